From an optimization exercise on the open Yosys and OpenROAD flow, aimed at small area, a short achievable clock period and few clock cycles per item; shortcuts taken in it are not production practice. RTL that was checked went through simulation tests only; none was proved equivalent to the original. Runs are listed by start time; runs that overlapped did not see each other's results, and the first one shown may already differ from the original design. The series may have gaps, and a smaller design here may also do less where the tests do not look. For runs 5 and 6, only the layout was checked, not whether the RTL still works. Power and IR drop assume default switching activity.

**flow/run.sh**
```bash
#!/bin/bash
# synth_recipe.tcl (not shown) runs the flow's synth.tcl, then flattens the netlist and writes it again
# the make line also repeats each setting of config.mk as NAME=value (left out here)
make -C /OpenROAD-flow-scripts/flow DESIGN_CONFIG=/design/flow/config.mk WORK_HOME=/design/flow/orfs CLKGATE_MAP_FILE= SYNTH_SCRIPT=/design/flow/synth_recipe.tcl finish
```
**flow/config.mk**
```make
export PLATFORM = sky130hd
export DESIGN_NAME = tick_cpu_job_scheduler
export DESIGN_NICKNAME = tick_cpu_job_scheduler
export VERILOG_FILES = /design/flow/design.v
export SDC_FILE = /design/flow/constraint.sdc
export NUM_CORES = 4
export LEC_CHECK = 0
export CAP_MARGIN = 20
export CORE_MARGIN = 2
export CORE_UTILIZATION = 40
export SLEW_MARGIN = 20
```
**flow/constraint.sdc**
```tcl
create_clock -name core_clock -period 10.0 [get_ports {clk}]
set_input_delay 2.0000 -clock core_clock [delete_from_list [all_inputs] [get_ports {clk}]]
set_output_delay 2.0000 -clock core_clock [all_outputs]
set_load 0.01 [all_outputs]
```
**flow/design.v**
```verilog
package tcjs_pkg;
	localparam int MAX_JOBS_DEF  = 16;
	localparam int TIME_BITS_DEF = 32;
	localparam int ID_W    = 8;
	localparam int BURST_W = 16;
	localparam int PRIO_W  = 8;
	localparam int ARR_W   = 32;
	localparam int TICK_W  = 32;
	localparam int SUM_W   = 48;
	localparam int DONE_W  = 16;
	localparam int MODE_W  = 3;
	localparam int QUANT_W = 16;
	localparam int CFG_W   = 16;
	localparam int CIDX_W  = 1;
	localparam logic OP_ADD  = 1'b0;
	localparam logic OP_TICK = 1'b1;
	localparam logic [CIDX_W-1:0] CFG_MODE    = 1'd0;
	localparam logic [CIDX_W-1:0] CFG_QUANTUM = 1'd1;
	localparam logic [MODE_W-1:0] MODE_FCFS    = 3'd0;
	localparam logic [MODE_W-1:0] MODE_SJF_NP  = 3'd1;
	localparam logic [MODE_W-1:0] MODE_SJF_P   = 3'd2;
	localparam logic [MODE_W-1:0] MODE_PRIO_NP = 3'd3;
	localparam logic [MODE_W-1:0] MODE_PRIO_P  = 3'd4;
	localparam logic [MODE_W-1:0] MODE_RR      = 3'd5;
	typedef enum logic [1:0] {
		SLOT_EMPTY,
		SLOT_WAIT,
		SLOT_READY
	} slot_st_t;
	typedef enum logic [3:0] {
		ST_IDLE,
		ST_DECODE,
		ST_ADD_SCAN,
		ST_ADMIT,
		ST_PICK_INIT,
		ST_PICK_SCAN,
		ST_RUN,
		ST_WAIT_CALC,
		ST_FIX,
		ST_OUT
	} ctrl_st_t;
	typedef struct packed {
		logic latch;
		logic add_step;
		logic set_full;
		logic adm_step;
		logic adm_end;
		logic pick_clear;
		logic take_lock;
		logic pick_step;
		logic run;
		logic wait_calc;
		logic fix;
		logic out_load;
	} dp_cmd_t;
	typedef struct packed {
		logic op;
		logic slot_empty;
		logic adm_done;
		logic lock_hit;
		logic mode_none;
		logic out_free;
	} dp_stat_t;
endpackage
module tcjs_ctrl #(
	parameter int MAX_JOBS = tcjs_pkg::MAX_JOBS_DEF,
	parameter int CNT_W    = $clog2(MAX_JOBS + 1)
) (
	input  logic                 clk,
	input  logic                 arst_n,
	input  logic                 in_valid,
	input  tcjs_pkg::dp_stat_t   stat,
	output tcjs_pkg::dp_cmd_t    cmd,
	output logic [CNT_W-1:0]     idx,
	output logic                 idle
);
	tcjs_pkg::ctrl_st_t state_q;
	tcjs_pkg::ctrl_st_t state_d;
	logic [CNT_W-1:0] idx_q, idx_d;
	logic last_slot;
	assign last_slot = (idx_q == CNT_W'(MAX_JOBS - 1));
	assign idx  = idx_q;
	assign idle = (state_q == tcjs_pkg::ST_IDLE);
	always_ff @(posedge clk or negedge arst_n) begin
		if (!arst_n) begin
			state_q <= tcjs_pkg::ST_IDLE;
			idx_q   <= '0;
		end else begin
			state_q <= state_d;
			idx_q   <= idx_d;
		end
	end
	always_comb begin
		state_d = state_q;
		idx_d   = idx_q;
		case (state_q)
			tcjs_pkg::ST_IDLE: begin
				idx_d = '0;
				if (in_valid) state_d = tcjs_pkg::ST_DECODE;
			end
			tcjs_pkg::ST_DECODE: begin
				idx_d   = '0;
				state_d = (stat.op == tcjs_pkg::OP_ADD) ? tcjs_pkg::ST_ADD_SCAN : tcjs_pkg::ST_ADMIT;
			end
			tcjs_pkg::ST_ADD_SCAN: begin
				if (stat.slot_empty || last_slot) state_d = tcjs_pkg::ST_OUT;
				else idx_d = idx_q + 1'b1;
			end
			tcjs_pkg::ST_ADMIT: begin
				if (stat.adm_done) begin
					state_d = tcjs_pkg::ST_PICK_INIT;
					idx_d   = '0;
				end else begin
					idx_d = idx_q + 1'b1;
				end
			end
			tcjs_pkg::ST_PICK_INIT: begin
				idx_d = '0;
				if (stat.lock_hit || stat.mode_none) state_d = tcjs_pkg::ST_RUN;
				else state_d = tcjs_pkg::ST_PICK_SCAN;
			end
			tcjs_pkg::ST_PICK_SCAN: begin
				if (last_slot) state_d = tcjs_pkg::ST_RUN;
				else idx_d = idx_q + 1'b1;
			end
			tcjs_pkg::ST_RUN:       state_d = tcjs_pkg::ST_WAIT_CALC;
			tcjs_pkg::ST_WAIT_CALC: state_d = tcjs_pkg::ST_FIX;
			tcjs_pkg::ST_FIX:       state_d = tcjs_pkg::ST_OUT;
			tcjs_pkg::ST_OUT: begin
				if (stat.out_free) state_d = tcjs_pkg::ST_IDLE;
			end
			default: state_d = tcjs_pkg::ST_IDLE;
		endcase
	end
	always_comb begin
		cmd = '0;
		case (state_q)
			tcjs_pkg::ST_IDLE:     cmd.latch = in_valid;
			tcjs_pkg::ST_ADD_SCAN: begin
				cmd.add_step = stat.slot_empty;
				cmd.set_full = !stat.slot_empty && last_slot;
			end
			tcjs_pkg::ST_ADMIT: begin
				cmd.adm_step = !stat.adm_done;
				cmd.adm_end  = stat.adm_done;
			end
			tcjs_pkg::ST_PICK_INIT: begin
				cmd.pick_clear = 1'b1;
				cmd.take_lock  = stat.lock_hit;
			end
			tcjs_pkg::ST_PICK_SCAN: cmd.pick_step = 1'b1;
			tcjs_pkg::ST_RUN:       cmd.run = 1'b1;
			tcjs_pkg::ST_WAIT_CALC: cmd.wait_calc = 1'b1;
			tcjs_pkg::ST_FIX:       cmd.fix = 1'b1;
			tcjs_pkg::ST_OUT:       cmd.out_load = stat.out_free;
			default:      cmd = '0;
		endcase
	end
endmodule
module tcjs_datapath #(
	parameter int MAX_JOBS  = tcjs_pkg::MAX_JOBS_DEF,
	parameter int TIME_BITS = tcjs_pkg::TIME_BITS_DEF,
	parameter int CNT_W     = $clog2(MAX_JOBS + 1)
) (
	input  logic                          clk,
	input  logic                          arst_n,
	input  tcjs_pkg::dp_cmd_t             cmd,
	input  logic [CNT_W-1:0]              idx,
	output tcjs_pkg::dp_stat_t            stat,
	input  logic                          cfg_write,
	input  logic [tcjs_pkg::CIDX_W-1:0]   cfg_index,
	input  logic [tcjs_pkg::CFG_W-1:0]    cfg_data,
	input  logic                          operation,
	input  logic [tcjs_pkg::ID_W-1:0]     job_id,
	input  logic [tcjs_pkg::BURST_W-1:0]  job_burst,
	input  logic [tcjs_pkg::PRIO_W-1:0]   job_priority,
	input  logic [tcjs_pkg::ARR_W-1:0]    job_arrival,
	input  logic                          out_stall,
	output logic                          out_valid,
	output logic                          table_full,
	output logic                          running_valid,
	output logic [tcjs_pkg::ID_W-1:0]     running_id,
	output logic                          job_finished,
	output logic [tcjs_pkg::TICK_W-1:0]   turnaround_ticks,
	output logic [tcjs_pkg::TICK_W-1:0]   waiting_ticks,
	output logic [tcjs_pkg::SUM_W-1:0]    sum_turnaround,
	output logic [tcjs_pkg::SUM_W-1:0]    sum_waiting,
	output logic [tcjs_pkg::DONE_W-1:0]   done_count,
	output logic [tcjs_pkg::TICK_W-1:0]   now_tick
);
	localparam int IDX_W = (MAX_JOBS > 1) ? $clog2(MAX_JOBS) : 1;
	logic [tcjs_pkg::MODE_W-1:0]  mode_q;
	logic [tcjs_pkg::QUANT_W-1:0] quant_q;
	tcjs_pkg::slot_st_t            status_q [MAX_JOBS];
	logic [tcjs_pkg::ID_W-1:0]     ident_q  [MAX_JOBS];
	logic [tcjs_pkg::BURST_W-1:0]  remain_q [MAX_JOBS];
	logic [tcjs_pkg::BURST_W-1:0]  orig_q   [MAX_JOBS];
	logic [tcjs_pkg::PRIO_W-1:0]   urg_q    [MAX_JOBS];
	logic [TIME_BITS-1:0] arr_q   [MAX_JOBS];
	logic [IDX_W-1:0]    order_q  [MAX_JOBS];
	logic [IDX_W-1:0]    waitq_q  [MAX_JOBS];
	logic [CNT_W-1:0]    oc_q, wcnt_q, kept_q;
	logic [TIME_BITS-1:0] time_q;
	logic [tcjs_pkg::QUANT_W-1:0]  ql_q;
	logic [IDX_W-1:0]    lock_slot_q;
	logic                lock_valid_q;
	logic [tcjs_pkg::SUM_W-1:0]    tot_turn_q, tot_wait_q;
	logic [tcjs_pkg::DONE_W-1:0]   fin_cnt_q;
	logic                op_q;
	logic [tcjs_pkg::ID_W-1:0]     in_id_q;
	logic [tcjs_pkg::BURST_W-1:0]  in_burst_q;
	logic [tcjs_pkg::PRIO_W-1:0]   in_prio_q;
	logic [TIME_BITS-1:0] in_arr_q;
	logic [IDX_W-1:0]    best_q;
	logic [tcjs_pkg::BURST_W-1:0]  bkey_q;
	logic [IDX_W-1:0]    bord_q;
	logic                bv_q;
	logic                rm_q, rot_q;
	logic                full_q, rv_q, fin_q;
	logic [tcjs_pkg::ID_W-1:0]     rid_q;
	logic [tcjs_pkg::TICK_W-1:0]   tat_q, wt_q, now_q;
	logic                ov_q;
	logic [IDX_W-1:0]    slot_i, rank_i, wslot, rp;
	logic [tcjs_pkg::BURST_W-1:0]  key_i;
	logic                better;
	logic                arrived;
	logic                done;
	logic [TIME_BITS-1:0] t_raw;
	logic [tcjs_pkg::TICK_W-1:0]   tat_sat;
	logic [tcjs_pkg::QUANT_W-1:0]  qv, ql0, ql_dec;
	logic                key_mode_burst, key_mode_prio, np_mode;
	assign slot_i = idx[IDX_W-1:0];
	assign rank_i = idx[IDX_W-1:0];
	assign wslot  = waitq_q[rank_i];
	assign rp     = cmd.adm_step ? wslot : (cmd.pick_step ? slot_i : best_q);
	assign key_mode_burst = (mode_q == tcjs_pkg::MODE_SJF_NP) || (mode_q == tcjs_pkg::MODE_SJF_P);
	assign key_mode_prio  = (mode_q == tcjs_pkg::MODE_PRIO_NP) || (mode_q == tcjs_pkg::MODE_PRIO_P);
	assign np_mode        = (mode_q == tcjs_pkg::MODE_SJF_NP) || (mode_q == tcjs_pkg::MODE_PRIO_NP);
	assign key_i = key_mode_burst ? remain_q[rp] :
	               key_mode_prio  ? tcjs_pkg::BURST_W'(urg_q[rp]) : '0;
	assign better = (status_q[rp] == tcjs_pkg::SLOT_READY) &&
	                (!bv_q || (key_i < bkey_q) || (key_i == bkey_q && order_q[rp] < bord_q));
	assign arrived = (arr_q[rp] <= time_q);
	assign done    = (remain_q[rp] <= tcjs_pkg::BURST_W'(1));
	assign t_raw   = time_q + TIME_BITS'(1) - arr_q[rp];
	assign tat_sat = (64'(t_raw) > 64'hFFFF_FFFF) ? '1 : tcjs_pkg::TICK_W'(t_raw);
	assign qv     = (quant_q == '0) ? tcjs_pkg::QUANT_W'(1) : quant_q;
	assign ql0    = (ql_q == '0) ? qv : ql_q;
	assign ql_dec = ql0 - 1'b1;
	assign stat.op         = op_q;
	assign stat.slot_empty = (status_q[slot_i] == tcjs_pkg::SLOT_EMPTY);
	assign stat.adm_done   = (idx >= wcnt_q);
	assign stat.lock_hit   = np_mode && lock_valid_q && (status_q[lock_slot_q] == tcjs_pkg::SLOT_READY);
	assign stat.mode_none  = (mode_q > tcjs_pkg::MODE_RR);
	assign stat.out_free   = !ov_q || !out_stall;
	always_ff @(posedge clk or negedge arst_n) begin
		if (!arst_n) begin
			mode_q  <= tcjs_pkg::MODE_FCFS;
			quant_q <= tcjs_pkg::QUANT_W'(1);
		end else if (cfg_write) begin
			case (cfg_index)
				tcjs_pkg::CFG_MODE:    mode_q  <= cfg_data[tcjs_pkg::MODE_W-1:0];
				tcjs_pkg::CFG_QUANTUM: quant_q <= cfg_data[tcjs_pkg::QUANT_W-1:0];
				default:     mode_q  <= mode_q;
			endcase
		end
	end
	always_ff @(posedge clk or negedge arst_n) begin
		if (!arst_n) begin
			for (int i = 0; i < MAX_JOBS; i++) status_q[i] <= tcjs_pkg::SLOT_EMPTY;
		end else begin
			if (cmd.add_step) status_q[slot_i] <= tcjs_pkg::SLOT_WAIT;
			if (cmd.adm_step && arrived) status_q[wslot] <= tcjs_pkg::SLOT_READY;
			if (cmd.fix && rm_q) status_q[best_q] <= tcjs_pkg::SLOT_EMPTY;
		end
	end
	always_ff @(posedge clk) begin
		if (cmd.add_step) begin
			ident_q[slot_i]  <= in_id_q;
			remain_q[slot_i] <= (in_burst_q == '0) ? tcjs_pkg::BURST_W'(1) : in_burst_q;
			orig_q[slot_i]   <= (in_burst_q == '0) ? tcjs_pkg::BURST_W'(1) : in_burst_q;
			urg_q[slot_i]    <= in_prio_q;
			arr_q[slot_i]    <= in_arr_q;
			waitq_q[wcnt_q[IDX_W-1:0]] <= slot_i;
		end
		if (cmd.adm_step && !arrived) waitq_q[kept_q[IDX_W-1:0]] <= wslot;
		if (cmd.run && bv_q && !done) remain_q[best_q] <= remain_q[best_q] - 1'b1;
	end
	always_ff @(posedge clk) begin
		for (int i = 0; i < MAX_JOBS; i++) begin
			if (cmd.adm_step && arrived && wslot == IDX_W'(i)) begin
				order_q[i] <= oc_q[IDX_W-1:0];
			end else if (cmd.fix && (rm_q || rot_q)) begin
				if (rot_q && best_q == IDX_W'(i))
					order_q[i] <= IDX_W'(oc_q - 1'b1);
				else if (status_q[i] == tcjs_pkg::SLOT_READY && best_q != IDX_W'(i) &&
				         order_q[i] > order_q[best_q])
					order_q[i] <= order_q[i] - 1'b1;
			end
		end
	end
	always_ff @(posedge clk or negedge arst_n) begin
		if (!arst_n) begin
			oc_q         <= '0;
			wcnt_q       <= '0;
			kept_q       <= '0;
			time_q       <= '0;
			ql_q         <= '0;
			lock_slot_q  <= '0;
			lock_valid_q <= 1'b0;
			tot_turn_q   <= '0;
			tot_wait_q   <= '0;
			fin_cnt_q    <= '0;
			bv_q         <= 1'b0;
			rm_q         <= 1'b0;
			rot_q        <= 1'b0;
			ov_q         <= 1'b0;
		end else begin
			if (cmd.latch) begin
				kept_q <= '0;
				bv_q   <= 1'b0;
				rm_q   <= 1'b0;
				rot_q  <= 1'b0;
			end
			if (cmd.add_step) wcnt_q <= wcnt_q + 1'b1;
			if (cmd.adm_step) begin
				if (arrived) oc_q <= oc_q + 1'b1;
				else kept_q <= kept_q + 1'b1;
			end
			if (cmd.adm_end) wcnt_q <= kept_q;
			if (cmd.pick_clear) begin
				bv_q <= cmd.take_lock;
				if (cmd.take_lock) best_q <= lock_slot_q;
			end
			if (cmd.pick_step && better) begin
				bv_q   <= 1'b1;
				best_q <= slot_i;
				bkey_q <= key_i;
				bord_q <= order_q[rp];
			end
			if (cmd.run) begin
				if (np_mode) begin
					lock_valid_q <= bv_q && !done;
					lock_slot_q  <= bv_q ? best_q : '0;
				end else if (mode_q <= tcjs_pkg::MODE_RR) begin
					lock_valid_q <= 1'b0;
				end
				rm_q <= bv_q && done;
				if (bv_q && mode_q == tcjs_pkg::MODE_RR) begin
					if (done) begin
						ql_q <= qv;
					end else if (ql_dec == '0) begin
						ql_q  <= qv;
						rot_q <= 1'b1;
					end else begin
						ql_q <= ql_dec;
					end
				end
			end
			if (cmd.fix) begin
				time_q <= time_q + 1'b1;
				if (fin_q) begin
					tot_turn_q <= tot_turn_q + tcjs_pkg::SUM_W'(tat_q);
					tot_wait_q <= tot_wait_q + tcjs_pkg::SUM_W'(wt_q);
					fin_cnt_q  <= fin_cnt_q + 1'b1;
				end
				if (rm_q) oc_q <= oc_q - 1'b1;
			end
			if (cmd.out_load) ov_q <= 1'b1;
			else if (!out_stall) ov_q <= 1'b0;
		end
	end
	always_ff @(posedge clk) begin
		if (cmd.latch) begin
			op_q       <= operation;
			in_id_q    <= job_id;
			in_burst_q <= job_burst;
			in_prio_q  <= job_priority;
			in_arr_q   <= TIME_BITS'(job_arrival);
			full_q     <= 1'b0;
			rv_q       <= 1'b0;
			fin_q      <= 1'b0;
			rid_q      <= '0;
			tat_q      <= '0;
			wt_q       <= '0;
			now_q      <= tcjs_pkg::TICK_W'(64'(time_q));
		end
		if (cmd.set_full) full_q <= 1'b1;
		if (cmd.run && bv_q) begin
			rv_q  <= 1'b1;
			rid_q <= ident_q[best_q];
			fin_q <= done;
			if (done) tat_q <= tat_sat;
		end
		if (cmd.wait_calc && fin_q) begin
			wt_q <= (tat_q > tcjs_pkg::TICK_W'(orig_q[best_q])) ? tat_q - tcjs_pkg::TICK_W'(orig_q[best_q]) : '0;
		end
		if (cmd.out_load) begin
			table_full       <= full_q;
			running_valid    <= rv_q;
			running_id       <= rid_q;
			job_finished     <= fin_q;
			turnaround_ticks <= tat_q;
			waiting_ticks    <= wt_q;
			sum_turnaround   <= tot_turn_q;
			sum_waiting      <= tot_wait_q;
			done_count       <= fin_cnt_q;
			now_tick         <= now_q;
		end
	end
	assign out_valid = ov_q;
endmodule
module tick_cpu_job_scheduler #(
	parameter int MAX_JOBS  = tcjs_pkg::MAX_JOBS_DEF,
	parameter int TIME_BITS = tcjs_pkg::TIME_BITS_DEF
) (
	input  logic                          clk,
	input  logic                          arst_n,
	input  logic                          cfg_write,
	input  logic [tcjs_pkg::CIDX_W-1:0]   cfg_index,
	input  logic [tcjs_pkg::CFG_W-1:0]    cfg_data,
	input  logic                          in_valid,
	output logic                          in_stall,
	input  logic                          operation,
	input  logic [tcjs_pkg::ID_W-1:0]     job_id,
	input  logic [tcjs_pkg::BURST_W-1:0]  job_burst,
	input  logic [tcjs_pkg::PRIO_W-1:0]   job_priority,
	input  logic [tcjs_pkg::ARR_W-1:0]    job_arrival,
	output logic                          out_valid,
	input  logic                          out_stall,
	output logic                          table_full,
	output logic                          running_valid,
	output logic [tcjs_pkg::ID_W-1:0]     running_id,
	output logic                          job_finished,
	output logic [tcjs_pkg::TICK_W-1:0]   turnaround_ticks,
	output logic [tcjs_pkg::TICK_W-1:0]   waiting_ticks,
	output logic [tcjs_pkg::SUM_W-1:0]    sum_turnaround,
	output logic [tcjs_pkg::SUM_W-1:0]    sum_waiting,
	output logic [tcjs_pkg::DONE_W-1:0]   done_count,
	output logic [tcjs_pkg::TICK_W-1:0]   now_tick
);
	localparam int CNT_W = $clog2(MAX_JOBS + 1);
	tcjs_pkg::dp_cmd_t          cmd;
	tcjs_pkg::dp_stat_t         stat;
	logic [CNT_W-1:0] idx;
	logic             idle;
	assign in_stall = !idle;
	tcjs_ctrl #(
		.MAX_JOBS (MAX_JOBS),
		.CNT_W    (CNT_W)
	) u_ctrl (
		.clk      (clk),
		.arst_n   (arst_n),
		.in_valid (in_valid),
		.stat     (stat),
		.cmd      (cmd),
		.idx      (idx),
		.idle     (idle)
	);
	tcjs_datapath #(
		.MAX_JOBS  (MAX_JOBS),
		.TIME_BITS (TIME_BITS),
		.CNT_W     (CNT_W)
	) u_dp (
		.clk              (clk),
		.arst_n           (arst_n),
		.cmd              (cmd),
		.idx              (idx),
		.stat             (stat),
		.cfg_write        (cfg_write),
		.cfg_index        (cfg_index),
		.cfg_data         (cfg_data),
		.operation        (operation),
		.job_id           (job_id),
		.job_burst        (job_burst),
		.job_priority     (job_priority),
		.job_arrival      (job_arrival),
		.out_stall        (out_stall),
		.out_valid        (out_valid),
		.table_full       (table_full),
		.running_valid    (running_valid),
		.running_id       (running_id),
		.job_finished     (job_finished),
		.turnaround_ticks (turnaround_ticks),
		.waiting_ticks    (waiting_ticks),
		.sum_turnaround   (sum_turnaround),
		.sum_waiting      (sum_waiting),
		.done_count       (done_count),
		.now_tick         (now_tick)
	);
endmodule
```
==> results.sh, run 1 <==
export IMPL_placedCellCount=9983
export IMPL_cts_max_path_buffers=3
export IMPL_routabilityCongestion=0.958
export IMPL_antenna_found_initial=10
export IMPL_placement_setup_worst_slack_ns=1.71
export IMPL_worst_voltage_drop_across_the_vdd_grid_v=0.000186
export IMPL_critPathCaptureType="flip-flop"
export IMPL_post_route_drc_count=0
export IMPL_synth_net_count=7239
export IMPL_synthDominantAreaCellType="edfxtp_1"
export IMPL_fin_nets=7538
export IMPL_pwr_density_cell_mw_per_mm2=252
export IMPL_row_count=177
export IMPL_yosysWarnings=4
export IMPL_post_route_cell_area_mm2=0.107
export IMPL_grt_first_pass_wirelength_mm=407
export IMPL_clk_pin_slew_worst_setup_hold_paths_ns=0.07
export IMPL_mappedNetlistArea_mm2=0.0934
export IMPL_report_power_total_mw=27.1
export IMPL_tritoncts_num_buffers=210
export IMPL_synth_flop_cell="edfxtp_1"
export IMPL_timing_critical_path_slowest_cell_delay_ns=0.63
export IMPL_tritoncts_clock_tree="done"
export IMPL_drt_initial_drc_count=7416
export IMPL_dp_hpwl_mm=178
export IMPL_hp_class="reg -> reg"
export IMPL_final_core_util=0.462
export IMPL_floorplan_initialDensity=0.402
export IMPL_achievable_frequency_ghz=0.120
export IMPL_post_cts_resized_instances=0
export IMPL_worst_slew_margin_rel=0.176
export IMPL_worstPathArrival_ns=8.85
export IMPL_total_global_route_track_usage=0.231
export IMPL_num_vias=60900
export IMPL_globalRouteOverflowTotal=0
export IMPL_finalMaxSlewViolations=0
export IMPL_max_slew_worst_pin_slew_ns=1.24
export IMPL_worst_hold_slack_across_all_endpoints_ns=0.411
export IMPL_drt_vias_per_instance=5.86
export IMPL_die_height_um=487
export IMPL_critical_path_required_ns=10.53
export IMPL_ant_nets=0
export IMPL_final_period_utilization=0.832
export IMPL_floorplan_io_pins=308
export IMPL_post_dp_cell_area_mm2=0.100
export IMPL_ys_seq_area_frac=0.648
export IMPL_grt_start_max_net_pins=118
export IMPL_cts_root_buf="clkbuf_16"
export IMPL_power_static_leakage_nw=38.2
export IMPL_timing_setup_tns_ns=0
export IMPL_hold_buffers_post_cts=0
export IMPL_ff_latch_count_synth=2070
export IMPL_chipWidth_um=487
export IMPL_average_cell_area_after_synthesis_um2=13.6
export IMPL_finalNonFillerCells=10400
export IMPL_drtPass1Iterations=6
export IMPL_timing_critical_path_fanout_max=61
export IMPL_number_of_maximum_capacitance_constraint_violations=0
export IMPL_core_region_area_mm2=0.232
export IMPL_buffer_ports_inserted=307
export IMPL_synthCells=6857
export IMPL_yosys_area_top_type_share=0.575
export IMPL_timing_final_hold_violations=0
export IMPL_synth_distinct_cells=85
export IMPL_routed_wire_length_per_instance_um=26.9
export IMPL_cts_repair_timing_setup_buffer_count=0
export IMPL_finalSetupViolCount=0
export IMPL_critPathMostFrequentCell="buf_4"
export IMPL_run_status="finished clean"
export IMPL_final_setup_skew_ns=0.0404
export IMPL_cts_sinks=2070
export IMPL_die_area_mm2=0.237
export IMPL_clk_latency_ns=0.89
export IMPL_finalWirelength_mm=280
export IMPL_asyncSetResetFlopFracSynth=0.117
export IMPL_synthTopCellsByArea="edfxtp_1 (58%), dfrtp_1 (6.5%), mux4_2 (6.4%), ha_1 (3.9%), nand2_1 (3.3%)"
export IMPL_critical_path_startpoint_type="flip-flop"
export IMPL_min_period_ns=8.32
export IMPL_grt_setup_unrepaired="no"
export IMPL_grt_pass1_vias=59400
export IMPL_clock_tree_htree_level_count=4
export IMPL_proportion_of_layout_cells_with_a_drive_suffix_above_1=0.121
export IMPL_worst_path_max_delay_cell="mux2i_4"
export IMPL_crit_type="reg -> reg"
export IMPL_synth_edf_count=1789
export IMPL_worst_slack_setup_final_ns=1.68
export IMPL_area_grow_syn2layout_pct=15.0
[worst max-delay path, delay by kind of cell (launching register included)]
family / cells / cell delay [ns]
flip-flops: 1 / 0.35
adder cells (fa/ha/maj): 1 / 0.19
AND/OR/NAND/NOR: 8 / 2.28
AO/OA/AOI/OAI: 9 / 1.23
buffers and inverters: 6 / 1.96
multiplexers: 4 / 1.88
[power by group]
group,internal (mW),leakage (nW),switching [mW],total [mW]
sequential,10.3,19.6,0.814,11.1
clock,4.48,3.34,3.41,7.89
combinational,2.90,15.3,5.21,8.11
total,17.7,38.2,9.43,27.1
[synth_stat cells (all sizes together) (58+ instances only)]
master and number:
edfxtp 1789, nand2 829, o21ai 313, clkbuf 306, a21oi 293, ha 290
mux4 266, nor2 263, inv 260, dfrtp 242, nand3 190, xnor2 157
and3 153, a31oi 145, nor3 122, a211oi 106, o22ai 101, xor2 84
a21o 80, buf 78, nand4 76, a22oi 58
[routing by layer]
metal,track usage,wire (um),part of all wire,up-vias
met2,0.364,128000,0.46,2753
li1,-,-,-,26800
met5,0,67,0.00024,-
met4,0.0948,12000,0.043,10
met3,0.0388,21800,0.078,560
met1,0.319,118000,0.42,30800
[cells by family (layout without fill, tap and decap cells)]
| kind of cell | after synthesis | count (layout) | share of synthesized area |
|---|---|---|---|
| compound gates | 1358 | 1358 | 0.0935 |
| xor+xnor | 241 | 241 | 0.0226 |
| fa+ha+maj | 295 | 295 | 0.0399 |
| buf+inv | 644 | 1126 | 0.0267 |
| flops | 2070 | 2070 | 0.648 |
| mux | 353 | 353 | 0.0741 |
| other cells | 0 | 9 | 0 |
| simple gates | 1896 | 1896 | 0.0947 |
[path summary, 6_finish.rpt]
path                                                       to                   startpoint  slack (ns)  cells after the start
worst max-delay path            u_dp.waitq_q[15][1]$_DFFE_PP_  u_ctrl.idx_q[0]$_DFFE_PN0P_        1.68                     28
min in group asynchronous        u_dp.quant_q[10]$_DFFE_PN0P_                       arst_n        1.05                      1
worst min register to register    u_dp.now_tick[31]$_DFFE_PP_     u_dp.now_q[31]$_DFFE_PP_        0.41                      0
max in group asynchronous         u_dp.time_q[12]$_DFFE_PN0P_                       arst_n        7.23                      3
worst max register to register  u_dp.waitq_q[15][1]$_DFFE_PP_  u_ctrl.idx_q[0]$_DFFE_PN0P_        1.68                     28
worst min-delay path              u_dp.now_tick[31]$_DFFE_PP_     u_dp.now_q[31]$_DFFE_PP_        0.41                      0
[cell type report]
class / instances / area [um2]
Antenna cell: 9 / 22.5
Clock buffer: 273 / 5720
Clock inverter: 122 / 1210
Fill cell: 20200 / 125000
Inverter: 260 / 981
Multi-Input combinational cell: 4143 / 30700
Sequential cell: 2070 / 60600
Tap cell: 3043 / 3810
Timing Repair Buffer: 471 / 4420
[state kept, by name, summed over array words and instances, names as in the netlist, 64 cells and up, named ones only]
signal and cells:
u_dp.arr_q 512, u_dp.ident_q 128, u_dp.order_q 64, u_dp.orig_q 256, u_dp.remain_q 256, u_dp.urg_q 128
u_dp.waitq_q 64
[layout by cell type, fill, tap and decap left out, types with 76 or more instances in the layout]
cell             netlist  layout
nand2_1              829     828
a21o_1                80      79
dfrtp_1              242     240
a211oi_1             106     106
buf_4                  6     153
o22ai_1              101      99
nor2_1               263     259
o21ai_0              277     271
clkbuf_16              0     214
ha_1                 290     290
edfxtp_1            1789    1789
nor3_1               122     119
mux4_2               266     266
clkdlybuf4s50_1        0     306
xnor2_1              157     157
nand4_1               76      76
xor2_1                84      83
a21oi_1              290     275
a31oi_1              145     144
nand3_1              190     189
inv_1                260     259
and3_1               153     152
Testbench counts, summed over its fixed seeds: cycles 134,489, items 7,200.
==> run 2, diff against run 1 <==
==> flow/design.v (replaced) <==
package tcjs_pkg;
	localparam int MAX_JOBS_DEF  = 16;
	localparam int TIME_BITS_DEF = 32;
	localparam int ID_W    = 8;
	localparam int BURST_W = 16;
	localparam int PRIO_W  = 8;
	localparam int ARR_W   = 32;
	localparam int TICK_W  = 32;
	localparam int SUM_W   = 48;
	localparam int DONE_W  = 16;
	localparam int MODE_W  = 3;
	localparam int QUANT_W = 16;
	localparam int CFG_W   = 16;
	localparam int CIDX_W  = 1;
endpackage
module tcjs_grp4 #(
	parameter int KW = 16
) (
	input  logic [3:0]        v,
	input  logic [4*KW-1:0]   key,      
	input  logic [15:0]       prec,     
	output logic [3:0]        win
);
	logic [3:0] beats [4];
	always_comb begin
		for (int x = 0; x < 4; x++) begin
			beats[x] = '0;
			for (int y = 0; y < 4; y++) begin
				if (x < y) begin
					beats[x][y] = ({!v[x], key[x*KW +: KW], !prec[4*x+y]} < {!v[y], key[y*KW +: KW], 1'b1}) ? 1'b1 : 1'b0;
				end
			end
		end
		for (int x = 0; x < 4; x++)
			for (int y = 0; y < 4; y++)
				if (x > y) beats[x][y] = !beats[y][x];
		for (int x = 0; x < 4; x++) begin
			win[x] = 1'b1;
			for (int y = 0; y < 4; y++)
				if (x != y) win[x] = win[x] & beats[x][y];
		end
	end
endmodule
module tcjs_datapath (
	input  logic        clk,
	input  logic        arst_n,
	input  logic        cfg_write,
	input  logic        cfg_index,
	input  logic [15:0] cfg_data,
	input  logic        in_valid,
	output logic        in_stall,
	input  logic        operation,
	input  logic [7:0]  job_id,
	input  logic [15:0] job_burst,
	input  logic [7:0]  job_priority,
	input  logic [31:0] job_arrival,
	output logic        out_valid,
	input  logic        out_stall,
	output logic        table_full,
	output logic        running_valid,
	output logic [7:0]  running_id,
	output logic        job_finished,
	output logic [31:0] turnaround_ticks,
	output logic [31:0] waiting_ticks,
	output logic [47:0] sum_turnaround,
	output logic [47:0] sum_waiting,
	output logic [15:0] done_count,
	output logic [31:0] now_tick
);
	localparam int N = 16;
	logic [2:0]  mode_q;
	logic [15:0] quant_q;
	always_ff @(posedge clk or negedge arst_n) begin
		if (!arst_n) begin
			mode_q  <= 3'd0;
			quant_q <= 16'd1;
		end else if (cfg_write) begin
			if (cfg_index == 1'b0) mode_q <= cfg_data[2:0];
			else quant_q <= cfg_data;
		end
	end
	logic iv_q, mv_q, ov_q;
	logic        ib_op;
	logic [7:0]  ib_id;
	logic [15:0] ib_burst;
	logic [7:0]  ib_prio;
	logic [31:0] ib_arr;
	logic o_free, m_free, ex;
	assign o_free = !ov_q || !out_stall;
	assign m_free = !mv_q || o_free;
	assign ex     = m_free && (iv_q || in_valid);
	assign in_stall = iv_q;
	always_ff @(posedge clk or negedge arst_n) begin
		if (!arst_n) iv_q <= 1'b0;
		else if (iv_q) iv_q <= !m_free;
		else iv_q <= in_valid && !m_free;
	end
	always_ff @(posedge clk) begin
		if (!iv_q) begin
			ib_op    <= operation;
			ib_id    <= job_id;
			ib_burst <= job_burst;
			ib_prio  <= job_priority;
			ib_arr   <= job_arrival;
		end
	end
	logic        e_op;
	logic [7:0]  e_id;
	logic [15:0] e_burst;
	logic [7:0]  e_prio;
	logic [31:0] e_arr;
	assign e_op    = iv_q ? ib_op    : operation;
	assign e_id    = iv_q ? ib_id    : job_id;
	assign e_burst = iv_q ? ib_burst : job_burst;
	assign e_prio  = iv_q ? ib_prio  : job_priority;
	assign e_arr   = iv_q ? ib_arr   : job_arrival;
	logic ex_add, ex_tick;
	assign ex_add  = ex && !e_op;
	assign ex_tick = ex && e_op;
	logic [N-1:0] w_q, r_q, a_q;           
	logic [7:0]   id_q   [N];
	logic [7:0]   pr_q   [N];
	logic [31:0]  arr_q  [N];
	logic [15:0]  orig_q [N];
	logic [15:0]  rr_q   [N];              
	logic [N-1:0] p_q    [N];              
	logic [31:0]  t_q;
	logic [15:0]  s_q;
	logic         lock_v_q;
	logic [3:0]   lock_s_q;
	logic [31:0] t_inc;
	assign t_inc = t_q + 32'd1;
	logic [N-1:0] prec [N];
	always_comb begin
		for (int i = 0; i < N; i++)
			for (int j = 0; j < N; j++)
				prec[i][j] = (i < j) ? p_q[i][j] : ((i > j) ? !p_q[j][i] : 1'b0);
	end
	logic [N-1:0] empty, add_sel;
	logic         full;
	always_comb begin
		empty = ~(w_q | r_q);
		add_sel = '0;
		for (int i = N - 1; i >= 0; i--)
			if (empty[i]) add_sel = N'(1) << i;
	end
	assign full = (empty == '0);
	logic [15:0] add_rr, add_orig;
	logic        add_arrived;
	assign add_rr      = (e_burst == 16'd0) ? 16'd0 : e_burst - 16'd1;
	assign add_orig    = (e_burst == 16'd0) ? 16'd1 : e_burst;
	assign add_arrived = (e_arr <= t_q);
	logic [N-1:0] adm, rdy;
	assign adm = w_q & a_q;
	assign rdy = r_q | adm;
	logic key_burst, key_prio, np_mode, run_mode;
	assign key_burst = (mode_q == 3'd1) || (mode_q == 3'd2);
	assign key_prio  = (mode_q == 3'd3) || (mode_q == 3'd4);
	assign np_mode   = (mode_q == 3'd1) || (mode_q == 3'd3);
	assign run_mode  = (mode_q <= 3'd5);
	logic [15:0] key [N];
	always_comb begin
		for (int i = 0; i < N; i++)
			key[i] = key_burst ? rr_q[i] : (key_prio ? {8'd0, pr_q[i]} : 16'd0);
	end
	logic [3:0]  gwin [4];
	logic [3:0]  gv;
	logic [15:0] gkey [4];
	logic [1:0]  gidx [4];
	for (genvar g = 0; g < 4; g++) begin : g_l1
		logic [63:0] k4;
		logic [15:0] p4;
		always_comb begin
			for (int x = 0; x < 4; x++) begin
				k4[x*16 +: 16] = key[4*g+x];
				for (int y = 0; y < 4; y++) p4[4*x+y] = prec[4*g+x][4*g+y];
			end
		end
		tcjs_grp4 #(.KW(16)) u_grp (.v(rdy[4*g +: 4]), .key(k4), .prec(p4), .win(gwin[g]));
		always_comb begin
			gv[g] = |rdy[4*g +: 4];
			gkey[g] = '0;
			for (int x = 0; x < 4; x++) if (gwin[g][x]) gkey[g] = gkey[g] | k4[x*16 +: 16];
			gidx[g] = {gwin[g][3] | gwin[g][2], gwin[g][3] | gwin[g][1]};
		end
	end
	logic [15:0] p2;
	logic [63:0] k2;
	always_comb begin
		for (int x = 0; x < 4; x++) begin
			k2[x*16 +: 16] = gkey[x];
			for (int y = 0; y < 4; y++)
				p2[4*x+y] = (x == y) ? 1'b0 : prec[{2'(x), gidx[x]}][{2'(y), gidx[y]}];
		end
	end
	logic [3:0] twin;
	tcjs_grp4 #(.KW(16)) u_top (.v(gv), .key(k2), .prec(p2), .win(twin));
	logic [N-1:0] tree_win;
	always_comb begin
		for (int i = 0; i < N; i++) tree_win[i] = twin[i/4] & gwin[i/4][i%4];
	end
	logic         lock_hit;
	logic [N-1:0] lock_oh, win;
	logic         ran;
	assign lock_oh  = N'(1) << lock_s_q;
	assign lock_hit = np_mode && lock_v_q && rdy[lock_s_q];
	assign ran      = run_mode && (rdy != '0);
	assign win      = !ran ? '0 : (lock_hit ? lock_oh : tree_win);
	logic [3:0] widx;
	always_comb begin
		widx = '0;
		for (int i = 0; i < N; i++) if (win[i]) widx = widx | 4'(i);
	end
	logic [N-1:0] zero;
	always_comb for (int i = 0; i < N; i++) zero[i] = (rr_q[i] == 16'd0);
	logic done;
	assign done = |(win & zero);
	logic [15:0] rr_w, rr_dec;
	always_comb begin
		rr_w = '0;
		for (int i = 0; i < N; i++) if (win[i]) rr_w = rr_w | rr_q[i];
	end
	assign rr_dec = rr_w - 16'd1;
	logic [15:0] qv, s0, s1, s_next;
	logic        rot;
	assign qv = (quant_q == 16'd0) ? 16'd1 : quant_q;
	assign s0 = (s_q == 16'd0) ? qv : s_q;
	assign s1 = s0 - 16'd1;
	assign rot = ran && (mode_q == 3'd5) && !done && (s1 == 16'd0);
	assign s_next = (done || s1 == 16'd0) ? qv : s1;
	logic [N-1:0] add_oh, adm_oh, wrest_oh, rot_oh, rdy_oh;
	assign add_oh   = (ex_add && !full) ? add_sel : '0;
	assign adm_oh   = ex_tick ? adm : '0;
	assign wrest_oh = w_q & ~a_q;
	assign rdy_oh   = rdy;
	assign rot_oh   = (ex_tick && rot) ? win : '0;
	always_ff @(posedge clk or negedge arst_n) begin
		if (!arst_n) begin
			w_q      <= '0;
			r_q      <= '0;
			t_q      <= '0;
			s_q      <= '0;
			lock_v_q <= 1'b0;
			lock_s_q <= '0;
		end else if (ex_add) begin
			if (!full) w_q <= w_q | add_sel;
		end else if (ex_tick) begin
			w_q <= w_q & ~adm;
			r_q <= rdy & ~(done ? win : '0);
			t_q <= t_inc;
			if (np_mode) begin
				lock_v_q <= ran && !done;
				lock_s_q <= ran ? widx : 4'd0;
			end else if (run_mode) begin
				lock_v_q <= 1'b0;
			end
			if (ran && mode_q == 3'd5) s_q <= s_next;
		end
	end
	always_ff @(posedge clk) begin
		for (int i = 0; i < N; i++) begin
			if (ex_add && add_sel[i] && !full) begin
				id_q[i]   <= e_id;
				pr_q[i]   <= e_prio;
				arr_q[i]  <= e_arr;
				orig_q[i] <= add_orig;
				rr_q[i]   <= add_rr;
				a_q[i]    <= add_arrived;
			end else if (ex_tick) begin
				a_q[i] <= (arr_q[i] == t_inc);
				if (win[i] && !done) rr_q[i] <= rr_dec;
			end
		end
		for (int i = 0; i < N; i++)
			for (int j = i + 1; j < N; j++)
				if (add_oh[j]) p_q[i][j] <= 1'b1;
				else if (add_oh[i]) p_q[i][j] <= 1'b0;
				else if (rot_oh[j] && rdy_oh[i]) p_q[i][j] <= 1'b1;
				else if (rot_oh[i] && rdy_oh[j]) p_q[i][j] <= 1'b0;
				else if (adm_oh[i] && wrest_oh[j]) p_q[i][j] <= 1'b1;
				else if (adm_oh[j] && wrest_oh[i]) p_q[i][j] <= 1'b0;
	end
	logic       m_full, m_rv, m_fin, m_tick;
	logic [3:0] m_idx;
	always_ff @(posedge clk or negedge arst_n) begin
		if (!arst_n) mv_q <= 1'b0;
		else if (m_free) mv_q <= ex;
	end
	always_ff @(posedge clk) begin
		if (m_free && ex) begin
			m_tick <= e_op;
			m_full <= !e_op && full;
			m_rv   <= e_op && ran;
			m_fin  <= e_op && ran && done;
			m_idx  <= widx;
		end
	end
	logic [31:0] tat, wt, o_orig;
	assign o_orig = {16'd0, orig_q[m_idx]};
	assign tat = t_q - arr_q[m_idx];
	assign wt  = (tat > o_orig) ? tat - o_orig : 32'd0;
	always_ff @(posedge clk or negedge arst_n) begin
		if (!arst_n) begin
			ov_q           <= 1'b0;
			sum_turnaround <= '0;
			sum_waiting    <= '0;
			done_count     <= '0;
		end else if (o_free) begin
			ov_q <= mv_q;
			if (mv_q && m_fin) begin
				sum_turnaround <= sum_turnaround + {16'd0, tat};
				sum_waiting    <= sum_waiting + {16'd0, wt};
				done_count     <= done_count + 16'd1;
			end
		end
	end
	always_ff @(posedge clk) begin
		if (o_free && mv_q) begin
			table_full       <= m_full;
			running_valid    <= m_rv;
			running_id       <= m_rv ? id_q[m_idx] : 8'd0;
			job_finished     <= m_fin;
			turnaround_ticks <= m_fin ? tat : 32'd0;
			waiting_ticks    <= m_fin ? wt : 32'd0;
			now_tick         <= m_tick ? t_q - 32'd1 : t_q;
		end
	end
	assign out_valid = ov_q;
endmodule
module tick_cpu_job_scheduler #(
	parameter int MAX_JOBS  = tcjs_pkg::MAX_JOBS_DEF,
	parameter int TIME_BITS = tcjs_pkg::TIME_BITS_DEF
) (
	input  logic                          clk,
	input  logic                          arst_n,
	input  logic                          cfg_write,
	input  logic [tcjs_pkg::CIDX_W-1:0]   cfg_index,
	input  logic [tcjs_pkg::CFG_W-1:0]    cfg_data,
	input  logic                          in_valid,
	output logic                          in_stall,
	input  logic                          operation,
	input  logic [tcjs_pkg::ID_W-1:0]     job_id,
	input  logic [tcjs_pkg::BURST_W-1:0]  job_burst,
	input  logic [tcjs_pkg::PRIO_W-1:0]   job_priority,
	input  logic [tcjs_pkg::ARR_W-1:0]    job_arrival,
	output logic                          out_valid,
	input  logic                          out_stall,
	output logic                          table_full,
	output logic                          running_valid,
	output logic [tcjs_pkg::ID_W-1:0]     running_id,
	output logic                          job_finished,
	output logic [tcjs_pkg::TICK_W-1:0]   turnaround_ticks,
	output logic [tcjs_pkg::TICK_W-1:0]   waiting_ticks,
	output logic [tcjs_pkg::SUM_W-1:0]    sum_turnaround,
	output logic [tcjs_pkg::SUM_W-1:0]    sum_waiting,
	output logic [tcjs_pkg::DONE_W-1:0]   done_count,
	output logic [tcjs_pkg::TICK_W-1:0]   now_tick
);
	tcjs_datapath u_dp (
		.clk              (clk),
		.arst_n           (arst_n),
		.cfg_write        (cfg_write),
		.cfg_index        (cfg_index),
		.cfg_data         (cfg_data),
		.in_valid         (in_valid),
		.in_stall         (in_stall),
		.operation        (operation),
		.job_id           (job_id),
		.job_burst        (job_burst),
		.job_priority     (job_priority),
		.job_arrival      (job_arrival),
		.out_valid        (out_valid),
		.out_stall        (out_stall),
		.table_full       (table_full),
		.running_valid    (running_valid),
		.running_id       (running_id),
		.job_finished     (job_finished),
		.turnaround_ticks (turnaround_ticks),
		.waiting_ticks    (waiting_ticks),
		.sum_turnaround   (sum_turnaround),
		.sum_waiting      (sum_waiting),
		.done_count       (done_count),
		.now_tick         (now_tick)
	);
endmodule
==> results.sh, run 2 <==
export IMPL_run_status="failed layout checks"
export IMPL_check_faults="setup timing"
export IMPL_yosysWarnings=24
export IMPL_clk_latency_ns=0.95
export IMPL_die_height_um=518
export IMPL_finalMaxSlewViolations=0
export IMPL_yosys_area_top_type_share=0.401
export IMPL_timing_critical_path_slowest_cell_delay_ns=0.71
export IMPL_globalRouteOverflowTotal=0
export IMPL_antenna_found_initial=58
export IMPL_die_area_mm2=0.269
export IMPL_routed_wire_length_per_instance_um=37.0
export IMPL_grt_first_pass_wirelength_mm=768
export IMPL_average_cell_area_after_synthesis_um2=10.6
export IMPL_max_slew_worst_pin_slew_ns=1.40
export IMPL_synth_flop_cell="edfxtp_1"
export IMPL_finalWirelength_mm=563
export IMPL_ant_nets=0
export IMPL_cts_max_path_buffers=4
export IMPL_clk_pin_slew_worst_setup_hold_paths_ns=0.06
export IMPL_final_setup_skew_ns=0.0543
export IMPL_fill_cells=23700
export IMPL_cts_root_buf="clkbuf_16"
export IMPL_min_period_ns=10.02
export IMPL_fin_nets=12200
export IMPL_critical_path_required_ns=10.72
export IMPL_chipWidth_um=518
export IMPL_ys_top_cells_by_count="edfxtp_1 (1411), nand2_1 (922), ha_1 (649), a22oi_1 (545), o21ai_0 (498)"
export IMPL_synthCells=9979
export IMPL_cts_sinks=1815
export IMPL_worstPathArrival_ns=10.74
export IMPL_drtPass1Iterations=13
export IMPL_num_vias=99300
export IMPL_worst_slew_margin_rel=0.0554
export IMPL_synth_net_count=10700
export IMPL_synth_edf_count=1411
export IMPL_total_global_route_track_usage=0.404
export IMPL_timing_setup_tns_ns=-0.0242
export IMPL_timing_final_hold_violations=0
export IMPL_routabilityCongestion=1.20
export IMPL_floorplan_initialDensity=0.403
export IMPL_most_frequent_standard_cell_in_the_layout_excluding_fill_and_tap_cells="buf_4"
export IMPL_synthDominantAreaCellType="edfxtp_1"
export IMPL_worst_path_max_delay_cell="nor4_4"
export IMPL_grt_start_max_net_pins=147
export IMPL_synthTopCellsByArea="edfxtp_1 (40%), ha_1 (7.7%), dfrtp_1 (5.2%), xnor2_1 (3.9%), a22oi_1 (3.9%)"
export IMPL_mappedNetlistArea_mm2=0.106
export IMPL_clock_tree_htree_level_count=4
export IMPL_most_numerous_cell_in_the_yosys_netlist="edfxtp_1"
export IMPL_ff_latch_count_synth=1815
export IMPL_crit_type="reg -> reg"
export IMPL_drt_initial_drc_count=15300
export IMPL_number_of_maximum_capacitance_constraint_violations=0
export IMPL_worst_slack_setup_final_ns=-0.0196
export IMPL_grt_pass1_vias=93800
export IMPL_finalSetupViolCount=2
export IMPL_final_period_utilization=1.00
export IMPL_largest_registers="u_dp.arr_q (512), u_dp.orig_q (256), u_dp.rr_q (256)"
export IMPL_synth_distinct_cells=119
export IMPL_row_count=188
export IMPL_proportion_of_layout_cells_with_a_drive_suffix_above_1=0.211
export IMPL_worst_hold_slack_across_all_endpoints_ns=0.436
export IMPL_buffer_ports_inserted=307
export IMPL_critPathMostFrequentCell="buf_4"
export IMPL_post_route_drc_count=0
export IMPL_tritoncts_clock_tree="done"
export IMPL_critPathCaptureType="flip-flop"
export IMPL_area_grow_syn2layout_pct=26.3
export IMPL_drt_vias_per_instance=6.53
export IMPL_largest_register_ff_count=512
export IMPL_timing_critical_path_fanout_max=22
export IMPL_largest_register="u_dp.arr_q"
export IMPL_achievable_frequency_ghz=0.0998
export IMPL_critical_path_startpoint_type="flip-flop"
export IMPL_floorplan_io_pins=308
export IMPL_placement_setup_worst_slack_ns=-0.895
export IMPL_layout_cells_most_common_list="buf_4 (1437), edfxtp_1 (1411), nand2_1 (907)"
export IMPL_dp_hpwl_mm=417
export IMPL_asyncSetResetFlopFracSynth=0.121
export IMPL_ys_seq_area_frac=0.487
export IMPL_hp_class="reg -> reg"
export IMPL_tritoncts_num_buffers=209
export IMPL_core_region_area_mm2=0.263
-- run 2: cell types whose count changed in the layout (fill, tap and decap cells not counted), sizes merged, moves of 139 or more --
cell	change
buf	+1430
edfxtp	-378
xnor2	+314
xor2	+212
nand4	+172
ha	+359
a21oi	+139
a22oi	+487
dfxtp	+147
mux4	-261
o21ai	+197
nor2	+219
nor4	+182
-- run 2: cell families after synthesis --
logic type / after synthesis / share of synthesized area
simple gates: 2905 / 0.139
buf+inv: 967 / 0.0365
xor+xnor: 767 / 0.0635
compound gates: 2739 / 0.182
flops: 1815 / 0.487
fa+ha+maj: 655 / 0.0777
mux: 131 / 0.0144
-- run 2: worst paths after layout --
check                                            from                           to  slack [ns]  cells after the start
setup / recovery           u_dp.mode_q[0]$_DFFE_PN0P_   u_dp.rr_q[5][14]$_DFFE_PP_       -0.02                     39
hold reg to reg                 u_dp.m_full$_DFFE_PP_    u_dp.table_full$_DFFE_PP_        0.44                      0
max in group asynchronous                      arst_n      u_dp.t_q[4]$_DFFE_PN0P_        7.45                      2
min in group asynchronous                      arst_n  u_dp.quant_q[5]$_DFFE_PN0P_        1.05                      1
hold / removal                  u_dp.m_full$_DFFE_PP_    u_dp.table_full$_DFFE_PP_        0.44                      0
setup reg to reg           u_dp.mode_q[0]$_DFFE_PN0P_   u_dp.rr_q[5][14]$_DFFE_PP_       -0.02                     39
-- run 2: per-layer routing --
layer,track usage,vias to the layer above,routed length [um]
met3,0.112,1694,62900
met5,0.00978,-,620
met1,0.522,49300,218000
met4,0.251,45,43400
met2,0.596,6944,238000
li1,-,41300,-
-- run 2: stage by stage --
step / util / cells / area (um2)
floorplan: - / 9979 / 106000
global placement: 0.474 / 14700 / 124000
detailed placement: 0.474 / 14700 / 125000
CTS: 0.503 / 15100 / 132000
global route: 0.508 / 15200 / 134000
finish: 0.508 / 15200 / 134000
-- run 2: repair_timing --
action	in CTS	in global routing
hold buffers	0	0
setup buffers	14	24
gates cloned	0	4
setup endpoints to repair	670	486
pin swaps	16	68
resized for setup	74	238
-- run 2: final cells by class --
cell class	instances	area [um2]	area share
sequential	1815	51600	0.386
inverter	350	1380	0.0103
clock buffer	272	5780	0.0432
timing repair buffer	1903	16800	0.126
antenna	35	87.6	0.000656
tap	3515	4400	0.0329
multi-input combinational	7197	52200	0.391
clock inverter	116	1400	0.0105
-- run 2: critical path, delay by kind of cell (launching register included) --
family / cells / cell delay, ns
compound gates: 12 / 3.62
fa+ha+maj: 2 / 0.52
buf+inv: 12 / 2.11
flops: 1 / 0.44
simple gates: 13 / 3.12
Testbench counts for the RTL of run 2, summed over its fixed seeds: cycles 7,376, items 7,200.
Power of run 2 is not shown: the default activity estimate is doubtful for this run.
==> run 3, diff against run 2 <==
--- a/flow/design.v
+++ b/flow/design.v
@@ -19,16 +19,24 @@
 	input  logic [3:0]        v,
 	input  logic [4*KW-1:0]   key,      
-	input  logic [15:0]       prec,     
+	input  logic [15:0]       prec,
 	output logic [3:0]        win
 );
+	localparam int W = KW + 2;
 	logic [3:0] beats [4];
+	logic [3:0] lt_xy [4];
+	for (genvar x = 0; x < 4; x++) begin : g_x
+		for (genvar y = x + 1; y < 4; y++) begin : g_y
+			tcjs_lt #(.W(W)) u_lt (
+				.a  ({!v[x], key[x*KW +: KW], !prec[4*x+y]}),
+				.b  ({!v[y], key[y*KW +: KW], 1'b1}),
+				.lt (lt_xy[x][y])
+			);
+		end
+	end
 	always_comb begin
 		for (int x = 0; x < 4; x++) begin
 			beats[x] = '0;
-			for (int y = 0; y < 4; y++) begin
-				if (x < y) begin
-					beats[x][y] = ({!v[x], key[x*KW +: KW], !prec[4*x+y]} < {!v[y], key[y*KW +: KW], 1'b1}) ? 1'b1 : 1'b0;
-				end
-			end
+			for (int y = 0; y < 4; y++)
+				if (x < y) beats[x][y] = lt_xy[x][y];
 		end
 		for (int x = 0; x < 4; x++)
@@ -42,4 +50,40 @@
 	end
 endmodule
+module tcjs_lt #(
+	parameter int W = 18
+) (
+	input  logic [W-1:0] a,
+	input  logic [W-1:0] b,
+	output logic         lt
+);
+	logic [31:0] l0, g0;
+	logic [15:0] l1, g1;
+	logic [7:0]  l2, g2;
+	logic [3:0]  l3, g3;
+	logic [1:0]  l4, g4;
+	always_comb begin
+		l0 = '0;
+		g0 = '0;
+		l0[W-1:0] = ~a & b;
+		g0[W-1:0] = a & ~b;
+	end
+	for (genvar k = 0; k < 16; k++) begin : g_1
+		assign l1[k] = l0[2*k+1] | (~g0[2*k+1] & l0[2*k]);
+		assign g1[k] = g0[2*k+1] | (~l0[2*k+1] & g0[2*k]);
+	end
+	for (genvar k = 0; k < 8; k++) begin : g_2
+		assign l2[k] = l1[2*k+1] | (~g1[2*k+1] & l1[2*k]);
+		assign g2[k] = g1[2*k+1] | (~l1[2*k+1] & g1[2*k]);
+	end
+	for (genvar k = 0; k < 4; k++) begin : g_3
+		assign l3[k] = l2[2*k+1] | (~g2[2*k+1] & l2[2*k]);
+		assign g3[k] = g2[2*k+1] | (~l2[2*k+1] & g2[2*k]);
+	end
+	for (genvar k = 0; k < 2; k++) begin : g_4
+		assign l4[k] = l3[2*k+1] | (~g3[2*k+1] & l3[2*k]);
+		assign g4[k] = g3[2*k+1] | (~l3[2*k+1] & g3[2*k]);
+	end
+	assign lt = l4[1] | (~g4[1] & l4[0]);
+endmodule
 module tcjs_datapath (
 	input  logic        clk,
@@ -69,16 +113,27 @@
 );
 	localparam int N = 16;
-	logic [2:0]  mode_q;
 	logic [15:0] quant_q;
+	logic key_burst, key_prio, np_mode, run_mode, rr_mode;
 	always_ff @(posedge clk or negedge arst_n) begin
 		if (!arst_n) begin
-			mode_q  <= 3'd0;
-			quant_q <= 16'd1;
+			quant_q   <= 16'd1;
+			key_burst <= 1'b0;
+			key_prio  <= 1'b0;
+			np_mode   <= 1'b0;
+			run_mode  <= 1'b1;
+			rr_mode   <= 1'b0;
 		end else if (cfg_write) begin
-			if (cfg_index == 1'b0) mode_q <= cfg_data[2:0];
-			else quant_q <= cfg_data;
+			if (cfg_index == 1'b0) begin
+				key_burst <= (cfg_data[2:0] == 3'd1) || (cfg_data[2:0] == 3'd2);
+				key_prio  <= (cfg_data[2:0] == 3'd3) || (cfg_data[2:0] == 3'd4);
+				np_mode   <= (cfg_data[2:0] == 3'd1) || (cfg_data[2:0] == 3'd3);
+				run_mode  <= (cfg_data[2:0] <= 3'd5);
+				rr_mode   <= (cfg_data[2:0] == 3'd5);
+			end else begin
+				quant_q <= cfg_data;
+			end
 		end
 	end
-	logic iv_q, mv_q, ov_q;
+	logic iv_q, mv_q, nv_q, ov_q;
 	logic        ib_op;
 	logic [7:0]  ib_id;
@@ -86,7 +141,8 @@
 	logic [7:0]  ib_prio;
 	logic [31:0] ib_arr;
-	logic o_free, m_free, ex;
+	logic o_free, n_free, m_free, ex;
 	assign o_free = !ov_q || !out_stall;
-	assign m_free = !mv_q || o_free;
+	assign n_free = !nv_q || o_free;
+	assign m_free = !mv_q || n_free;
 	assign ex     = m_free && (iv_q || in_valid);
 	assign in_stall = iv_q;
@@ -154,13 +210,8 @@
 	assign adm = w_q & a_q;
 	assign rdy = r_q | adm;
-	logic key_burst, key_prio, np_mode, run_mode;
-	assign key_burst = (mode_q == 3'd1) || (mode_q == 3'd2);
-	assign key_prio  = (mode_q == 3'd3) || (mode_q == 3'd4);
-	assign np_mode   = (mode_q == 3'd1) || (mode_q == 3'd3);
-	assign run_mode  = (mode_q <= 3'd5);
 	logic [15:0] key [N];
 	always_comb begin
 		for (int i = 0; i < N; i++)
-			key[i] = key_burst ? rr_q[i] : (key_prio ? {8'd0, pr_q[i]} : 16'd0);
+			key[i] = (rr_q[i] & {16{key_burst}}) | ({8'd0, pr_q[i]} & {16{key_prio}});
 	end
 	logic [3:0]  gwin [4];
@@ -213,13 +264,16 @@
 	end
 	logic [N-1:0] zero;
-	always_comb for (int i = 0; i < N; i++) zero[i] = (rr_q[i] == 16'd0);
-	logic done;
-	assign done = |(win & zero);
-	logic [15:0] rr_w, rr_dec;
+	logic [15:0]  rr_m1 [N];
 	always_comb begin
-		rr_w = '0;
-		for (int i = 0; i < N; i++) if (win[i]) rr_w = rr_w | rr_q[i];
+		for (int i = 0; i < N; i++) begin
+			zero[i]  = (rr_q[i] == 16'd0);
+			rr_m1[i] = rr_q[i] - 16'd1;
+		end
 	end
-	assign rr_dec = rr_w - 16'd1;
+	logic         done;
+	logic [N-1:0] fin_oh, dec_oh;
+	assign fin_oh = win & zero;
+	assign dec_oh = win & ~zero;
+	assign done   = |fin_oh;
 	logic [15:0] qv, s0, s1, s_next;
 	logic        rot;
@@ -227,5 +281,5 @@
 	assign s0 = (s_q == 16'd0) ? qv : s_q;
 	assign s1 = s0 - 16'd1;
-	assign rot = ran && (mode_q == 3'd5) && !done && (s1 == 16'd0);
+	assign rot = rr_mode && (s1 == 16'd0);
 	assign s_next = (done || s1 == 16'd0) ? qv : s1;
 	logic [N-1:0] add_oh, adm_oh, wrest_oh, rot_oh, rdy_oh;
@@ -234,5 +288,5 @@
 	assign wrest_oh = w_q & ~a_q;
 	assign rdy_oh   = rdy;
-	assign rot_oh   = (ex_tick && rot) ? win : '0;
+	assign rot_oh   = (ex_tick && rot) ? dec_oh : '0;
 	always_ff @(posedge clk or negedge arst_n) begin
 		if (!arst_n) begin
@@ -247,5 +301,5 @@
 		end else if (ex_tick) begin
 			w_q <= w_q & ~adm;
-			r_q <= rdy & ~(done ? win : '0);
+			r_q <= rdy & ~fin_oh;
 			t_q <= t_inc;
 			if (np_mode) begin
@@ -255,5 +309,5 @@
 				lock_v_q <= 1'b0;
 			end
-			if (ran && mode_q == 3'd5) s_q <= s_next;
+			if (ran && rr_mode) s_q <= s_next;
 		end
 	end
@@ -269,5 +323,5 @@
 			end else if (ex_tick) begin
 				a_q[i] <= (arr_q[i] == t_inc);
-				if (win[i] && !done) rr_q[i] <= rr_dec;
+				if (dec_oh[i]) rr_q[i] <= rr_m1[i];
 			end
 		end
@@ -296,8 +350,31 @@
 		end
 	end
-	logic [31:0] tat, wt, o_orig;
-	assign o_orig = {16'd0, orig_q[m_idx]};
-	assign tat = t_q - arr_q[m_idx];
-	assign wt  = (tat > o_orig) ? tat - o_orig : 32'd0;
+	logic        n_full, n_rv, n_fin, n_tick;
+	logic [7:0]  n_id;
+	logic [31:0] n_tat;
+	logic [15:0] n_orig;
+	always_ff @(posedge clk or negedge arst_n) begin
+		if (!arst_n) nv_q <= 1'b0;
+		else if (n_free) nv_q <= mv_q;
+	end
+	always_ff @(posedge clk) begin
+		if (n_free && mv_q) begin
+			n_tick <= m_tick;
+			n_full <= m_full;
+			n_rv   <= m_rv;
+			n_fin  <= m_fin;
+			n_id   <= m_rv ? id_q[m_idx] : 8'd0;
+			n_tat  <= m_fin ? t_q - arr_q[m_idx] : 32'd0;
+			n_orig <= orig_q[m_idx];
+		end
+	end
+	logic [31:0] wt;
+	logic [47:0] sw_add;
+	logic        wt_neg;
+	logic [1:0]  t_ahead;
+	assign wt_neg   = (n_tat[31:16] == 16'd0) && (n_tat[15:0] < n_orig);
+	assign wt       = wt_neg ? 32'd0 : n_tat - {16'd0, n_orig};
+	assign sw_add   = sum_waiting + {16'd0, n_tat} - {32'd0, n_orig};
+	assign t_ahead  = {1'b0, n_tick} + {1'b0, mv_q && m_tick};
 	always_ff @(posedge clk or negedge arst_n) begin
 		if (!arst_n) begin
@@ -307,8 +384,8 @@
 			done_count     <= '0;
 		end else if (o_free) begin
-			ov_q <= mv_q;
-			if (mv_q && m_fin) begin
-				sum_turnaround <= sum_turnaround + {16'd0, tat};
-				sum_waiting    <= sum_waiting + {16'd0, wt};
+			ov_q <= nv_q;
+			if (nv_q && n_fin) begin
+				sum_turnaround <= sum_turnaround + {16'd0, n_tat};
+				if (!wt_neg) sum_waiting <= sw_add;
 				done_count     <= done_count + 16'd1;
 			end
@@ -316,12 +393,12 @@
 	end
 	always_ff @(posedge clk) begin
-		if (o_free && mv_q) begin
-			table_full       <= m_full;
-			running_valid    <= m_rv;
-			running_id       <= m_rv ? id_q[m_idx] : 8'd0;
-			job_finished     <= m_fin;
-			turnaround_ticks <= m_fin ? tat : 32'd0;
-			waiting_ticks    <= m_fin ? wt : 32'd0;
-			now_tick         <= m_tick ? t_q - 32'd1 : t_q;
+		if (o_free && nv_q) begin
+			table_full       <= n_full;
+			running_valid    <= n_rv;
+			running_id       <= n_id;
+			job_finished     <= n_fin;
+			turnaround_ticks <= n_tat;
+			waiting_ticks    <= wt;
+			now_tick         <= t_q - {30'd0, t_ahead};
 		end
 	end
==> results.sh, run 3 <==
export IMPL_power_static_leakage_nw=43.5
export IMPL_pwr_density_cell_mw_per_mm2=268
export IMPL_ys_top_cells_by_count="edfxtp_1 (1471), nand2_1 (1031), o21ai_0 (759), nor2_1 (662), a21oi_1 (641)"
export IMPL_synthSimpleGateAreaFrac=0.144
export IMPL_share_clk_of_total_power=0.238
export IMPL_cts_sinks=1878
export IMPL_cts_max_path_buffers=4
export IMPL_worstReg2RegEnd="u_dp.rr_q[3][9]$_DFFE_PP_"
export IMPL_worst_slack_setup_final_ns=1.43
export IMPL_synth_flop_cell="edfxtp_1"
export IMPL_min_path_cells=0
export IMPL_yosys_area_top_type_share=0.396
export IMPL_largest_register_ff_count=512
export IMPL_drt_initial_drc_count=14500
export IMPL_floorplan_initialDensity=0.403
export IMPL_max_slew_worst_pin_slew_ns=1.14
export IMPL_largest_registers="u_dp.arr_q (512), u_dp.orig_q (256), u_dp.rr_q (256)"
export IMPL_critPathCaptureType="flip-flop"
export IMPL_grt_setup_unrepaired="no"
export IMPL_chipWidth_um=532
export IMPL_finalWirelength_mm=494
export IMPL_cts_repair_timing_setup_buffer_count=0
export IMPL_grt_start_max_net_pins=111
export IMPL_globalRouteOverflowTotal=0
export IMPL_clk_latency_ns=0.97
export IMPL_post_synthesis_share_of_cell_area_spent_on_full_adders_half_adders_and_majority_gates=0.0380
export IMPL_synth_xor_xnor_area_share=0.0740
export IMPL_synth_compound_gate_area_share=0.204
export IMPL_largest_register="u_dp.arr_q"
export IMPL_worstPathArrival_ns=9.09
export IMPL_power_switching_share=0.421
export IMPL_first_element_of_the_critical_path="u_dp.key_burst$_DFFE_PN0P_"
export IMPL_seqPwrFrac=0.324
export IMPL_critical_path_required_ns=10.52
export IMPL_largest_family_of_logic_cells_by_synthesized_area="compound AO/OA/AOI/OAI gates"
export IMPL_ant_nets=0
export IMPL_timing_final_hold_violations=0
export IMPL_placement_setup_worst_slack_ns=1.62
export IMPL_placedCellCount=14800
export IMPL_tritoncts_num_buffers=216
export IMPL_dr_wl_met2_mm=222
export IMPL_hp_start="u_dp.n_id[4]$_SDFFCE_PN0P_"
export IMPL_min_period_ns=8.57
export IMPL_synth_edf_count=1471
export IMPL_grt_first_pass_wirelength_mm=696
export IMPL_wire_length_on_met3_mm=49.5
export IMPL_average_cell_area_after_synthesis_um2=9.95
export IMPL_post_route_drc_count=0
export IMPL_total_global_route_track_usage=0.335
export IMPL_worst_hold_slack_across_all_endpoints_ns=0.427
export IMPL_synthDominantAreaCellType="edfxtp_1"
export IMPL_switchingPower_mw=14.3
export IMPL_met1Wirelength_mm=195
export IMPL_synth_distinct_cells=141
export IMPL_critical_path_startpoint_type="flip-flop"
export IMPL_most_frequent_standard_cell_in_the_layout_excluding_fill_and_tap_cells="edfxtp_1"
export IMPL_r2r_start="u_dp.key_burst$_DFFE_PN0P_"
export IMPL_synthCells=11200
export IMPL_core_region_area_mm2=0.277
export IMPL_worst_slew_margin_rel=0.239
export IMPL_ys_seq_area_frac=0.479
export IMPL_num_vias=98400
export IMPL_area_grow_syn2layout_pct=13.2
export IMPL_die_area_mm2=0.283
export IMPL_worst_voltage_drop_across_the_vdd_grid_v=0.000179
export IMPL_proportion_of_layout_cells_with_a_drive_suffix_above_1=0.0913
export IMPL_clock_tree_htree_level_count=4
export IMPL_fin_nets=11600
export IMPL_finalNonFillerCells=15200
export IMPL_finalSetupViolCount=0
export IMPL_synth_net_count=11500
export IMPL_row_count=193
export IMPL_final_setup_skew_ns=0.143
export IMPL_top_signal_layer_used="met5"
export IMPL_mappedNetlistArea_mm2=0.112
export IMPL_timing_setup_tns_ns=0
export IMPL_crit_type="reg -> reg"
export IMPL_layout_cells_most_common_list="edfxtp_1 (1471), nand2_1 (1028), o21ai_0 (753)"
export IMPL_post_cts_resized_instances=0
export IMPL_floorplan_io_pins=308
export IMPL_hold_buffers_post_cts=0
export IMPL_finalMaxSlewViolations=0
export IMPL_synthTopCellsByArea="edfxtp_1 (40%), dfrtp_1 (4.9%), xnor2_1 (4.7%), nand2_1 (3.5%), o21ai_0 (3.4%)"
export IMPL_hp_class="reg -> reg"
export IMPL_die_height_um=532
export IMPL_routabilityCongestion=1.03
export IMPL_number_of_maximum_capacitance_constraint_violations=0
export IMPL_timing_critical_path_fanout_max=54
export IMPL_ff_latch_count_synth=1878
export IMPL_drt_vias_per_instance=6.46
export IMPL_antenna_found_initial=36
export IMPL_fill_cells=26000
export IMPL_most_numerous_cell_in_the_yosys_netlist="edfxtp_1"
export IMPL_synth_area_mux_share=0.0119
export IMPL_dp_hpwl_mm=347
export IMPL_asyncSetResetFlopFracSynth=0.118
export IMPL_buffer_ports_inserted=307
export IMPL_routed_wire_length_per_instance_um=32.4
export IMPL_ff2ff_setup_slack_ns=1.43
export IMPL_run_status="finished clean"
export IMPL_power_share_combinational=0.438
export IMPL_achievable_frequency_ghz=0.117
export IMPL_yosysWarnings=29
export IMPL_clk_pin_slew_worst_setup_hold_paths_ns=0.06
export IMPL_worstHoldEndpoint="u_dp.running_id[4]$_DFFE_PP_"
export IMPL_tritoncts_clock_tree="done"
export IMPL_drtPass1Iterations=9
export IMPL_final_period_utilization=0.857
export IMPL_reg2regPathDepth=23
export IMPL_grt_pass1_vias=93500
export IMPL_power_report_internal_total_mw=19.6
export IMPL_cts_root_buf="clkbuf_16"
## run 3: how the worst max path moves through the flow
stage,end,slack (ns),cells past startpoint
CTS,u_dp.rr_q[2][6]$_DFFE_PP_,1.63,25
finish,u_dp.rr_q[3][9]$_DFFE_PP_,1.43,23
global placement,u_dp.rr_q[14][3]$_DFFE_PP_,1.47,22
floorplan,u_dp.rr_q[2][0]$_DFFE_PP_,3.25,24
global route,u_dp.rr_q[3][9]$_DFFE_PP_,1.24,25
detailed placement,u_dp.s_q[9]$_DFFE_PN0P_,1.62,22
## run 3: layout make-up
type	instances	area (um2)	share of cell area
clock buffers	295	6030	0.0478
well taps	3705	4640	0.0367
clock inverters	104	1020	0.00805
repair buffers	647	5770	0.0457
flip-flops and latches	1878	53400	0.423
inverters	514	1970	0.0156
multi-input cells	8082	53300	0.422
diodes	22	55.1	0.000436
## run 3: critical path: stages (launching register included)
cell	delay, ns
dfrtp_4	0.84
buf_4	0.65
a2111oi_0	0.35
o31ai_1	0.55
o221ai_1	0.20
o21ai_0	0.48
o2111ai_1	0.22
nand3_1	0.30
nor3_2	0.08
buf_4	0.26
a221oi_1	0.98
and2_1	0.43
o21ai_0	0.13
a211oi_1	0.34
o22ai_1	0.16
a31oi_1	0.23
o31ai_2	0.13
buf_4	0.16
nor4b_4	0.57
a31oi_1	0.18
nor2_1	0.37
nand2_1	0.11
o21ai_1	0.13
buf_4	0.31
## run 3: logic make-up after synthesis
kind of cell | after synthesis
simple gates | 3280
compound gates | 3391
buf+inv | 1253
mux | 116
xor+xnor | 942
flops | 1878
fa+ha+maj | 353
## run 3: stage by stage
step,utilization,power (mW),area [um2]
2_1_floorplan,-,19.6,112000
3_3_place_gp,0.430,25.3,119000
3_5_place_dp,0.430,25.5,119000
4_1_cts,0.455,33.6,126000
5_1_grt,0.456,35.3,126000
6_report,0.456,33.8,126000
## run 3: routing by layer
| metal | GRT usage | vias to the layer above |
|---|---|---|
| li1 | - | 42200 |
| met1 | 0.440 | 48700 |
| met2 | 0.526 | 6179 |
| met3 | 0.0668 | 1280 |
| met4 | 0.168 | 12 |
| met5 | 0 | - |
## run 3: power by group through the flow
stage          Sequential [mW]  Combinational [mW]  Clock, mW
5_1_grt                   11.0                15.9       8.41
3_3_place_gp              11.0                14.3          0
3_5_place_dp              11.0                14.4          0
4_1_cts                   10.9                14.5       8.14
2_1_floorplan             10.4                9.22          0
6_report                  11.0                14.8       8.05
Testbench counts for the RTL of run 3, summed over its fixed seeds: cycles 7,424, items 7,200.
==> run 4, diff against run 3 <==
--- a/flow/config.mk
+++ b/flow/config.mk
@@ -9,3 +9,4 @@
 export CORE_MARGIN = 2
 export CORE_UTILIZATION = 40
+export SETUP_SLACK_MARGIN = 2.5
 export SLEW_MARGIN = 20
==> results.sh, run 4 <==
export IMPL_run_status="finished clean"
export IMPL_hp_start="u_dp.n_id[4]$_SDFFCE_PN0P_"
export IMPL_clk_pin_slew_worst_setup_hold_paths_ns=0.06
export IMPL_die_area_mm2=0.283
export IMPL_synthCells=11200
export IMPL_clock_tree_htree_level_count=4
export IMPL_synthTopCellsByArea="edfxtp_1 (40%), dfrtp_1 (4.9%), xnor2_1 (4.7%), nand2_1 (3.5%), o21ai_0 (3.4%)"
export IMPL_most_frequent_standard_cell_in_the_layout_excluding_fill_and_tap_cells="edfxtp_1"
export IMPL_floorplan_io_pins=308
export IMPL_grt_peak_use_layer="met2"
export IMPL_grt_setup_unrepaired="yes"
export IMPL_synth_net_count=11500
export IMPL_grt_pass1_vias=93900
export IMPL_ys_seq_area_frac=0.479
export IMPL_yosysWarnings=29
export IMPL_grt_use_met2=0.528
export IMPL_r2r_start="u_dp.key_burst$_DFFE_PN0P_"
export IMPL_mappedNetlistArea_mm2=0.112
export IMPL_hp_class="reg -> reg"
export IMPL_power_static_leakage_nw=44.1
export IMPL_average_cell_area_after_synthesis_um2=9.95
export IMPL_drt_initial_drc_count=14600
export IMPL_grt_met3_usage=0.0684
export IMPL_largest_registers="u_dp.arr_q (512), u_dp.orig_q (256), u_dp.rr_q (256)"
export IMPL_max_slew_worst_pin_slew_ns=1.18
export IMPL_antenna_found_initial=40
export IMPL_area_grow_syn2layout_pct=14.4
export IMPL_num_vias=99100
export IMPL_timing_final_hold_violations=0
export IMPL_pwr_density_cell_mw_per_mm2=269
export IMPL_ys_top_cells_by_count="edfxtp_1 (1471), nand2_1 (1031), o21ai_0 (759), nor2_1 (662), a21oi_1 (641)"
export IMPL_yosys_area_top_type_share=0.396
export IMPL_finalWirelength_mm=499
export IMPL_final_setup_skew_ns=0.143
export IMPL_critical_path_startpoint_type="flip-flop"
export IMPL_total_global_route_track_usage=0.338
export IMPL_most_numerous_cell_in_the_yosys_netlist="edfxtp_1"
export IMPL_timing_critical_path_fanout_max=59
export IMPL_worstPathArrival_ns=8.14
export IMPL_die_height_um=532
export IMPL_proportion_of_layout_cells_with_a_drive_suffix_above_1=0.104
export IMPL_crit_type="reg -> reg"
export IMPL_final_core_util=0.461
export IMPL_row_count=193
export IMPL_synth_distinct_cells=141
export IMPL_routed_wire_length_per_instance_um=32.6
export IMPL_min_period_ns=7.59
export IMPL_cts_root_buf="clkbuf_16"
export IMPL_drtPass1Iterations=9
export IMPL_critPathCaptureType="flip-flop"
export IMPL_clk_latency_ns=0.97
export IMPL_finalMaxSlewViolations=0
export IMPL_tritoncts_num_buffers=216
export IMPL_asyncSetResetFlopFracSynth=0.118
export IMPL_min_path_cells=0
export IMPL_final_period_utilization=0.759
export IMPL_cts_sinks=1878
export IMPL_grt_first_pass_wirelength_mm=700
export IMPL_chipWidth_um=532
export IMPL_globalRouteOverflowTotal=0
export IMPL_timing_setup_tns_ns=0
export IMPL_critical_path_required_ns=10.55
export IMPL_worstHoldEndpoint="u_dp.running_id[4]$_DFFE_PP_"
export IMPL_post_route_drc_count=0
export IMPL_core_region_area_mm2=0.277
export IMPL_ant_nets=0
export IMPL_tritoncts_clock_tree="done"
export IMPL_reg2regPathDepth=25
export IMPL_layout_cells_most_common_list="edfxtp_1 (1471), nand2_1 (1024), o21ai_0 (751)"
export IMPL_synth_edf_count=1471
export IMPL_floorplan_initialDensity=0.403
export IMPL_drt_vias_per_instance=6.46
export IMPL_achievable_frequency_ghz=0.132
export IMPL_largest_register_ff_count=512
export IMPL_fin_nets=11700
export IMPL_ff_latch_count_synth=1878
export IMPL_worstReg2RegEnd="u_dp.rr_q[14][14]$_DFFE_PP_"
export IMPL_synthDominantAreaCellType="edfxtp_1"
export IMPL_cts_max_path_buffers=4
export IMPL_grt_start_max_net_pins=111
export IMPL_routabilityCongestion=1.03
export IMPL_ff2ff_setup_slack_ns=2.41
export IMPL_grt_use_met1=0.442
export IMPL_buffer_ports_inserted=307
export IMPL_synth_flop_cell="edfxtp_1"
export IMPL_dp_hpwl_mm=347
export IMPL_largest_register="u_dp.arr_q"
export IMPL_worst_slew_margin_rel=0.209
export IMPL_finalSetupViolCount=0
export IMPL_hold_buffers_post_cts=0
export IMPL_worst_voltage_drop_across_the_vdd_grid_v=0.000183
export IMPL_number_of_maximum_capacitance_constraint_violations=0
==> run 4: changes by cell type in the layout (fill, tap and decap cells not counted), moves of 6 or more <==
cell       before  now
buf_4         327  382
buf_6           0   17
a22oi_1       476  467
a22oi_2         4   13
buf_12         11   19
nor3_4          1    9
a2111oi_0      19   12
diode_2        22   15
a2111oi_1       2    8
a211oi_1       84   78
nand2b_1      160  154
nor2_2         14   20
nor3_2         17   11
==> run 4: cells by family after synthesis <==
kind of cell,share of synthesized area
AO/OA/AOI/OAI,0.204
AND/OR/NAND/NOR,0.144
flip-flops,0.479
buffers and inverters,0.0490
XOR/XNOR,0.0740
adder cells (fa/ha/maj),0.0380
multiplexers,0.0119
==> run 4: critical path, cell delays in order (launching register included) <==
cell and delay, ns:
dfrtp_4 0.53, buf_12 0.17, clkbuf_8 0.28, a22oi_2 0.40
a21oi_1 0.20, a221oi_1 0.35, a31oi_1 0.08, o31ai_1 0.53
o21a_1 0.25, a21oi_1 0.11, buf_4 0.21, and2_4 0.24
a2111oi_2 0.64, buf_4 0.29, inv_1 0.09, o22ai_1 0.29
o221ai_1 0.21, nor4b_1 0.30, o311a_1 0.20, o22a_1 0.24
nor3_1 0.09, nor3_2 0.33, a31o_2 0.25, nand2_1 0.27
o31ai_4 0.33, buf_4 0.32
==> run 4: through the flow <==
step / setup slack, ns / instances / total power [mW] / cell area, um2 / hold WS (ns)
after detailed placement: 1.62 / 14800 / 25.5 / 119000 / 0.407
after CTS: 2.50 / 15300 / 33.8 / 127000 / 0.424
final: 2.41 / 15300 / 34.3 / 128000 / 0.426
after global routing: 2.41 / 15300 / 35.7 / 128000 / 0.436
after floorplan: 3.25 / 11200 / 19.6 / 112000 / 0.400
after global placement: 1.47 / 14800 / 25.3 / 119000 / 0.404
==> run 4: layout make-up <==
cell class	count	area [um2]
sequential	1878	53400
fill	25900	149000
timing repair buffer	735	6710
clock inverter	104	1020
antenna	15	37.5
multi-input combinational	8088	53800
inverter	514	1980
tap	3705	4640
clock buffer	295	6030
==> run 4: repair_timing <==
action,in CTS,in global routing
cloned,6,3
pin swaps,16,18
gates resized for setup,43,102
setup buffers,42,43
endpoints found under the setup margin,417,413
==> run 4: metal layers <==
layer  up-vias  routed length (um)
li1      42500                   -
met1     48900              195000
met3      1375               51900
met5         -                 129
met2      6371              222000
met4        18               30100
==> run 4: worst max path at each step <==
stage | startpoint | to | slack (ns) | cells past startpoint
2_1_floorplan | u_dp.key_burst$_DFFE_PN0P_ | u_dp.rr_q[2][0]$_DFFE_PP_ | 3.25 | 24
3_3_place_gp | u_dp.key_burst$_DFFE_PN0P_ | u_dp.rr_q[14][3]$_DFFE_PP_ | 1.47 | 22
3_5_place_dp | u_dp.key_prio$_DFFE_PN0P_ | u_dp.s_q[9]$_DFFE_PN0P_ | 1.62 | 22
4_1_cts | u_dp.key_prio$_DFFE_PN0P_ | u_dp.rr_q[14][6]$_DFFE_PP_ | 2.50 | 24
5_1_grt | u_dp.key_burst$_DFFE_PN0P_ | u_dp.rr_q[14][1]$_DFFE_PP_ | 2.41 | 23
6_report | u_dp.key_burst$_DFFE_PN0P_ | u_dp.rr_q[14][14]$_DFFE_PP_ | 2.41 | 25
==> run 4: power breakdown <==
group / internal (mW) / total (mW) / switching (mW)
clock: 4.59 / 8.06 / 3.47
sequential: 9.62 / 10.9 / 1.28
combinational: 5.62 / 15.3 / 9.73
total: 19.8 / 34.3 / 14.5
==> run 5, diff against run 4 <==
--- a/flow/design.v
+++ b/flow/design.v
@@ -215,4 +215,9 @@
 			key[i] = (rr_q[i] & {16{key_burst}}) | ({8'd0, pr_q[i]} & {16{key_prio}});
 	end
+	logic         lock_hit;
+	logic [N-1:0] lock_oh, cand;
+	assign lock_oh  = N'(1) << lock_s_q;
+	assign lock_hit = np_mode && lock_v_q && rdy[lock_s_q];
+	assign cand     = (run_mode ? rdy : '0) & (lock_hit ? lock_oh : '1);
 	logic [3:0]  gwin [4];
 	logic [3:0]  gv;
@@ -228,7 +233,7 @@
 			end
 		end
-		tcjs_grp4 #(.KW(16)) u_grp (.v(rdy[4*g +: 4]), .key(k4), .prec(p4), .win(gwin[g]));
+		tcjs_grp4 #(.KW(16)) u_grp (.v(cand[4*g +: 4]), .key(k4), .prec(p4), .win(gwin[g]));
 		always_comb begin
-			gv[g] = |rdy[4*g +: 4];
+			gv[g] = |cand[4*g +: 4];
 			gkey[g] = '0;
 			for (int x = 0; x < 4; x++) if (gwin[g][x]) gkey[g] = gkey[g] | k4[x*16 +: 16];
@@ -249,13 +254,10 @@
 	logic [N-1:0] tree_win;
 	always_comb begin
-		for (int i = 0; i < N; i++) tree_win[i] = twin[i/4] & gwin[i/4][i%4];
+		for (int i = 0; i < N; i++) tree_win[i] = twin[i/4] & gwin[i/4][i%4] & cand[i];
 	end
-	logic         lock_hit;
-	logic [N-1:0] lock_oh, win;
+	logic [N-1:0] win;
 	logic         ran;
-	assign lock_oh  = N'(1) << lock_s_q;
-	assign lock_hit = np_mode && lock_v_q && rdy[lock_s_q];
-	assign ran      = run_mode && (rdy != '0);
-	assign win      = !ran ? '0 : (lock_hit ? lock_oh : tree_win);
+	assign ran = (cand != '0);
+	assign win = tree_win;
 	logic [3:0] widx;
 	always_comb begin
==> results.sh, run 5 <==
export IMPL_reg2regPathDepth=28
export IMPL_synth_net_count=11300
export IMPL_power_switching_share=0.408
export IMPL_synth_xor_xnor_area_share=0.0764
export IMPL_r2r_start="u_dp.key_burst$_DFFE_PN0P_"
export IMPL_seqPwrFrac=0.311
export IMPL_grt_start_max_net_pins=117
export IMPL_hold_buffers_post_cts=0
export IMPL_worst_slew_margin_rel=0.155
export IMPL_floorplan_initialDensity=0.402
export IMPL_finalSetupViolCount=0
export IMPL_area_grow_syn2layout_pct=18.1
export IMPL_die_area_mm2=0.279
export IMPL_grt_setup_unrepaired="yes"
export IMPL_max_slew_worst_pin_slew_ns=1.26
export IMPL_largest_family_of_logic_cells_by_synthesized_area="compound AO/OA/AOI/OAI gates"
export IMPL_achievable_frequency_ghz=0.129
export IMPL_worstPathArrival_ns=8.53
export IMPL_cts_root_buf="clkbuf_16"
export IMPL_crit_type="reg -> reg"
export IMPL_synth_edf_count=1471
export IMPL_critical_path_startpoint_type="flip-flop"
export IMPL_worst_voltage_drop_across_the_vdd_grid_v=0.000176
export IMPL_synthDominantAreaCellType="edfxtp_1"
export IMPL_yosysWarnings=29
export IMPL_synth_area_mux_share=0.0112
export IMPL_asyncSetResetFlopFracSynth=0.118
export IMPL_timing_setup_tns_ns=0
export IMPL_num_vias=97700
export IMPL_switchingPower_mw=14.0
export IMPL_timing_final_hold_violations=0
export IMPL_most_numerous_cell_in_the_yosys_netlist="edfxtp_1"
export IMPL_antenna_found_initial=27
export IMPL_critical_path_required_ns=10.76
export IMPL_hp_class="reg -> reg"
export IMPL_yosys_area_top_type_share=0.402
export IMPL_mappedNetlistArea_mm2=0.110
export IMPL_critPathMostFrequentCell="maj3_2"
export IMPL_tritoncts_clock_tree="done"
export IMPL_synthSimpleGateAreaFrac=0.143
export IMPL_globalRouteOverflowTotal=0
export IMPL_largest_register="u_dp.arr_q"
export IMPL_core_region_area_mm2=0.273
export IMPL_synthTopCellsByArea="edfxtp_1 (40%), dfrtp_1 (5.0%), xnor2_1 (4.5%), nand2_1 (3.5%), dfxtp_1 (3.4%)"
export IMPL_drt_vias_per_instance=6.43
export IMPL_largest_register_ff_count=512
export IMPL_min_path_cells=0
export IMPL_worst_path_max_delay_cell="a222oi_1"
export IMPL_worstHoldEndpoint="u_dp.n_full$_DFFE_PP_"
export IMPL_drtPass1Iterations=7
export IMPL_proportion_of_layout_cells_with_a_drive_suffix_above_1=0.130
export IMPL_power_static_leakage_nw=46.0
export IMPL_floorplan_io_pins=308
export IMPL_clk_pin_slew_worst_setup_hold_paths_ns=0.06
export IMPL_report_power_total_mw=34.3
export IMPL_chipWidth_um=528
export IMPL_finalMaxSlewViolations=0
export IMPL_share_clk_of_total_power=0.241
export IMPL_post_route_drc_count=0
export IMPL_ys_seq_area_frac=0.486
export IMPL_largest_registers="u_dp.arr_q (512), u_dp.orig_q (256), u_dp.rr_q (256)"
export IMPL_final_setup_skew_ns=0.0979
export IMPL_layout_cells_most_common_list="edfxtp_1 (1471), nand2_1 (1006), o21ai_0 (675)"
export IMPL_power_share_combinational=0.448
export IMPL_total_global_route_track_usage=0.332
export IMPL_hp_start="u_dp.m_full$_DFFE_PP_"
export IMPL_run_status="finished clean"
export IMPL_die_height_um=528
export IMPL_buffer_ports_inserted=307
export IMPL_ys_top_cells_by_count="edfxtp_1 (1471), nand2_1 (1030), o21ai_0 (739), nor2_1 (684), a21oi_1 (582)"
export IMPL_synth_distinct_cells=120
export IMPL_fin_nets=11700
export IMPL_number_of_maximum_capacitance_constraint_violations=0
export IMPL_power_report_internal_total_mw=20.3
export IMPL_final_period_utilization=0.777
export IMPL_grt_first_pass_wirelength_mm=680
export IMPL_average_cell_area_after_synthesis_um2=9.99
export IMPL_ff2ff_setup_slack_ns=2.23
export IMPL_timing_critical_path_fanout_max=8
export IMPL_most_frequent_standard_cell_in_the_layout_excluding_fill_and_tap_cells="edfxtp_1"
export IMPL_pwr_density_cell_mw_per_mm2=264
export IMPL_timing_critical_path_slowest_cell_delay_ns=0.66
export IMPL_fill_cells=25200
export IMPL_routed_wire_length_per_instance_um=31.9
export IMPL_row_count=192
export IMPL_worstReg2RegEnd="u_dp.lock_s_q[1]$_DFFE_PN0P_"
export IMPL_min_period_ns=7.77
export IMPL_clk_latency_ns=0.95
export IMPL_tritoncts_num_buffers=216
export IMPL_synth_compound_gate_area_share=0.198
export IMPL_ant_nets=0
export IMPL_routabilityCongestion=1.01
export IMPL_ff_latch_count_synth=1878
export IMPL_cts_sinks=1878
export IMPL_finalWirelength_mm=484
export IMPL_clock_tree_htree_level_count=4
export IMPL_cts_max_path_buffers=4
export IMPL_post_synthesis_share_of_cell_area_spent_on_full_adders_half_adders_and_majority_gates=0.0400
export IMPL_grt_pass1_vias=91900
export IMPL_synthCells=11000
export IMPL_dp_hpwl_mm=329
export IMPL_critPathCaptureType="flip-flop"
export IMPL_synth_flop_cell="edfxtp_1"
export IMPL_drt_initial_drc_count=13900
==> run 5: cell count changes in the layout (fill, tap and decap cells not counted), moves of 35 or more <==
cell	delta
buf_12	+45
buf_4	+39
a31oi_1	-56
xnor2_1	-35
nand3_1	-43
xor2_1	+52
o21a_1	-40
o21ai_0	-76
o211ai_1	+59
o22ai_1	-53
a21oi_1	-70
==> run 5: power groups by stage <==
stage | sequential (mW) | clock [mW] | combinational [mW]
finish | 10.7 | 8.27 | 15.4
global route | 10.7 | 8.63 | 16.3
CTS | 10.6 | 8.33 | 14.3
detailed placement | 10.8 | 0 | 13.3
global placement | 10.8 | 0 | 13.1
floorplan | 10.3 | 0 | 8.42
==> run 5: layout make-up <==
type | count | area (um2) | area share
Clock buffer | 299 | 6060 | 0.0467
Tap cell | 3589 | 4490 | 0.0346
Antenna cell | 19 | 47.5 | 0.000366
Multi-Input combinational cell | 7918 | 53900 | 0.415
Clock inverter | 103 | 1160 | 0.00892
Sequential cell | 1878 | 53500 | 0.412
Inverter | 504 | 1940 | 0.0149
Timing Repair Buffer | 871 | 8820 | 0.0679
==> run 5: through the flow <==
stage               setup slack (ns)  hold WS [ns]  utilization  cell area, um2  std cells
floorplan                       2.51         0.400            -          110000      11000
global placement                1.17         0.403        0.430          117000      14500
detailed placement              1.07         0.405        0.430          117000      14500
CTS                             2.43         0.414        0.467          128000      15100
global route                    2.16         0.424        0.475          130000      15200
finish                          2.23         0.421        0.475          130000      15200
==> run 5: how the worst max path moves through the flow <==
| stage | cells past startpoint | startpoint | slack (ns) | to |
|---|---|---|---|---|
| global placement | 25 | u_dp.w_q[9]$_DFFE_PN0P_ | 1.17 | u_dp.s_q[13]$_DFFE_PN0P_ |
| detailed placement | 25 | u_dp.w_q[9]$_DFFE_PN0P_ | 1.07 | u_dp.s_q[13]$_DFFE_PN0P_ |
| floorplan | 15 | out_stall | 2.51 | u_dp.rr_q[10][0]$_DFFE_PP_ |
| global route | 33 | u_dp.key_burst$_DFFE_PN0P_ | 2.16 | u_dp.s_q[3]$_DFFE_PN0P_ |
| CTS | 26 | u_dp.key_burst$_DFFE_PN0P_ | 2.43 | u_dp.s_q[12]$_DFFE_PN0P_ |
| finish | 28 | u_dp.key_burst$_DFFE_PN0P_ | 2.23 | u_dp.lock_s_q[1]$_DFFE_PN0P_ |
==> run 5: routing by layer <==
metal	GRT usage	wire length (um)
met3	0.0675	50100
met5	0.000173	120
met2	0.510	213000
met4	0.183	30800
met1	0.438	190000
==> run 5: critical path, delay by kind of cell (launching register included) <==
kind                       cells  cell delay [ns]
AOI/OAI and AO/OA             11             3.54
adders and majority gates      4             1.33
and+or+nand+nor                7             1.05
buffers and inverters          5             0.83
DFF                            1             0.56
muxes                          1             0.28
==> run 5: repair_timing <==
action | in CTS | in global routing
setup buffers | 150 | 86
resized for setup | 292 | 285
setup endpoints to repair | 429 | 434
gates cloned | 15 | 16
pin swaps | 110 | 84
==> run 5: cell families (layout without fill, tap and decap cells) <==
group	after synthesis	count (layout)
AND/OR/NAND/NOR	3247	3254
AO/OA/AOI/OAI	3227	3229
flip-flops	1878	1878
buffers and inverters	1219	1777
XOR/XNOR	959	959
adder cells (fa/ha/maj)	367	367
multiplexers	109	109
other	0	19
==> run 6, diff against run 5 <==
--- a/flow/design.v
+++ b/flow/design.v
@@ -30,5 +30,6 @@
 				.a  ({!v[x], key[x*KW +: KW], !prec[4*x+y]}),
 				.b  ({!v[y], key[y*KW +: KW], 1'b1}),
-				.lt (lt_xy[x][y])
+				.lt (lt_xy[x][y]),
+				.gt ()
 			);
 		end
@@ -55,5 +56,6 @@
 	input  logic [W-1:0] a,
 	input  logic [W-1:0] b,
-	output logic         lt
+	output logic         lt,
+	output logic         gt
 );
 	logic [31:0] l0, g0;
@@ -85,4 +87,5 @@
 	end
 	assign lt = l4[1] | (~g4[1] & l4[0]);
+	assign gt = g4[1] | (~l4[1] & g4[0]);
 endmodule
 module tcjs_datapath (
@@ -187,4 +190,5 @@
 	logic [31:0] t_inc;
 	assign t_inc = t_q + 32'd1;
+	logic [N-1:0] add_oh, dec_oh, dec_t;
 	logic [N-1:0] prec [N];
 	always_comb begin
@@ -220,24 +224,63 @@
 	assign lock_hit = np_mode && lock_v_q && rdy[lock_s_q];
 	assign cand     = (run_mode ? rdy : '0) & (lock_hit ? lock_oh : '1);
+	localparam logic [11:0] PXV = {2'd2, 2'd1, 2'd1, 2'd0, 2'd0, 2'd0};
+	localparam logic [11:0] PYV = {2'd3, 2'd3, 2'd2, 2'd3, 2'd2, 2'd1};
+	logic [5:0]  lrr_q [4], grr_q [4], lpr_q [4], gpr_q [4];
 	logic [3:0]  gwin [4];
 	logic [3:0]  gv;
 	logic [15:0] gkey [4];
 	logic [1:0]  gidx [4];
+	logic [15:0] rr_m1 [N];
 	for (genvar g = 0; g < 4; g++) begin : g_l1
-		logic [63:0] k4;
-		logic [15:0] p4;
+		logic [5:0] bxy;       
+		logic [3:0] c4;
+		assign c4 = cand[4*g +: 4];
 		always_comb begin
-			for (int x = 0; x < 4; x++) begin
-				k4[x*16 +: 16] = key[4*g+x];
-				for (int y = 0; y < 4; y++) p4[4*x+y] = prec[4*g+x][4*g+y];
+			for (int p = 0; p < 6; p++)
+				bxy[p] = (key_burst & lrr_q[g][p]) | (key_prio & lpr_q[g][p]) |
+				         (!(key_burst & grr_q[g][p]) & !(key_prio & gpr_q[g][p]) &
+				          prec[4*g+PXV[2*p +: 2]][4*g+PYV[2*p +: 2]]);
+			gwin[g] = c4;
+			for (int p = 0; p < 6; p++) begin
+				if (c4[PYV[2*p +: 2]] && !bxy[p]) gwin[g][PXV[2*p +: 2]] = 1'b0;
+				if (c4[PXV[2*p +: 2]] &&  bxy[p]) gwin[g][PYV[2*p +: 2]] = 1'b0;
 			end
-		end
-		tcjs_grp4 #(.KW(16)) u_grp (.v(cand[4*g +: 4]), .key(k4), .prec(p4), .win(gwin[g]));
-		always_comb begin
-			gv[g] = |cand[4*g +: 4];
+			gv[g] = |c4;
 			gkey[g] = '0;
-			for (int x = 0; x < 4; x++) if (gwin[g][x]) gkey[g] = gkey[g] | k4[x*16 +: 16];
+			for (int x = 0; x < 4; x++) if (gwin[g][x]) gkey[g] = gkey[g] | key[4*g+x];
 			gidx[g] = {gwin[g][3] | gwin[g][2], gwin[g][3] | gwin[g][1]};
 		end
+		logic [15:0] opa;
+		logic [3:0]  lta, gta, ltp, gtp;
+		always_comb begin
+			opa = '0;
+			for (int x = 0; x < 4; x++) if (gwin[g][x]) opa = opa | rr_m1[4*g+x];
+			if (!e_op) opa = add_rr;
+		end
+		for (genvar k = 0; k < 4; k++) begin : g_k
+			tcjs_lt #(.W(16)) u_ca (.a(opa), .b(rr_q[4*g+k]), .lt(lta[k]), .gt(gta[k]));
+			tcjs_lt #(.W(8))  u_cp (.a(e_prio), .b(pr_q[4*g+k]), .lt(ltp[k]), .gt(gtp[k]));
+		end
+		always_ff @(posedge clk) begin
+			for (int p = 0; p < 6; p++) begin
+				if (add_oh[4*g+PXV[2*p +: 2]]) begin
+					lrr_q[g][p] <= lta[PYV[2*p +: 2]];
+					grr_q[g][p] <= gta[PYV[2*p +: 2]];
+					lpr_q[g][p] <= ltp[PYV[2*p +: 2]];
+					gpr_q[g][p] <= gtp[PYV[2*p +: 2]];
+				end else if (add_oh[4*g+PYV[2*p +: 2]]) begin
+					lrr_q[g][p] <= gta[PXV[2*p +: 2]];
+					grr_q[g][p] <= lta[PXV[2*p +: 2]];
+					lpr_q[g][p] <= gtp[PXV[2*p +: 2]];
+					gpr_q[g][p] <= ltp[PXV[2*p +: 2]];
+				end else if (dec_t[4*g+PXV[2*p +: 2]]) begin
+					lrr_q[g][p] <= lta[PYV[2*p +: 2]];
+					grr_q[g][p] <= gta[PYV[2*p +: 2]];
+				end else if (dec_t[4*g+PYV[2*p +: 2]]) begin
+					lrr_q[g][p] <= gta[PXV[2*p +: 2]];
+					grr_q[g][p] <= lta[PXV[2*p +: 2]];
+				end
+			end
+		end
 	end
 	logic [15:0] p2;
@@ -266,5 +309,4 @@
 	end
 	logic [N-1:0] zero;
-	logic [15:0]  rr_m1 [N];
 	always_comb begin
 		for (int i = 0; i < N; i++) begin
@@ -274,8 +316,9 @@
 	end
 	logic         done;
-	logic [N-1:0] fin_oh, dec_oh;
+	logic [N-1:0] fin_oh;
 	assign fin_oh = win & zero;
 	assign dec_oh = win & ~zero;
 	assign done   = |fin_oh;
+	assign dec_t  = ex_tick ? dec_oh : '0;
 	logic [15:0] qv, s0, s1, s_next;
 	logic        rot;
@@ -285,5 +328,5 @@
 	assign rot = rr_mode && (s1 == 16'd0);
 	assign s_next = (done || s1 == 16'd0) ? qv : s1;
-	logic [N-1:0] add_oh, adm_oh, wrest_oh, rot_oh, rdy_oh;
+	logic [N-1:0] adm_oh, wrest_oh, rot_oh, rdy_oh;
 	assign add_oh   = (ex_add && !full) ? add_sel : '0;
 	assign adm_oh   = ex_tick ? adm : '0;
--- a/flow/config.mk
+++ b/flow/config.mk
@@ -9,4 +9,4 @@
 export CORE_MARGIN = 2
 export CORE_UTILIZATION = 40
-export SETUP_SLACK_MARGIN = 2.5
+export SETUP_SLACK_MARGIN = 3.5
 export SLEW_MARGIN = 20
==> results.sh, run 6 <==
export IMPL_tritoncts_clock_tree="done"
export IMPL_power_share_combinational=0.458
export IMPL_cts_sinks=1974
export IMPL_ys_top_cells_by_count="edfxtp_1 (1567), nor2_1 (958), a21oi_1 (830), nand2_1 (780), o21ai_0 (658)"
export IMPL_synthCells=10900
export IMPL_timing_critical_path_fanout_max=77
export IMPL_synthDominantAreaCellType="edfxtp_1"
export IMPL_min_period_ns=6.60
export IMPL_report_power_total_mw=36.8
export IMPL_grt_setup_unrepaired="yes"
export IMPL_finalSetupViolCount=0
export IMPL_drt_vias_per_instance=6.51
export IMPL_globalRouteOverflowTotal=0
export IMPL_synth_edf_count=1567
export IMPL_core_region_area_mm2=0.279
export IMPL_worst_path_max_delay_cell="or3_2"
export IMPL_finalMaxSlewViolations=0
export IMPL_tritoncts_num_buffers=224
export IMPL_layout_cells_most_common_list="edfxtp_1 (1567), nor2_1 (927), a21oi_1 (808)"
export IMPL_ff_latch_count_synth=1974
export IMPL_clock_tree_htree_level_count=4
export IMPL_final_period_utilization=0.660
export IMPL_switchingPower_mw=15.5
export IMPL_critical_path_required_ns=10.44
export IMPL_area_grow_syn2layout_pct=18.7
export IMPL_timing_setup_tns_ns=0
export IMPL_finalWirelength_mm=521
export IMPL_timing_critical_path_slowest_cell_delay_ns=0.64
export IMPL_worst_hold_slack_across_all_endpoints_ns=0.432
export IMPL_power_switching_share=0.421
export IMPL_power_report_internal_total_mw=21.3
export IMPL_mappedNetlistArea_mm2=0.112
export IMPL_chipWidth_um=533
export IMPL_clk_pin_slew_worst_setup_hold_paths_ns=0.06
export IMPL_number_of_maximum_capacitance_constraint_violations=0
export IMPL_worst_setup_path_endpoint="u_dp.arr_q[4][7]$_DFFE_PP_"
export IMPL_share_clk_of_total_power=0.237
export IMPL_final_setup_skew_ns=0.102
export IMPL_most_frequent_standard_cell_in_the_layout_excluding_fill_and_tap_cells="edfxtp_1"
export IMPL_post_route_cell_area_mm2=0.133
export IMPL_seqPwrFrac=0.305
export IMPL_synth_flop_cell="edfxtp_1"
export IMPL_ys_seq_area_frac=0.504
export IMPL_largest_registers="u_dp.arr_q (512), u_dp.orig_q (256), u_dp.rr_q (256)"
export IMPL_hold_buffers_post_cts=0
export IMPL_die_height_um=533
export IMPL_placedCellCount=14600
export IMPL_critPathCaptureType="flip-flop"
export IMPL_synthTopCellsByArea="edfxtp_1 (42%), dfrtp_1 (4.9%), xnor2_1 (4.5%), a21oi_1 (3.7%), a22oi_1 (3.6%)"
export IMPL_yosys_area_top_type_share=0.421
export IMPL_fin_nets=11700
export IMPL_r2r_start="u_dp.w_q[1]$_DFFE_PN0P_"
export IMPL_ff_latch_area_mm2=0.0564
export IMPL_most_numerous_cell_in_the_yosys_netlist="edfxtp_1"
export IMPL_largest_register_ff_count=512
export IMPL_timing_final_hold_violations=0
export IMPL_achievable_frequency_ghz=0.152
export IMPL_worstPathArrival_ns=7.04
export IMPL_floorplan_initialDensity=0.401
export IMPL_average_cell_area_after_synthesis_um2=10.2
export IMPL_routed_wire_length_per_instance_um=34.0
export IMPL_row_count=194
export IMPL_final_core_util=0.476
export IMPL_buffer_ports_inserted=307
export IMPL_worst_voltage_drop_across_the_vdd_grid_v=0.000211
export IMPL_worst_slew_margin_rel=0.159
export IMPL_critical_path_startpoint_type="flip-flop"
export IMPL_drt_initial_drc_count=15200
export IMPL_finalNonFillerCells=15300
export IMPL_max_slew_worst_pin_slew_ns=1.26
export IMPL_run_status="finished clean"
export IMPL_asyncSetResetFlopFracSynth=0.112
export IMPL_fill_cells=25700
export IMPL_grt_start_max_net_pins=122
export IMPL_synth_net_count=11200
export IMPL_clk_latency_ns=0.96
export IMPL_num_vias=99800
export IMPL_routabilityCongestion=1.02
export IMPL_die_area_mm2=0.284
export IMPL_grt_first_pass_wirelength_mm=714
export IMPL_first_element_of_the_critical_path="u_dp.w_q[1]$_DFFE_PN0P_"
export IMPL_hp_class="reg -> reg"
export IMPL_drtPass1Iterations=7
export IMPL_largest_register="u_dp.arr_q"
export IMPL_worst_slack_setup_final_ns=3.40
export IMPL_ant_nets=0
export IMPL_ff2ff_setup_slack_ns=3.40
export IMPL_yosysWarnings=40
export IMPL_synth_distinct_cells=114
export IMPL_dp_hpwl_mm=358
export IMPL_proportion_of_layout_cells_with_a_drive_suffix_above_1=0.134
export IMPL_area_taken_by_multi_input_logic_gates_mm2=0.0537
export IMPL_floorplan_io_pins=308
export IMPL_grt_pass1_vias=92800
export IMPL_worstReg2RegEnd="u_dp.arr_q[4][7]$_DFFE_PP_"
export IMPL_antenna_found_initial=48
export IMPL_crit_type="reg -> reg"
export IMPL_cts_max_path_buffers=4
export IMPL_cts_root_buf="clkbuf_16"
export IMPL_total_global_route_track_usage=0.351
export IMPL_power_static_leakage_nw=46.6
export IMPL_pwr_density_cell_mw_per_mm2=278
export IMPL_post_dp_cell_area_mm2=0.120
export IMPL_timing_critical_path_cells="buf_4, o22ai_1, nor3_2, o21ai_0, or3_1, nor3_2, o21ai_0, o21bai_1, o21bai_1, nand3_1, buf_4, or3_1, or3_2, buf_6, inv_4, buf_12"
export IMPL_placement_setup_worst_slack_ns=0.841
export IMPL_post_route_drc_count=0
export IMPL_reg2regPathDepth=16
run 6: cell count changes after synthesis, sizes merged, moves of 47 or more:
cell and delta:
nor2 +273, nor3 -100, nand2b -47, edfxtp +96, nand2 -252, inv -100, o21ai -95, a22oi +67
a21oi +250, nor2b -57, maj3 +206
run 6: worst min path at each step:
stage                                from                      endpoint  slack [ns]  cells after the start
2_1_floorplan       u_dp.m_full$_DFFE_PP_         u_dp.n_full$_DFFE_PP_        0.40                      0
3_3_place_gp   u_dp.n_id[5]$_SDFFCE_PN0P_  u_dp.running_id[5]$_DFFE_PP_        0.42                      0
3_5_place_dp   u_dp.n_id[0]$_SDFFCE_PN0P_  u_dp.running_id[0]$_DFFE_PP_        0.42                      0
4_1_cts        u_dp.n_id[0]$_SDFFCE_PN0P_  u_dp.running_id[0]$_DFFE_PP_        0.44                      0
5_1_grt        u_dp.n_id[3]$_SDFFCE_PN0P_  u_dp.running_id[3]$_DFFE_PP_        0.45                      0
6_report       u_dp.n_id[0]$_SDFFCE_PN0P_  u_dp.running_id[0]$_DFFE_PP_        0.43                      0
run 6: layout make-up:
| class | instances | share of cell area |
|---|---|---|
| well taps | 3724 | 0.0351 |
| repair inverters | 2 | 0.000349 |
| diodes | 34 | 0.000641 |
| clock inverters | 136 | 0.0115 |
| multi-input cells | 7867 | 0.404 |
| inverters | 401 | 0.0119 |
| clock buffers | 283 | 0.0460 |
| repair buffers | 911 | 0.0654 |
| flip-flops and latches | 1974 | 0.425 |
run 6: kinds of logic (layout without fill, tap and decap cells):
family / Yosys count / after routing / synth area share
other cells: 0 / 34 / 0
xor+xnor: 960 / 960 / 0.0752
buf+inv: 1092 / 1733 / 0.0382
simple gates: 3005 / 3012 / 0.128
compound gates: 3185 / 3186 / 0.184
flops: 1974 / 1974 / 0.504
mux: 136 / 136 / 0.0132
fa+ha+maj: 573 / 573 / 0.0576
run 6: repair_timing:
action                                  4_1_cts  5_1_grt
cloned                                       12        4
setup buffers                               168       84
pin swaps                                    72       88
endpoints found under the setup margin      888      566
resized for setup                           306      238
run 6: worst max-delay path: cells and delay by family (launching register included):
kind	cells	cell delay, ns
buffers and inverters	5	1.35
DFF	1	0.43
AOI/OAI and AO/OA	5	1.37
and+or+nand+nor	6	2.54
run 6: power by group through the flow:
stage | Clock [mW] | Combinational (mW) | Sequential (mW)
global route | 9.09 | 17.8 | 11.3
CTS | 8.78 | 15.9 | 11.2
finish | 8.73 | 16.9 | 11.2
floorplan | 0 | 9.20 | 11.0
detailed placement | 0 | 15.0 | 11.4
global placement | 0 | 14.8 | 11.4
run 6: metal layers:
layer  share of wire  vias to the layer above  global-route usage
met5         0.00051                        -                   0
met4           0.054                       38               0.171
met3            0.14                     1326               0.110
met2            0.41                     7190               0.499
met1            0.40                    49400               0.480
li1                -                    41800                   -
==> run 7, diff against run 6 <==
--- a/flow/design.v
+++ b/flow/design.v
@@ -187,5 +187,5 @@
 	logic [15:0]  s_q;
 	logic         lock_v_q;
-	logic [3:0]   lock_s_q;
+	logic [N-1:0] lock_oh_q;               
 	logic [31:0] t_inc;
 	assign t_inc = t_q + 32'd1;
@@ -220,8 +220,7 @@
 	end
 	logic         lock_hit;
-	logic [N-1:0] lock_oh, cand;
-	assign lock_oh  = N'(1) << lock_s_q;
-	assign lock_hit = np_mode && lock_v_q && rdy[lock_s_q];
-	assign cand     = (run_mode ? rdy : '0) & (lock_hit ? lock_oh : '1);
+	logic [N-1:0] cand;
+	assign lock_hit = np_mode && lock_v_q;
+	assign cand     = (run_mode ? rdy : '0) & (lock_hit ? lock_oh_q : '1);
 	localparam logic [11:0] PXV = {2'd2, 2'd1, 2'd1, 2'd0, 2'd0, 2'd0};
 	localparam logic [11:0] PYV = {2'd3, 2'd3, 2'd2, 2'd3, 2'd2, 2'd1};
@@ -329,5 +328,5 @@
 	assign s_next = (done || s1 == 16'd0) ? qv : s1;
 	logic [N-1:0] adm_oh, wrest_oh, rot_oh, rdy_oh;
-	assign add_oh   = (ex_add && !full) ? add_sel : '0;
+	assign add_oh   = ex_add ? empty : '0;
 	assign adm_oh   = ex_tick ? adm : '0;
 	assign wrest_oh = w_q & ~a_q;
@@ -341,7 +340,7 @@
 			s_q      <= '0;
 			lock_v_q <= 1'b0;
-			lock_s_q <= '0;
+			lock_oh_q <= '0;
 		end else if (ex_add) begin
-			if (!full) w_q <= w_q | add_sel;
+			w_q <= w_q | add_sel;
 		end else if (ex_tick) begin
 			w_q <= w_q & ~adm;
@@ -350,5 +349,5 @@
 			if (np_mode) begin
 				lock_v_q <= ran && !done;
-				lock_s_q <= ran ? widx : 4'd0;
+				lock_oh_q <= win;
 			end else if (run_mode) begin
 				lock_v_q <= 1'b0;
@@ -359,5 +358,5 @@
 	always_ff @(posedge clk) begin
 		for (int i = 0; i < N; i++) begin
-			if (ex_add && add_sel[i] && !full) begin
+			if (ex_add && empty[i]) begin
 				id_q[i]   <= e_id;
 				pr_q[i]   <= e_prio;
--- a/flow/config.mk
+++ b/flow/config.mk
@@ -8,5 +8,7 @@
 export CAP_MARGIN = 20
 export CORE_MARGIN = 2
-export CORE_UTILIZATION = 40
+export CORE_UTILIZATION = 50
+export CTS_CLUSTER_DIAMETER = 120
+export CTS_CLUSTER_SIZE = 24
 export SETUP_SLACK_MARGIN = 3.5
 export SLEW_MARGIN = 20
==> results.sh, run 7 <==
export IMPL_average_cell_area_after_synthesis_um2=10.2
export IMPL_critPathCaptureType="flip-flop"
export IMPL_cp_top_family="compound AO/OA/AOI/OAI gates"
export IMPL_drt_vias_per_instance=6.86
export IMPL_grt_first_pass_wirelength_mm=677
export IMPL_cts_root_buf="clkbuf_16"
export IMPL_synth_edf_count=1567
export IMPL_synth_flop_cell="edfxtp_1"
export IMPL_tritoncts_num_buffers=93
export IMPL_cts_max_path_buffers=3
export IMPL_synthCells=11100
export IMPL_num_vias=98000
export IMPL_yosys_area_top_type_share=0.417
export IMPL_min_period_ns=6.55
export IMPL_timing_final_hold_violations=0
export IMPL_chipWidth_um=479
export IMPL_floorplan_io_pins=308
export IMPL_timing_setup_tns_ns=0
export IMPL_proportion_of_layout_cells_with_a_drive_suffix_above_1=0.0854
export IMPL_total_global_route_track_usage=0.408
export IMPL_drtPass1Iterations=7
export IMPL_worstPathArrival_ns=7.06
export IMPL_grt_setup_unrepaired="yes"
export IMPL_ys_top_cells_by_count="edfxtp_1 (1567), a21oi_1 (898), nor2_1 (873), nand2_1 (727), o21ai_0 (636)"
export IMPL_routed_wire_length_per_instance_um=34.0
export IMPL_routabilityCongestion=1.02
export IMPL_run_status="finished clean"
export IMPL_placement_setup_worst_slack_ns=1.50
export IMPL_globalRouteOverflowTotal=0
export IMPL_core_region_area_mm2=0.225
export IMPL_final_core_util=0.556
export IMPL_timing_critical_path_fanout_max=15
export IMPL_worst_slack_setup_final_ns=3.45
export IMPL_final_setup_skew_ns=0.0508
export IMPL_area_grow_syn2layout_pct=10.6
export IMPL_floorplan_initialDensity=0.503
export IMPL_hp_class="reg -> reg"
export IMPL_timing_critical_path_cells="a21o_1, nand3_1, a2bb2oi_4, nand2_4, buf_4, o22a_1, o221ai_1, and2_1, a2111oi_2, o32ai_1, a41o_1, a32o_1, nor3_2, nor3b_4, and2_2, a21oi_2, clkinvlp_4, buf_4"
export IMPL_layout_cells_most_common_list="edfxtp_1 (1567), a21oi_1 (890), nor2_1 (833)"
export IMPL_asyncSetResetFlopFracSynth=0.118
export IMPL_synthDominantAreaCellType="edfxtp_1"
export IMPL_worst_path_max_delay_cell="dfrtp_1"
export IMPL_finalWirelength_mm=485
export IMPL_critPathBufInv=3
export IMPL_critical_path_startpoint_type="flip-flop"
export IMPL_timing_critical_path_slowest_cell_delay_ns=0.65
export IMPL_worst_slew_margin_rel=0.152
export IMPL_max_slew_worst_pin_slew_ns=1.26
export IMPL_die_height_um=479
export IMPL_ff2ff_setup_slack_ns=3.45
export IMPL_achievable_frequency_ghz=0.153
export IMPL_row_count=174
export IMPL_critical_path_required_ns=10.51
export IMPL_post_route_drc_count=0
export IMPL_largest_register="u_dp.arr_q"
export IMPL_yosysWarnings=40
export IMPL_antenna_found_initial=33
export IMPL_cts_sinks=1986
export IMPL_mappedNetlistArea_mm2=0.113
export IMPL_clk_pin_slew_worst_setup_hold_paths_ns=0.11
export IMPL_largest_registers="u_dp.arr_q (512), u_dp.orig_q (256), u_dp.rr_q (256)"
export IMPL_largest_register_ff_count=512
export IMPL_finalSetupViolCount=0
export IMPL_dp_hpwl_mm=339
export IMPL_finalMaxSlewViolations=0
export IMPL_ant_nets=0
export IMPL_clock_tree_htree_level_count=3
export IMPL_synthTopCellsByArea="edfxtp_1 (42%), dfrtp_1 (5.1%), xnor2_1 (4.6%), a21oi_1 (4.0%), dfxtp_1 (3.3%)"
export IMPL_tritoncts_clock_tree="done"
export IMPL_most_frequent_standard_cell_in_the_layout_excluding_fill_and_tap_cells="edfxtp_1"
export IMPL_critPathMostFrequentCell="buf_4"
export IMPL_ys_seq_area_frac=0.501
export IMPL_die_area_mm2=0.230
export IMPL_fill_cells=19700
export IMPL_synth_net_count=11400
export IMPL_clk_latency_ns=0.86
export IMPL_pwr_density_cell_mw_per_mm2=256
export IMPL_fin_nets=11500
export IMPL_ff_latch_count_synth=1986
export IMPL_grt_pass1_vias=90800
export IMPL_final_period_utilization=0.655
export IMPL_number_of_maximum_capacitance_constraint_violations=0
export IMPL_power_static_leakage_nw=42.7
export IMPL_worst_voltage_drop_across_the_vdd_grid_v=0.000194
export IMPL_crit_type="reg -> reg"
export IMPL_synth_distinct_cells=117
export IMPL_drt_initial_drc_count=15400
export IMPL_grt_start_max_net_pins=73
export IMPL_hold_buffers_post_cts=0
export IMPL_buffer_ports_inserted=307
export IMPL_most_numerous_cell_in_the_yosys_netlist="edfxtp_1"
## run 7: report_power, final
group / switching [mW] / leakage [nW] / internal [mW] / total (mW)
Sequential: 1.50 / 19.1 / 10.7 / 12.2
Combinational: 9.70 / 22.3 / 5.41 / 15.1
Clock: 2.88 / 1.33 / 1.83 / 4.72
Total: 14.1 / 42.7 / 17.9 / 32.0
## run 7: logic make-up after synthesis
logic type	after synthesis	share of synthesized area
AOI/OAI and AO/OA	3240	0.185
xor gates and xnor gates	960	0.0745
adders and majority gates	556	0.0555
buffers and inverters	1061	0.0369
DFF	1986	0.501
muxes	135	0.0129
and+or+nand+nor	3137	0.134
## run 7: worst reg2reg max path: stages (launching register included)
cell and delay, ns:
dfrtp_1 0.65, a21o_1 0.48, nand3_1 0.49, a2bb2oi_4 0.33, nand2_4 0.23, buf_4 0.36
o22a_1 0.18, o221ai_1 0.38, and2_1 0.35, a2111oi_2 0.40, o32ai_1 0.17, a41o_1 0.30
a32o_1 0.33, nor3_2 0.29, nor3b_4 0.36, and2_2 0.33, a21oi_2 0.18, clkinvlp_4 0.13
buf_4 0.26
## run 7: worst paths after layout
check | from | end | depth (start not counted)
worst max-delay path | u_dp.r_q[9]$_DFFE_PN0P_ | u_dp.rr_q[11][1]$_DFFE_PP_ | 18
worst min-delay path | u_dp.n_id[1]$_SDFFCE_PN0P_ | u_dp.running_id[1]$_DFFE_PP_ | 0
worst max register to register | u_dp.r_q[9]$_DFFE_PN0P_ | u_dp.rr_q[11][1]$_DFFE_PP_ | 18
worst min register to register | u_dp.n_id[1]$_SDFFCE_PN0P_ | u_dp.running_id[1]$_DFFE_PP_ | 0
max in group asynchronous | arst_n | u_dp.sum_turnaround[21]$_DFFE_PN0P_ | 3
min in group asynchronous | arst_n | u_dp.sum_turnaround[2]$_DFFE_PN0P_ | 1
## run 7: through the flow
| step | std cells | area [um2] | power (mW) | hold slack, ns |
|---|---|---|---|---|
| 2_1_floorplan | 11100 | 113000 | 20.8 | 0.400 |
| 3_3_place_gp | 14000 | 120000 | 26.3 | 0.404 |
| 3_5_place_dp | 14000 | 120000 | 26.6 | 0.406 |
| 4_1_cts | 14200 | 124000 | 31.4 | 0.425 |
| 5_1_grt | 14300 | 125000 | 33.3 | 0.431 |
| 6_report | 14300 | 125000 | 32.0 | 0.429 |
## run 7: layout make-up
cell class              instances  area, um2  share of cell area
diodes                         31       77.6            0.000621
flip-flops and latches       1986      56600               0.453
inverters                     387       1530              0.0122
well taps                    2992       3740              0.0300
clock buffers                 161       2610              0.0209
repair buffers                674       6250              0.0500
multi-input cells            8028      53900               0.431
clock inverters                11        219             0.00175
## run 7: repair_timing
item	CTS	global route
setup buffers	78	18
gates cloned	1	0
endpoints found under the setup margin	552	482
pin swaps	24	14
resized for setup	132	108
## run 7: layer usage
metal / vias up / track usage / share of wire
met5: - / 0 / 0.00025
li1: 41600 / - / -
met4: 16 / 0.216 / 0.063
met1: 48300 / 0.548 / 0.38
met3: 1273 / 0.0989 / 0.12
met2: 6748 / 0.612 / 0.44
Testbench counts for the RTL of run 7, summed over its fixed seeds: cycles 7,424, items 7,200.
==> run 8, diff against run 7 <==
--- a/flow/config.mk
+++ b/flow/config.mk
@@ -9,6 +9,6 @@
 export CORE_MARGIN = 2
 export CORE_UTILIZATION = 50
-export CTS_CLUSTER_DIAMETER = 120
-export CTS_CLUSTER_SIZE = 24
-export SETUP_SLACK_MARGIN = 3.5
+export CTS_CLUSTER_DIAMETER = 100
+export CTS_CLUSTER_SIZE = 20
+export SETUP_SLACK_MARGIN = 5
 export SLEW_MARGIN = 20
==> results.sh, run 8 <==
export IMPL_cts_root_buf="clkbuf_16"
export IMPL_timing_critical_path_fanout_max=17
export IMPL_worst_slew_margin_rel=0.127
export IMPL_drt_initial_drc_count=16900
export IMPL_number_of_maximum_capacitance_constraint_violations=0
export IMPL_routabilityCongestion=1.04
export IMPL_met1Wirelength_mm=188
export IMPL_hp_class="reg -> reg"
export IMPL_timing_setup_tns_ns=0
export IMPL_synth_xor_xnor_area_share=0.0745
export IMPL_pwr_density_cell_mw_per_mm2=260
export IMPL_num_vias=104000
export IMPL_ant_nets=0
export IMPL_most_numerous_cell_in_the_yosys_netlist="edfxtp_1"
export IMPL_wire_length_on_met3_mm=68.7
export IMPL_average_cell_area_after_synthesis_um2=10.2
export IMPL_area_grow_syn2layout_pct=24.0
export IMPL_finalSetupViolCount=0
export IMPL_ff_latch_count_synth=1986
export IMPL_die_height_um=479
export IMPL_top_signal_layer_used="met5"
export IMPL_synth_compound_gate_area_share=0.185
export IMPL_clock_tree_htree_level_count=3
export IMPL_floorplan_io_pins=308
export IMPL_timing_critical_path_slowest_cell_delay_ns=0.67
export IMPL_core_region_area_mm2=0.225
export IMPL_drt_vias_per_instance=6.95
export IMPL_drtPass1Iterations=14
export IMPL_largest_register="u_dp.arr_q"
export IMPL_mappedNetlistArea_mm2=0.113
export IMPL_final_core_util=0.624
export IMPL_clk_latency_ns=0.91
export IMPL_min_path_cells=0
export IMPL_ys_seq_area_frac=0.501
export IMPL_finalMaxSlewViolations=0
export IMPL_synth_area_mux_share=0.0129
export IMPL_run_status="finished clean"
export IMPL_clk_pin_slew_worst_setup_hold_paths_ns=0.10
export IMPL_min_period_ns=5.72
export IMPL_grt_setup_unrepaired="yes"
export IMPL_yosys_area_top_type_share=0.417
export IMPL_crit_type="reg -> reg"
export IMPL_critical_path_required_ns=10.69
export IMPL_critical_path_startpoint_type="flip-flop"
export IMPL_fill_cells=18200
export IMPL_most_frequent_standard_cell_in_the_layout_excluding_fill_and_tap_cells="edfxtp_1"
export IMPL_reg2regPathDepth=23
export IMPL_dp_hpwl_mm=335
export IMPL_largest_family_of_logic_cells_by_synthesized_area="compound AO/OA/AOI/OAI gates"
export IMPL_row_count=174
export IMPL_synth_flop_cell="edfxtp_1"
export IMPL_grt_start_max_net_pins=94
export IMPL_critPathCaptureType="flip-flop"
export IMPL_synthSimpleGateAreaFrac=0.134
export IMPL_worst_voltage_drop_across_the_vdd_grid_v=0.000191
export IMPL_dr_wl_met2_mm=221
export IMPL_cts_sinks=1986
export IMPL_achievable_frequency_ghz=0.175
export IMPL_fin_nets=12200
export IMPL_ys_top_cells_by_count="edfxtp_1 (1567), a21oi_1 (898), nor2_1 (873), nand2_1 (727), o21ai_0 (636)"
export IMPL_timing_critical_path_cells="a21o_2, and3_1, o21a_2, nand2_2, buf_6, o22a_1, o221ai_2, and2_1, a2111oi_4, o32ai_2, a41o_1, a32o_2, buf_12, nand3_4, buf_12, buf_12, buf_6, nor4_4, buf_4, buf_12, nand2_4, a2bb2oi_2, o21ai_1"
export IMPL_chipWidth_um=479
export IMPL_total_global_route_track_usage=0.438
export IMPL_tritoncts_num_buffers=117
export IMPL_synthCells=11100
export IMPL_synthTopCellsByArea="edfxtp_1 (42%), dfrtp_1 (5.1%), xnor2_1 (4.6%), a21oi_1 (4.0%), dfxtp_1 (3.3%)"
export IMPL_globalRouteOverflowTotal=0
export IMPL_largest_registers="u_dp.arr_q (512), u_dp.orig_q (256), u_dp.rr_q (256)"
export IMPL_largest_register_ff_count=512
export IMPL_timing_final_hold_violations=0
export IMPL_synthDominantAreaCellType="edfxtp_1"
export IMPL_routed_wire_length_per_instance_um=34.9
export IMPL_worst_path_max_delay_cell="dfrtp_1"
export IMPL_layout_cells_most_common_list="edfxtp_1 (1567), nor2_1 (796), a21oi_1 (767)"
export IMPL_synth_distinct_cells=117
export IMPL_yosysWarnings=40
export IMPL_hold_buffers_post_cts=0
export IMPL_floorplan_initialDensity=0.503
export IMPL_asyncSetResetFlopFracSynth=0.118
export IMPL_post_route_drc_count=0
export IMPL_ff_latch_area_mm2=0.0567
export IMPL_final_period_utilization=0.572
export IMPL_final_setup_skew_ns=0.0810
export IMPL_power_static_leakage_nw=49.0
export IMPL_area_taken_by_multi_input_logic_gates_mm2=0.0598
export IMPL_die_area_mm2=0.230
export IMPL_grt_first_pass_wirelength_mm=726
export IMPL_finalWirelength_mm=523
export IMPL_grt_pass1_vias=97700
export IMPL_buffer_ports_inserted=307
export IMPL_synth_net_count=11400
export IMPL_critPathMostFrequentCell="buf_12"
export IMPL_post_synthesis_share_of_cell_area_spent_on_full_adders_half_adders_and_majority_gates=0.0555
export IMPL_cts_max_path_buffers=3
export IMPL_max_slew_worst_pin_slew_ns=1.31
export IMPL_antenna_found_initial=31
export IMPL_synth_edf_count=1567
export IMPL_proportion_of_layout_cells_with_a_drive_suffix_above_1=0.213
export IMPL_worstPathArrival_ns=6.41
export IMPL_tritoncts_clock_tree="done"
## run 8: cell counts after synthesis
No cell type changed its count.
## run 8: area by class of cell
cell class,count,area share
Multi-Input combinational cell,8047,0.426
Sequential cell,1986,0.404
Timing Repair Buffer,1320,0.103
Tap cell,2992,0.0267
Clock buffer,195,0.0235
Inverter,387,0.0113
Clock inverter,29,0.00291
Timing Repair inverter,9,0.000902
Antenna cell,24,0.000429
## run 8: critical path, delay by kind of cell (launching register included)
kind / cells / cell delay [ns]
compound gates: 10 / 2.33
simple gates: 6 / 1.34
buf+inv: 7 / 1.16
flops: 1 / 0.67
## run 8: path summary, 6_finish.rpt
check,startpoint,to,slack [ns]
min in group asynchronous,arst_n,u_dp.t_q[2]$_DFFE_PN0P_,1.14
min reg2reg,u_dp.n_rv$_DFFE_PP_,u_dp.running_valid$_DFFE_PP_,0.43
max reg2reg,u_dp.r_q[9]$_DFFE_PN0P_,u_dp.p_q[2][13]$_SDFFE_PP1P_,4.28
max,u_dp.r_q[9]$_DFFE_PN0P_,u_dp.p_q[2][13]$_SDFFE_PP1P_,4.28
max in group asynchronous,arst_n,u_dp.key_prio$_DFFE_PN0P_,7.27
min,u_dp.n_rv$_DFFE_PP_,u_dp.running_valid$_DFFE_PP_,0.43
## run 8: kinds of logic after synthesis
group | Yosys count
AOI/OAI and AO/OA | 3240
and+or+nand+nor | 3137
DFF | 1986
buffers and inverters | 1061
xor gates and xnor gates | 960
adders and majority gates | 556
muxes | 135
## run 8: where the power goes
part | leakage (nW) | switching, mW | internal (mW) | total [mW]
clock | 1.76 | 3.08 | 2.32 | 5.40
sequential | 19.1 | 1.51 | 10.7 | 12.2
combinational | 28.1 | 11.2 | 7.53 | 18.8
## run 8: metal layers
layer,track usage,up-vias
li1,-,43200
met1,0.556,50900
met2,0.648,8039
met3,0.129,1999
met4,0.290,20
met5,0,-
## run 8: through the flow
step	power (mW)	instance area [um2]	setup slack, ns	hold WS (ns)	instances
final	36.4	140000	4.28	0.427	15000
after global routing	37.6	140000	4.24	0.434	15000
after CTS	34.8	137000	4.56	0.426	14800
after detailed placement	26.6	120000	2.19	0.405	14000
after global placement	26.4	120000	2.25	0.406	14000
after floorplan	20.9	114000	4.05	0.400	11100
## run 8: what timing repair did
action / 4_1_cts / 5_1_grt
setup buffers: 551 / 121
setup endpoints to repair: 1263 / 675
gates resized for setup: 1461 / 449
gates cloned: 74 / 5
pin swaps: 497 / 274
==> run 9, diff against run 8 <==
--- a/flow/config.mk
+++ b/flow/config.mk
@@ -11,4 +11,4 @@
 export CTS_CLUSTER_DIAMETER = 100
 export CTS_CLUSTER_SIZE = 20
-export SETUP_SLACK_MARGIN = 5
+export SETUP_SLACK_MARGIN = 4.5
 export SLEW_MARGIN = 20
==> results.sh, run 9 <==
export IMPL_antenna_found_initial=38
export IMPL_synth_flop_cell="edfxtp_1"
export IMPL_max_slew_worst_pin_slew_ns=1.42
export IMPL_tritoncts_clock_tree="done"
export IMPL_placement_setup_worst_slack_ns=2.05
export IMPL_ff2ff_setup_slack_ns=4.38
export IMPL_row_count=174
export IMPL_power_static_leakage_nw=46.7
export IMPL_drtPass1Iterations=9
export IMPL_worst_voltage_drop_across_the_vdd_grid_v=0.000208
export IMPL_drt_vias_per_instance=6.87
export IMPL_synth_edf_count=1567
export IMPL_mappedNetlistArea_mm2=0.113
export IMPL_globalRouteOverflowTotal=0
export IMPL_worst_slack_setup_final_ns=4.36
export IMPL_crit_type="in -> reg"
export IMPL_synth_distinct_cells=117
export IMPL_post_dp_cell_area_mm2=0.120
export IMPL_critPathCaptureType="flip-flop"
export IMPL_total_global_route_track_usage=0.423
export IMPL_grt_start_max_net_pins=123
export IMPL_tritoncts_num_buffers=119
export IMPL_synthCells=11100
export IMPL_hp_start="u_dp.n_id[4]$_SDFFCE_PN0P_"
export IMPL_timing_setup_tns_ns=0
export IMPL_worst_slew_margin_rel=0.0516
export IMPL_proportion_of_layout_cells_with_a_drive_suffix_above_1=0.163
export IMPL_fin_nets=11900
export IMPL_worstPathArrival_ns=6.26
export IMPL_post_route_drc_count=0
export IMPL_cts_max_path_buffers=3
export IMPL_finalMaxSlewViolations=0
export IMPL_drt_initial_drc_count=16100
export IMPL_share_clk_of_total_power=0.161
export IMPL_die_area_mm2=0.230
export IMPL_most_frequent_standard_cell_in_the_layout_excluding_fill_and_tap_cells="edfxtp_1"
export IMPL_largest_register="u_dp.arr_q"
export IMPL_worstReg2RegEnd="u_dp.rr_q[15][6]$_DFFE_PP_"
export IMPL_layout_cells_most_common_list="edfxtp_1 (1567), a21oi_1 (833), nor2_1 (816)"
export IMPL_floorplan_initialDensity=0.503
export IMPL_achievable_frequency_ghz=0.177
export IMPL_routabilityCongestion=1.04
export IMPL_power_share_combinational=0.485
export IMPL_switchingPower_mw=15.0
export IMPL_seqPwrFrac=0.354
export IMPL_cts_root_buf="clkbuf_16"
export IMPL_pwr_density_cell_mw_per_mm2=259
export IMPL_synthTopCellsByArea="edfxtp_1 (42%), dfrtp_1 (5.1%), xnor2_1 (4.6%), a21oi_1 (4.0%), dfxtp_1 (3.3%)"
export IMPL_cts_sinks=1986
export IMPL_r2r_start="u_dp.a_q[15]$_DFFE_PP_"
export IMPL_average_cell_area_after_synthesis_um2=10.2
export IMPL_number_of_maximum_capacitance_constraint_violations=0
export IMPL_finalWirelength_mm=508
export IMPL_timing_critical_path_cells="buf_6, mux2_4, or4_4, nor4_4, nand2_2, o31ai_4, buf_12, buf_12, nor2_4, buf_12, or3_4, maj3_2, maj3_2, maj3_2, a21oi_2, a21boi_4, a21oi_1"
export IMPL_synthDominantAreaCellType="edfxtp_1"
export IMPL_critPathBufInv=4
export IMPL_dp_hpwl_mm=339
export IMPL_run_status="finished clean"
export IMPL_grt_pass1_vias=94000
export IMPL_power_switching_share=0.433
export IMPL_report_power_total_mw=34.7
export IMPL_clock_tree_htree_level_count=3
export IMPL_critical_path_required_ns=10.62
export IMPL_yosysWarnings=40
export IMPL_ys_seq_area_frac=0.501
export IMPL_largest_registers="u_dp.arr_q (512), u_dp.orig_q (256), u_dp.rr_q (256)"
export IMPL_min_path_cells=0
export IMPL_die_height_um=479
export IMPL_area_grow_syn2layout_pct=18.7
export IMPL_post_route_cell_area_mm2=0.134
export IMPL_reg2regPathDepth=20
export IMPL_ant_nets=0
export IMPL_final_setup_skew_ns=0.0857
export IMPL_core_region_area_mm2=0.225
export IMPL_grt_first_pass_wirelength_mm=701
export IMPL_power_report_internal_total_mw=19.7
export IMPL_floorplan_io_pins=308
export IMPL_timing_critical_path_fanout_max=4
export IMPL_timing_final_hold_violations=0
export IMPL_worst_path_max_delay_cell="or4_4"
export IMPL_hold_buffers_post_cts=0
export IMPL_yosys_area_top_type_share=0.417
export IMPL_synth_net_count=11400
export IMPL_buffer_ports_inserted=307
export IMPL_worstHoldEndpoint="u_dp.running_id[4]$_DFFE_PP_"
export IMPL_clk_pin_slew_worst_setup_hold_paths_ns=0.09
export IMPL_final_period_utilization=0.564
export IMPL_grt_setup_unrepaired="yes"
export IMPL_finalSetupViolCount=0
export IMPL_cp_top_family="simple AND/OR/NAND/NOR gates"
export IMPL_largest_register_ff_count=512
export IMPL_routed_wire_length_per_instance_um=34.5
export IMPL_asyncSetResetFlopFracSynth=0.118
export IMPL_clk_latency_ns=0.90
export IMPL_num_vias=101000
export IMPL_most_numerous_cell_in_the_yosys_netlist="edfxtp_1"
export IMPL_timing_critical_path_slowest_cell_delay_ns=0.64
export IMPL_ys_top_cells_by_count="edfxtp_1 (1567), a21oi_1 (898), nor2_1 (873), nand2_1 (727), o21ai_0 (636)"
export IMPL_chipWidth_um=479
export IMPL_hp_class="reg -> reg"
export IMPL_critical_path_startpoint_type="primary input"
export IMPL_min_period_ns=5.64
export IMPL_ff_latch_count_synth=1986
run 9: cell counts after synthesis:
Identical to the previous run, type by type.
run 9: per-stage QoR:
stage          utilization  hold WS, ns  instances
6_report             0.597        0.432      14700
4_1_cts              0.579        0.431      14500
2_1_floorplan            -        0.400      11100
3_5_place_dp         0.535        0.405      14000
3_3_place_gp         0.534        0.415      14000
5_1_grt              0.597        0.431      14700
run 9: cell type report:
cell class | count | area, um2
multi-input cells | 8040 | 57100
well taps | 2992 | 3740
repair inverters | 1 | 8.76
flip-flops and latches | 1986 | 56700
diodes | 20 | 50.0
inverters | 387 | 1540
clock inverters | 32 | 548
clock buffers | 193 | 3350
repair buffers | 1089 | 11100
fillers | 18900 | 90600
run 9: worst max-delay path by stage:
stage,depth (start not counted),endpoint,from
3_3_place_gp,18,u_dp.lrr_q[0][1]$_DFFE_PP_,job_burst[5]
3_5_place_dp,18,u_dp.grr_q[1][4]$_DFFE_PP_,job_burst[7]
4_1_cts,22,u_dp.rr_q[11][7]$_DFFE_PP_,u_dp.key_burst$_DFFE_PN0P_
6_report,17,u_dp.grr_q[3][4]$_DFFE_PP_,job_burst[5]
2_1_floorplan,15,u_dp.grr_q[0][0]$_DFFE_PP_,job_burst[7]
5_1_grt,27,u_dp.n_tat[30]$_SDFFCE_PN0P_,u_dp.m_idx[1]$_SDFFCE_PP1P_
run 9: power groups by stage:
stage                     registers [mW]  logic, mW  clock network (mW)
after floorplan                     11.7       9.14                   0
after CTS                           12.2       15.4                5.60
after detailed placement            12.4       14.1                   0
final                               12.3       16.8                5.58
after global placement              12.4       13.9                   0
after global routing                12.3       17.8                5.88
run 9: repair_timing:
item | 4_1_cts | 5_1_grt
cloned | 29 | 18
gates resized for setup | 635 | 451
endpoints found under the setup margin | 573 | 603
setup buffers | 290 | 187
pin swaps | 152 | 277
run 9: cells by family (layout without fill, tap and decap cells):
logic type | Yosys count | in the layout | synth area share
DFF | 1986 | 1986 | 0.501
xor gates and xnor gates | 960 | 960 | 0.0745
other | 0 | 20 | 0
muxes | 135 | 135 | 0.0129
buffers and inverters | 1061 | 1702 | 0.0369
AOI/OAI and AO/OA | 3240 | 3246 | 0.185
and+or+nand+nor | 3137 | 3143 | 0.134
adders and majority gates | 556 | 556 | 0.0555
run 9: per-layer routing:
| metal | global-route usage | routed length, um |
|---|---|---|
| met1 | 0.550 | 188000 |
| met2 | 0.630 | 217000 |
| met3 | 0.104 | 60900 |
| met4 | 0.275 | 42300 |
| met5 | 0 | 70 |
==> run 10, diff against run 9 <==
--- a/flow/config.mk
+++ b/flow/config.mk
@@ -6,4 +6,5 @@
 export NUM_CORES = 4
 export LEC_CHECK = 0
+export ABC_AREA = 1
 export CAP_MARGIN = 20
 export CORE_MARGIN = 2
==> results.sh, run 10 <==
export IMPL_run_status="finished clean"
export IMPL_yosysWarnings=40
export IMPL_timing_critical_path_fanout_max=20
export IMPL_num_vias=108000
export IMPL_post_dp_cell_area_mm2=0.122
export IMPL_cts_max_path_buffers=3
export IMPL_chipWidth_um=484
export IMPL_drt_vias_per_instance=6.33
export IMPL_grt_first_pass_wirelength_mm=714
export IMPL_ys_seq_area_frac=0.491
export IMPL_synth_compound_gate_area_share=0.144
export IMPL_final_setup_skew_ns=0.0972
export IMPL_met1Wirelength_mm=199
export IMPL_max_slew_worst_pin_slew_ns=1.30
export IMPL_number_of_maximum_capacitance_constraint_violations=0
export IMPL_routed_wire_length_per_instance_um=29.9
export IMPL_finalMaxSlewViolations=0
export IMPL_critical_path_required_ns=10.55
export IMPL_critical_path_startpoint_type="primary input"
export IMPL_largest_family_of_logic_cells_by_synthesized_area="simple AND/OR/NAND/NOR gates"
export IMPL_yosys_area_top_type_share=0.408
export IMPL_power_static_leakage_nw=53.5
export IMPL_layout_cells_most_common_list="nand2_1 (3352), edfxtp_1 (1567), inv_1 (1447)"
export IMPL_timing_setup_tns_ns=0
export IMPL_achievable_frequency_ghz=0.180
export IMPL_synthCells=13600
export IMPL_dr_wl_met2_mm=206
export IMPL_proportion_of_layout_cells_with_a_drive_suffix_above_1=0.0850
export IMPL_die_height_um=484
export IMPL_synthTopCellsByArea="edfxtp_1 (41%), nand2_1 (11%), o21ai_0 (5.4%), dfrtp_1 (5.0%), inv_1 (4.9%)"
export IMPL_synth_edf_count=1567
export IMPL_worst_slew_margin_rel=0.129
export IMPL_final_period_utilization=0.556
export IMPL_total_global_route_track_usage=0.421
export IMPL_most_numerous_cell_in_the_yosys_netlist="nand2_1"
export IMPL_buffer_ports_inserted=307
export IMPL_routabilityCongestion=1.10
export IMPL_clk_latency_ns=0.90
export IMPL_die_area_mm2=0.234
export IMPL_globalRouteOverflowTotal=0
export IMPL_ant_nets=0
export IMPL_synthDominantAreaCellType="edfxtp_1"
export IMPL_antenna_found_initial=53
export IMPL_mappedNetlistArea_mm2=0.115
export IMPL_synth_distinct_cells=80
export IMPL_dp_hpwl_mm=369
export IMPL_core_region_area_mm2=0.229
export IMPL_finalSetupViolCount=0
export IMPL_tritoncts_num_buffers=120
export IMPL_post_synthesis_share_of_cell_area_spent_on_full_adders_half_adders_and_majority_gates=0.0251
export IMPL_critPathCaptureType="flip-flop"
export IMPL_min_period_ns=5.56
export IMPL_post_route_cell_area_mm2=0.130
export IMPL_synth_xor_xnor_area_share=0.0601
export IMPL_clock_tree_htree_level_count=3
export IMPL_ff_latch_count_synth=1986
export IMPL_top_signal_layer_used="met5"
export IMPL_cts_root_buf="clkbuf_16"
export IMPL_cts_sinks=1986
export IMPL_grt_pass1_vias=98800
export IMPL_hp_class="reg -> reg"
export IMPL_crit_type="in -> reg"
export IMPL_timing_final_hold_violations=0
export IMPL_asyncSetResetFlopFracSynth=0.118
export IMPL_pwr_density_cell_mw_per_mm2=255
export IMPL_row_count=176
export IMPL_floorplan_io_pins=308
export IMPL_average_cell_area_after_synthesis_um2=8.48
export IMPL_ys_top_cells_by_count="nand2_1 (3404), edfxtp_1 (1567), inv_1 (1489), o21ai_0 (1248), nor2_1 (1072)"
export IMPL_area_grow_syn2layout_pct=12.6
export IMPL_post_route_drc_count=0
export IMPL_drt_initial_drc_count=17200
export IMPL_largest_registers="u_dp.arr_q (512), u_dp.orig_q (256), u_dp.rr_q (256)"
export IMPL_tritoncts_clock_tree="done"
export IMPL_grt_start_max_net_pins=75
export IMPL_largest_register="u_dp.arr_q"
export IMPL_floorplan_initialDensity=0.502
export IMPL_synth_flop_cell="edfxtp_1"
export IMPL_synth_area_mux_share=0.000966
export IMPL_synth_net_count=13900
export IMPL_clk_pin_slew_worst_setup_hold_paths_ns=0.09
export IMPL_finalWirelength_mm=511
export IMPL_worst_voltage_drop_across_the_vdd_grid_v=0.000200
export IMPL_hold_buffers_post_cts=0
export IMPL_largest_register_ff_count=512
export IMPL_drtPass1Iterations=9
export IMPL_most_frequent_standard_cell_in_the_layout_excluding_fill_and_tap_cells="nand2_1"
export IMPL_grt_setup_unrepaired="yes"
export IMPL_fin_nets=14300
export IMPL_synthSimpleGateAreaFrac=0.208
export IMPL_wire_length_on_met3_mm=83.0
export IMPL_worstPathArrival_ns=6.11
==> run 10: worst paths after layout <==
path                                            startpoint                                  end  slack [ns]  cells past startpoint
worst max register to register   u_dp.key_prio$_DFFE_PN0P_            u_dp.lock_v_q$_DFFE_PN0P_        4.45                     35
worst min-delay path            u_dp.n_id[6]$_SDFFCE_PN0P_         u_dp.running_id[6]$_DFFE_PP_        0.43                      0
max in group asynchronous                           arst_n       u_dp.lock_oh_q[10]$_DFFE_PN0P_        7.44                      2
min in group asynchronous                           arst_n  u_dp.sum_turnaround[42]$_DFFE_PN0P_        1.08                      1
worst max-delay path                             operation                u_dp.a_q[6]$_DFFE_PP_        4.44                     14
worst min register to register  u_dp.n_id[6]$_SDFFCE_PN0P_         u_dp.running_id[6]$_DFFE_PP_        0.43                      0
==> run 10: power breakdown <==
part / switching (mW) / internal (mW) / total (mW)
Clock: 3.14 / 2.46 / 5.61
Sequential: 0.866 / 10.2 / 11.0
Combinational: 11.2 / 5.21 / 16.4
Total: 15.2 / 17.9 / 33.0
==> run 10: repair_timing <==
item | 4_1_cts | 5_1_grt
gates cloned | 6 | 1
resized for setup | 219 | 218
setup endpoints to repair | 546 | 496
setup buffers | 89 | 86
pin swaps | 38 | 56
==> run 10: through the flow <==
stage	utilization	cells	power, mW	worst slack (ns)	hold slack (ns)
2_1_floorplan	-	13600	20.0	4.42	0.400
3_3_place_gp	0.533	16700	25.8	0.919	0.412
3_5_place_dp	0.533	16700	26.0	1.97	0.406
4_1_cts	0.558	17000	31.9	4.36	0.427
5_1_grt	0.565	17100	34.5	4.23	0.439
6_report	0.565	17100	33.0	4.44	0.428
==> run 10: layer usage <==
metal / vias to the layer above / GRT usage
met2: 7885 / 0.586
li1: 46900 / -
met5: - / 0.00102
met4: 28 / 0.166
met3: 1252 / 0.168
met1: 52100 / 0.583
==> run 10: cell families after synthesis <==
group                    count (synthesis)
adder cells (fa/ha/maj)                219
flip-flops                            1986
AO/OA/AOI/OAI                         2825
buffers and inverters                 2081
XOR/XNOR                               785
AND/OR/NAND/NOR                       5680
multiplexers                            11
==> run 10: worst max-delay path, cell delays in order <==
cell and delay (ns):
clkdlybuf4s50_1 0.51, o21ai_4 0.16, inv_4 0.38, nor2_1 0.14, bufinv_8 0.24, nor2_4 0.06, inv_4 0.11, buf_12 0.17
nand4_1 0.38, nor4_4 0.43, nand3_2 0.22, nor3b_4 0.32, nand4_1 0.23, o31ai_4 0.66
==> run 10: cell type report <==
type | count | area, um2
Inverter | 1579 | 6120
Tap cell | 3026 | 3790
Multi-Input combinational cell | 9522 | 52100
Fill cell | 20800 | 99700
Sequential cell | 1986 | 56600
Timing Repair inverter | 1 | 5.00
Antenna cell | 20 | 50.0
Timing Repair Buffer | 742 | 7140
Clock buffer | 190 | 3330
Clock inverter | 35 | 582
==> run 11, diff against run 10 <==
--- a/flow/design.v
+++ b/flow/design.v
@@ -214,9 +214,4 @@
 	assign adm = w_q & a_q;
 	assign rdy = r_q | adm;
-	logic [15:0] key [N];
-	always_comb begin
-		for (int i = 0; i < N; i++)
-			key[i] = (rr_q[i] & {16{key_burst}}) | ({8'd0, pr_q[i]} & {16{key_prio}});
-	end
 	logic         lock_hit;
 	logic [N-1:0] cand;
@@ -230,8 +225,10 @@
 	logic [15:0] gkey [4];
 	logic [1:0]  gidx [4];
-	logic [15:0] rr_m1 [N];
+	logic [15:0] rr_dg [4];        
 	for (genvar g = 0; g < 4; g++) begin : g_l1
 		logic [5:0] bxy;       
-		logic [3:0] c4;
+		logic [3:0]  c4;
+		logic [15:0] rrw;
+		logic [7:0]  prw;
 		assign c4 = cand[4*g +: 4];
 		always_comb begin
@@ -246,6 +243,11 @@
 			end
 			gv[g] = |c4;
-			gkey[g] = '0;
-			for (int x = 0; x < 4; x++) if (gwin[g][x]) gkey[g] = gkey[g] | key[4*g+x];
+			rrw = '0;
+			prw = '0;
+			for (int x = 0; x < 4; x++) if (gwin[g][x]) begin
+				rrw = rrw | rr_q[4*g+x];
+				prw = prw | pr_q[4*g+x];
+			end
+			gkey[g] = (rrw & {16{key_burst}}) | ({8'd0, prw} & {16{key_prio}});
 			gidx[g] = {gwin[g][3] | gwin[g][2], gwin[g][3] | gwin[g][1]};
 		end
@@ -253,7 +255,6 @@
 		logic [3:0]  lta, gta, ltp, gtp;
 		always_comb begin
-			opa = '0;
-			for (int x = 0; x < 4; x++) if (gwin[g][x]) opa = opa | rr_m1[4*g+x];
-			if (!e_op) opa = add_rr;
+			rr_dg[g] = rrw - 16'd1;
+			opa = e_op ? rr_dg[g] : add_rr;
 		end
 		for (genvar k = 0; k < 4; k++) begin : g_k
@@ -311,5 +312,4 @@
 		for (int i = 0; i < N; i++) begin
 			zero[i]  = (rr_q[i] == 16'd0);
-			rr_m1[i] = rr_q[i] - 16'd1;
 		end
 	end
@@ -367,5 +367,5 @@
 			end else if (ex_tick) begin
 				a_q[i] <= (arr_q[i] == t_inc);
-				if (dec_oh[i]) rr_q[i] <= rr_m1[i];
+				if (dec_oh[i]) rr_q[i] <= rr_dg[i/4];
 			end
 		end
==> results.sh, run 11 <==
export IMPL_run_status="failed layout checks"
export IMPL_check_faults="capacitance limit, slew limit"
export IMPL_cts_sinks=1986
export IMPL_drtPass1Iterations=13
export IMPL_synth_xor_xnor_area_share=0.0437
export IMPL_finalMaxSlewViolations=5
export IMPL_finalSetupViolCount=0
export IMPL_final_period_utilization=0.568
export IMPL_finalWirelength_mm=506
export IMPL_min_period_ns=5.68
export IMPL_most_frequent_standard_cell_in_the_layout_excluding_fill_and_tap_cells="nand2_1"
export IMPL_number_of_maximum_capacitance_constraint_violations=1
export IMPL_average_cell_area_after_synthesis_um2=8.52
export IMPL_largest_family_of_logic_cells_by_synthesized_area="simple AND/OR/NAND/NOR gates"
export IMPL_critPathMostFrequentCell="nand2_1"
export IMPL_floorplan_initialDensity=0.502
export IMPL_hp_class="reg -> reg"
export IMPL_routed_wire_length_per_instance_um=30.6
export IMPL_worst_hold_slack_across_all_endpoints_ns=0.421
export IMPL_ys_seq_area_frac=0.509
export IMPL_achievable_frequency_ghz=0.176
export IMPL_fin_nets=13800
export IMPL_cts_root_buf="clkbuf_16"
export IMPL_grt_first_pass_wirelength_mm=699
export IMPL_drt_initial_drc_count=17900
export IMPL_asyncSetResetFlopFracSynth=0.118
export IMPL_post_synthesis_share_of_cell_area_spent_on_full_adders_half_adders_and_majority_gates=0.0246
export IMPL_area_taken_by_multi_input_logic_gates_mm2=0.0498
export IMPL_grt_setup_unrepaired="yes"
export IMPL_pwr_density_cell_mw_per_mm2=295
export IMPL_clk_latency_ns=0.88
export IMPL_num_vias=105000
export IMPL_synth_area_mux_share=0.000360
export IMPL_drt_vias_per_instance=6.37
export IMPL_worst_slack_setup_final_ns=4.32
export IMPL_max_slew_worst_pin_slew_ns=1.61
export IMPL_largest_register="u_dp.arr_q"
export IMPL_floorplan_io_pins=308
export IMPL_synthSimpleGateAreaFrac=0.217
export IMPL_post_route_drc_count=0
export IMPL_die_area_mm2=0.226
export IMPL_tritoncts_clock_tree="done"
export IMPL_yosysWarnings=38
export IMPL_ff_latch_area_mm2=0.0566
export IMPL_row_count=173
export IMPL_synthDominantAreaCellType="edfxtp_1"
export IMPL_ff_latch_count_synth=1986
export IMPL_synth_compound_gate_area_share=0.139
export IMPL_ant_nets=0
export IMPL_crit_type="reg -> reg"
export IMPL_power_static_leakage_nw=52.3
export IMPL_final_setup_skew_ns=0.0593
export IMPL_antenna_found_initial=53
export IMPL_grt_pass1_vias=95100
export IMPL_layout_cells_most_common_list="nand2_1 (3371), edfxtp_1 (1567), inv_1 (1304)"
export IMPL_clock_tree_htree_level_count=3
export IMPL_critical_path_startpoint_type="flip-flop"
export IMPL_ys_top_cells_by_count="nand2_1 (3482), edfxtp_1 (1567), inv_1 (1353), o21ai_0 (1264), nor2_1 (982)"
export IMPL_timing_critical_path_slowest_cell_delay_ns=0.65
export IMPL_cts_max_path_buffers=3
export IMPL_hold_buffers_post_cts=0
export IMPL_globalRouteOverflowTotal=0
export IMPL_chipWidth_um=476
export IMPL_timing_setup_tns_ns=0
export IMPL_synthTopCellsByArea="edfxtp_1 (42%), nand2_1 (12%), o21ai_0 (5.7%), dfrtp_1 (5.2%), inv_1 (4.6%)"
export IMPL_critPathCaptureType="flip-flop"
export IMPL_final_core_util=0.572
export IMPL_most_numerous_cell_in_the_yosys_netlist="nand2_1"
export IMPL_worst_path_max_delay_cell="nand4_1"
export IMPL_yosys_area_top_type_share=0.423
export IMPL_placement_setup_worst_slack_ns=1.93
export IMPL_timing_final_hold_violations=0
export IMPL_proportion_of_layout_cells_with_a_drive_suffix_above_1=0.103
export IMPL_fill_cells=19800
export IMPL_synth_distinct_cells=80
export IMPL_core_region_area_mm2=0.222
export IMPL_synth_net_count=13400
export IMPL_clk_pin_slew_worst_setup_hold_paths_ns=0.09
export IMPL_critical_path_required_ns=10.38
export IMPL_largest_registers="u_dp.arr_q (512), u_dp.orig_q (256), u_dp.rr_q (256)"
export IMPL_dp_hpwl_mm=362
export IMPL_worstPathArrival_ns=6.05
export IMPL_buffer_ports_inserted=307
export IMPL_die_height_um=476
export IMPL_routabilityCongestion=1.16
export IMPL_total_global_route_track_usage=0.433
export IMPL_timing_critical_path_fanout_max=24
export IMPL_synthCells=13100
export IMPL_synth_flop_cell="edfxtp_1"
export IMPL_worst_slew_margin_rel=-0.0811
export IMPL_synth_edf_count=1567
export IMPL_mappedNetlistArea_mm2=0.111
export IMPL_grt_start_max_net_pins=82
export IMPL_worst_voltage_drop_across_the_vdd_grid_v=0.000187
export IMPL_area_grow_syn2layout_pct=13.9
export IMPL_largest_register_ff_count=512
export IMPL_tritoncts_num_buffers=117
[run 11: cell type report]
type	count	share of cell area
clock inverter	32	0.00322
timing repair buffer	745	0.0572
multi-input combinational	9163	0.393
sequential	1986	0.447
antenna	23	0.000454
timing repair inverter	2	0.0000987
clock buffer	191	0.0258
inverter	1442	0.0439
tap	2975	0.0294
[run 11: layer usage]
metal / share of wire / global-route usage / vias to the layer above
li1: - / - / 45200
met1: 0.38 / 0.586 / 50300
met3: 0.17 / 0.182 / 1447
met4: 0.056 / 0.196 / 38
met2: 0.40 / 0.600 / 8422
met5: 0.00060 / 0.00597 / -
[run 11: worst paths after layout]
check	from	to	slack (ns)	cells past startpoint
min reg2reg	u_dp.n_full$_DFFE_PP_	u_dp.table_full$_DFFE_PP_	0.42	0
min	u_dp.n_full$_DFFE_PP_	u_dp.table_full$_DFFE_PP_	0.42	0
max	u_dp.key_prio$_DFFE_PN0P_	u_dp.m_idx[3]$_SDFFCE_PP1P_	4.32	34
max in group asynchronous	arst_n	u_dp.key_burst$_DFFE_PN0P_	7.27	2
min in group asynchronous	arst_n	u_dp.sum_waiting[40]$_DFFE_PN0P_	1.12	1
max reg2reg	u_dp.key_prio$_DFFE_PN0P_	u_dp.m_idx[3]$_SDFFCE_PP1P_	4.32	34
[run 11: what timing repair did]
action                                  in CTS  in global routing
pin swaps                                   31                 59
resized for setup                          340                390
setup buffers                               76                 89
endpoints found under the setup margin     687                529
cloned                                       3                  5
[run 11: power breakdown]
| group | switching, mW | leakage (nW) | internal [mW] |
|---|---|---|---|
| Combinational | 14.0 | 31.8 | 6.23 |
| Sequential | 1.08 | 18.7 | 10.7 |
| Clock | 3.05 | 1.74 | 2.35 |
[run 11: cells by family after synthesis]
kind of cell | Yosys count
simple gates | 5747
compound gates | 2649
flops | 1986
buf+inv | 1923
xor+xnor | 553
fa+ha+maj | 207
mux | 4
[run 11: worst max-delay path: cells and delay by family (launching register included)]
| kind | cells | cell delay (ns) |
|---|---|---|
| DFF | 1 | 0.56 |
| and+or+nand+nor | 26 | 3.66 |
| buffers and inverters | 8 | 0.87 |
[run 11: metrics by stage]
stage          instance area (um2)  cells  power (mW)
2_1_floorplan               111000  13100        22.6
3_3_place_gp                119000  16100        29.6
3_5_place_dp                119000  16100        29.8
4_1_cts                     124000  16400        35.6
5_1_grt                     127000  16500        39.0
6_report                    127000  16600        37.4
Testbench counts for the RTL of run 11, summed over its fixed seeds: cycles 7,424, items 7,200.
==> run 12, diff against run 11 <==
--- a/flow/config.mk
+++ b/flow/config.mk
@@ -7,5 +7,5 @@
 export LEC_CHECK = 0
 export ABC_AREA = 1
-export CAP_MARGIN = 20
+export CAP_MARGIN = 30
 export CORE_MARGIN = 2
 export CORE_UTILIZATION = 50
@@ -13,3 +13,3 @@
 export CTS_CLUSTER_SIZE = 20
 export SETUP_SLACK_MARGIN = 4.5
-export SLEW_MARGIN = 20
+export SLEW_MARGIN = 30
==> results.sh, run 12 <==
export IMPL_grt_start_max_net_pins=82
export IMPL_most_frequent_standard_cell_in_the_layout_excluding_fill_and_tap_cells="nand2_1"
export IMPL_routabilityCongestion=1.16
export IMPL_synthDominantAreaCellType="edfxtp_1"
export IMPL_buffer_ports_inserted=307
export IMPL_clk_latency_ns=0.87
export IMPL_grt_peak_use_layer="met2"
export IMPL_fin_nets=13700
export IMPL_achievable_frequency_ghz=0.172
export IMPL_timing_critical_path_fanout_max=15
export IMPL_grt_setup_unrepaired="yes"
export IMPL_finalMaxSlewViolations=0
export IMPL_run_status="finished clean"
export IMPL_grt_met3_usage=0.182
export IMPL_drt_initial_drc_count=18500
export IMPL_chipWidth_um=476
export IMPL_first_element_of_the_critical_path="u_dp.run_mode$_DFFE_PN1P_"
export IMPL_finalWirelength_mm=507
export IMPL_critPathMostFrequentCell="nand2_1"
export IMPL_cts_max_path_buffers=3
export IMPL_most_numerous_cell_in_the_yosys_netlist="nand2_1"
export IMPL_final_setup_skew_ns=0.0711
export IMPL_largest_register="u_dp.arr_q"
export IMPL_ff_latch_count_synth=1986
export IMPL_ys_seq_area_frac=0.509
export IMPL_timing_final_hold_violations=0
export IMPL_r2r_start="u_dp.run_mode$_DFFE_PN1P_"
export IMPL_worst_voltage_drop_across_the_vdd_grid_v=0.000178
export IMPL_num_vias=106000
export IMPL_worst_slew_margin_rel=0.281
export IMPL_pwr_density_cell_mw_per_mm2=295
export IMPL_placement_setup_worst_slack_ns=2.19
export IMPL_largest_register_ff_count=512
export IMPL_clock_tree_htree_level_count=3
export IMPL_die_height_um=476
export IMPL_largest_registers="u_dp.arr_q (512), u_dp.orig_q (256), u_dp.rr_q (256)"
export IMPL_asyncSetResetFlopFracSynth=0.118
export IMPL_grt_use_met2=0.600
export IMPL_synthTopCellsByArea="edfxtp_1 (42%), nand2_1 (12%), o21ai_0 (5.7%), dfrtp_1 (5.2%), inv_1 (4.6%)"
export IMPL_ant_nets=0
export IMPL_post_route_cell_area_mm2=0.127
export IMPL_finalNonFillerCells=16600
export IMPL_synth_flop_cell="edfxtp_1"
export IMPL_worst_hold_slack_across_all_endpoints_ns=0.421
export IMPL_yosysWarnings=38
export IMPL_grt_use_met1=0.588
export IMPL_synthCells=13100
export IMPL_row_count=173
export IMPL_worst_slack_setup_final_ns=4.17
export IMPL_number_of_maximum_capacitance_constraint_violations=0
export IMPL_power_static_leakage_nw=52.1
export IMPL_routed_wire_length_per_instance_um=30.6
export IMPL_fill_cells=19800
export IMPL_hp_start="u_dp.n_full$_DFFE_PP_"
export IMPL_grt_first_pass_wirelength_mm=700
export IMPL_critical_path_required_ns=10.38
export IMPL_critPathCaptureType="flip-flop"
export IMPL_ys_top_cells_by_count="nand2_1 (3482), edfxtp_1 (1567), inv_1 (1353), o21ai_0 (1264), nor2_1 (982)"
export IMPL_tritoncts_num_buffers=117
export IMPL_worst_path_max_delay_cell="dfstp_4"
export IMPL_post_dp_cell_area_mm2=0.119
export IMPL_dp_hpwl_mm=362
export IMPL_die_area_mm2=0.226
export IMPL_cts_root_buf="clkbuf_16"
export IMPL_post_route_drc_count=0
export IMPL_floorplan_initialDensity=0.502
export IMPL_hp_class="reg -> reg"
export IMPL_worstPathArrival_ns=6.21
export IMPL_globalRouteOverflowTotal=0
export IMPL_placedCellCount=16100
export IMPL_floorplan_io_pins=308
export IMPL_max_slew_worst_pin_slew_ns=1.07
export IMPL_area_grow_syn2layout_pct=13.8
export IMPL_yosys_area_top_type_share=0.423
export IMPL_critical_path_startpoint_type="flip-flop"
export IMPL_finalSetupViolCount=0
export IMPL_core_region_area_mm2=0.222
export IMPL_proportion_of_layout_cells_with_a_drive_suffix_above_1=0.103
export IMPL_timing_critical_path_slowest_cell_delay_ns=0.73
export IMPL_layout_cells_most_common_list="nand2_1 (3369), edfxtp_1 (1567), inv_1 (1308)"
export IMPL_min_period_ns=5.83
export IMPL_drtPass1Iterations=13
export IMPL_total_global_route_track_usage=0.434
export IMPL_crit_type="reg -> reg"
export IMPL_drt_vias_per_instance=6.38
export IMPL_synth_edf_count=1567
export IMPL_synth_distinct_cells=80
export IMPL_final_period_utilization=0.583
export IMPL_tritoncts_clock_tree="done"
export IMPL_grt_pass1_vias=95600
export IMPL_synth_net_count=13400
export IMPL_average_cell_area_after_synthesis_um2=8.52
export IMPL_report_power_total_mw=37.4
export IMPL_mappedNetlistArea_mm2=0.111
export IMPL_clk_pin_slew_worst_setup_hold_paths_ns=0.10
export IMPL_cts_sinks=1986
export IMPL_antenna_found_initial=54
-- run 12: cell counts after synthesis --
No cell type changed its count.
-- run 12: kinds of logic (layout without fill, tap and decap cells) --
family | Yosys count | after routing | synth area share
simple gates | 5747 | 5749 | 0.217
compound gates | 2649 | 2649 | 0.139
flops | 1986 | 1986 | 0.509
buf+inv | 1923 | 2404 | 0.0667
xor+xnor | 553 | 553 | 0.0437
fa+ha+maj | 207 | 207 | 0.0246
mux | 4 | 4 | 0.000360
other cells | 0 | 25 | 0
-- run 12: layout make-up --
| class | instances | area [um2] | area share |
|---|---|---|---|
| Antenna cell | 25 | 62.6 | 0.000494 |
| Clock buffer | 193 | 3250 | 0.0257 |
| Clock inverter | 31 | 413 | 0.00326 |
| Inverter | 1442 | 5570 | 0.0440 |
| Multi-Input combinational cell | 9162 | 49900 | 0.394 |
| Sequential cell | 1986 | 56600 | 0.447 |
| Tap cell | 2975 | 3720 | 0.0294 |
| Timing Repair Buffer | 737 | 7140 | 0.0564 |
| Timing Repair inverter | 1 | 7.51 | 0.0000593 |
-- run 12: final timing paths --
path | endpoint | slack (ns) | cells after the start
min | u_dp.table_full$_DFFE_PP_ | 0.42 | 0
max reg2reg | u_dp.m_idx[3]$_SDFFCE_PP1P_ | 4.17 | 31
min reg2reg | u_dp.table_full$_DFFE_PP_ | 0.42 | 0
min in group asynchronous | u_dp.sum_waiting[39]$_DFFE_PN0P_ | 1.15 | 1
max in group asynchronous | u_dp.iv_q$_DFF_PN0_ | 7.49 | 2
max | u_dp.m_idx[3]$_SDFFCE_PP1P_ | 4.17 | 31
-- run 12: what timing repair did --
action	CTS	global route
gates cloned	3	3
setup endpoints to repair	618	504
hold buffers	0	0
hold endpoints to repair	0	0
pin swaps	30	58
gates resized for setup	340	382
setup buffers	81	72
-- run 12: worst max-delay path: cells and delay by family (launching register included) --
| family | cells | cell delay (ns) |
|---|---|---|
| simple gates | 24 | 3.60 |
| buf+inv | 7 | 0.97 |
| flops | 1 | 0.73 |
-- run 12: report_power, final --
part           internal (mW)  switching [mW]
registers               10.7            1.07
clock network           2.34            3.07
logic                   6.19            14.0
-- run 12: through the flow --
stage | setup TNS [ns] | util
floorplan | 0 | -
detailed placement | 0 | 0.536
global placement | -0.161 | 0.535
global route | 0 | 0.571
finish | 0 | 0.571
CTS | 0 | 0.562
-- run 12: metal layers --
layer	up-vias	routed length [um]
met2	8354	201000
met3	1478	85000
met1	50400	191000
met4	44	29300
met5	-	789
li1	45200	-
==> run 13, diff against run 12 <==
--- a/flow/config.mk
+++ b/flow/config.mk
@@ -12,4 +12,4 @@
 export CTS_CLUSTER_DIAMETER = 100
 export CTS_CLUSTER_SIZE = 20
-export SETUP_SLACK_MARGIN = 4.5
+export SETUP_SLACK_MARGIN = 4.75
 export SLEW_MARGIN = 30
==> results.sh, run 13 <==
export IMPL_run_status="finished clean"
export IMPL_r2r_start="u_dp.run_mode$_DFFE_PN1P_"
export IMPL_floorplan_io_pins=308
export IMPL_average_cell_area_after_synthesis_um2=8.52
export IMPL_power_static_leakage_nw=53.9
export IMPL_worst_hold_slack_across_all_endpoints_ns=0.427
export IMPL_synth_edf_count=1567
export IMPL_proportion_of_layout_cells_with_a_drive_suffix_above_1=0.128
export IMPL_total_global_route_track_usage=0.439
export IMPL_die_height_um=476
export IMPL_ff_latch_area_mm2=0.0566
export IMPL_synthCells=13100
export IMPL_synth_distinct_cells=80
export IMPL_timing_critical_path_slowest_cell_delay_ns=0.73
export IMPL_area_grow_syn2layout_pct=17.3
export IMPL_ant_nets=0
export IMPL_drt_vias_per_instance=6.37
export IMPL_num_vias=107000
export IMPL_post_route_cell_area_mm2=0.131
export IMPL_post_dp_cell_area_mm2=0.119
export IMPL_critPathMostFrequentCell="nand2_1"
export IMPL_synthTopCellsByArea="edfxtp_1 (42%), nand2_1 (12%), o21ai_0 (5.7%), dfrtp_1 (5.2%), inv_1 (4.6%)"
export IMPL_largest_registers="u_dp.arr_q (512), u_dp.orig_q (256), u_dp.rr_q (256)"
export IMPL_globalRouteOverflowTotal=0
export IMPL_floorplan_initialDensity=0.502
export IMPL_chipWidth_um=476
export IMPL_buffer_ports_inserted=307
export IMPL_asyncSetResetFlopFracSynth=0.118
export IMPL_routabilityCongestion=1.10
export IMPL_critical_path_startpoint_type="flip-flop"
export IMPL_final_core_util=0.589
export IMPL_grt_first_pass_wirelength_mm=705
export IMPL_finalSetupViolCount=0
export IMPL_antenna_found_initial=60
export IMPL_die_area_mm2=0.226
export IMPL_cts_root_buf="clkbuf_16"
export IMPL_report_power_total_mw=38.0
export IMPL_worst_path_max_delay_cell="dfstp_4"
export IMPL_grt_setup_unrepaired="yes"
export IMPL_most_frequent_standard_cell_in_the_layout_excluding_fill_and_tap_cells="nand2_1"
export IMPL_pwr_density_cell_mw_per_mm2=292
export IMPL_most_numerous_cell_in_the_yosys_netlist="nand2_1"
export IMPL_min_path_cells=0
export IMPL_dp_hpwl_mm=360
export IMPL_finalNonFillerCells=16700
export IMPL_grt_pass1_vias=96200
export IMPL_ys_seq_area_frac=0.509
export IMPL_number_of_maximum_capacitance_constraint_violations=0
export IMPL_layout_cells_most_common_list="nand2_1 (3308), edfxtp_1 (1567), inv_1 (1292)"
export IMPL_finalMaxSlewViolations=0
export IMPL_final_period_utilization=0.536
export IMPL_synth_flop_cell="edfxtp_1"
export IMPL_synthDominantAreaCellType="edfxtp_1"
export IMPL_finalWirelength_mm=518
export IMPL_final_setup_skew_ns=0.0735
export IMPL_grt_start_max_net_pins=83
export IMPL_drt_initial_drc_count=18700
export IMPL_critPathCaptureType="flip-flop"
export IMPL_cts_max_path_buffers=3
export IMPL_clk_latency_ns=0.91
export IMPL_timing_final_hold_violations=0
export IMPL_hp_start="u_dp.m_full$_DFFE_PP_"
export IMPL_largest_register_ff_count=512
export IMPL_routed_wire_length_per_instance_um=30.9
export IMPL_reg2regPathDepth=36
export IMPL_fill_cells=19300
export IMPL_min_period_ns=5.36
export IMPL_critical_path_required_ns=10.73
export IMPL_max_slew_worst_pin_slew_ns=1.19
export IMPL_yosysWarnings=38
export IMPL_hp_class="reg -> reg"
export IMPL_largest_register="u_dp.arr_q"
export IMPL_ys_top_cells_by_count="nand2_1 (3482), edfxtp_1 (1567), inv_1 (1353), o21ai_0 (1264), nor2_1 (982)"
export IMPL_fin_nets=13900
export IMPL_placedCellCount=16100
export IMPL_worst_slew_margin_rel=0.203
export IMPL_synth_net_count=13400
export IMPL_ff_latch_count_synth=1986
export IMPL_drtPass1Iterations=10
export IMPL_first_element_of_the_critical_path="u_dp.run_mode$_DFFE_PN1P_"
export IMPL_core_region_area_mm2=0.222
export IMPL_cts_sinks=1986
export IMPL_post_route_drc_count=0
export IMPL_hold_buffers_post_cts=0
export IMPL_mappedNetlistArea_mm2=0.111
export IMPL_tritoncts_clock_tree="done"
export IMPL_clk_pin_slew_worst_setup_hold_paths_ns=0.10
export IMPL_worst_voltage_drop_across_the_vdd_grid_v=0.000190
export IMPL_achievable_frequency_ghz=0.186
export IMPL_clock_tree_htree_level_count=3
export IMPL_area_taken_by_multi_input_logic_gates_mm2=0.0511
export IMPL_row_count=173
export IMPL_worstPathArrival_ns=6.09
export IMPL_yosys_area_top_type_share=0.423
export IMPL_timing_critical_path_fanout_max=10
export IMPL_tritoncts_num_buffers=116
export IMPL_crit_type="reg -> reg"
## run 13: path summary, 6_finish.rpt
| kind | end | slack (ns) |
|---|---|---|
| max | u_dp.s_q[6]$_DFFE_PN0P_ | 4.64 |
| min | u_dp.n_full$_DFFE_PP_ | 0.43 |
| max reg2reg | u_dp.s_q[6]$_DFFE_PN0P_ | 4.64 |
| min reg2reg | u_dp.n_full$_DFFE_PP_ | 0.43 |
| max in group asynchronous | u_dp.key_burst$_DFFE_PN0P_ | 6.88 |
| min in group asynchronous | u_dp.sum_waiting[41]$_DFFE_PN0P_ | 1.03 |
## run 13: timing repair
item,CTS,global route
setup endpoints to repair,1415,585
gates resized for setup,576,550
setup buffers,133,178
pin swaps,66,141
gates cloned,15,15
## run 13: cell type report
class | count | share of cell area
inverters | 1442 | 0.0433
well taps | 2975 | 0.0285
repair inverters | 3 | 0.000134
multi-input cells | 9164 | 0.391
flip-flops and latches | 1986 | 0.434
diodes | 23 | 0.000441
repair buffers | 921 | 0.0743
clock inverters | 28 | 0.00337
clock buffers | 189 | 0.0247
## run 13: through the flow
| step | setup slack, ns | setup TNS, ns |
|---|---|---|
| floorplan | 4.38 | 0 |
| global placement | -0.553 | -0.970 |
| detailed placement | 1.89 | 0 |
| CTS | 4.62 | 0 |
| global route | 4.57 | 0 |
| finish | 4.64 | 0 |
## run 13: power by group
part           switching [mW]  leakage (nW)  internal, mW
sequential               1.05          18.7          10.7
combinational            14.2          33.4          6.75
clock                    3.06          1.75          2.33
total                    18.3          53.9          19.7
## run 13: logic make-up after synthesis
group / count (synthesis) / synth area share
AOI/OAI and AO/OA: 2649 / 0.139
DFF: 1986 / 0.509
xor gates and xnor gates: 553 / 0.0437
adders and majority gates: 207 / 0.0246
muxes: 4 / 0.000360
and+or+nand+nor: 5747 / 0.217
buffers and inverters: 1923 / 0.0667
## run 13: layer usage
metal | vias to the layer above | global-route usage | wire length (um)
li1 | 45600 | - | -
met1 | 50800 | 0.597 | 195000
met2 | 8513 | 0.608 | 205000
met3 | 1661 | 0.161 | 83700
met4 | 36 | 0.230 | 33400
met5 | - | 0 | 274
## run 13: worst max-delay path, delay by kind of cell (launching register included)
kind | cells | cell delay, ns
simple gates | 24 | 2.50
buf+inv | 9 | 1.40
flops | 1 | 0.73
compound gates | 3 | 0.54
==> run 14, diff against run 13 <==
--- a/flow/config.mk
+++ b/flow/config.mk
@@ -12,4 +12,4 @@
 export CTS_CLUSTER_DIAMETER = 100
 export CTS_CLUSTER_SIZE = 20
-export SETUP_SLACK_MARGIN = 4.75
+export SETUP_SLACK_MARGIN = 5
 export SLEW_MARGIN = 30
==> results.sh, run 14 <==
export IMPL_synthDominantAreaCellType="edfxtp_1"
export IMPL_worst_voltage_drop_across_the_vdd_grid_v=0.000203
export IMPL_yosysWarnings=38
export IMPL_drt_vias_per_instance=6.39
export IMPL_die_area_mm2=0.226
export IMPL_ys_seq_area_frac=0.509
export IMPL_most_frequent_standard_cell_in_the_layout_excluding_fill_and_tap_cells="nand2_1"
export IMPL_num_vias=108000
export IMPL_dp_hpwl_mm=358
export IMPL_fill_cells=18900
export IMPL_drt_initial_drc_count=18600
export IMPL_crit_type="reg -> reg"
export IMPL_power_static_leakage_nw=55.7
export IMPL_timing_critical_path_fanout_max=7
export IMPL_final_period_utilization=0.516
export IMPL_largest_family_of_logic_cells_by_synthesized_area="simple AND/OR/NAND/NOR gates"
export IMPL_asyncSetResetFlopFracSynth=0.118
export IMPL_synthTopCellsByArea="edfxtp_1 (42%), nand2_1 (12%), o21ai_0 (5.7%), dfrtp_1 (5.2%), inv_1 (4.6%)"
export IMPL_largest_registers="u_dp.arr_q (512), u_dp.orig_q (256), u_dp.rr_q (256)"
export IMPL_synth_compound_gate_area_share=0.139
export IMPL_cts_max_path_buffers=3
export IMPL_cts_sinks=1986
export IMPL_fin_nets=14200
export IMPL_largest_register_ff_count=512
export IMPL_synth_distinct_cells=80
export IMPL_seqPwrFrac=0.294
export IMPL_ys_top_cells_by_count="nand2_1 (3482), edfxtp_1 (1567), inv_1 (1353), o21ai_0 (1264), nor2_1 (982)"
export IMPL_worst_slack_setup_final_ns=4.84
export IMPL_share_clk_of_total_power=0.135
export IMPL_critical_path_startpoint_type="flip-flop"
export IMPL_average_cell_area_after_synthesis_um2=8.52
export IMPL_first_element_of_the_critical_path="u_dp.run_mode$_DFFE_PN1P_"
export IMPL_grt_start_max_net_pins=84
export IMPL_mappedNetlistArea_mm2=0.111
export IMPL_tritoncts_num_buffers=117
export IMPL_core_region_area_mm2=0.222
export IMPL_post_synthesis_share_of_cell_area_spent_on_full_adders_half_adders_and_majority_gates=0.0246
export IMPL_routabilityCongestion=1.09
export IMPL_antenna_found_initial=36
export IMPL_row_count=173
export IMPL_floorplan_initialDensity=0.502
export IMPL_area_taken_by_multi_input_logic_gates_mm2=0.0531
export IMPL_die_height_um=476
export IMPL_max_slew_worst_pin_slew_ns=1.08
export IMPL_clk_pin_slew_worst_setup_hold_paths_ns=0.09
export IMPL_proportion_of_layout_cells_with_a_drive_suffix_above_1=0.167
export IMPL_number_of_maximum_capacitance_constraint_violations=0
export IMPL_timing_final_hold_violations=0
export IMPL_post_route_drc_count=0
export IMPL_switchingPower_mw=19.3
export IMPL_critPathBufInv=9
export IMPL_finalSetupViolCount=0
export IMPL_hp_class="reg -> reg"
export IMPL_placement_setup_worst_slack_ns=1.52
export IMPL_clk_latency_ns=0.89
export IMPL_timing_setup_tns_ns=0
export IMPL_grt_first_pass_wirelength_mm=711
export IMPL_critPathCaptureType="flip-flop"
export IMPL_power_share_combinational=0.571
export IMPL_run_status="finished clean"
export IMPL_layout_cells_most_common_list="nand2_1 (3170), edfxtp_1 (1567), inv_1 (1269)"
export IMPL_finalMaxSlewViolations=0
export IMPL_synth_net_count=13400
export IMPL_cp_top_family="simple AND/OR/NAND/NOR gates"
export IMPL_pwr_density_cell_mw_per_mm2=296
export IMPL_buffer_ports_inserted=307
export IMPL_synthSimpleGateAreaFrac=0.217
export IMPL_achievable_frequency_ghz=0.194
export IMPL_r2r_start="u_dp.run_mode$_DFFE_PN1P_"
export IMPL_ff_latch_count_synth=1986
export IMPL_min_period_ns=5.16
export IMPL_largest_register="u_dp.arr_q"
export IMPL_critical_path_required_ns=10.72
export IMPL_ant_nets=0
export IMPL_critPathMostFrequentCell="nand2_4"
export IMPL_finalWirelength_mm=529
export IMPL_drtPass1Iterations=10
export IMPL_area_grow_syn2layout_pct=21.4
export IMPL_power_switching_share=0.483
export IMPL_grt_pass1_vias=97100
export IMPL_synth_area_mux_share=0.000360
export IMPL_clock_tree_htree_level_count=3
export IMPL_chipWidth_um=476
export IMPL_synthCells=13100
export IMPL_floorplan_io_pins=308
export IMPL_routed_wire_length_per_instance_um=31.1
export IMPL_worst_slew_margin_rel=0.277
export IMPL_yosys_area_top_type_share=0.423
export IMPL_synth_flop_cell="edfxtp_1"
export IMPL_globalRouteOverflowTotal=0
export IMPL_cts_root_buf="clkbuf_16"
export IMPL_total_global_route_track_usage=0.442
export IMPL_hp_start="u_dp.n_id[1]$_SDFFCE_PN0P_"
export IMPL_final_setup_skew_ns=0.0679
export IMPL_most_numerous_cell_in_the_yosys_netlist="nand2_1"
export IMPL_grt_setup_unrepaired="yes"
export IMPL_power_report_internal_total_mw=20.7
export IMPL_timing_critical_path_slowest_cell_delay_ns=0.76
export IMPL_synth_xor_xnor_area_share=0.0437
export IMPL_worst_path_max_delay_cell="dfstp_4"
export IMPL_worstPathArrival_ns=5.88
export IMPL_tritoncts_clock_tree="done"
export IMPL_ff_latch_area_mm2=0.0566
export IMPL_synth_edf_count=1567
==> run 14: routing by layer <==
| metal | track usage | up-vias | share of wire |
|---|---|---|---|
| li1 | - | 46100 | - |
| met1 | 0.594 | 51900 | 0.37 |
| met2 | 0.615 | 8570 | 0.40 |
| met3 | 0.150 | 1860 | 0.16 |
| met4 | 0.260 | 40 | 0.076 |
| met5 | 0 | - | 0.0016 |
==> run 14: metrics by stage <==
stage / cells / instance area (um2) / utilization / hold WS (ns) / power, mW
6_report: 17000 / 135000 / 0.610 / 0.433 / 40.0
3_5_place_dp: 16100 / 119000 / 0.536 / 0.415 / 29.8
3_3_place_gp: 16100 / 119000 / 0.535 / 0.402 / 29.6
5_1_grt: 17000 / 135000 / 0.609 / 0.446 / 41.5
4_1_cts: 16600 / 128000 / 0.579 / 0.431 / 36.7
2_1_floorplan: 13100 / 111000 / - / 0.400 / 22.6
==> run 14: cell families (layout without fill, tap and decap cells) <==
group / after synthesis / count (layout)
multiplexers: 4 / 4
XOR/XNOR: 553 / 553
AO/OA/AOI/OAI: 2649 / 2650
flip-flops: 1986 / 1986
buffers and inverters: 1923 / 2823
other: 0 / 27
adder cells (fa/ha/maj): 207 / 207
AND/OR/NAND/NOR: 5747 / 5756
==> run 14: path summary, 6_finish.rpt <==
path	endpoint	slack, ns	cells past startpoint
setup / recovery	u_dp.lrr_q[2][2]$_DFFE_PP_	4.84	26
hold / removal	u_dp.running_id[1]$_DFFE_PP_	0.43	0
setup reg to reg	u_dp.lrr_q[2][2]$_DFFE_PP_	4.84	26
hold reg to reg	u_dp.running_id[1]$_DFFE_PP_	0.43	0
max in group asynchronous	u_dp.quant_q[0]$_DFFE_PN1P_	7.19	4
min in group asynchronous	u_dp.sum_waiting[36]$_DFFE_PN0P_	1.11	1
==> run 14: what timing repair did <==
item,4_1_cts,5_1_grt
resized for setup,807,969
pin swaps,115,301
hold buffers,0,0
endpoints found under the setup margin,1293,637
setup buffers,247,299
gates cloned,17,34
==> run 14: layout make-up <==
type,count,share of cell area
diodes,27,0.000500
clock buffers,195,0.0242
clock inverters,29,0.00300
inverters,1442,0.0422
multi-input cells,9170,0.393
flip-flops and latches,1986,0.419
well taps,2975,0.0275
repair buffers,1154,0.0905
repair inverters,3,0.000157
==> run 14: power groups by stage <==
stage	logic [mW]	clock network [mW]	registers, mW
floorplan	11.1	0	11.5
global placement	17.7	0	11.9
detailed placement	18.0	0	11.9
CTS	19.7	5.39	11.7
global route	24.1	5.64	11.8
finish	22.8	5.40	11.7

re-timing with driven ports:
No port has a modelled driver above. Below, the same layouts with a new extraction and two added sets of constraints.
Step 1: set_driving_cell puts a clkbuf_16 on clk and a buf_2 on each other input, an assumption about the parent block.
Step 2 adds t to the input delays and takes it off the output delays; t is the mean of the earliest and latest rising clock arrival at the registers after step 1. Input paths then give back, and output paths get back, about the clock's delay inside the block.
Three values: ideal, step 1, step 2; two values: the first two.
run	t (ns)	setup WS [ns]	worst setup path at the end
run 1	0.964	1.677 / 1.677 / 1.677	register to register
run 2	1.011	-0.020 / -0.020 / -0.020	register to register
run 3	1.008	1.435 / 1.435 / 1.435	register to register
run 4	1.005	2.410 / 2.410 / 2.410	register to register
run 5	1.002	2.231 / 2.231 / 2.231	register to register
run 6	1.010	3.402 / 3.402 / 2.555	input to register
run 7	0.931	3.452 / 3.452 / 2.692	input to register
run 8	0.962	4.283 / 4.283 / 3.558	input to register
run 9	0.961	4.359 / 4.317 / 3.356	input to register
run 10	0.941	4.436 / 4.453 / 3.565	input to register
run 11	0.951	4.322 / 4.322 / 3.594	input to register
run 12	0.938	4.172 / 4.172 / 3.523	input to register
run 13	0.950	4.637 / 4.637 / 3.787	input to register
run 14	0.949	4.837 / 4.837 / 4.037	input to register
For run 9, which loses most, drivers alone change the setup slack by -0.042 ns; drivers and shift together by -1.003 ns.
